What follows belongs to an exercise in optimizing a design on an open flow for small area, a short achievable clock period and few clock cycles; a production flow would make more cautious choices. RTL that was checked went through simulation tests only; none was proved equivalent to the original. The runs stand in the order in which they began. Some may have run side by side, so a run need not build on the results above it, and the first need not be the original design. Not every run is shown, and edits may drop behaviour that the tests do not exercise. No functional check of the RTL was part of runs 2 to 4, 6 to 8 and 11 to 13. No activity file was given, so power comes from the tool's default toggle rates.

File: flow/config.mk
export PLATFORM = sky130hd
export DESIGN_NAME = netflow_v5_packet_builder_core
export DESIGN_NICKNAME = netflow_v5_packet_builder_core
export VERILOG_FILES = /design/flow/design.v
export SDC_FILE = /design/flow/constraint.sdc
export NUM_CORES = 4
export LEC_CHECK = 0
export CAP_MARGIN = 20
export CORE_MARGIN = 2
export CORE_UTILIZATION = 40
export PLACE_DENSITY = 0.6
export SLEW_MARGIN = 20
File: flow/constraint.sdc
create_clock -name core_clock -period 10.0 [get_ports {clk}]
set_input_delay 2.0000 -clock core_clock [delete_from_list [all_inputs] [get_ports {clk}]]
set_output_delay 2.0000 -clock core_clock [all_outputs]
set_load 0.01 [all_outputs]
File: flow/design.v
`timescale 1ns / 1ps
`default_nettype none
package nfv5_pkg;
	localparam logic [15:0] NF_VERSION = 16'd5;
	localparam int unsigned HDR_WORDS = 6;
	localparam int unsigned REC_WORDS = 12;
	localparam int unsigned DIV1000_MUL_W = 29;
	localparam logic [DIV1000_MUL_W-1:0] DIV1000_MUL = 29'd274877907;
	localparam int unsigned DIV1000_SHIFT = 38;
	localparam int unsigned MS_Q_W = 23;
	localparam logic [31:0] K1000 = 32'd1000;
	typedef struct packed {
		logic [31:0] src_ip;
		logic [31:0] dst_ip;
		logic [31:0] packet_count;
		logic [31:0] byte_count;
		logic [31:0] ms_first;
		logic [31:0] ms_last;
		logic [31:0] epoch_secs;
		logic [31:0] epoch_nsecs;
		logic [15:0] src_port;
		logic [15:0] dst_port;
		logic [7:0]  tcp_flag_bits;
		logic [7:0]  protocol;
		logic        end_of_batch;
	} flow_ms_t;
endpackage
`default_nettype wire
`timescale 1ns / 1ps
`default_nettype none
module nfv5_time (
	input  logic              clk,
	input  logic              arst_n,
	input  logic              flow_valid,
	output logic              flow_ready,
	input  logic [31:0]       flow_src_ip,
	input  logic [31:0]       flow_dst_ip,
	input  logic [31:0]       flow_packet_count,
	input  logic [31:0]       flow_byte_count,
	input  logic [63:0]       flow_first_seen,
	input  logic [63:0]       flow_last_seen,
	input  logic [15:0]       flow_src_port,
	input  logic [15:0]       flow_dst_port,
	input  logic [7:0]        flow_tcp_flag_bits,
	input  logic [7:0]        flow_protocol,
	input  logic              flow_end_of_batch,
	output logic              out_valid,
	input  logic              out_ready,
	output nfv5_pkg::flow_ms_t out_rec
);
	localparam int unsigned ProdW = 32 + nfv5_pkg::DIV1000_MUL_W;
	typedef struct packed {
		logic [31:0] src_ip;
		logic [31:0] dst_ip;
		logic [31:0] packet_count;
		logic [31:0] byte_count;
		logic [63:0] first_seen;
		logic [63:0] last_seen;
		logic [15:0] src_port;
		logic [15:0] dst_port;
		logic [7:0]  tcp_flag_bits;
		logic [7:0]  protocol;
		logic        end_of_batch;
	} raw_t;
	raw_t              raw_s1;
	nfv5_pkg::flow_ms_t          rec_s2, rec_s3, rec_c2, rec_c3;
	logic [nfv5_pkg::MS_Q_W-1:0] qf_s2, ql_s2;
	logic              v_s1, v_s2, v_s3;
	logic              adv_s1, adv_s2, adv_s3;
	logic [ProdW-1:0]  prod_f, prod_l;
	assign adv_s3 = !v_s3 || out_ready;
	assign adv_s2 = !v_s2 || adv_s3;
	assign adv_s1 = !v_s1 || adv_s2;
	assign flow_ready = adv_s1;
	assign prod_f = ProdW'(raw_s1.first_seen[31:0]) * ProdW'(nfv5_pkg::DIV1000_MUL);
	assign prod_l = ProdW'(raw_s1.last_seen[31:0]) * ProdW'(nfv5_pkg::DIV1000_MUL);
	always_comb begin
		rec_c2               = '0;
		rec_c2.src_ip        = raw_s1.src_ip;
		rec_c2.dst_ip        = raw_s1.dst_ip;
		rec_c2.packet_count  = raw_s1.packet_count;
		rec_c2.byte_count    = raw_s1.byte_count;
		rec_c2.ms_first      = raw_s1.first_seen[63:32] * nfv5_pkg::K1000;
		rec_c2.ms_last       = raw_s1.last_seen[63:32] * nfv5_pkg::K1000;
		rec_c2.epoch_secs    = raw_s1.last_seen[63:32];
		rec_c2.epoch_nsecs   = raw_s1.last_seen[31:0] * nfv5_pkg::K1000;
		rec_c2.src_port      = raw_s1.src_port;
		rec_c2.dst_port      = raw_s1.dst_port;
		rec_c2.tcp_flag_bits = raw_s1.tcp_flag_bits;
		rec_c2.protocol      = raw_s1.protocol;
		rec_c2.end_of_batch  = raw_s1.end_of_batch;
	end
	always_comb begin
		rec_c3          = rec_s2;
		rec_c3.ms_first = rec_s2.ms_first + 32'(qf_s2);
		rec_c3.ms_last  = rec_s2.ms_last + 32'(ql_s2);
	end
	always_ff @(posedge clk or negedge arst_n) begin
		if (!arst_n) begin
			v_s1 <= 1'b0;
			v_s2 <= 1'b0;
			v_s3 <= 1'b0;
		end else begin
			if (adv_s1) v_s1 <= flow_valid;
			if (adv_s2) v_s2 <= v_s1;
			if (adv_s3) v_s3 <= v_s2;
		end
	end
	always_ff @(posedge clk) begin
		if (adv_s1 && flow_valid) begin
			raw_s1.src_ip        <= flow_src_ip;
			raw_s1.dst_ip        <= flow_dst_ip;
			raw_s1.packet_count  <= flow_packet_count;
			raw_s1.byte_count    <= flow_byte_count;
			raw_s1.first_seen    <= flow_first_seen;
			raw_s1.last_seen     <= flow_last_seen;
			raw_s1.src_port      <= flow_src_port;
			raw_s1.dst_port      <= flow_dst_port;
			raw_s1.tcp_flag_bits <= flow_tcp_flag_bits;
			raw_s1.protocol      <= flow_protocol;
			raw_s1.end_of_batch  <= flow_end_of_batch;
		end
		if (adv_s2 && v_s1) begin
			rec_s2 <= rec_c2;
			qf_s2  <= prod_f[nfv5_pkg::DIV1000_SHIFT +: nfv5_pkg::MS_Q_W];
			ql_s2  <= prod_l[nfv5_pkg::DIV1000_SHIFT +: nfv5_pkg::MS_Q_W];
		end
		if (adv_s3 && v_s2) begin
			rec_s3 <= rec_c3;
		end
	end
	assign out_valid = v_s3;
	assign out_rec   = rec_s3;
endmodule
`default_nettype wire
`timescale 1ns / 1ps
`default_nettype none
module nfv5_fmt #(
	parameter int unsigned RECORDS_PER_PACKET = 30
) (
	input  logic               clk,
	input  logic               arst_n,
	input  logic               in_valid,
	output logic               in_ready,
	input  nfv5_pkg::flow_ms_t in_rec,
	output logic               words_valid,
	input  logic               words_ready,
	output logic [8:0]         words_word_index,
	output logic [31:0]        words_data_word,
	output logic               words_last_of_packet
);
	localparam int unsigned AllWords = nfv5_pkg::REC_WORDS + nfv5_pkg::HDR_WORDS;
	logic [31:0] base_q, seq_q, hdr_up_q, hdr_secs_q, hdr_ns_q;
	logic [4:0]  rec_q;
	logic        busy_q, close_q;
	logic [4:0]  wcnt_q, cnt_q;
	logic [8:0]  base_idx_q;
	logic [31:0] rec_w_q [nfv5_pkg::REC_WORDS];
	logic        ov_q, olast_q;
	logic [8:0]  oidx_q;
	logic [31:0] odata_q;
	logic        emit, done, load, is_hdr, close_next;
	logic [4:0]  last_cnt, cnt_next, hofs;
	logic [2:0]  hsel;
	logic [31:0] base_eff, uptime, first_rel, first_ms;
	logic [8:0]  base_idx;
	logic [31:0] hdr_w [nfv5_pkg::HDR_WORDS];
	logic [31:0] word;
	logic [8:0]  widx;
	logic        wlast;
	assign last_cnt = close_q ? 5'(AllWords - 1) : 5'(nfv5_pkg::REC_WORDS - 1);
	assign emit     = busy_q && (!ov_q || words_ready);
	assign done     = emit && (wcnt_q == last_cnt);
	assign in_ready = !busy_q || done;
	assign load     = in_valid && in_ready;
	assign base_eff   = (base_q == '0) ? in_rec.ms_first : base_q;
	assign uptime     = in_rec.ms_last - base_eff;
	assign first_rel  = in_rec.ms_first - base_eff;
	assign first_ms   = (first_rel > uptime) ? uptime : first_rel;
	assign cnt_next   = rec_q + 5'd1;
	assign close_next = (cnt_next >= 5'(RECORDS_PER_PACKET)) || in_rec.end_of_batch;
	assign base_idx   = 9'(nfv5_pkg::HDR_WORDS) + {1'b0, rec_q, 3'b000} + {2'b00, rec_q, 2'b00};
	assign hdr_w[0] = {nfv5_pkg::NF_VERSION, 11'd0, cnt_q};
	assign hdr_w[1] = hdr_up_q;
	assign hdr_w[2] = hdr_secs_q;
	assign hdr_w[3] = hdr_ns_q;
	assign hdr_w[4] = seq_q;
	assign hdr_w[5] = '0;
	assign is_hdr = wcnt_q >= 5'(nfv5_pkg::REC_WORDS);
	assign hofs   = wcnt_q - 5'(nfv5_pkg::REC_WORDS);
	assign hsel   = hofs[2:0];
	always_comb begin
		if (is_hdr) begin
			word  = hdr_w[hsel];
			widx  = 9'(hsel);
			wlast = (hsel == 3'(nfv5_pkg::HDR_WORDS - 1));
		end else begin
			word  = rec_w_q[wcnt_q[3:0]];
			widx  = base_idx_q + 9'(wcnt_q);
			wlast = 1'b0;
		end
	end
	always_ff @(posedge clk or negedge arst_n) begin
		if (!arst_n) begin
			busy_q     <= 1'b0;
			wcnt_q     <= '0;
			ov_q       <= 1'b0;
			base_q     <= '0;
			seq_q      <= '0;
			rec_q      <= '0;
			hdr_up_q   <= '0;
			hdr_secs_q <= '0;
			hdr_ns_q   <= '0;
		end else begin
			if (load) begin
				busy_q <= 1'b1;
				wcnt_q <= '0;
				base_q <= base_eff;
				rec_q  <= close_next ? 5'd0 : cnt_next;
				if (rec_q == '0) begin
					hdr_up_q   <= uptime;
					hdr_secs_q <= in_rec.epoch_secs;
					hdr_ns_q   <= in_rec.epoch_nsecs;
				end
			end else if (done) begin
				busy_q <= 1'b0;
			end else if (emit) begin
				wcnt_q <= wcnt_q + 5'd1;
			end
			if (done && close_q) seq_q <= seq_q + 32'(cnt_q);
			if (emit) ov_q <= 1'b1;
			else if (words_ready) ov_q <= 1'b0;
		end
	end
	always_ff @(posedge clk) begin
		if (load) begin
			close_q     <= close_next;
			cnt_q       <= cnt_next;
			base_idx_q  <= base_idx;
			rec_w_q[0]  <= in_rec.src_ip;
			rec_w_q[1]  <= in_rec.dst_ip;
			rec_w_q[2]  <= '0;
			rec_w_q[3]  <= '0;
			rec_w_q[4]  <= in_rec.packet_count;
			rec_w_q[5]  <= in_rec.byte_count;
			rec_w_q[6]  <= first_ms;
			rec_w_q[7]  <= uptime;
			rec_w_q[8]  <= {in_rec.src_port, in_rec.dst_port};
			rec_w_q[9]  <= {8'd0, in_rec.tcp_flag_bits, in_rec.protocol, 8'd0};
			rec_w_q[10] <= '0;
			rec_w_q[11] <= '0;
		end
		if (emit) begin
			oidx_q  <= widx;
			odata_q <= word;
			olast_q <= wlast;
		end
	end
	assign words_valid          = ov_q;
	assign words_word_index     = oidx_q;
	assign words_data_word      = odata_q;
	assign words_last_of_packet = olast_q;
endmodule
`default_nettype wire
`timescale 1ns / 1ps
`default_nettype none
module netflow_v5_packet_builder_core #(
	parameter int unsigned RECORDS_PER_PACKET = 30
) (
	input  logic        clk,
	input  logic        arst_n,
	input  logic        flow_valid,
	output logic        flow_ready,
	input  logic [31:0] flow_src_ip,
	input  logic [31:0] flow_dst_ip,
	input  logic [31:0] flow_packet_count,
	input  logic [31:0] flow_byte_count,
	input  logic [63:0] flow_first_seen,
	input  logic [63:0] flow_last_seen,
	input  logic [15:0] flow_src_port,
	input  logic [15:0] flow_dst_port,
	input  logic [7:0]  flow_tcp_flag_bits,
	input  logic [7:0]  flow_protocol,
	input  logic        flow_end_of_batch,
	output logic        words_valid,
	input  logic        words_ready,
	output logic [8:0]  words_word_index,
	output logic [31:0] words_data_word,
	output logic        words_last_of_packet
);
	logic     cv_valid, cv_ready;
	nfv5_pkg::flow_ms_t cv_rec;
	nfv5_time u_time (
		.clk       (clk),
		.arst_n    (arst_n),
		.flow_valid         (flow_valid),
		.flow_ready         (flow_ready),
		.flow_src_ip        (flow_src_ip),
		.flow_dst_ip        (flow_dst_ip),
		.flow_packet_count  (flow_packet_count),
		.flow_byte_count    (flow_byte_count),
		.flow_first_seen    (flow_first_seen),
		.flow_last_seen     (flow_last_seen),
		.flow_src_port      (flow_src_port),
		.flow_dst_port      (flow_dst_port),
		.flow_tcp_flag_bits (flow_tcp_flag_bits),
		.flow_protocol      (flow_protocol),
		.flow_end_of_batch  (flow_end_of_batch),
		.out_valid (cv_valid),
		.out_ready (cv_ready),
		.out_rec   (cv_rec)
	);
	nfv5_fmt #(
		.RECORDS_PER_PACKET (RECORDS_PER_PACKET)
	) u_fmt (
		.clk      (clk),
		.arst_n   (arst_n),
		.in_valid (cv_valid),
		.in_ready (cv_ready),
		.in_rec   (cv_rec),
		.words_valid          (words_valid),
		.words_ready          (words_ready),
		.words_word_index     (words_word_index),
		.words_data_word      (words_data_word),
		.words_last_of_packet (words_last_of_packet)
	);
endmodule
`default_nettype wire
File: flow/run.sh
#!/bin/bash
# synth_recipe.tcl (not shown) runs the flow's synth.tcl, then flattens the netlist and writes it again
# the make line also repeats each setting of config.mk as NAME=value (left out here)
make -C /OpenROAD-flow-scripts/flow DESIGN_CONFIG=/design/flow/config.mk WORK_HOME=/design/flow/orfs CLKGATE_MAP_FILE= SYNTH_SCRIPT=/design/flow/synth_recipe.tcl finish
==> metrics.yaml, run 1 <==
cp.arrival_ns: 8.68
async_reset_ff_frac: 0.1220
cp_cell_sequence: "ha_1 > fa_1 > fa_1 > inv_1 > fa_1 > inv_1 > fa_1 > fa_1 > fa_1 > inv_1 > fa_1 > inv_1 > ha_1 > nand2_1 > nor3_1 > a31oi_1 > a31oi_1 > o311ai_2 > a31oi_2 > o21ai_2 > a41oi_2 > nand3_2 > and2_1 > xnor2_1"
ys_seq_elements: 1410
grt_pass1_wl_um: 346800
max_clock_freq_mhz: 122.8
detailed_place_hpwl_um: 177300
cts_root_buffer: "clkbuf_16"
grt_pass1_vias: 55823
dieArea_um2: 231700
cts_resized: 0
start_util: 0.4015
fin_crit_sh: 0.8143
drc: 0
io_buffers: 349
grt_usage: 0.1998
crit_required_ns: 10.54
syn2layout_area_growth_pct: 14.08
place_congestion: 0.8908
cts_tree: "done"
insertion_delay_ns: 0.82
finalNetCount: 9741
synth_cells: 7011
drtAntennaViolNets: 0
grt_overflow: 0
netlist.area_leader.share: 0.4078
drv_cap: 0
fin_skew_ns: 0.04910
clk_pin_slew_worst_paths_ns: 0.06
path_class: "reg2reg"
ios: 353
antenna_found_initial: 18
numClockSinks: 1410
first_pass_iters: 6
slew_headroom: 0.2765
critPathTopFamily: "adder cells"
fill_cells: 20296
core_um2: 227100
drtIter0Drc: 3925
tightest_slew_ns: 1.085
cts_made_buffers: 153
grt_max_degree: 144
rsz0062_at_grt: "no"
syn_avg_cell_area_um2: 13.00
synthDistinctLibCells: 95
final_common_cell: "inv_1"
routed_wirelength_um: 227700
slowest_delay_ns: 1.06
core.rowCount: 175
synth_warnings: 4
syn_nets: 9269
critPathLaunchType: "register"
die_w_um: 481.4
fin_setup_tns_ns: 0
hold_viol_final: 0
final_cell_mix: "1381 x inv_1, 1238 x edfxtp_1, 1073 x ha_1"
hp-class: "reg2reg"
synth_edf_count: 1238
crit_path_end_kind: "register"
slowest_stage: "edfxtp_1"
synth_flop_cell: "edfxtp_1"
post_drt_wl_per_cell_um: 21.41
syn-cell-area_um2: 91160
seq_area_frac_synth: 0.4550
fp.dieH_um: 481.4
outcome: "finished clean"
setup_viol: 0
cts_setup_buffers: 0
drt-vias-per-instance: 5.032
ctsHtreeMaxLevel: 4
crit_fanout: 14
critPathBufInv: 4
clockBufferDepth: 3
drive_gt1_frac: 0.04978
synth_top_area_cell: "edfxtp_1"
vias: 53513
drv_slew: 0
cts_hold_buf: 0
fin_crit_ns: 8.143
crit_path_frequent_cell: "fa_1"
ys_top_cells_by_area: "edfxtp_1 41%, fa_1 19%, ha_1 15%"
==> cell usage after synthesis, drive strengths merged (5+ instances only) <==
cell type  number
inv          1382
edfxtp       1238
ha           1073
fa            876
nand2         409
a21oi         230
xnor2         202
o21ai         199
nor2          194
dfrtp         172
a21o          102
nand3          97
clkbuf         90
a22oi          74
xor2           70
nor3           51
nor2b          45
a221oi         37
o21a           37
nand4          30
o21bai         30
a211oi         29
a22o           28
and3           28
o22ai          27
a31oi          26
nand2b         24
and2           22
a222oi         17
or3            15
nor4           12
or2            12
o211ai         11
a31o           10
a41oi          10
a21boi          9
mux2i           8
o41ai           8
o2111ai         7
o31ai           7
nor3b           6
o311ai          6
a2111oi         5
and4            5
==> state kept, by name (all words and copies together), names as in the netlist, 29 cells and up <==
| name | flops |
|---|---|
| u_time.rec_s2 | 294 |
| u_fmt.hdr_ns_q | 29 |
| u_fmt.seq_q | 32 |
| u_fmt.hdr_secs_q | 32 |
| u_fmt.hdr_up_q | 32 |
| u_fmt.rec_w_q | 240 |
| u_time.raw_s1 | 302 |
| u_fmt.base_q | 32 |
| u_fmt.odata_q | 32 |
| u_time.rec_s3 | 302 |
==> final cells by class <==
cell class,instances,area [µm²],share of cell area
Multi-Input combinational cell,4126,44200,0.4250
Sequential cell,1410,41480,0.3989
Inverter,1382,5195,0.04995
Clock buffer,189,4140,0.03981
Timing Repair Buffer,410,4030,0.03875
Tap cell,3009,3765,0.03620
Clock inverter,96,1152,0.01108
Antenna cell,13,32.53,0.0003128
==> logic make-up after synthesis <==
family          Yosys count  synth area share
mux                      11          0.001290
compound gates          934           0.06890
fa+ha+maj              1949            0.3397
flops                  1410            0.4550
xor+xnor                272           0.02622
buf+inv                1475           0.06075
simple gates            960           0.04816
==> metrics by stage <==
step	util	hold slack, ns	cell area (µm²)	setup WS, ns	std cells
after floorplan	-	0.4003	91190	0.4319	7011
final	0.4580	0.3863	104000	1.857	10635
after global routing	0.4579	0.3888	104000	1.532	10623
after detailed placement	0.4346	0.4045	98670	1.881	10337
after global placement	0.4346	0.4006	98670	1.885	10337
after CTS	0.4579	0.3838	104000	1.845	10622
==> worst paths after layout <==
| path | start | cells after the start | slack, ns | endpoint |
|---|---|---|---|---|
| setup / recovery | u_time.raw_s1[60]$_DFFE_PP_ | 24 | 1.86 | u_time.ql_s2[20]$_DFFE_PP_ |
| hold / removal | u_time.rec_s2[208]$_DFFE_PP_ | 0 | 0.39 | u_time.rec_s3[208]$_DFFE_PP_ |
| setup reg to reg | u_time.raw_s1[60]$_DFFE_PP_ | 24 | 1.86 | u_time.ql_s2[20]$_DFFE_PP_ |
| hold reg to reg | u_time.rec_s2[208]$_DFFE_PP_ | 0 | 0.39 | u_time.rec_s3[208]$_DFFE_PP_ |
| max in group asynchronous | arst_n | 2 | 7.18 | u_fmt.base_q[8]$_DFFE_PN0P_ |
| min in group asynchronous | arst_n | 1 | 1.32 | u_fmt.hdr_ns_q[13]$_DFFE_PN0P_ |
==> layer usage <==
metal	GRT usage	vias to the layer above	share of wire
met3	0.03122	250	0.062
li1	-	24818	-
met2	0.3062	1309	0.44
met4	0.05154	22	0.023
met1	0.2956	27114	0.47
met5	0	-	0.00058
Testbench counts, summed over its fixed seeds: cycles 40,378.
Power of run 1 is not shown: the default activity estimate is doubtful for this run.
==> run 2: changes to the inputs <==
==> flow/design.v (replaced) <==
`timescale 1ns / 1ps
`default_nettype none
package nfv5_pkg;
	localparam logic [15:0] NF_VERSION = 16'd5;
	localparam int unsigned HDR_WORDS = 6;
	localparam int unsigned REC_WORDS = 12;
	localparam int unsigned DIV1000_MUL_W = 29;
	localparam logic [DIV1000_MUL_W-1:0] DIV1000_MUL = 29'd274877907;
	localparam int unsigned DIV1000_SHIFT = 38;
	localparam int unsigned MS_Q_W = 23;
	localparam logic [31:0] K1000 = 32'd1000;
	typedef struct packed {
		logic [31:0] src_ip;
		logic [31:0] dst_ip;
		logic [31:0] packet_count;
		logic [31:0] byte_count;
		logic [31:0] ms_first;
		logic [31:0] ms_last;
		logic [31:0] epoch_secs;
		logic [31:0] epoch_nsecs;
		logic [15:0] src_port;
		logic [15:0] dst_port;
		logic [7:0]  tcp_flag_bits;
		logic [7:0]  protocol;
		logic        end_of_batch;
	} flow_ms_t;
endpackage
`default_nettype wire
`timescale 1ns / 1ps
`default_nettype none
module netflow_v5_packet_builder_core #(
	parameter int unsigned RECORDS_PER_PACKET = 30
) (
	input  logic        clk,
	input  logic        arst_n,
	input  logic        flow_valid,
	output logic        flow_ready,
	input  logic [31:0] flow_src_ip,
	input  logic [31:0] flow_dst_ip,
	input  logic [31:0] flow_packet_count,
	input  logic [31:0] flow_byte_count,
	input  logic [63:0] flow_first_seen,
	input  logic [63:0] flow_last_seen,
	input  logic [15:0] flow_src_port,
	input  logic [15:0] flow_dst_port,
	input  logic [7:0]  flow_tcp_flag_bits,
	input  logic [7:0]  flow_protocol,
	input  logic        flow_end_of_batch,
	output logic        words_valid,
	input  logic        words_ready,
	output logic [8:0]  words_word_index,
	output logic [31:0] words_data_word,
	output logic        words_last_of_packet
);
	function automatic logic [10:0] div125_step4(input logic [6:0] r_in, input logic [3:0] d);
		logic [7:0] x;
		logic [6:0] r;
		logic [3:0] q;
		r = r_in;
		for (int i = 3; i >= 0; i--) begin
			x = {r, d[i]};
			q[i] = (x >= 8'd125);
			r = q[i] ? 7'(x - 8'd125) : x[6:0];
		end
		div125_step4 = {q, r};
	endfunction
	logic [31:0] r_src, r_dst, r_pc, r_bc, r_ports;
	logic [7:0]  r_flags, r_proto;
	logic [31:0] sf, sl;            
	logic [23:0] uf, ul;            
	logic [6:0]  rf, rl;            
	logic [31:0] base_q, seq_q, h_up, h_secs, h_ns;
	logic [4:0]  cnt_q, hcnt_q;
	logic        opn_q;             
	logic [3:0]  ck_q;              
	logic        c_b0, c_opn;       
	logic        fr_q, busy_q, ov_q, close_q, pend_q, pend_close_q;
	logic [4:0]  pos_q;
	logic [8:0]  widx_q;
	logic       take, close_in;
	logic [4:0] cnt_in;
	assign take     = flow_valid && fr_q;
	assign cnt_in   = opn_q ? 5'd1 : cnt_q + 5'd1;
	assign close_in = (cnt_in == 5'(RECORDS_PER_PACKET)) || flow_end_of_batch;
	logic [10:0] dvf, dvl;
	logic [31:0] qf, ql;
	logic [31:0] f_a, f_b, f_sum, l_a, l_b, l_sum;
	logic        f_ci, l_ci;
	logic [31:0] f_min;
	assign dvf = div125_step4(rf, uf[23:20]);
	assign dvl = div125_step4(rl, ul[23:20]);
	assign qf  = {8'd0, uf};
	assign ql  = {8'd0, ul};
	always_comb begin
		f_a  = sf;
		f_b  = qf;
		f_ci = 1'b0;
		l_a  = sl;
		l_b  = ql;
		l_ci = 1'b0;
		if (ck_q <= 4'd3) begin
			f_b = sf << 2;
			l_b = sl << 2;
		end else if (ck_q == 4'd4) begin
			f_a  = sf << 3;
			f_b  = c_b0 ? 32'd0 : ~base_q;
			f_ci = !c_b0;
			l_a  = sl << 3;
			l_b  = c_b0 ? ~(sf << 3) : ~base_q;
			l_ci = 1'b1;
		end else if (ck_q == 4'd8) begin
			l_b  = c_b0 ? ~qf : 32'hffffffff;
			l_ci = 1'b1;
		end
	end
	assign f_sum = f_a + f_b + 32'(f_ci);
	assign l_sum = l_a + l_b + 32'(l_ci);
	assign f_min = (f_sum > l_sum) ? l_sum : f_sum;
	logic hs, last_w, avail6, avail7, nxt_start;
	logic [4:0] pos_inc;
	assign hs      = ov_q && words_ready;
	assign last_w  = close_q ? (pos_q == 5'd17) : (pos_q == 5'd11);
	assign pos_inc = pos_q + 5'd1;
	assign avail6  = (ck_q == 4'd0) || (ck_q >= 4'd7);
	assign avail7  = (ck_q == 4'd0) || (ck_q == 4'd8);
	logic       busy_n, ov_n, close_n, pend_n, pend_close_n, fr_n;
	logic [4:0] pos_n;
	always_comb begin
		busy_n       = busy_q;
		ov_n         = ov_q;
		close_n      = close_q;
		pend_n       = pend_q;
		pend_close_n = pend_close_q;
		pos_n        = pos_q;
		if (take) begin
			pend_n       = 1'b1;
			pend_close_n = close_in;
		end
		if (!busy_q) begin
			if (take) begin
				busy_n  = 1'b1;
				pos_n   = 5'd0;
				ov_n    = 1'b1;
				close_n = close_in;
				pend_n  = 1'b0;
			end
		end else if (!ov_q || words_ready) begin
			if (ov_q && last_w) begin
				if (pend_n) begin
					pos_n   = 5'd0;
					ov_n    = 1'b1;
					close_n = pend_close_n;
					pend_n  = 1'b0;
				end else begin
					busy_n = 1'b0;
					ov_n   = 1'b0;
				end
			end else begin
				if (ov_q) pos_n = pos_inc;
				ov_n = (pos_n == 5'd6) ? avail6 : (pos_n == 5'd7) ? avail7 : 1'b1;
			end
		end
		fr_n = !pend_n && (!busy_n ||
			(close_n ? (pos_n >= 5'd16) : (pos_n >= 5'd10)));
	end
	always_ff @(posedge clk or negedge arst_n) begin
		if (!arst_n) begin
			fr_q         <= 1'b1;
			busy_q       <= 1'b0;
			ov_q         <= 1'b0;
			close_q      <= 1'b0;
			pend_q       <= 1'b0;
			pend_close_q <= 1'b0;
			pos_q        <= 5'd0;
			widx_q       <= 9'd6;
			ck_q         <= 4'd0;
			opn_q        <= 1'b1;
			cnt_q        <= 5'd0;
			hcnt_q       <= 5'd0;
			base_q       <= 32'd0;
			seq_q        <= 32'd0;
		end else begin
			fr_q         <= fr_n;
			busy_q       <= busy_n;
			ov_q         <= ov_n;
			close_q      <= close_n;
			pend_q       <= pend_n;
			pend_close_q <= pend_close_n;
			pos_q        <= pos_n;
			if (hs) widx_q <= (close_q && pos_q == 5'd11) ? 9'd0 : widx_q + 9'd1;
			if (hs && close_q && pos_q == 5'd11) hcnt_q <= cnt_q;
			if (hs && pos_q == 5'd16) seq_q <= seq_q + 32'(hcnt_q);
			if (take) begin
				opn_q <= close_in;
				cnt_q <= cnt_in;
				ck_q  <= 4'd1;
			end else if (ck_q == 4'd8) begin
				ck_q <= 4'd0;
			end else if (ck_q != 4'd0) begin
				ck_q <= ck_q + 4'd1;
			end
			if (ck_q == 4'd7 && c_b0) base_q <= f_sum;
		end
	end
	always_ff @(posedge clk) begin
		if (fr_q) begin
			r_src   <= flow_src_ip;
			r_dst   <= flow_dst_ip;
			r_pc    <= flow_packet_count;
			r_bc    <= flow_byte_count;
			r_ports <= {flow_src_port, flow_dst_port};
			r_flags <= flow_tcp_flag_bits;
			r_proto <= flow_protocol;
			sf      <= flow_first_seen[63:32];
			sl      <= flow_last_seen[63:32];
			uf      <= flow_first_seen[26:3];
			ul      <= flow_last_seen[26:3];
			rf      <= {2'd0, flow_first_seen[31:27]};
			rl      <= {2'd0, flow_last_seen[31:27]};
			c_b0    <= (base_q == 32'd0);
			c_opn   <= opn_q;
			if (opn_q) begin
				h_secs <= flow_last_seen[63:32];
				h_ns   <= flow_last_seen[31:0];
			end
		end else begin
			if (ck_q >= 4'd1 && ck_q <= 4'd6) begin
				uf <= {uf[19:0], dvf[10:7]};
				rf <= dvf[6:0];
				ul <= {ul[19:0], dvl[10:7]};
				rl <= dvl[6:0];
			end
			if (ck_q >= 4'd1 && ck_q <= 4'd4) begin
				sf <= f_sum;
				sl <= l_sum;
				if (c_opn) h_ns <= (ck_q == 4'd4) ? (h_ns << 3) : (h_ns + (h_ns << 2));
			end
			if (ck_q == 4'd7) begin
				sf <= c_b0 ? 32'd0 : f_min;
				sl <= l_sum;
			end
			if (ck_q == 4'd8) begin
				sl <= l_sum;
				if (c_opn) h_up <= l_sum;
			end
		end
	end
	always_comb begin
		case (pos_q)
			5'd0:    words_data_word = r_src;
			5'd1:    words_data_word = r_dst;
			5'd4:    words_data_word = r_pc;
			5'd5:    words_data_word = r_bc;
			5'd6:    words_data_word = sf;
			5'd7:    words_data_word = sl;
			5'd8:    words_data_word = r_ports;
			5'd9:    words_data_word = {8'h00, r_flags, r_proto, 8'h00};
			5'd12:   words_data_word = {16'd5, 11'd0, hcnt_q};
			5'd13:   words_data_word = h_up;
			5'd14:   words_data_word = h_secs;
			5'd15:   words_data_word = h_ns;
			5'd16:   words_data_word = seq_q;
			default: words_data_word = 32'd0;
		endcase
	end
	assign flow_ready           = fr_q;
	assign words_valid          = ov_q;
	assign words_word_index     = widx_q;
	assign words_last_of_packet = (pos_q == 5'd17);
endmodule
`default_nettype wire
==> run 2 against run 1 <==
Still clean; register-to-register slack lost 0.37 ns; non-clock buffer count shrank 19; critical endpoint is now sf[23]$_DFFE_PP_; highest routed layer is now met4; cell area shrank 64%.
==> metrics.yaml, run 2 <==
outcome: "finished clean"  # unchanged
numClockSinks: 499  # was 1410
clockBufferDepth: 3  # unchanged
min_from: "seq_q[31]$_DFFE_PN0P_"  # was u_time.rec_s2[208]$_DFFE_PP_
drive_gt1_frac: 0.07590  # was 0.04978
syn2layout_area_growth_pct: 21.21  # was 14.08%
cts_hold_buf: 0  # unchanged
drv_slew: 0  # unchanged
synth_top_area_cell: "edfxtp_1"  # unchanged
final_common_cell: "nand2_1"  # was inv_1
synthDistinctLibCells: 95  # unchanged
crit_path_frequent_cell: "a21oi_1"  # was fa_1
seq_area_um2: 14460  # was 41480 µm²
crit_fanout: 19  # was 14
tightest_slew_ns: 1.031  # was 1.085 ns
detailed_place_hpwl_um: 87400  # was 177300 µm
rr_startpoint: "ck_q[1]$_DFFE_PN0P_"  # was u_time.raw_s1[60]$_DFFE_PP_
fp.dieH_um: 281.7  # was 481.4 µm
cts_resized: 0  # unchanged
crit_path_end_kind: "register"  # unchanged
drt-vias-per-instance: 5.943  # was 5.032
io_buffers: 349  # unchanged
async_reset_ff_frac: 0.1984  # was 0.1220
post-route-util: 0.4908  # was 0.4580
cts_tree: "done"  # unchanged
routed_wirelength_um: 114800  # was 227700 µm
core_um2: 76200  # was 227100 µm²
insertion_delay_ns: 0.65  # was 0.82 ns
yosys-top-cells-count: "527 x nand2_1, 396 x edfxtp_1, 196 x o21ai_0"  # was 1382 x inv_1, 1238 x edfxtp_1, 1073 x ha_1
core.rowCount: 101  # was 175
antenna_found_initial: 8  # was 18
post_drt_wl_per_cell_um: 25.58  # was 21.41 µm
seq_area_frac_synth: 0.4684  # was 0.4550
ctsHtreeMaxLevel: 2  # was 4
synth_edf_count: 396  # was 1238
critPathTopFamily: "compound AO/OA/AOI/OAI gates"  # was adder cells
fin_crit_sh: 0.8516  # was 0.8143
drtIter0Drc: 2960  # was 3925
fill_cells: 7082  # was 20296
syn_nets: 3579  # was 9269
crit_cells: 29  # was 24
cp.arrival_ns: 8.88  # was 8.68 ns
grt_usage: 0.2834  # was 0.1998
vias: 26677  # was 53513
synth_warnings: 1  # was 4
fin_skew_ns: 0.04457  # was 0.04910 ns
first_pass_iters: 9  # was 6
path_class: "reg2reg"  # unchanged
rsz0062_at_grt: "no"  # unchanged
finalNetCount: 3874  # was 9741
slowest_stage: "o211a_1"  # was edfxtp_1
cts_root_buffer: "clkbuf_16"  # unchanged
grt_pass1_vias: 25221  # was 55823
grt_max_degree: 84  # was 144
grt_pass1_wl_um: 166100  # was 346800 µm
multi_input_area_um2: 15490  # was 44200 µm²
drv_cap: 0  # unchanged
ys_top_cells_by_area: "edfxtp_1 39%, dfrtp_1 7.7%, nand2_1 6.4%"  # was edfxtp_1 41%, fa_1 19%, ha_1 15%
netlist.area_leader.share: 0.3854  # was 0.4078
fin_crit_ns: 8.516  # was 8.143 ns
cts_setup_buffers: 0  # unchanged
place_congestion: 0.9693  # was 0.8908
setup_viol: 0  # unchanged
final_cell_mix: "527 x nand2_1, 396 x edfxtp_1, 348 x clkdlybuf4s50_1"  # was 1381 x inv_1, 1238 x edfxtp_1, 1073 x ha_1
synth_flop_cell: "edfxtp_1"  # unchanged
cts_made_buffers: 56  # was 153
grt_overflow: 0  # unchanged
slew_headroom: 0.3127  # was 0.2765
whs_path_depth: 1  # was 0
ios: 353  # unchanged
start_util: 0.4049  # was 0.4015
reg2regPathDepth: 29  # was 24
hp-class: "reg2reg"  # unchanged
critPathBufInv: 4  # unchanged
crit_required_ns: 10.36  # was 10.54 ns
synth_cells: 3110  # was 7011
fin_setup_tns_ns: 0  # unchanged
hold_viol_final: 0  # unchanged
startpoint: "ck_q[1]$_DFFE_PN0P_"  # was u_time.raw_s1[60]$_DFFE_PP_
slowest_delay_ns: 0.62  # was 1.06 ns
syn-cell-area_um2: 30860  # was 91160 µm²
syn_avg_cell_area_um2: 9.922  # was 13.00 µm²
post-synth-top-count-cell: "nand2_1"  # was inv_1
drc: 0  # unchanged
drtAntennaViolNets: 0  # unchanged
dieArea_um2: 79380  # was 231700 µm²
clk_pin_slew_worst_paths_ns: 0.07  # was 0.06 ns
critPathLaunchType: "register"  # unchanged
die_w_um: 281.7  # was 481.4 µm
max_clock_freq_mhz: 117.4  # was 122.8 MHz
ys_seq_elements: 499  # was 1410
-- run 2: cell count changes after synthesis, moves of 42 or more --
cell      before  now
a21o_1       102   53
clkbuf_1      90  132
dfrtp_1      172   95
edfxtp_1    1238  396
fa_1         876    6
ha_1        1073  154
inv_1       1382  111
mux2_2         2   56
mux2i_1        8   64
nand2_1      409  527
nor2_1       193  146
xnor2_1      202   86
-- run 2: worst paths after layout --
check | endpoint | slack, ns
max | sf[23]$_DFFE_PP_ | 1.48
min | seq_q[31]$_DFFE_PN0P_ | 0.47
max reg2reg | sf[23]$_DFFE_PP_ | 1.48
min reg2reg | seq_q[31]$_DFFE_PN0P_ | 0.47
max in group asynchronous | widx_q[3]$_DFFE_PN0P_ | 7.26
min in group asynchronous | seq_q[23]$_DFFE_PN0P_ | 1.39
-- run 2: stage by stage --
stage	area (µm²)	hold WS (ns)	std cells	setup slack [ns]
final	37400	0.4748	4489	1.484
after global routing	37400	0.5043	4488	0.9185
after CTS	37360	0.4783	4481	1.621
after detailed placement	35450	0.4692	4376	1.679
after global placement	35450	0.4609	4376	1.657
after floorplan	30860	0.4417	3110	3.015
-- run 2: kinds of logic (layout without fill, tap and decap cells) --
group | Yosys count | count (layout) | share of synthesized area
adders and majority gates | 160 | 160 | 0.06634
AOI/OAI and AO/OA | 878 | 878 | 0.1962
other | 0 | 7 | 0
and+or+nand+nor | 1043 | 1043 | 0.1539
xor gates and xnor gates | 143 | 143 | 0.04059
buffers and inverters | 266 | 608 | 0.03288
DFF | 499 | 499 | 0.4684
muxes | 121 | 121 | 0.04168
-- run 2: layout make-up --
cell class              instances  area share
multi-input cells            2345      0.4141
clock inverters                31     0.01024
flip-flops and latches        499      0.3866
clock buffers                  74     0.04088
inverters                     112     0.01124
repair buffers                391      0.1021
diodes                          7   0.0004684
well taps                    1030     0.03446
-- run 2: routing by layer --
metal | routed length (µm) | GRT usage | share of wire
met2 | 53900 | 0.4660 | 0.47
met4 | 4732 | 0.1076 | 0.041
met1 | 47390 | 0.3794 | 0.41
met3 | 8810 | 0.03961 | 0.077
met5 | 0 | 0 | 0
-- run 2: worst register-to-register path, delay by kind of cell, from the launching register on --
family | cells | cell delay (ns)
multiplexers | 1 | 0.26
buffers and inverters | 4 | 0.94
adder cells (fa/ha/maj) | 3 | 0.94
XOR/XNOR | 1 | 0.15
flip-flops | 1 | 0.46
AO/OA/AOI/OAI | 13 | 3.52
AND/OR/NAND/NOR | 7 | 1.98
Power of run 2 is not shown: default switching activity piles up to over one toggle a cycle in this logic, so the estimate is an artifact.
==> run 3: changes to the inputs <==
==> flow/design.v (replaced) <==
`timescale 1ns / 1ps
`default_nettype none
package nfv5_pkg;
	localparam logic [15:0] NF_VERSION = 16'd5;
	localparam int unsigned HDR_WORDS = 6;
	localparam int unsigned REC_WORDS = 12;
	localparam int unsigned DIV1000_MUL_W = 29;
	localparam logic [DIV1000_MUL_W-1:0] DIV1000_MUL = 29'd274877907;
	localparam int unsigned DIV1000_SHIFT = 38;
	localparam int unsigned MS_Q_W = 23;
	localparam logic [31:0] K1000 = 32'd1000;
	typedef struct packed {
		logic [31:0] src_ip;
		logic [31:0] dst_ip;
		logic [31:0] packet_count;
		logic [31:0] byte_count;
		logic [31:0] ms_first;
		logic [31:0] ms_last;
		logic [31:0] epoch_secs;
		logic [31:0] epoch_nsecs;
		logic [15:0] src_port;
		logic [15:0] dst_port;
		logic [7:0]  tcp_flag_bits;
		logic [7:0]  protocol;
		logic        end_of_batch;
	} flow_ms_t;
endpackage
`default_nettype wire
`timescale 1ns / 1ps
`default_nettype none
module netflow_v5_packet_builder_core #(
	parameter int unsigned RECORDS_PER_PACKET = 30
) (
	input  logic        clk,
	input  logic        arst_n,
	input  logic        flow_valid,
	output logic        flow_ready,
	input  logic [31:0] flow_src_ip,
	input  logic [31:0] flow_dst_ip,
	input  logic [31:0] flow_packet_count,
	input  logic [31:0] flow_byte_count,
	input  logic [63:0] flow_first_seen,
	input  logic [63:0] flow_last_seen,
	input  logic [15:0] flow_src_port,
	input  logic [15:0] flow_dst_port,
	input  logic [7:0]  flow_tcp_flag_bits,
	input  logic [7:0]  flow_protocol,
	input  logic        flow_end_of_batch,
	output logic        words_valid,
	input  logic        words_ready,
	output logic [8:0]  words_word_index,
	output logic [31:0] words_data_word,
	output logic        words_last_of_packet
);
	function automatic logic [8:0] div125_r4(input logic [6:0] r, input logic [1:0] d);
		logic [9:0] x, x1, x2, x3;
		logic [1:0] q;
		logic [6:0] ro;
		x  = {1'b0, r, d};
		x1 = x - 10'd125;
		x2 = x - 10'd250;
		x3 = x - 10'd375;
		if (!x3[9]) begin
			q  = 2'd3;
			ro = x3[6:0];
		end else if (!x2[9]) begin
			q  = 2'd2;
			ro = x2[6:0];
		end else if (!x1[9]) begin
			q  = 2'd1;
			ro = x1[6:0];
		end else begin
			q  = 2'd0;
			ro = x[6:0];
		end
		div125_r4 = {q, ro};
	endfunction
	logic [31:0] r_src, r_dst, r_pc, r_bc, r_ports;
	logic [7:0]  r_flags, r_proto;
	logic [31:0] sf, sl;            
	logic [23:0] uf, ul;            
	logic [6:0]  rf, rl;            
	logic [31:0] base_q, seq_q, h_up, h_secs, h_ns;
	logic [4:0]  cnt_q, hcnt_q;
	logic        opn_q;             
	logic [8:1]  k_q;
	logic        c_b0, c_opn;       
	logic        fr_q, nb_q, nclose_q, pend_q, pend_close_q, wrap_q;
	logic [4:0]  np_q;              
	logic        ov_q, olast_q;
	logic [8:0]  oidx_q;
	logic [31:0] od_q;
	logic       take, close_in;
	logic [4:0] cnt_in;
	assign take     = flow_valid && fr_q;
	assign cnt_in   = opn_q ? 5'd1 : cnt_q + 5'd1;
	assign close_in = (cnt_in == 5'(RECORDS_PER_PACKET)) || flow_end_of_batch;
	logic        k_div, k_mul, k_idle;
	logic [8:0]  f1, f2, l1, l2;
	logic [31:0] qf, ql;
	logic [31:0] f_a, f_b, f_sum, l_a, l_b, l_sum;
	logic        f_ci, l_ci;
	assign k_div  = |k_q[6:1];
	assign k_mul  = |k_q[3:1];
	assign k_idle = !(|k_q);
	assign f1 = div125_r4(rf, uf[23:22]);
	assign f2 = div125_r4(f1[6:0], uf[21:20]);
	assign l1 = div125_r4(rl, ul[23:22]);
	assign l2 = div125_r4(l1[6:0], ul[21:20]);
	assign qf = {8'd0, uf};
	assign ql = {8'd0, ul};
	always_comb begin
		f_a  = sf;
		f_b  = qf;
		f_ci = 1'b0;
		l_a  = sl;
		l_b  = ql;
		l_ci = 1'b0;
		if (k_mul) begin
			f_b = sf << 2;
			l_b = sl << 2;
		end else if (k_q[4]) begin
			f_a  = sf << 3;
			f_b  = c_b0 ? 32'd0 : ~base_q;
			f_ci = !c_b0;
			l_a  = sl << 3;
			l_b  = c_b0 ? ~(sf << 3) : ~base_q;
			l_ci = 1'b1;
		end else if (k_q[8]) begin
			l_b  = c_b0 ? ~qf : 32'hffffffff;
			l_ci = 1'b1;
		end
	end
	assign f_sum = f_a + f_b + 32'(f_ci);
	assign l_sum = l_a + l_b + 32'(l_ci);
	logic adv, avail, load, last_np;
	assign adv     = !ov_q || words_ready;
	assign avail   = (np_q == 5'd6) ? (k_q[8] || k_idle) :
	                 (np_q == 5'd7) ? k_idle : 1'b1;
	assign load    = adv && nb_q && avail;
	assign last_np = nclose_q ? (np_q == 5'd17) : (np_q == 5'd11);
	logic       nb_n, nclose_n, pend_n, pend_close_n, fr_n;
	logic [4:0] np_n;
	always_comb begin
		nb_n         = nb_q;
		nclose_n     = nclose_q;
		pend_n       = pend_q;
		pend_close_n = pend_close_q;
		np_n         = np_q;
		if (take) begin
			pend_n       = 1'b1;
			pend_close_n = close_in;
		end
		if (load) begin
			np_n = np_q + 5'd1;
			if (last_np) nb_n = 1'b0;
		end
		if (!nb_n && pend_n) begin
			nb_n     = 1'b1;
			np_n     = 5'd0;
			nclose_n = pend_close_n;
			pend_n   = 1'b0;
		end
		fr_n = !pend_n && (!nb_n || (nclose_n ? (np_n >= 5'd16) : (np_n >= 5'd10)));
	end
	logic [31:0] word;
	always_comb begin
		case (np_q)
			5'd0:    word = r_src;
			5'd1:    word = r_dst;
			5'd4:    word = r_pc;
			5'd5:    word = r_bc;
			5'd6:    word = (sf > sl) ? sl : sf;
			5'd7:    word = sl;
			5'd8:    word = r_ports;
			5'd9:    word = {8'h00, r_flags, r_proto, 8'h00};
			5'd12:   word = {16'd5, 11'd0, cnt_q};
			5'd13:   word = h_up;
			5'd14:   word = h_secs;
			5'd15:   word = h_ns;
			5'd16:   word = seq_q;
			default: word = 32'd0;
		endcase
	end
	always_ff @(posedge clk or negedge arst_n) begin
		if (!arst_n) begin
			fr_q         <= 1'b1;
			nb_q         <= 1'b0;
			nclose_q     <= 1'b0;
			pend_q       <= 1'b0;
			pend_close_q <= 1'b0;
			np_q         <= 5'd0;
			wrap_q       <= 1'b0;
			ov_q         <= 1'b0;
			oidx_q       <= 9'd5;
			k_q          <= '0;
			opn_q        <= 1'b1;
			cnt_q        <= 5'd0;
			hcnt_q       <= 5'd0;
			base_q       <= 32'd0;
			seq_q        <= 32'd0;
		end else begin
			fr_q         <= fr_n;
			nb_q         <= nb_n;
			nclose_q     <= nclose_n;
			pend_q       <= pend_n;
			pend_close_q <= pend_close_n;
			np_q         <= np_n;
			if (adv) ov_q <= load;
			if (load) begin
				oidx_q <= wrap_q ? 9'd0 : oidx_q + 9'd1;
				wrap_q <= nclose_q && (np_q == 5'd11);
				if (np_q == 5'd12) hcnt_q <= cnt_q;
				if (np_q == 5'd16) seq_q <= seq_q + 32'(hcnt_q);
			end
			k_q <= {k_q[7:1], take};
			if (take) begin
				opn_q <= close_in;
				cnt_q <= cnt_in;
			end
			if (k_q[7] && c_b0) base_q <= f_sum;
		end
	end
	always_ff @(posedge clk) begin
		if (adv) begin
			od_q    <= word;
			olast_q <= (np_q == 5'd17);
		end
		if (fr_q) begin
			r_src   <= flow_src_ip;
			r_dst   <= flow_dst_ip;
			r_pc    <= flow_packet_count;
			r_bc    <= flow_byte_count;
			r_ports <= {flow_src_port, flow_dst_port};
			r_flags <= flow_tcp_flag_bits;
			r_proto <= flow_protocol;
			sf      <= flow_first_seen[63:32];
			sl      <= flow_last_seen[63:32];
			uf      <= flow_first_seen[26:3];
			ul      <= flow_last_seen[26:3];
			rf      <= {2'd0, flow_first_seen[31:27]};
			rl      <= {2'd0, flow_last_seen[31:27]};
			c_b0    <= (base_q == 32'd0);
			c_opn   <= opn_q;
			if (opn_q) begin
				h_secs <= flow_last_seen[63:32];
				h_ns   <= flow_last_seen[31:0];
			end
		end else begin
			if (k_div) begin
				uf <= {uf[19:0], f1[8:7], f2[8:7]};
				rf <= f2[6:0];
				ul <= {ul[19:0], l1[8:7], l2[8:7]};
				rl <= l2[6:0];
			end
			if (k_mul || k_q[4] || k_q[7]) sf <= (k_q[7] && c_b0) ? 32'd0 : f_sum;
			if (k_mul || k_q[4] || k_q[7] || k_q[8]) sl <= l_sum;
			if (c_opn && k_mul) h_ns <= h_ns + (h_ns << 2);
			if (c_opn && k_q[4]) h_ns <= h_ns << 3;
			if (c_opn && k_q[8]) h_up <= l_sum;
		end
	end
	assign flow_ready           = fr_q;
	assign words_valid          = ov_q;
	assign words_word_index     = oidx_q;
	assign words_data_word      = od_q;
	assign words_last_of_packet = olast_q;
endmodule
`default_nettype wire
==> run 3 against run 2 <==
Synthesized cell count shrank 4.5%; sequential share of layout area is 2.4 points higher; flip-flop and latch count grew 38; synthesized area increased by 1.5%; wire length up 3.4%; critical path type unchanged.
==> metrics.yaml, run 3 <==
antenna_found_initial: 6  # was 8
seq_area_frac_synth: 0.4971  # was 0.4684
cts_tree: "done"  # unchanged
crit_required_ns: 10.41  # was 10.36 ns
grt_max_degree: 150  # was 84
synth_top_area_cell: "edfxtp_1"  # unchanged
min_to: "k_q[6]$_DFF_PN0_"  # was seq_q[31]$_DFFE_PN0P_
cp.arrival_ns: 6.54  # was 8.88 ns
path_class: "reg2reg"  # unchanged
cts_resized: 0  # unchanged
place_congestion: 0.9449  # was 0.9693
drt-vias-per-instance: 6.041  # was 5.943
first_pass_iters: 7  # was 9
ys_seq_elements: 537  # was 499
rr_startpoint: "k_q[2]$_DFF_PN0_"  # was ck_q[1]$_DFFE_PN0P_
critPathBufInv: 1  # was 4
grt_pass1_wl_um: 174400  # was 166100 µm
async_reset_ff_frac: 0.1937  # was 0.1984
cts_made_buffers: 61  # was 56
fp.dieH_um: 283.8  # was 281.7 µm
grt_usage: 0.2872  # was 0.2834
synth_cells: 2969  # was 3110
clk_pin_slew_worst_paths_ns: 0.06  # was 0.07 ns
drv_cap: 0  # unchanged
drive_gt1_frac: 0.08459  # was 0.07590
io_buffers: 349  # unchanged
cp_cell_sequence: "nor3_2 > buf_4 > and2_2 > nand2b_1 > o22ai_1 > a211oi_1 > ha_1 > a21o_1 > a21oi_1 > o21ai_0 > a211o_1 > a31oi_1 > o22ai_1 > o41ai_2 > o2111ai_1 > xor2_1 > mux2_2"
placed_cells: 4246  # was 4376
post_drt_wl_per_cell_um: 27.20  # was 25.58 µm
slowest_delay_ns: 0.59  # was 0.62 ns
detailed_place_hpwl_um: 90220  # was 87400 µm
routed_wirelength_um: 118800  # was 114800 µm
final_cell_mix: "429 x edfxtp_1, 398 x nand2_1, 348 x clkdlybuf4s50_1"  # was 527 x nand2_1, 396 x edfxtp_1, 348 x clkdlybuf4s50_1
syn2layout_area_growth_pct: 20.99  # was 21.21%
crit_fanout: 54  # was 19
whs_path_depth: 0  # was 1
crit_path_end_kind: "register"  # unchanged
insertion_delay_ns: 0.67  # was 0.65 ns
ctsHtreeMaxLevel: 2  # unchanged
fin_setup_tns_ns: 0  # unchanged
ys_top_cells_by_area: "edfxtp_1 41%, dfrtp_1 8.0%, ha_1 6.1%"  # was edfxtp_1 39%, dfrtp_1 7.7%, nand2_1 6.4%
drtIter0Drc: 2821  # was 2960
crit_path_frequent_cell: "o22ai_1"  # was a21oi_1
syn_avg_cell_area_um2: 10.55  # was 9.922 µm²
critPathLaunchType: "register"  # unchanged
cts_setup_buffers: 0  # unchanged
setup_viol: 0  # unchanged
synth_warnings: 1  # unchanged
rsz0062_at_grt: "no"  # unchanged
fin_crit_sh: 0.6127  # was 0.8516
start_util: 0.4043  # was 0.4049
clockBufferDepth: 3  # unchanged
reg2reg_setup_slack_ns: 3.87  # was 1.48 ns
cts_root_buffer: "clkbuf_16"  # unchanged
core_um2: 77470  # was 76200 µm²
core.rowCount: 102  # was 101
numClockSinks: 537  # was 499
hp-class: "reg2reg"  # unchanged
syn-cell-area_um2: 31320  # was 30860 µm²
yosys-top-cells-count: "429 x edfxtp_1, 398 x nand2_1, 191 x o21ai_0"  # was 527 x nand2_1, 396 x edfxtp_1, 196 x o21ai_0
slew_headroom: 0.2996  # was 0.3127
post-synth-top-count-cell: "edfxtp_1"  # was nand2_1
synth_edf_count: 429  # was 396
finalNetCount: 3737  # was 3874
rr_endpoint: "sl[28]$_DFFE_PP_"  # was sf[23]$_DFFE_PP_
drc: 0  # unchanged
critPathTopFamily: "compound AO/OA/AOI/OAI gates"  # unchanged
max_clock_freq_mhz: 163.2  # was 117.4 MHz
dieArea_um2: 80550  # was 79380 µm²
ios: 353  # unchanged
die_w_um: 283.8  # was 281.7 µm
hold_viol_final: 0  # unchanged
synthDistinctLibCells: 105  # was 95
outcome: "finished clean"  # unchanged
min_from: "k_q[5]$_DFF_PN0_"  # was seq_q[31]$_DFFE_PN0P_
reg2regPathDepth: 17  # was 29
grt_pass1_vias: 25898  # was 25221
fin_crit_ns: 6.127  # was 8.516 ns
drtAntennaViolNets: 0  # unchanged
vias: 26376  # was 26677
final_common_cell: "edfxtp_1"  # was nand2_1
grt_overflow: 0  # unchanged
drv_slew: 0  # unchanged
tightest_slew_ns: 1.051  # was 1.031 ns
syn_nets: 3437  # was 3579
cts_hold_buf: 0  # unchanged
fin_cells: 4366  # was 4489
synth_flop_cell: "edfxtp_1"  # unchanged
fin_skew_ns: 0.04120  # was 0.04457 ns
netlist.area_leader.share: 0.4113  # was 0.3854
slowest_stage: "and2_2"  # was o211a_1
## run 3: routing by layer
layer / track usage / vias up / part of all wire
met3: 0.05193 / 156 / 0.092
met1: 0.3965 / 13115 / 0.42
met2: 0.4630 / 1273 / 0.46
met4: 0.07870 / 4 / 0.028
met5: 0 / - / 0.00020
li1: - / 11828 / -
## run 3: worst register-to-register path, stage by stage, from the launching register on
cell and delay [ns]:
dfrtp_1 0.41, nor3_2 0.18, buf_4 0.50, and2_2 0.60
nand2b_1 0.38, o22ai_1 0.26, a211oi_1 0.09, ha_1 0.39
a21o_1 0.19, a21oi_1 0.28, o21ai_0 0.23, a211o_1 0.36
a31oi_1 0.52, o22ai_1 0.29, o41ai_2 0.50, o2111ai_1 0.24
xor2_1 0.21, mux2_2 0.28
## run 3: final cells by class
| cell class | instances | area (µm²) |
|---|---|---|
| Timing Repair Buffer | 383 | 3759 |
| Fill cell | 7030 | 39570 |
| Antenna cell | 4 | 10.01 |
| Clock inverter | 32 | 379.1 |
| Inverter | 127 | 476.7 |
| Multi-Input combinational cell | 2159 | 14740 |
| Sequential cell | 537 | 15570 |
| Clock buffer | 84 | 1653 |
| Tap cell | 1040 | 1301 |
## run 3: worst max-delay path by stage
stage	start	endpoint	cells after the start
floorplan	fr_q$_DFF_PN1_	h_ns[10]$_DFFE_PP_	6
global placement	k_q[2]$_DFF_PN0_	sl[28]$_DFFE_PP_	17
detailed placement	c_b0$_DFFE_PP_	sl[28]$_DFFE_PP_	14
CTS	c_b0$_DFFE_PP_	sl[28]$_DFFE_PP_	14
global route	k_q[2]$_DFF_PN0_	sl[28]$_DFFE_PP_	17
finish	k_q[2]$_DFF_PN0_	sl[28]$_DFFE_PP_	17
## run 3: cell families after synthesis
kind of cell	Yosys count	share of synthesized area
DFF	537	0.4971
AOI/OAI and AO/OA	887	0.1953
adders and majority gates	159	0.06496
and+or+nand+nor	836	0.1218
muxes	146	0.05010
xor gates and xnor gates	131	0.03663
buffers and inverters	273	0.03412
## run 3: metrics by stage
step           instance area (µm²)  worst slack, ns  hold WS, ns    util
4_1_cts                      37870            3.933       0.4247  0.4889
5_1_grt                      37880            3.527       0.4442  0.4890
3_5_place_dp                 35840            3.940       0.4112  0.4627
2_1_floorplan                31320            4.841       0.3671       -
6_report                     37890            3.873       0.4274  0.4891
3_3_place_gp                 35840            3.973       0.3958  0.4627
Power of run 3 is not shown: the default activity estimate is doubtful for this run.
==> run 4: changes to the inputs <==
--- a/flow/config.mk
+++ b/flow/config.mk
@@ -11,2 +11,3 @@
 export PLACE_DENSITY = 0.6
+export SETUP_SLACK_MARGIN = 5
 export SLEW_MARGIN = 20
==> run 4 against run 3 <==
Register-to-register slack gained 1.2 ns; die area did not move; setup slack improved by 1.2 ns; wire length down 0.62%; non-clock buffer count up 6; flip-flop and latch count unchanged; critical path depth decreased by 2; sequential share of layout area down 0.39 points; critical endpoint unchanged.
==> metrics.yaml, run 4 <==
synth_cells: 2969  # unchanged
ys_seq_elements: 537  # unchanged
max_clock_freq_mhz: 201.9  # was 163.2 MHz
crit_required_ns: 10.40  # was 10.41 ns
tightest_slew_ns: 1.089  # was 1.051 ns
cp.arrival_ns: 5.35  # was 6.54 ns
first_pass_iters: 7  # unchanged
io_buffers: 349  # unchanged
syn_nets: 3437  # unchanged
fin_setup_tns_ns: 0  # unchanged
clk_pin_slew_worst_paths_ns: 0.06  # about the same
cts_made_buffers: 61  # unchanged
drt-vias-per-instance: 6.029  # was 6.041
grt_overflow: 0  # unchanged
fill_cells: 7055  # was 7030
cts_root_buffer: "clkbuf_16"  # unchanged
synth_flop_cell: "edfxtp_1"  # unchanged
finalNetCount: 3744  # was 3737
seq_area_um2: 15580  # was 15570 µm²
antenna_found_initial: 19  # was 6
syn-cell-area_um2: 31320  # unchanged
hp-class: "reg2reg"  # unchanged
rsz0062_at_grt: "yes"  # was no
syn2layout_area_growth_pct: 22.18  # was 20.99%
drtAntennaViolNets: 0  # unchanged
dieArea_um2: 80550  # unchanged
cp_cell_sequence: "or3_4 > nor2_2 > and3_4 > a211oi_1 > ha_1 > o21a_1 > o21a_1 > o2111a_1 > a211o_1 > a31oi_4 > o22ai_1 > o41ai_4 > o2111ai_1 > xor2_1 > mux2_2"  # was nor3_2 > buf_4 > and2_2 > nand2b_1 > o22ai_1 > a211oi_1 > ha_1 > a21o_1 > a21oi_1 > o21ai_0 > a211o_1 > a31oi_1 > o22ai_1 > o41ai_2 > o2111ai_1 > xor2_1 > mux2_2
grt_usage: 0.2822  # was 0.2872
routed_wirelength_um: 118000  # was 118800 µm
outcome: "finished clean"  # unchanged
netlist.area_leader.share: 0.4113  # unchanged
fin_crit_ns: 4.953  # was 6.127 ns
hold_viol_final: 0  # unchanged
vias: 26413  # was 26376
synth_edf_count: 429  # unchanged
fin_skew_ns: 0.05160  # was 0.04120 ns
core.rowCount: 102  # unchanged
ctsHtreeMaxLevel: 2  # unchanged
synth_top_area_cell: "edfxtp_1"  # unchanged
critPathBufInv: 0  # was 1
whs_ns: 0.4303  # was 0.4274 ns
slowest_stage: "or3_4"  # was and2_2
crit_path_end_kind: "register"  # unchanged
final_cell_mix: "429 x edfxtp_1, 398 x nand2_1, 348 x clkdlybuf4s50_1"  # unchanged
insertion_delay_ns: 0.68  # was 0.67 ns
place_congestion: 0.9294  # was 0.9449
multi_input_area_um2: 14820  # was 14740 µm²
slowest_delay_ns: 0.55  # was 0.59 ns
slew_headroom: 0.2714  # was 0.2996
core_um2: 77470  # unchanged
async_reset_ff_frac: 0.1937  # unchanged
critPathTopFamily: "compound AO/OA/AOI/OAI gates"  # unchanged
cts_hold_buf: 0  # unchanged
crit_path_frequent_cell: "o21a_1"  # was o22ai_1
post-synth-top-count-cell: "edfxtp_1"  # unchanged
drv_cap: 0  # unchanged
synth_warnings: 1  # unchanged
post_drt_wl_per_cell_um: 26.94  # was 27.20 µm
path_class: "reg2reg"  # unchanged
drc: 0  # unchanged
fp.dieH_um: 283.8  # unchanged
critPathLaunchType: "register"  # unchanged
start_util: 0.4043  # unchanged
drv_slew: 0  # unchanged
seq_area_frac_synth: 0.4971  # unchanged
grt_max_degree: 89  # was 150
ios: 353  # unchanged
drive_gt1_frac: 0.09042  # was 0.08459
whs_path_depth: 0  # unchanged
detailed_place_hpwl_um: 89160  # was 90220 µm
ys_top_cells_by_area: "edfxtp_1 41%, dfrtp_1 8.0%, ha_1 6.1%"  # unchanged
fin_crit_sh: 0.4953  # was 0.6127
numClockSinks: 537  # unchanged
die_w_um: 283.8  # unchanged
grt_pass1_vias: 25733  # was 25898
final_common_cell: "edfxtp_1"  # unchanged
drtIter0Drc: 2991  # was 2821
reg2regPathDepth: 15  # was 17
cts_tree: "done"  # unchanged
clockBufferDepth: 3  # unchanged
crit_cells: 15  # was 17
setup_viol: 0  # unchanged
crit_fanout: 21  # was 54
syn_avg_cell_area_um2: 10.55  # unchanged
synthDistinctLibCells: 105  # unchanged
grt_pass1_wl_um: 170400  # was 174400 µm
yosys-top-cells-count: "429 x edfxtp_1, 398 x nand2_1, 191 x o21ai_0"  # unchanged
==> run 4: final cells by class <==
| type | count | share of cell area |
|---|---|---|
| Sequential cell | 537 | 0.4071 |
| Multi-Input combinational cell | 2160 | 0.3873 |
| Timing Repair Buffer | 389 | 0.1006 |
| Clock buffer | 82 | 0.04408 |
| Tap cell | 1040 | 0.03401 |
| Clock inverter | 34 | 0.01364 |
| Inverter | 127 | 0.01246 |
| Antenna cell | 12 | 0.0007848 |
==> run 4: cell families after synthesis <==
| kind of cell | after synthesis | synth area share |
|---|---|---|
| DFF | 537 | 0.4971 |
| AOI/OAI and AO/OA | 887 | 0.1953 |
| buffers and inverters | 273 | 0.03412 |
| adders and majority gates | 159 | 0.06496 |
| muxes | 146 | 0.05010 |
| and+or+nand+nor | 836 | 0.1218 |
| xor gates and xnor gates | 131 | 0.03663 |
==> run 4: timing repair <==
action	CTS	global route
gates cloned	0	2
resized for setup	20	15
endpoints found under the setup margin	51	21
pin swaps	0	3
endpoints found under the hold margin	0	0
setup buffers	1	3
==> run 4: path summary, 6_finish.rpt <==
kind / start / end / slack, ns
max in group asynchronous: arst_n / k_q[4]$_DFF_PN0_ / 7.09
worst min register to register: k_q[5]$_DFF_PN0_ / k_q[6]$_DFF_PN0_ / 0.43
worst max register to register: k_q[2]$_DFF_PN0_ / sl[28]$_DFFE_PP_ / 5.05
worst min-delay path: k_q[5]$_DFF_PN0_ / k_q[6]$_DFF_PN0_ / 0.43
worst max-delay path: k_q[2]$_DFF_PN0_ / sl[28]$_DFFE_PP_ / 5.05
min in group asynchronous: arst_n / oidx_q[8]$_DFFE_PN0N_ / 1.42
==> run 4: per-layer routing <==
layer	track usage	wire, µm	vias to the layer above
met5	0	92	-
met4	0.1073	4386	14
met3	0.06857	11690	216
met2	0.4432	53280	1311
met1	0.3764	48580	13026
li1	-	-	11846
==> run 4: worst reg2reg max path: cells and delay by family, from the launching register on <==
kind,cells,cell delay (ns)
simple gates,3,1.18
xor+xnor,1,0.20
compound gates,9,2.30
mux,1,0.28
flops,1,0.43
fa+ha+maj,1,0.33
==> run 4: through the flow <==
step | std cells | setup WS [ns] | area [µm²] | util
global placement | 4247 | 4.150 | 35840 | 0.4626
global route | 4375 | 4.945 | 38250 | 0.4938
floorplan | 2969 | 5.079 | 31320 | -
CTS | 4364 | 4.990 | 38140 | 0.4924
finish | 4381 | 5.047 | 38270 | 0.4940
detailed placement | 4247 | 4.095 | 35840 | 0.4626
Power of run 4 is not shown: the default activity estimate is doubtful for this run.
==> run 5: changes to the inputs <==
==> flow/design.v (replaced) <==
`timescale 1ns / 1ps
`default_nettype none
package nfv5_pkg;
	localparam logic [15:0] NF_VERSION = 16'd5;
	localparam int unsigned HDR_WORDS = 6;
	localparam int unsigned REC_WORDS = 12;
	localparam int unsigned DIV1000_MUL_W = 29;
	localparam logic [DIV1000_MUL_W-1:0] DIV1000_MUL = 29'd274877907;
	localparam int unsigned DIV1000_SHIFT = 38;
	localparam int unsigned MS_Q_W = 23;
	localparam logic [31:0] K1000 = 32'd1000;
	typedef struct packed {
		logic [31:0] src_ip;
		logic [31:0] dst_ip;
		logic [31:0] packet_count;
		logic [31:0] byte_count;
		logic [31:0] ms_first;
		logic [31:0] ms_last;
		logic [31:0] epoch_secs;
		logic [31:0] epoch_nsecs;
		logic [15:0] src_port;
		logic [15:0] dst_port;
		logic [7:0]  tcp_flag_bits;
		logic [7:0]  protocol;
		logic        end_of_batch;
	} flow_ms_t;
endpackage
`default_nettype wire
`timescale 1ns / 1ps
`default_nettype none
module netflow_v5_packet_builder_core #(
	parameter int unsigned RECORDS_PER_PACKET = 30
) (
	input  logic        clk,
	input  logic        arst_n,
	input  logic        flow_valid,
	output logic        flow_ready,
	input  logic [31:0] flow_src_ip,
	input  logic [31:0] flow_dst_ip,
	input  logic [31:0] flow_packet_count,
	input  logic [31:0] flow_byte_count,
	input  logic [63:0] flow_first_seen,
	input  logic [63:0] flow_last_seen,
	input  logic [15:0] flow_src_port,
	input  logic [15:0] flow_dst_port,
	input  logic [7:0]  flow_tcp_flag_bits,
	input  logic [7:0]  flow_protocol,
	input  logic        flow_end_of_batch,
	output logic        words_valid,
	input  logic        words_ready,
	output logic [8:0]  words_word_index,
	output logic [31:0] words_data_word,
	output logic        words_last_of_packet
);
	function automatic logic [8:0] div125_r4(input logic [6:0] r, input logic [1:0] d);
		logic [9:0] x, x1, x2, x3;
		logic [1:0] q;
		logic [6:0] ro;
		x  = {1'b0, r, d};
		x1 = x - 10'd125;
		x2 = x - 10'd250;
		x3 = x - 10'd375;
		if (!x3[9]) begin
			q  = 2'd3;
			ro = x3[6:0];
		end else if (!x2[9]) begin
			q  = 2'd2;
			ro = x2[6:0];
		end else if (!x1[9]) begin
			q  = 2'd1;
			ro = x1[6:0];
		end else begin
			q  = 2'd0;
			ro = x[6:0];
		end
		div125_r4 = {q, ro};
	endfunction
	function automatic logic [9:0] div125_top(input logic [8:0] x);
		logic [2:0] q;
		logic [8:0] ro;
		if (x >= 9'd500) begin
			q  = 3'd4;
			ro = x - 9'd500;
		end else if (x >= 9'd375) begin
			q  = 3'd3;
			ro = x - 9'd375;
		end else if (x >= 9'd250) begin
			q  = 3'd2;
			ro = x - 9'd250;
		end else if (x >= 9'd125) begin
			q  = 3'd1;
			ro = x - 9'd125;
		end else begin
			q  = 3'd0;
			ro = x;
		end
		div125_top = {q, ro[6:0]};
	endfunction
	logic [31:0] r_src, r_dst, r_pc, r_bc, r_ports;
	logic [7:0]  r_flags, r_proto;
	logic [31:0] sf, sl;            
	logic [22:0] uf, ul;            
	logic [6:0]  rf, rl;            
	logic [31:0] base_q, seq_q, h_up, h_secs;
	logic [31:0] h_ns;              
	logic [4:0]  cnt_q, hcnt_q;
	logic        opn_q;             
	logic        seq_c;             
	logic [8:1]  k_q;
	logic        c_b0, c_opn;       
	logic        c_gt;              
	logic        fr_q, busy_q, ov_q, close_q, pend_q, pend_close_q;
	logic [4:0]  pos_q;
	logic [8:0]  widx_q;
	logic       take, close_in;
	logic [4:0] cnt_in;
	assign take     = flow_valid && fr_q;
	assign cnt_in   = opn_q ? 5'd1 : cnt_q + 5'd1;
	assign close_in = (cnt_in == 5'(RECORDS_PER_PACKET)) || flow_end_of_batch;
	logic        k_div, k_mul, k_ns, k_idle;
	logic [9:0]  tf, tl;
	logic [8:0]  f1, f2, l1, l2;
	logic [31:0] qf, ql;
	logic [31:0] f_a, f_b, f_sum, l_a, l_b, l_sum;
	logic        f_ci, l_ci, l_co;
	assign k_div  = |k_q[5:1];
	assign k_mul  = |k_q[3:1];
	assign k_ns   = k_q[5] || k_q[7] || k_q[8];
	assign k_idle = !(|k_q);
	assign tf = div125_top(flow_first_seen[31:23]);
	assign tl = div125_top(flow_last_seen[31:23]);
	assign f1 = div125_r4(rf, uf[19:18]);
	assign f2 = div125_r4(f1[6:0], uf[17:16]);
	assign l1 = div125_r4(rl, ul[19:18]);
	assign l2 = div125_r4(l1[6:0], ul[17:16]);
	assign qf = {9'd0, uf};
	assign ql = {9'd0, ul};
	always_comb begin
		f_a  = sf;
		f_b  = qf;
		f_ci = 1'b0;
		l_a  = sl;
		l_b  = ql;
		l_ci = 1'b0;
		if (k_mul) begin
			f_b = sf << 2;
			l_b = sl << 2;
		end else if (k_q[4]) begin
			f_a  = sf << 3;
			f_b  = c_b0 ? 32'd0 : ~base_q;
			f_ci = !c_b0;
			l_a  = sl << 3;
			l_b  = c_b0 ? ~(sf << 3) : ~base_q;
			l_ci = 1'b1;
		end else if (k_q[7]) begin
			l_b  = c_b0 ? ~qf : ~sf;
			l_ci = 1'b1;
		end
		if (k_ns) begin
			f_a = h_ns;
			f_b = h_ns << 2;
		end
	end
	assign f_sum = f_a + f_b + 32'(f_ci);
	assign {l_co, l_sum} = {1'b0, l_a} + {1'b0, l_b} + 33'(l_ci);
	logic hs, last_w, avail67;
	assign hs      = ov_q && words_ready;
	assign last_w  = close_q ? (pos_q == 5'd17) : (pos_q == 5'd11);
	assign avail67 = k_q[7] || k_q[8] || k_idle;
	logic       busy_n, ov_n, close_n, pend_n, pend_close_n, fr_n;
	logic [4:0] pos_n;
	always_comb begin
		busy_n       = busy_q;
		ov_n         = ov_q;
		close_n      = close_q;
		pend_n       = pend_q;
		pend_close_n = pend_close_q;
		pos_n        = pos_q;
		if (take) begin
			pend_n       = 1'b1;
			pend_close_n = close_in;
		end
		if (!busy_q) begin
			if (take) begin
				busy_n  = 1'b1;
				pos_n   = 5'd0;
				ov_n    = 1'b1;
				close_n = close_in;
				pend_n  = 1'b0;
			end
		end else if (!ov_q || words_ready) begin
			if (ov_q && last_w) begin
				if (pend_n) begin
					pos_n   = 5'd0;
					ov_n    = 1'b1;
					close_n = pend_close_n;
					pend_n  = 1'b0;
				end else begin
					busy_n = 1'b0;
					ov_n   = 1'b0;
				end
			end else begin
				if (ov_q) pos_n = pos_q + 5'd1;
				ov_n = (pos_n == 5'd6 || pos_n == 5'd7) ? avail67 : 1'b1;
			end
		end
		fr_n = !pend_n && (!busy_n || (close_n ? (pos_n >= 5'd16) : (pos_n >= 5'd10)));
	end
	always_ff @(posedge clk or negedge arst_n) begin
		if (!arst_n) begin
			fr_q         <= 1'b1;
			busy_q       <= 1'b0;
			ov_q         <= 1'b0;
			close_q      <= 1'b0;
			pend_q       <= 1'b0;
			pend_close_q <= 1'b0;
			pos_q        <= 5'd0;
			widx_q       <= 9'd6;
			k_q          <= '0;
			opn_q        <= 1'b1;
			cnt_q        <= 5'd0;
			hcnt_q       <= 5'd0;
			base_q       <= 32'd0;
			seq_q        <= 32'd0;
			seq_c        <= 1'b0;
		end else begin
			fr_q         <= fr_n;
			busy_q       <= busy_n;
			ov_q         <= ov_n;
			close_q      <= close_n;
			pend_q       <= pend_n;
			pend_close_q <= pend_close_n;
			pos_q        <= pos_n;
			if (hs) widx_q <= (close_q && pos_q == 5'd11) ? 9'd0 : widx_q + 9'd1;
			if (hs && close_q && pos_q == 5'd11) hcnt_q <= cnt_q;
			seq_c <= 1'b0;
			if (hs && pos_q == 5'd16) begin
				{seq_c, seq_q[7:0]} <= {1'b0, seq_q[7:0]} + 9'(hcnt_q);
			end
			if (seq_c) seq_q[31:8] <= seq_q[31:8] + 24'd1;
			k_q <= {k_q[7:1], take};
			if (take) begin
				opn_q <= close_in;
				cnt_q <= cnt_in;
			end
			if (k_q[6] && c_b0) base_q <= f_sum;
		end
	end
	always_ff @(posedge clk) begin
		if (fr_q) begin
			r_src   <= flow_src_ip;
			r_dst   <= flow_dst_ip;
			r_pc    <= flow_packet_count;
			r_bc    <= flow_byte_count;
			r_ports <= {flow_src_port, flow_dst_port};
			r_flags <= flow_tcp_flag_bits;
			r_proto <= flow_protocol;
			sf      <= flow_first_seen[63:32];
			sl      <= flow_last_seen[63:32];
			uf      <= {tf[9:7], flow_first_seen[22:3]};
			ul      <= {tl[9:7], flow_last_seen[22:3]};
			rf      <= tf[6:0];
			rl      <= tl[6:0];
			c_b0    <= (base_q == 32'd0);
			c_opn   <= opn_q;
			if (opn_q) begin
				h_secs <= flow_last_seen[63:32];
				h_ns   <= flow_last_seen[31:0];
			end
		end else begin
			if (k_div) begin
				uf[19:0] <= {uf[15:0], f1[8:7], f2[8:7]};
				rf <= f2[6:0];
				ul[19:0] <= {ul[15:0], l1[8:7], l2[8:7]};
				rl <= l2[6:0];
			end
			if (k_mul || k_q[4] || k_q[6]) sf <= (k_q[6] && c_b0) ? 32'd0 : f_sum;
			if (k_mul || k_q[4] || k_q[6] || (k_q[7] && c_b0)) sl <= l_sum;
			if (k_q[7]) c_gt <= !c_b0 && !l_co;
			if (c_opn && k_ns) h_ns <= f_sum;
			if (c_opn && k_q[7]) h_up <= c_b0 ? l_sum : sl;
		end
	end
	always_comb begin
		case (pos_q)
			5'd0:    words_data_word = r_src;
			5'd1:    words_data_word = r_dst;
			5'd4:    words_data_word = r_pc;
			5'd5:    words_data_word = r_bc;
			5'd6:    words_data_word = c_gt ? sl : sf;
			5'd7:    words_data_word = sl;
			5'd8:    words_data_word = r_ports;
			5'd9:    words_data_word = {8'h00, r_flags, r_proto, 8'h00};
			5'd12:   words_data_word = {16'd5, 11'd0, cnt_q};
			5'd13:   words_data_word = h_up;
			5'd14:   words_data_word = h_secs;
			5'd15:   words_data_word = {h_ns[28:0], 3'd0};
			5'd16:   words_data_word = seq_q;
			default: words_data_word = 32'd0;
		endcase
	end
	assign flow_ready           = fr_q;
	assign words_valid          = ov_q;
	assign words_word_index     = widx_q;
	assign words_last_of_packet = (pos_q == 5'd17);
endmodule
`default_nettype wire
==> run 5 against run 4 <==
Flip-flop and latch count fell by 34; global-route usage increased by 1.5 points; still clean on timing, DRC and antenna; clock skew shrank 0.0060 ns; highest routed layer unchanged; cell area shrank 2.1%.
==> metrics.yaml, run 5 <==
post-synth-top-count-cell: "nand2_1"  # was edfxtp_1
ctsHtreeMaxLevel: 2  # unchanged
cts_made_buffers: 58  # was 61
fin_setup_tns_ns: 0  # unchanged
drt-vias-per-instance: 6.202  # was 6.029
fp.dieH_um: 278.7  # was 283.8 µm
synth_cells: 3008  # was 2969
crit_path_frequent_cell: "ha_4"  # was o21a_1
syn_avg_cell_area_um2: 10.04  # was 10.55 µm²
drv_slew: 0  # unchanged
grt_usage: 0.2967  # was 0.2822
syn-cell-area_um2: 30190  # was 31320 µm²
ys_seq_elements: 503  # was 537
outcome: "finished clean"  # unchanged
drive_gt1_frac: 0.1061  # was 0.09042
synth_edf_count: 399  # was 429
clockBufferDepth: 3  # unchanged
slowest_delay_ns: 0.79  # was 0.55 ns
antenna_found_initial: 7  # was 19
drtIter0Drc: 3280  # was 2991
clk_pin_slew_worst_paths_ns: 0.07  # was 0.06 ns
insertion_delay_ns: 0.66  # was 0.68 ns
setup_viol: 0  # unchanged
hold_viol_final: 0  # unchanged
grt_pass1_vias: 26283  # was 25733
routed_wirelength_um: 118100  # was 118000 µm
slew_headroom: 0.2689  # was 0.2714
drtAntennaViolNets: 0  # unchanged
die_w_um: 278.7  # was 283.8 µm
synth_top_area_cell: "edfxtp_1"  # unchanged
grt_overflow: 0  # unchanged
core.rowCount: 100  # was 102
yosys-top-cells-count: "448 x nand2_1, 399 x edfxtp_1, 298 x o21ai_0"  # was 429 x edfxtp_1, 398 x nand2_1, 191 x o21ai_0
critPathLaunchType: "register"  # unchanged
fin_crit_sh: 0.5436  # was 0.4953
rsz0062_at_grt: "yes"  # unchanged
dieArea_um2: 77680  # was 80550 µm²
netlist.area_leader.share: 0.3969  # was 0.4113
drc: 0  # unchanged
crit_required_ns: 8.00  # was 10.40 ns
finalNetCount: 3755  # was 3744
tightest_slew_ns: 1.094  # was 1.089 ns
hp-class: "reg2reg"  # unchanged
crit_fanout: 5  # was 21
vias: 26965  # was 26413
first_pass_iters: 8  # was 7
start_util: 0.4048  # was 0.4043
ios: 353  # unchanged
slowest_stage: "a222oi_1"  # was or3_4
post_drt_wl_per_cell_um: 27.17  # was 26.94 µm
crit_path_end_kind: "output pin"  # was register
synth_flop_cell: "edfxtp_1"  # unchanged
grt_pass1_wl_um: 174000  # was 170400 µm
cts_root_buffer: "clkbuf_16"  # unchanged
fin_skew_ns: 0.04561  # was 0.05160 ns
final_cell_mix: "443 x nand2_1, 399 x edfxtp_1, 316 x clkdlybuf4s50_1"  # was 429 x edfxtp_1, 398 x nand2_1, 348 x clkdlybuf4s50_1
synth_warnings: 1  # unchanged
drv_cap: 0  # unchanged
fin_crit_ns: 5.436  # was 4.953 ns
cts_hold_buf: 0  # unchanged
numClockSinks: 503  # was 537
final_common_cell: "nand2_1"  # was edfxtp_1
ys_top_cells_by_area: "edfxtp_1 40%, dfrtp_1 8.3%, nand2_1 5.6%"  # was edfxtp_1 41%, dfrtp_1 8.0%, ha_1 6.1%
async_reset_ff_frac: 0.2068  # was 0.1937
max_clock_freq_mhz: 184.0  # was 201.9 MHz
grt_max_degree: 183  # was 89
reg2reg_setup_slack_ns: 5.07  # was 5.05 ns
seq_area_frac_synth: 0.4833  # was 0.4971
fin_cells: 4348  # was 4381
syn2layout_area_growth_pct: 24.12  # was 22.18%
cts_tree: "done"  # unchanged
synthDistinctLibCells: 102  # was 105
post-route-util: 0.5025  # was 0.4940
io_buffers: 349  # unchanged
placed_cells: 4195  # was 4247
cp_cell_sequence: "ha_4 > and3_4 > ha_4 > buf_12 > a222oi_1 > o211ai_1 > nor2_1 > nand2_1 > buf_2"  # was or3_4 > nor2_2 > and3_4 > a211oi_1 > ha_1 > o21a_1 > o21a_1 > o2111a_1 > a211o_1 > a31oi_4 > o22ai_1 > o41ai_4 > o2111ai_1 > xor2_1 > mux2_2
core_um2: 74570  # was 77470 µm²
place_congestion: 0.9434  # was 0.9294
critPathTopFamily: "compound AO/OA/AOI/OAI gates"  # unchanged
cp.arrival_ns: 3.44  # was 5.35 ns
detailed_place_hpwl_um: 84470  # was 89160 µm
critPathBufInv: 2  # was 0
path_class: "reg2out"  # was reg2reg
syn_nets: 3438  # was 3437
fill_cells: 6702  # was 7055
## run 5: cell count changes after synthesis, moves of 37 or more
cell and delta:
ha_1 -37, mux2i_1 +42, nand2_1 +50, a21oi_1 -47
mux2_2 -45, o21ai_0 +107
## run 5: final timing paths
kind / start / end / depth (start not counted)
worst max-delay path: pos_q[1]$_DFF_PN0_ / words_data_word[19] / 9
worst min-delay path: k_q[3]$_DFF_PN0_ / k_q[4]$_DFF_PN0_ / 0
worst max register to register: c_b0$_DFFE_PP_ / h_up[21]$_DFFE_PP_ / 17
worst min register to register: k_q[3]$_DFF_PN0_ / k_q[4]$_DFF_PN0_ / 0
max in group asynchronous: arst_n / base_q[24]$_DFFE_PN0P_ / 2
min in group asynchronous: arst_n / widx_q[8]$_DFFE_PN0P_ / 1
## run 5: cells by family after synthesis
family	after synthesis	synth area share
and+or+nand+nor	936	0.1419
buffers and inverters	272	0.03498
AOI/OAI and AO/OA	936	0.2112
xor gates and xnor gates	97	0.02814
adders and majority gates	121	0.05140
muxes	143	0.04912
DFF	503	0.4833
## run 5: through the flow
| step | hold slack, ns | cell area (µm²) | setup slack (ns) |
|---|---|---|---|
| 6_report | 0.4116 | 37470 | 4.564 |
| 4_1_cts | 0.4120 | 37300 | 4.570 |
| 5_1_grt | 0.4391 | 37460 | 4.512 |
| 2_1_floorplan | 0.3645 | 30190 | 5.396 |
| 3_3_place_gp | 0.4007 | 34590 | 3.380 |
| 3_5_place_dp | 0.4087 | 34590 | 3.421 |
## run 5: layout make-up
cell class / count / area [µm²] / area share
clock buffer: 85 / 1684 / 0.04495
sequential: 503 / 14600 / 0.3897
inverter: 103 / 390.4 / 0.01042
multi-input combinational: 2234 / 15030 / 0.4011
antenna: 4 / 10.01 / 0.0002671
clock inverter: 25 / 272.8 / 0.007280
tap: 969 / 1212 / 0.03236
timing repair buffer: 425 / 4269 / 0.1139
## run 5: per-layer routing
| layer | global-route usage | wire length [µm] | part of all wire | vias to the layer above |
|---|---|---|---|---|
| met5 | 0 | 42 | 0.00036 | - |
| met2 | 0.4735 | 53610 | 0.45 | 1363 |
| met3 | 0.05313 | 10870 | 0.092 | 195 |
| met4 | 0.08519 | 3499 | 0.030 | 6 |
| li1 | - | - | - | 12070 |
| met1 | 0.4131 | 50120 | 0.42 | 13331 |
## run 5: repair_timing
action / in CTS / in global routing
cloned: 4 / 1
pin swaps: 46 / 50
endpoints found under the setup margin: 131 / 73
setup buffers: 31 / 3
endpoints found under the hold margin: 0 / 0
resized for setup: 205 / 55
Testbench counts for the RTL of run 5, summed over its fixed seeds: cycles 40,354.
Power of run 5 is not shown: the default activity estimate is doubtful for this run.
==> run 6: changes to the inputs <==
--- a/flow/design.v
+++ b/flow/design.v
@@ -104,3 +104,3 @@
 	logic [31:0] base_q, seq_q, h_up, h_secs;
-	logic [31:0] h_ns;              
+	logic [31:0] h_ns;
 	logic [4:0]  cnt_q, hcnt_q;
@@ -111,5 +111,7 @@
 	logic        c_gt;              
-	logic        fr_q, busy_q, ov_q, close_q, pend_q, pend_close_q;
-	logic [4:0]  pos_q;
-	logic [8:0]  widx_q;
+	logic        fr_q, nb_q, nclose_q, pend_q, pend_close_q, wrap_q;
+	logic [4:0]  np_q;              
+	logic        ov_q, olast_q;
+	logic [8:0]  oidx_q;
+	logic [31:0] od_q;
 	logic       take, close_in;
@@ -148,7 +150,5 @@
 		end else if (k_q[4]) begin
-			f_a  = sf << 3;
 			f_b  = c_b0 ? 32'd0 : ~base_q;
 			f_ci = !c_b0;
-			l_a  = sl << 3;
-			l_b  = c_b0 ? ~(sf << 3) : ~base_q;
+			l_b  = c_b0 ? ~sf : ~base_q;
 			l_ci = 1'b1;
@@ -165,15 +165,15 @@
 	assign {l_co, l_sum} = {1'b0, l_a} + {1'b0, l_b} + 33'(l_ci);
-	logic hs, last_w, avail67;
-	assign hs      = ov_q && words_ready;
-	assign last_w  = close_q ? (pos_q == 5'd17) : (pos_q == 5'd11);
-	assign avail67 = k_q[7] || k_q[8] || k_idle;
-	logic       busy_n, ov_n, close_n, pend_n, pend_close_n, fr_n;
-	logic [4:0] pos_n;
+	logic adv, avail, load, last_np;
+	assign adv     = !ov_q || words_ready;
+	assign avail   = (np_q == 5'd6 || np_q == 5'd7) ? (k_q[8] || k_idle) : 1'b1;
+	assign load    = adv && nb_q && avail;
+	assign last_np = nclose_q ? (np_q == 5'd17) : (np_q == 5'd11);
+	logic       nb_n, nclose_n, pend_n, pend_close_n, fr_n;
+	logic [4:0] np_n;
 	always_comb begin
-		busy_n       = busy_q;
-		ov_n         = ov_q;
-		close_n      = close_q;
+		nb_n         = nb_q;
+		nclose_n     = nclose_q;
 		pend_n       = pend_q;
 		pend_close_n = pend_close_q;
-		pos_n        = pos_q;
+		np_n         = np_q;
 		if (take) begin
@@ -182,27 +182,32 @@
 		end
-		if (!busy_q) begin
-			if (take) begin
-				busy_n  = 1'b1;
-				pos_n   = 5'd0;
-				ov_n    = 1'b1;
-				close_n = close_in;
-				pend_n  = 1'b0;
-			end
-		end else if (!ov_q || words_ready) begin
-			if (ov_q && last_w) begin
-				if (pend_n) begin
-					pos_n   = 5'd0;
-					ov_n    = 1'b1;
-					close_n = pend_close_n;
-					pend_n  = 1'b0;
-				end else begin
-					busy_n = 1'b0;
-					ov_n   = 1'b0;
-				end
-			end else begin
-				if (ov_q) pos_n = pos_q + 5'd1;
-				ov_n = (pos_n == 5'd6 || pos_n == 5'd7) ? avail67 : 1'b1;
-			end
+		if (load) begin
+			np_n = np_q + 5'd1;
+			if (last_np) nb_n = 1'b0;
+		end
+		if (!nb_n && pend_n) begin
+			nb_n     = 1'b1;
+			np_n     = 5'd0;
+			nclose_n = pend_close_n;
+			pend_n   = 1'b0;
 		end
-		fr_n = !pend_n && (!busy_n || (close_n ? (pos_n >= 5'd16) : (pos_n >= 5'd10)));
+		fr_n = !pend_n && (!nb_n || (nclose_n ? (np_n >= 5'd16) : (np_n >= 5'd10)));
+	end
+	logic [31:0] word;
+	always_comb begin
+		case (np_q)
+			5'd0:    word = r_src;
+			5'd1:    word = r_dst;
+			5'd4:    word = r_pc;
+			5'd5:    word = r_bc;
+			5'd6:    word = c_gt ? sl : sf;
+			5'd7:    word = sl;
+			5'd8:    word = r_ports;
+			5'd9:    word = {8'h00, r_flags, r_proto, 8'h00};
+			5'd12:   word = {16'd5, 11'd0, cnt_q};
+			5'd13:   word = h_up;
+			5'd14:   word = h_secs;
+			5'd15:   word = h_ns;
+			5'd16:   word = seq_q;
+			default: word = 32'd0;
+		endcase
 	end
@@ -211,9 +216,10 @@
 			fr_q         <= 1'b1;
-			busy_q       <= 1'b0;
-			ov_q         <= 1'b0;
-			close_q      <= 1'b0;
+			nb_q         <= 1'b0;
+			nclose_q     <= 1'b0;
 			pend_q       <= 1'b0;
 			pend_close_q <= 1'b0;
-			pos_q        <= 5'd0;
-			widx_q       <= 9'd6;
+			np_q         <= 5'd0;
+			wrap_q       <= 1'b0;
+			ov_q         <= 1'b0;
+			oidx_q       <= 9'd5;
 			k_q          <= '0;
@@ -227,13 +233,14 @@
 			fr_q         <= fr_n;
-			busy_q       <= busy_n;
-			ov_q         <= ov_n;
-			close_q      <= close_n;
+			nb_q         <= nb_n;
+			nclose_q     <= nclose_n;
 			pend_q       <= pend_n;
 			pend_close_q <= pend_close_n;
-			pos_q        <= pos_n;
-			if (hs) widx_q <= (close_q && pos_q == 5'd11) ? 9'd0 : widx_q + 9'd1;
-			if (hs && close_q && pos_q == 5'd11) hcnt_q <= cnt_q;
+			np_q         <= np_n;
+			if (adv) ov_q <= load;
 			seq_c <= 1'b0;
-			if (hs && pos_q == 5'd16) begin
-				{seq_c, seq_q[7:0]} <= {1'b0, seq_q[7:0]} + 9'(hcnt_q);
+			if (load) begin
+				oidx_q <= wrap_q ? 9'd0 : oidx_q + 9'd1;
+				wrap_q <= nclose_q && (np_q == 5'd11);
+				if (np_q == 5'd12) hcnt_q <= cnt_q;
+				if (np_q == 5'd16) {seq_c, seq_q[7:0]} <= {1'b0, seq_q[7:0]} + 9'(hcnt_q);
 			end
@@ -249,2 +256,6 @@
 	always_ff @(posedge clk) begin
+		if (adv) begin
+			od_q    <= word;
+			olast_q <= (np_q == 5'd17);
+		end
 		if (fr_q) begin
@@ -257,4 +268,4 @@
 			r_proto <= flow_protocol;
-			sf      <= flow_first_seen[63:32];
-			sl      <= flow_last_seen[63:32];
+			sf      <= {flow_first_seen[60:32], 3'd0};
+			sl      <= {flow_last_seen[60:32], 3'd0};
 			uf      <= {tf[9:7], flow_first_seen[22:3]};
@@ -267,3 +278,3 @@
 				h_secs <= flow_last_seen[63:32];
-				h_ns   <= flow_last_seen[31:0];
+				h_ns   <= {flow_last_seen[28:0], 3'd0};
 			end
@@ -283,24 +294,7 @@
 	end
-	always_comb begin
-		case (pos_q)
-			5'd0:    words_data_word = r_src;
-			5'd1:    words_data_word = r_dst;
-			5'd4:    words_data_word = r_pc;
-			5'd5:    words_data_word = r_bc;
-			5'd6:    words_data_word = c_gt ? sl : sf;
-			5'd7:    words_data_word = sl;
-			5'd8:    words_data_word = r_ports;
-			5'd9:    words_data_word = {8'h00, r_flags, r_proto, 8'h00};
-			5'd12:   words_data_word = {16'd5, 11'd0, cnt_q};
-			5'd13:   words_data_word = h_up;
-			5'd14:   words_data_word = h_secs;
-			5'd15:   words_data_word = {h_ns[28:0], 3'd0};
-			5'd16:   words_data_word = seq_q;
-			default: words_data_word = 32'd0;
-		endcase
-	end
 	assign flow_ready           = fr_q;
 	assign words_valid          = ov_q;
-	assign words_word_index     = widx_q;
-	assign words_last_of_packet = (pos_q == 5'd17);
+	assign words_word_index     = oidx_q;
+	assign words_data_word      = od_q;
+	assign words_last_of_packet = olast_q;
 endmodule
==> flow/flow/run.sh (new file) <==
#!/bin/bash
set -euo pipefail
bash standard.sh SETUP_SLACK_MARGIN=6.5 finish > layout.log 2>&1
==> flow/standard.sh (new file) <==
#!/bin/bash
# synth_recipe.tcl (not shown) runs the flow's synth.tcl, then flattens the netlist and writes it again
# the make line also repeats each setting of config.mk as NAME=value (left out here)
make -C /OpenROAD-flow-scripts/flow DESIGN_CONFIG=/design/flow/config.mk WORK_HOME=/design/flow/orfs CLKGATE_MAP_FILE= SYNTH_SCRIPT=/design/flow/synth_recipe.tcl "${@:-finish}"
removed: flow/run.sh
==> run 6 against run 5 <==
Synthesized cell count decreased by 7.7%; setup slack better by 1.2 ns; flip-flop and latch count rose by 34; wire length is 0.99% higher; largest cell class unchanged; highest routed layer unchanged; cell count hardly changed; worst hold slack better by 0.057 ns; critical path depth rose by 8.
==> metrics.yaml, run 6 <==
outcome: "finished clean"  # unchanged
detailed_place_hpwl_um: 80220  # was 84470 µm
fin_crit_sh: 0.4190  # was 0.5436
grt_usage: 0.2946  # was 0.2967
drtIter0Drc: 2924  # was 3280
muxShareOfSynthArea: 0.05264  # was 0.04912
synth-adder-area-share: 0.05210  # was 0.05140
fin_setup_tns_ns: 0  # unchanged
critPathBufInv: 2  # unchanged
start_util: 0.4033  # was 0.4048
setup_viol: 0  # unchanged
grt_overflow: 0  # unchanged
path_class: "reg2reg"  # was reg2out
core.rowCount: 100  # unchanged
placedInstanceArea_um2: 35030  # was 34590 µm²
synth_warnings: 1  # unchanged
drtAntennaViolNets: 0  # unchanged
async_reset_ff_frac: 0.1955  # was 0.2068
yosys-top-cells-count: "426 x edfxtp_1, 312 x nand2_1, 234 x o21ai_0"  # was 448 x nand2_1, 399 x edfxtp_1, 298 x o21ai_0
critPathLaunchType: "register"  # unchanged
first_pass_iters: 6  # was 8
netlist.area_leader.share: 0.4268  # was 0.3969
synth_comb_area_leader: "compound AO/OA/AOI/OAI gates"  # unchanged
io_buffers: 346  # was 349
critPathTopFamily: "compound AO/OA/AOI/OAI gates"  # unchanged
cts_tree: "done"  # unchanged
place_congestion: 0.9539  # was 0.9434
drt-vias-per-instance: 6.068  # was 6.202
seq_area_frac_synth: 0.5187  # was 0.4833
ys_seq_elements: 537  # was 503
routed_wirelength_um: 119300  # was 118100 µm
fin_crit_ns: 4.190  # was 5.436 ns
vias: 26372  # was 26965
n_antenna_cell: 0  # was 4
synth_compound_area_frac: 0.1946  # was 0.2112
cts_hold_buf: 0  # unchanged
hp-class: "reg2reg"  # unchanged
hold_viol_final: 0  # unchanged
crit_required_ns: 10.38  # was 8.00 ns
fill_cells: 6302  # was 6702
post_drt_wl_per_cell_um: 27.45  # was 27.17 µm
numClockSinks: 537  # was 503
core_um2: 74320  # was 74570 µm²
ys_top_cells_by_area: "edfxtp_1 43%, dfrtp_1 8.4%, ha_1 4.8%"  # was edfxtp_1 40%, dfrtp_1 8.3%, nand2_1 5.6%
slew_headroom: 0.3571  # was 0.2689
crit_path_frequent_cell: "nand2_4"  # was ha_4
syn_nets: 3205  # was 3438
synth-simple-area-share: 0.1140  # was 0.1419
syn-cell-area_um2: 29970  # was 30190 µm²
synth_cells: 2775  # was 3008
syn2layout_area_growth_pct: 37.97  # was 24.12%
synth_top_area_cell: "edfxtp_1"  # unchanged
rsz0062_at_grt: "yes"  # unchanged
synth_xor_area_frac: 0.03448  # was 0.02814
tightest_slew_ns: 0.9591  # was 1.094 ns
final_cell_area_um2: 41350  # was 37470 µm²
synth_flop_cell: "edfxtp_1"  # unchanged
cts_made_buffers: 60  # was 58
insertion_delay_ns: 0.65  # was 0.66 ns
post-synth-top-count-cell: "edfxtp_1"  # was nand2_1
synth_edf_count: 426  # was 399
fp.dieH_um: 277.7  # was 278.7 µm
synthDistinctLibCells: 98  # was 102
final_cell_mix: "426 x edfxtp_1, 283 x clkdlybuf4s50_1, 282 x nand2_1"  # was 443 x nand2_1, 399 x edfxtp_1, 316 x clkdlybuf4s50_1
final_common_cell: "edfxtp_1"  # was nand2_1
grt_pass1_wl_um: 170300  # was 174000 µm
finalNetCount: 3755  # unchanged
slowest_delay_ns: 0.50  # was 0.79 ns
clockBufferDepth: 3  # unchanged
antenna_found_initial: 7  # unchanged
cp.arrival_ns: 4.57  # was 3.44 ns
cts_root_buffer: "clkbuf_16"  # unchanged
ctsHtreeMaxLevel: 2  # unchanged
dieArea_um2: 77130  # was 77680 µm²
slowest_stage: "or3_4"  # was a222oi_1
cp_cell_sequence: "or3_4 > buf_16 > nand2_4 > nand2_4 > mux2_4 > ha_4 > buf_6 > nand3_4 > nor2_4 > a221o_1 > and3_4 > o21ai_4 > a2111oi_4 > o2111ai_2 > and3b_2 > a211oi_4 > o21ai_1"  # was ha_4 > and3_4 > ha_4 > buf_12 > a222oi_1 > o211ai_1 > nor2_1 > nand2_1 > buf_2
drive_gt1_frac: 0.2609  # was 0.1061
syn_avg_cell_area_um2: 10.80  # was 10.04 µm²
fin_skew_ns: 0.02006  # was 0.04561 ns
grt_pass1_vias: 25740  # was 26283
ios: 353  # unchanged
drv_cap: 0  # unchanged
crit_path_end_kind: "register"  # was output pin
crit_fanout: 8  # was 5
clk_pin_slew_worst_paths_ns: 0.06  # was 0.07 ns
die_w_um: 277.7  # was 278.7 µm
drc: 0  # unchanged
max_clock_freq_mhz: 238.7  # was 184.0 MHz
grt_max_degree: 87  # was 183
drv_slew: 0  # unchanged
[run 6: cell types whose count changed after synthesis, moves of 27 or more]
cell and delta:
nand2_1 -136, o21ai_0 -64, mux2_2 +40, mux2i_1 -37, a211oi_1 -29, a22o_1 +29, edfxtp_1 +27
[run 6: through the flow]
step	cells	hold slack [ns]	util	worst slack, ns
final	4346	0.4687	0.5564	5.810
after detailed placement	3983	0.4353	0.4714	4.815
after floorplan	2775	0.3519	-	6.114
after global routing	4346	0.4722	0.5564	5.677
after CTS	4259	0.4563	0.5342	5.929
after global placement	3983	0.4339	0.4714	4.845
[run 6: repair_timing]
action	4_1_cts	5_1_grt
resized for setup	380	244
cloned	19	3
pin swaps	141	148
endpoints found under the setup margin	261	225
setup buffers	143	84
[run 6: area by class of cell]
| type | count | area, µm² | area share |
|---|---|---|---|
| clock buffer | 82 | 1667 | 0.04030 |
| inverter | 110 | 469.2 | 0.01135 |
| clock inverter | 32 | 322.8 | 0.007807 |
| timing repair buffer | 623 | 6087 | 0.1472 |
| multi-input combinational | 1992 | 16030 | 0.3876 |
| tap | 969 | 1212 | 0.02932 |
| sequential | 537 | 15560 | 0.3762 |
| timing repair inverter | 1 | 7.507 | 0.0001815 |
[run 6: final timing paths]
check                            startpoint                     to  depth (start not counted)  slack [ns]
hold reg to reg            k_q[3]$_DFF_PN0_       k_q[4]$_DFF_PN0_                          0        0.47
hold / removal             k_q[3]$_DFF_PN0_       k_q[4]$_DFF_PN0_                          0        0.47
setup reg to reg           k_q[5]$_DFF_PN0_       sf[31]$_DFFE_PP_                         17        5.81
max in group asynchronous            arst_n       k_q[7]$_DFF_PN0_                          2        7.09
min in group asynchronous            arst_n  oidx_q[1]$_DFFE_PN0N_                          1        1.42
setup / recovery           k_q[5]$_DFF_PN0_       sf[31]$_DFFE_PP_                         17        5.81
[run 6: routing by layer]
metal	track usage	wire [µm]	part of all wire	up-vias
li1	-	-	-	11674
met1	0.3975	48380	0.41	13033
met2	0.4753	54970	0.46	1354
met3	0.05441	10910	0.091	299
met4	0.1037	4971	0.042	12
met5	0	86	0.00072	-
[run 6: cell families (layout without fill, tap and decap cells)]
kind of cell / count (synthesis) / after routing
fa+ha+maj: 122 / 122
xor+xnor: 118 / 119
flops: 537 / 537
compound gates: 844 / 845
simple gates: 752 / 759
mux: 147 / 147
buf+inv: 255 / 848
[run 6: worst register-to-register path, stage by stage (launching register included)]
cell and delay [ns]:
dfrtp_2 0.42, or3_4 0.50, buf_16 0.19, nand2_4 0.06
nand2_4 0.05, mux2_4 0.27, ha_4 0.29, buf_6 0.10
nand3_4 0.08, nor2_4 0.14, a221o_1 0.20, and3_4 0.23
o21ai_4 0.08, a2111oi_4 0.46, o2111ai_2 0.16, and3b_2 0.25
a211oi_4 0.32, o21ai_1 0.12
Power of run 6 is not shown: the default activity estimate is doubtful for this run.
==> run 7: changes to the inputs <==
==> flow/run.sh (new file) <==
#!/bin/bash
# synth_recipe.tcl (not shown) runs the flow's synth.tcl, then flattens the netlist and writes it again
# the make line also repeats each setting of config.mk as NAME=value (left out here)
make -C /OpenROAD-flow-scripts/flow DESIGN_CONFIG=/design/flow/config.mk WORK_HOME=/design/flow/orfs CLKGATE_MAP_FILE= SYNTH_SCRIPT=/design/flow/synth_recipe.tcl finish
removed: flow/flow/run.sh
removed: flow/standard.sh
==> run 7 against run 6 <==
Sequential share of layout area rose by 5.1 points; via count fell by 6.5%; die area did not move; cell count fell by 5.9%; fmax fell by 13%; critical endpoint is now rl[6]$_DFFE_PP_.
==> metrics.yaml, run 7 <==
yosys-top-cells-count: "426 x edfxtp_1, 312 x nand2_1, 234 x o21ai_0"  # unchanged
fp.dieH_um: 277.7  # unchanged
ir_drop_mv: 0.1973
min_from: "k_q[3]$_DFF_PN0_"  # unchanged
netlist.area_leader.share: 0.4268  # unchanged
drv_cap: 0  # unchanged
seq_area_frac_synth: 0.5187  # unchanged
cts_root_buffer: "clkbuf_16"  # unchanged
fin_crit_sh: 0.4832  # was 0.4190
core_um2: 74320  # unchanged
final_cell_mix: "426 x edfxtp_1, 345 x clkdlybuf4s50_1, 311 x nand2_1"  # was 426 x edfxtp_1, 283 x clkdlybuf4s50_1, 282 x nand2_1
slowest_stage: "clkdlybuf4s50_1"  # was or3_4
syn2layout_area_growth_pct: 21.51  # was 37.97%
synth_cells: 2775  # unchanged
fin_skew_ns: 0.01417  # was 0.02006 ns
grt_pass1_vias: 24137  # was 25740
drv_slew: 0  # unchanged
outcome: "finished clean"  # unchanged
crit_path_end_kind: "register"  # unchanged
tightest_slew_ns: 1.111  # was 0.9591 ns
clk_pin_slew_worst_paths_ns: 0.06  # about the same
fin_crit_ns: 4.832  # was 4.190 ns
drtAntennaViolNets: 0  # unchanged
leakagePower_nw: 13.61
cts_made_buffers: 57  # was 60
post_drt_wl_per_cell_um: 26.57  # was 27.45 µm
async_reset_ff_frac: 0.1955  # unchanged
insertion_delay_ns: 0.63  # was 0.65 ns
fin_setup_tns_ns: 0  # unchanged
place_congestion: 0.9266  # was 0.9539
path_class: "in2reg"  # was reg2reg
ys_seq_elements: 537  # unchanged
drive_gt1_frac: 0.09423  # was 0.2609
power_per_cell_area_nw_per_um2: 377.9
post-synth-top-count-cell: "edfxtp_1"  # unchanged
numClockSinks: 537  # unchanged
clockBufferDepth: 3  # unchanged
routed_wirelength_um: 108700  # was 119300 µm
grt_usage: 0.2745  # was 0.2946
ys_top_cells_by_area: "edfxtp_1 43%, dfrtp_1 8.4%, ha_1 4.8%"  # unchanged
post-route-util: 0.4900  # was 0.5564
synthDistinctLibCells: 98  # unchanged
startpoint: "flow_last_seen[24]"  # was k_q[5]$_DFF_PN0_
start_util: 0.4033  # unchanged
slew_headroom: 0.2568  # was 0.3571
final_common_cell: "edfxtp_1"  # unchanged
vias: 24652  # was 26372
rr_startpoint: "k_q[7]$_DFF_PN0_"  # was k_q[5]$_DFF_PN0_
crit_required_ns: 10.39  # was 10.38 ns
ios: 353  # unchanged
first_pass_iters: 8  # was 6
syn-cell-area_um2: 29970  # unchanged
cp.arrival_ns: 5.22  # was 4.57 ns
grt_overflow: 0  # unchanged
core.rowCount: 100  # unchanged
synth_flop_cell: "edfxtp_1"  # unchanged
max_clock_freq_mhz: 206.9  # was 238.7 MHz
hp-class: "reg2reg"  # unchanged
hold_viol_final: 0  # unchanged
drtIter0Drc: 2858  # was 2924
drc: 0  # unchanged
finalNetCount: 3502  # was 3755
grt_pass1_wl_um: 159400  # was 170300 µm
detailed_place_hpwl_um: 80420  # was 80220 µm
drt-vias-per-instance: 6.029  # was 6.068
crit_fanout: 7  # was 8
cp_cell_sequence: "clkdlybuf4s50_1 > inv_1 > ha_1 > a21o_1 > a22o_1 > a211oi_1 > o21ai_0 > o311ai_0 > mux2_2 > nor2_1 > xnor2_1 > a22oi_1 > o21a_1"  # was or3_4 > buf_16 > nand2_4 > nand2_4 > mux2_4 > ha_4 > buf_6 > nand3_4 > nor2_4 > a221o_1 > and3_4 > o21ai_4 > a2111oi_4 > o2111ai_2 > and3b_2 > a211oi_4 > o21ai_1
syn_nets: 3205  # unchanged
synth_top_area_cell: "edfxtp_1"  # unchanged
io_buffers: 346  # unchanged
slowest_delay_ns: 0.63  # was 0.50 ns
n_antenna_cell: 0  # unchanged
dieArea_um2: 77130  # unchanged
setup_viol: 0  # unchanged
critPathLaunchType: "input pin"  # was register
rsz0062_at_grt: "no"  # was yes
grt_max_degree: 164  # was 87
cts_hold_buf: 0  # unchanged
ctsHtreeMaxLevel: 2  # unchanged
cts_tree: "done"  # unchanged
synth_warnings: 1  # unchanged
antenna_found_initial: 4  # was 7
die_w_um: 277.7  # unchanged
syn_avg_cell_area_um2: 10.80  # unchanged
synth_edf_count: 426  # unchanged
[run 7: cell counts after synthesis]
Identical to the previous run, type by type.
[run 7: metrics by stage]
| stage | setup slack (ns) | std cells | hold WS (ns) | area (µm²) | power [mW] |
|---|---|---|---|---|---|
| 2_1_floorplan | 5.377 | 2775 | 0.3519 | 29980 | 9.036 |
| 3_3_place_gp | 3.978 | 3978 | 0.3984 | 34420 | 11.39 |
| 3_5_place_dp | 3.959 | 3978 | 0.3988 | 34420 | 11.51 |
| 4_1_cts | 5.007 | 4085 | 0.4159 | 36270 | 13.61 |
| 5_1_grt | 4.943 | 4089 | 0.4340 | 36420 | 14.62 |
| 6_report | 5.168 | 4089 | 0.4162 | 36420 | 13.76 |
[run 7: per-layer routing]
metal	GRT usage	up-vias	routed length, µm
met5	0	-	35
met4	0.06431	6	2476
met3	0.04708	127	9062
met2	0.4508	1121	50770
met1	0.3783	12238	46310
li1	-	11160	-
[run 7: final cells by class]
type                       instances  area [µm²]
fill                            6745       37900
clock buffer                      80        1605
timing repair buffer             383        3820
sequential                       537       15550
inverter                         110       412.9
multi-input combinational       1983       13660
clock inverter                    27       158.9
tap                              969        1212
[run 7: final timing paths]
check,to,slack [ns],cells after the start
setup / recovery,rl[6]$_DFFE_PP_,5.17,13
hold / removal,k_q[4]$_DFF_PN0_,0.42,0
setup reg to reg,h_ns[31]$_DFFE_PP_,5.19,15
hold reg to reg,k_q[4]$_DFF_PN0_,0.42,0
max in group asynchronous,k_q[7]$_DFF_PN0_,7.16,2
min in group asynchronous,oidx_q[8]$_DFFE_PN0N_,1.37,1
[run 7: timing repair]
item	CTS	global route
resized for setup	20	17
cloned	0	1
pin swaps	0	1
setup buffers	0	2
endpoints found under the setup margin	80	26
[run 7: logic make-up (layout without fill, tap and decap cells)]
kind of cell	count (synthesis)	after routing	synth area share
muxes	147	147	0.05264
adders and majority gates	122	122	0.05210
buffers and inverters	255	600	0.03356
and+or+nand+nor	752	752	0.1140
DFF	537	537	0.5187
xor gates and xnor gates	118	118	0.03448
AOI/OAI and AO/OA	844	844	0.1946
[run 7: worst max-delay path: cells and delay by family]
kind | cells | cell delay, ns
buffers and inverters | 2 | 0.84
AO/OA/AOI/OAI | 7 | 1.58
adder cells (fa/ha/maj) | 1 | 0.24
multiplexers | 1 | 0.27
AND/OR/NAND/NOR | 1 | 0.05
XOR/XNOR | 1 | 0.23
[run 7: power by group]
group | total, mW | switching (mW) | internal (mW)
logic | 7.39 | 4.47 | 2.92
registers | 4.34 | 0.791 | 3.55
clock network | 2.03 | 0.913 | 1.12
total | 13.8 | 6.18 | 7.59
==> run 8: changes to the inputs <==
==> flow/flow/run.sh (new file) <==
#!/bin/bash
set -euo pipefail
bash standard.sh SETUP_SLACK_MARGIN=6.5 finish > layout.log 2>&1
==> flow/standard.sh (new file) <==
#!/bin/bash
# synth_recipe.tcl (not shown) runs the flow's synth.tcl, then flattens the netlist and writes it again
# the make line also repeats each setting of config.mk as NAME=value (left out here)
make -C /OpenROAD-flow-scripts/flow DESIGN_CONFIG=/design/flow/config.mk WORK_HOME=/design/flow/orfs CLKGATE_MAP_FILE= SYNTH_SCRIPT=/design/flow/synth_recipe.tcl "${@:-finish}"
--- a/flow/config.mk
+++ b/flow/config.mk
@@ -13 +13,2 @@
 export SLEW_MARGIN = 20
+export TNS_END_PERCENT = 0
removed: flow/run.sh
==> run 8 against run 7 <==
Still clean; clock skew shrank 0.0028 ns; cell count grew 2.7%; non-clock buffer count grew 101; worst hold slack gained 0.047 ns; first-iteration DRC count shrank 7.4%; register-to-register slack gained 0.47 ns; critical path depth grew 2; synthesized area is the same; cell area grew 5.6%; core utilization grew 2.8 points; global-route usage grew 1.2 points.
==> metrics.yaml, run 8 <==
setup_viol: 0  # unchanged
cts_tree: "done"  # unchanged
syn2layout_area_growth_pct: 28.37  # was 21.51%
hold_viol_final: 0  # unchanged
fill_cells: 6536  # was 6745
finalNetCount: 3608  # was 3502
syn-cell-area_um2: 29970  # unchanged
synth_cells: 2775  # unchanged
drc: 0  # unchanged
crit_required_ns: 10.38  # was 10.39 ns
clk_pin_slew_worst_paths_ns: 0.06  # about the same
start_util: 0.4033  # unchanged
crit_fanout: 12  # was 7
seq_area_frac_synth: 0.5187  # unchanged
insertion_delay_ns: 0.63  # about the same
fin_skew_ns: 0.01139  # was 0.01417 ns
syn_nets: 3205  # unchanged
yosys-top-cells-count: "426 x edfxtp_1, 312 x nand2_1, 234 x o21ai_0"  # unchanged
clockBufferDepth: 3  # unchanged
fin_crit_ns: 4.344  # was 4.832 ns
io_buffers: 346  # unchanged
slew_headroom: 0.2754  # was 0.2568
first_pass_iters: 7  # was 8
drtIter0Drc: 2647  # was 2858
drive_gt1_frac: 0.1623  # was 0.09423
final_cell_mix: "426 x edfxtp_1, 340 x clkdlybuf4s50_1, 291 x nand2_1"  # was 426 x edfxtp_1, 345 x clkdlybuf4s50_1, 311 x nand2_1
netlist.area_leader.share: 0.4268  # unchanged
synth_edf_count: 426  # unchanged
post_drt_wl_per_cell_um: 27.35  # was 26.57 µm
fin_crit_sh: 0.4344  # was 0.4832
antenna_found_initial: 2  # was 4
hp-class: "reg2reg"  # unchanged
ios: 353  # unchanged
post-synth-top-count-cell: "edfxtp_1"  # unchanged
grt_overflow: 0  # unchanged
grt_pass1_vias: 25049  # was 24137
cts_hold_buf: 0  # unchanged
synth_flop_cell: "edfxtp_1"  # unchanged
fin_setup_tns_ns: 0  # unchanged
rsz0062_at_grt: "yes"  # was no
detailed_place_hpwl_um: 80690  # was 80420 µm
drv_cap: 0  # unchanged
synth_top_area_cell: "edfxtp_1"  # unchanged
async_reset_ff_frac: 0.1955  # unchanged
final_common_cell: "edfxtp_1"  # unchanged
fp.dieH_um: 277.7  # unchanged
synthDistinctLibCells: 98  # unchanged
syn_avg_cell_area_um2: 10.80  # unchanged
placedInstanceArea_um2: 34600  # was 34420 µm²
place_congestion: 0.9473  # was 0.9266
max_clock_freq_mhz: 230.2  # was 206.9 MHz
drv_slew: 0  # unchanged
grt_pass1_wl_um: 165300  # was 159400 µm
vias: 25415  # was 24652
synth_warnings: 1  # unchanged
drt-vias-per-instance: 6.053  # was 6.029
crit_path_end_kind: "register"  # unchanged
path_class: "reg2reg"  # was in2reg
cts_made_buffers: 58  # was 57
grt_usage: 0.2860  # was 0.2745
final_cell_area_um2: 38470  # was 36420 µm²
core.rowCount: 100  # unchanged
dieArea_um2: 77130  # unchanged
routed_wirelength_um: 114800  # was 108700 µm
numClockSinks: 537  # unchanged
outcome: "finished clean"  # unchanged
critPathLaunchType: "register"  # was input pin
ctsHtreeMaxLevel: 2  # unchanged
drtAntennaViolNets: 0  # unchanged
core_um2: 74320  # unchanged
ys_seq_elements: 537  # unchanged
ys_top_cells_by_area: "edfxtp_1 43%, dfrtp_1 8.4%, ha_1 4.8%"  # unchanged
grt_max_degree: 84  # was 164
cp.arrival_ns: 4.72  # was 5.22 ns
tightest_slew_ns: 1.085  # was 1.111 ns
cts_root_buffer: "clkbuf_16"  # unchanged
die_w_um: 277.7  # unchanged
## run 8: cell families (layout without fill, tap and decap cells)
| kind of cell | Yosys count | in the layout | synth area share |
|---|---|---|---|
| AOI/OAI and AO/OA | 844 | 845 | 0.1946 |
| adders and majority gates | 122 | 122 | 0.05210 |
| buffers and inverters | 255 | 704 | 0.03356 |
| muxes | 147 | 147 | 0.05264 |
| xor gates and xnor gates | 118 | 118 | 0.03448 |
| other | 0 | 2 | 0 |
| and+or+nand+nor | 752 | 755 | 0.1140 |
| DFF | 537 | 537 | 0.5187 |
## run 8: per-layer routing
metal | GRT usage | share of wire | routed length (µm)
met2 | 0.4565 | 0.46 | 52250
met4 | 0.1071 | 0.042 | 4845
met3 | 0.05281 | 0.090 | 10320
met5 | 0 | 0 | 0
met1 | 0.3875 | 0.41 | 47420
## run 8: cell type report
class | instances | area, µm² | share of cell area
clock buffers | 79 | 1592 | 0.04137
repair buffers | 484 | 4878 | 0.1268
flip-flops and latches | 537 | 15550 | 0.4043
inverters | 110 | 416.7 | 0.01083
diodes | 2 | 5.005 | 0.0001301
clock inverters | 31 | 366.6 | 0.009528
multi-input cells | 1987 | 14450 | 0.3755
well taps | 969 | 1212 | 0.03151
## run 8: path summary, 6_finish.rpt
path | startpoint | end | slack (ns) | cells past startpoint
min in group asynchronous | arst_n | oidx_q[5]$_DFFE_PN0N_ | 1.37 | 1
worst max register to register | k_q[7]$_DFF_PN0_ | h_up[29]$_DFFE_PP_ | 5.66 | 15
worst min-delay path | k_q[2]$_DFF_PN0_ | k_q[3]$_DFF_PN0_ | 0.46 | 0
worst max-delay path | k_q[7]$_DFF_PN0_ | h_up[29]$_DFFE_PP_ | 5.66 | 15
worst min register to register | k_q[2]$_DFF_PN0_ | k_q[3]$_DFF_PN0_ | 0.46 | 0
max in group asynchronous | arst_n | k_q[7]$_DFF_PN0_ | 7.10 | 2
## run 8: critical path, cell delays in order, from the launching register on
cell and delay [ns]:
dfrtp_4 0.51, buf_4 0.17, or2_4 0.33, nor2_1 0.14, o21ai_0 0.14, o221a_2 0.15
ha_1 0.27, nor4_1 0.42, o21ai_1 0.20, nor4b_2 0.23, or4_4 0.54, a21oi_4 0.24
o2111ai_1 0.17, a21oi_1 0.19, xnor2_1 0.10, mux2_2 0.27
## run 8: through the flow
stage,util,std cells,hold WS [ns],worst slack (ns)
after CTS,0.5094,4155,0.4672,5.881
after detailed placement,0.4656,3983,0.4398,4.173
after global routing,0.5177,4199,0.4738,5.597
final,0.5177,4199,0.4633,5.656
after floorplan,-,2775,0.3519,6.062
after global placement,0.4656,3983,0.4333,4.196
## run 8: timing repair
| item | CTS | global route |
|---|---|---|
| setup endpoints to repair | 318 | 285 |
| gates resized for setup | 146 | 60 |
| gates cloned | 13 | 3 |
| setup buffers | 49 | 39 |
| pin swaps | 49 | 57 |
Power of run 8 is not shown: the default activity estimate is doubtful for this run.
==> run 9: changes to the inputs <==
--- a/flow/design.v
+++ b/flow/design.v
@@ -111,2 +111,4 @@
 	logic        c_gt;              
+	logic        fa_ns, fb_x4, fb_nb, fb_q, fb_ns;
+	logic        lb_x4, lb_nb, lb_nsf, lb_q, lb_nqf;
 	logic        fr_q, nb_q, nclose_q, pend_q, pend_close_q, wrap_q;
@@ -127,2 +129,4 @@
 	logic        f_ci, l_ci, l_co;
+	logic [8:1] k_n;
+	assign k_n    = {k_q[7:1], take};
 	assign k_div  = |k_q[5:1];
@@ -139,26 +143,10 @@
 	assign ql = {9'd0, ul};
-	always_comb begin
-		f_a  = sf;
-		f_b  = qf;
-		f_ci = 1'b0;
-		l_a  = sl;
-		l_b  = ql;
-		l_ci = 1'b0;
-		if (k_mul) begin
-			f_b = sf << 2;
-			l_b = sl << 2;
-		end else if (k_q[4]) begin
-			f_b  = c_b0 ? 32'd0 : ~base_q;
-			f_ci = !c_b0;
-			l_b  = c_b0 ? ~sf : ~base_q;
-			l_ci = 1'b1;
-		end else if (k_q[7]) begin
-			l_b  = c_b0 ? ~qf : ~sf;
-			l_ci = 1'b1;
-		end
-		if (k_ns) begin
-			f_a = h_ns;
-			f_b = h_ns << 2;
-		end
-	end
+	assign f_a  = fa_ns ? h_ns : sf;
+	assign f_b  = ({32{fb_x4}} & (sf << 2)) | ({32{fb_nb}} & ~base_q) |
+	              ({32{fb_q}} & qf) | ({32{fb_ns}} & (h_ns << 2));
+	assign f_ci = fb_nb;
+	assign l_a  = sl;
+	assign l_b  = ({32{lb_x4}} & (sl << 2)) | ({32{lb_nb}} & ~base_q) |
+	              ({32{lb_nsf}} & ~sf) | ({32{lb_q}} & ql) | ({32{lb_nqf}} & ~qf);
+	assign l_ci = lb_nb || lb_nsf || lb_nqf;
 	assign f_sum = f_a + f_b + 32'(f_ci);
@@ -225,2 +213,12 @@
 			k_q          <= '0;
+			fa_ns        <= 1'b0;
+			fb_x4        <= 1'b0;
+			fb_nb        <= 1'b0;
+			fb_q         <= 1'b0;
+			fb_ns        <= 1'b0;
+			lb_x4        <= 1'b0;
+			lb_nb        <= 1'b0;
+			lb_nsf       <= 1'b0;
+			lb_q         <= 1'b0;
+			lb_nqf       <= 1'b0;
 			opn_q        <= 1'b1;
@@ -247,3 +245,13 @@
 			if (seq_c) seq_q[31:8] <= seq_q[31:8] + 24'd1;
-			k_q <= {k_q[7:1], take};
+			k_q   <= k_n;
+			fa_ns <= k_n[5] || k_n[7] || k_n[8];
+			fb_x4 <= |k_n[3:1];
+			fb_nb <= k_n[4] && !c_b0;
+			fb_q  <= k_n[6];
+			fb_ns <= k_n[5] || k_n[7] || k_n[8];
+			lb_x4 <= |k_n[3:1];
+			lb_nb <= k_n[4] && !c_b0;
+			lb_nsf <= (k_n[4] && c_b0) || (k_n[7] && !c_b0);
+			lb_q  <= k_n[6];
+			lb_nqf <= k_n[7] && c_b0;
 			if (take) begin
==> flow/flow/run.sh (replaced) <==
#!/bin/bash
set -euo pipefail
export BUFFER_PORTS_ARGS="-buffer_cell sky130_fd_sc_hd__buf_1"
bash standard.sh SETUP_SLACK_MARGIN=6.5 finish > layout.log 2>&1
==> run 9 against run 8 <==
Core utilization down 3.8 points; highest routed layer is now met5; critical path depth up 1; setup slack better by 0.32 ns; sequential share of layout area up 4.4 points; clock-buffer cell count down 3; wire length down 8.7%; cell count down 3.0%; synthesized area down 1.6%; critical endpoint is now sl[25]$_DFFE_PP_; first-iteration DRC count up 9.4%; global-route usage down 1.6 points.
==> metrics.yaml, run 9 <==
syn-cell-area_um2: 29490  # was 29970 µm²
tightest_slew_ns: 1.074  # was 1.085 ns
met2_usage: 0.4137  # was 0.4565
drive_gt1_frac: 0.1198  # was 0.1623
numClockSinks: 542  # was 537
ctsHtreeMaxLevel: 2  # unchanged
use_met3: 0.04315  # was 0.05281
fin_setup_tns_ns: 0  # unchanged
synthDistinctLibCells: 98  # unchanged
slowest_delay_ns: 0.49  # was 0.54 ns
final_cell_mix: "426 x edfxtp_1, 340 x buf_1, 293 x nand2_1"  # was 426 x edfxtp_1, 340 x clkdlybuf4s50_1, 291 x nand2_1
fin_crit_sh: 0.4024  # was 0.4344
clockBufferDepth: 3  # unchanged
async_reset_ff_frac: 0.2030  # was 0.1955
whs_ns: 0.3943  # was 0.4633 ns
synth_edf_count: 426  # unchanged
slew_headroom: 0.2812  # was 0.2754
dieArea_um2: 75910  # was 77130 µm²
crit_path_frequent_cell: "o2111ai_2"
outcome: "finished clean"  # unchanged
synth_flop_cell: "edfxtp_1"  # unchanged
cp_cell_sequence: "clkinvlp_4 > buf_12 > o22ai_1 > a211o_1 > fa_2 > a21oi_4 > o2111ai_2 > o2111ai_2 > nand3_2 > a2111oi_4 > buf_4 > o31ai_2 > or3_1 > a31oi_1 > xor2_1 > o21ai_0"  # was buf_4 > or2_4 > nor2_1 > o21ai_0 > o221a_2 > ha_1 > nor4_1 > o21ai_1 > nor4b_2 > or4_4 > a21oi_4 > o2111ai_1 > a21oi_1 > xnor2_1 > mux2_2
first_pass_iters: 8  # was 7
drv_cap: 0  # unchanged
netlist.area_leader.share: 0.4338  # was 0.4268
synth_top_area_cell: "edfxtp_1"  # unchanged
final_common_cell: "edfxtp_1"  # unchanged
syn2layout_area_growth_pct: 18.60  # was 28.37%
post_drt_wl_per_cell_um: 25.74  # was 27.35 µm
grt_pass1_wl_um: 153700  # was 165300 µm
routed_wirelength_um: 104800  # was 114800 µm
leakagePower_nw: 13.03
fill_cells: 6731  # was 6536
seq_area_frac_synth: 0.5314  # was 0.5187
grt_overflow: 0  # unchanged
min_from: "k_q[4]$_DFF_PN0_"  # was k_q[2]$_DFF_PN0_
place_congestion: 0.9558  # was 0.9473
syn_nets: 3120  # was 3205
yosys-top-cells-count: "426 x edfxtp_1, 293 x nand2_1, 196 x o21ai_0"  # was 426 x edfxtp_1, 312 x nand2_1, 234 x o21ai_0
rr_startpoint: "lb_nqf$_DFF_PN0_"  # was k_q[7]$_DFF_PN0_
finalNetCount: 3483  # was 3608
reg2reg_setup_slack_ns: 5.98  # was 5.66 ns
hold_viol_final: 0  # unchanged
fin_crit_ns: 4.024  # was 4.344 ns
power_per_cell_area_nw_per_um2: 351.1
cts_hold_buf: 0  # unchanged
busiest_layer: "met2"  # unchanged
fin_skew_ns: 0.03431  # was 0.01139 ns
grt_max_degree: 118  # was 84
setup_viol: 0  # unchanged
reg2regPathDepth: 16  # was 15
fp.dieH_um: 275.5  # was 277.7 µm
die_w_um: 275.5  # was 277.7 µm
crit_path_end_kind: "register"  # unchanged
whs_path_depth: 0  # unchanged
cp.arrival_ns: 4.39  # was 4.72 ns
ios: 353  # unchanged
critPathLaunchType: "register"  # unchanged
syn_avg_cell_area_um2: 10.96  # was 10.80 µm²
post-synth-top-count-cell: "edfxtp_1"  # unchanged
cts_tree: "done"  # unchanged
path_class: "reg2reg"  # unchanged
crit_required_ns: 10.37  # was 10.38 ns
vias: 24484  # was 25415
rr_endpoint: "sl[25]$_DFFE_PP_"  # was h_up[29]$_DFFE_PP_
drtIter0Drc: 2897  # was 2647
rsz0062_at_grt: "yes"  # unchanged
ys_seq_elements: 542  # was 537
detailed_place_hpwl_um: 76000  # was 80690 µm
synth_warnings: 1  # unchanged
slowest_stage: "a2111oi_4"  # was or4_4
min_to: "k_q[5]$_DFF_PN0_"  # was k_q[3]$_DFF_PN0_
max_clock_freq_mhz: 248.5  # was 230.2 MHz
hp-class: "reg2reg"  # unchanged
ir_drop_mv: 0.2009
setup_ws_ns: 5.976  # was 5.656 ns
io_buffers: 346  # unchanged
crit_fanout: 13  # was 12
place_ws_ns: 4.794  # was 4.173 ns
drc: 0  # unchanged
drtAntennaViolNets: 0  # unchanged
cts_made_buffers: 61  # was 58
core_um2: 72960  # was 74320 µm²
clk_pin_slew_worst_paths_ns: 0.06  # about the same
cts_root_buffer: "clkbuf_16"  # unchanged
synth_cells: 2690  # was 2775
insertion_delay_ns: 0.65  # was 0.63 ns
grt_pass1_vias: 23745  # was 25049
antenna_found_initial: 13  # was 2
drt-vias-per-instance: 6.013  # was 6.053
use_met1: 0.3982  # was 0.3875
drv_slew: 0  # unchanged
start_util: 0.4042  # was 0.4033
grt_usage: 0.2697  # was 0.2860
core.rowCount: 99  # was 100
ys_top_cells_by_area: "edfxtp_1 43%, dfrtp_1 9.0%, ha_1 4.9%"  # was edfxtp_1 43%, dfrtp_1 8.4%, ha_1 4.8%
## run 9: cell types whose count changed after synthesis, sizes merged, moves of 20 or more
| cell | change |
|---|---|
| o21ai | -27 |
| a22oi | +43 |
| mux2i | -45 |
| o221a | -20 |
| nand4 | +23 |
| nand2b | +27 |
| clkbuf | -23 |
| o2111ai | +23 |
| nor2 | -59 |
## run 9: how the worst max path moves through the flow
stage,startpoint,endpoint,slack [ns],cells past startpoint
2_1_floorplan,flow_first_seen[24],rf[6]$_DFFE_PP_,6.02,12
3_3_place_gp,lb_nsf$_DFF_PN0_,h_up[27]$_DFFE_PP_,4.82,12
3_5_place_dp,lb_nsf$_DFF_PN0_,h_up[27]$_DFFE_PP_,4.79,12
4_1_cts,fb_nb$_DFF_PN0_,h_ns[30]$_DFFE_PP_,6.10,18
5_1_grt,lb_nqf$_DFF_PN0_,h_up[25]$_DFFE_PP_,5.86,16
6_report,lb_nqf$_DFF_PN0_,sl[25]$_DFFE_PP_,5.98,16
## run 9: layout make-up
cell class / count / area (µm²) / area share
antenna: 7 / 17.52 / 0.0005008
inverter: 126 / 490.5 / 0.01402
timing repair inverter: 1 / 5.005 / 0.0001431
timing repair buffer: 428 / 2172 / 0.06210
multi-input combinational: 1893 / 13270 / 0.3793
clock inverter: 40 / 496.7 / 0.01420
tap: 959 / 1200 / 0.03431
sequential: 542 / 15680 / 0.4484
clock buffer: 76 / 1645 / 0.04704
## run 9: what timing repair did
| item | CTS | global route |
|---|---|---|
| pin swaps | 19 | 19 |
| gates resized for setup | 82 | 26 |
| cloned | 7 | 0 |
| setup endpoints to repair | 254 | 116 |
| setup buffers | 29 | 13 |
## run 9: routing by layer
layer	routed length, µm	vias up
li1	-	11009
met1	45750	12194
met2	46670	1138
met3	10020	133
met4	2320	10
met5	78	-
## run 9: cell families (layout without fill, tap and decap cells)
family | count (synthesis) | after routing | synth area share
flops | 542 | 542 | 0.5314
fa+ha+maj | 122 | 122 | 0.05299
compound gates | 801 | 801 | 0.1879
xor+xnor | 121 | 121 | 0.03644
simple gates | 757 | 757 | 0.1226
other cells | 0 | 7 | 0
buf+inv | 255 | 671 | 0.03445
mux | 92 | 92 | 0.03428
## run 9: report_power, final
part / switching [mW] / internal (mW)
clock network: 0.952 / 1.43
registers: 0.796 / 3.45
logic: 3.46 / 2.19
## run 9: worst max-delay path, delay by kind of cell (launching register included)
| kind | cells | cell delay, ns |
|---|---|---|
| buffers and inverters | 3 | 0.43 |
| AOI/OAI and AO/OA | 9 | 1.79 |
| adders and majority gates | 1 | 0.38 |
| and+or+nand+nor | 2 | 0.49 |
| DFF | 1 | 0.42 |
| xor gates and xnor gates | 1 | 0.25 |
## run 9: through the flow
step                total power, mW  instances  area, µm²    util
finish                        12.28       4072      34980  0.4794
global route                  12.99       4069      34970  0.4793
CTS                           12.12       4052      34710  0.4757
detailed placement            9.469       3900      31790  0.4357
global placement              9.385       3900      31780  0.4356
floorplan                     7.684       2690      29500       -
Testbench counts for the RTL of run 9, summed over its fixed seeds: cycles 40,362.
==> run 10: changes to the inputs <==
--- a/flow/config.mk
+++ b/flow/config.mk
@@ -9,4 +9,5 @@
 export CORE_MARGIN = 2
-export CORE_UTILIZATION = 40
-export PLACE_DENSITY = 0.6
+export CORE_UTILIZATION = 55
+export CTS_BUF_LIST = sky130_fd_sc_hd__clkbuf_4 sky130_fd_sc_hd__clkbuf_8
+export PLACE_DENSITY = 0.7
 export SETUP_SLACK_MARGIN = 5
==> run 10 against run 9 <==
Clock skew down 0.0050 ns; critical endpoint is now h_up[22]$_DFFE_PP_; die area down 27%; sequential power about the same; cell area down 1.1%; wire length down 3.0%; power down 1.9%; fmax up 2.3%; core utilization up 18 points; worst hold slack better by 0.010 ns; clock-buffer cell count up 55.
==> metrics.yaml, run 10 <==
clk_pin_slew_worst_paths_ns: 0.06  # about the same
syn2layout_area_growth_pct: 17.24  # was 18.60%
detailed_place_hpwl_um: 72060  # was 76000 µm
place_congestion: 0.9774  # was 0.9558
numClockSinks: 542  # unchanged
grt_pass1_wl_um: 149700  # was 153700 µm
drtAntennaViolNets: 0  # unchanged
synth_flop_cell: "edfxtp_1"  # unchanged
tightest_slew_ns: 1.134  # was 1.074 ns
antenna_found_initial: 7  # was 13
drtIter0Drc: 3325  # was 2897
combPwrFrac: 0.474  # was 0.460
final_common_cell: "edfxtp_1"  # unchanged
fin_skew_ns: 0.02931  # was 0.03431 ns
final_cell_mix: "426 x edfxtp_1, 341 x buf_1, 293 x nand2_1"  # was 426 x edfxtp_1, 340 x buf_1, 293 x nand2_1
p_int_mw: 6.830  # was 7.066 mW
critPathLaunchType: "register"  # unchanged
ys_seq_elements: 542  # unchanged
rsz0062_at_grt: "yes"  # unchanged
cp.arrival_ns: 4.34  # was 4.39 ns
setup_viol: 0  # unchanged
crit_path_end_kind: "register"  # unchanged
clockBufferDepth: 3  # unchanged
fill_cells: 4145  # was 6731
routed_wirelength_um: 101700  # was 104800 µm
post-route-util: 0.6553  # was 0.4794
whs_ns: 0.4048  # was 0.3943 ns
grt_pass1_vias: 24228  # was 23745
first_pass_iters: 7  # was 8
syn_avg_cell_area_um2: 10.96  # unchanged
post-synth-top-count-cell: "edfxtp_1"  # unchanged
core_um2: 52760  # was 72960 µm²
ir_drop_mv: 0.2588  # was 0.2009 mV
power_per_cell_area_nw_per_um2: 348.5  # was 351.1 nW/µm²
drc: 0  # unchanged
syn-cell-area_um2: 29490  # unchanged
finalNetCount: 3523  # was 3483
ios: 353  # unchanged
start_util: 0.5590  # was 0.4042
cts_hold_buf: 0  # unchanged
core.rowCount: 84  # was 99
ctsHtreeMaxLevel: 3  # was 2
fin_crit_ns: 3.933  # was 4.024 ns
post_drt_wl_per_cell_um: 26.33  # was 25.74 µm
grt_usage: 0.3577  # was 0.2697
max_clock_freq_mhz: 254.2  # was 248.5 MHz
power.net_switching_mw: 5.219  # was 5.212 mW
async_reset_ff_frac: 0.2030  # unchanged
grt_max_degree: 74  # was 118
outcome: "finished clean"  # unchanged
netSwitchingFraction: 0.4331  # was 0.4245
p_clk_frac: 0.174  # was 0.194
yosys-top-cells-count: "426 x edfxtp_1, 293 x nand2_1, 196 x o21ai_0"  # unchanged
cts_tree: "done"  # unchanged
cts_made_buffers: 91  # was 61
synthDistinctLibCells: 98  # unchanged
slew_headroom: 0.2443  # was 0.2812
grt_overflow: 0  # unchanged
leakagePower_nw: 13.09  # was 13.03 nW
fin_crit_sh: 0.3933  # was 0.4024
synth_top_area_cell: "edfxtp_1"  # unchanged
drv_slew: 0  # unchanged
synth_edf_count: 426  # unchanged
hp-class: "reg2reg"  # unchanged
drv_cap: 0  # unchanged
path_class: "reg2reg"  # unchanged
syn_nets: 3120  # unchanged
drive_gt1_frac: 0.1434  # was 0.1198
crit_required_ns: 10.41  # was 10.37 ns
seq_power_share: 0.352  # was 0.346
drt-vias-per-instance: 6.482  # was 6.013
netlist.area_leader.share: 0.4338  # unchanged
cts_root_buffer: "clkbuf_8"  # was clkbuf_16
seq_area_frac_synth: 0.5314  # unchanged
fin_setup_tns_ns: 0  # unchanged
synth_warnings: 1  # unchanged
ys_top_cells_by_area: "edfxtp_1 43%, dfrtp_1 9.0%, ha_1 4.9%"  # unchanged
vias: 25027  # was 24484
hold_viol_final: 0  # unchanged
dieArea_um2: 55490  # was 75910 µm²
synth_cells: 2690  # unchanged
io_buffers: 346  # unchanged
insertion_delay_ns: 0.69  # was 0.65 ns
fp.dieH_um: 235.6  # was 275.5 µm
die_w_um: 235.6  # was 275.5 µm
crit_fanout: 13  # unchanged
run 10: final timing paths:
| check | endpoint | from | slack [ns] | cells past startpoint |
|---|---|---|---|---|
| worst max-delay path | h_up[22]$_DFFE_PP_ | lb_nqf$_DFF_PN0_ | 6.07 | 16 |
| worst min-delay path | k_q[3]$_DFF_PN0_ | k_q[2]$_DFF_PN0_ | 0.40 | 0 |
| worst max register to register | h_up[22]$_DFFE_PP_ | lb_nqf$_DFF_PN0_ | 6.07 | 16 |
| worst min register to register | k_q[3]$_DFF_PN0_ | k_q[2]$_DFF_PN0_ | 0.40 | 0 |
| max in group asynchronous | lb_nqf$_DFF_PN0_ | arst_n | 7.10 | 2 |
| min in group asynchronous | oidx_q[4]$_DFFE_PN0N_ | arst_n | 1.37 | 1 |
run 10: cell families (layout without fill, tap and decap cells):
| group | after synthesis | after routing | synth area share |
|---|---|---|---|
| compound gates | 801 | 801 | 0.1879 |
| xor+xnor | 121 | 121 | 0.03644 |
| fa+ha+maj | 122 | 122 | 0.05299 |
| buf+inv | 255 | 732 | 0.03445 |
| flops | 542 | 542 | 0.5314 |
| mux | 92 | 92 | 0.03428 |
| other cells | 0 | 6 | 0 |
| simple gates | 757 | 757 | 0.1226 |
run 10: timing repair:
item / CTS / global route
endpoints found under the setup margin: 284 / 133
resized for setup: 79 / 39
gates cloned: 7 / 0
setup buffers: 33 / 19
pin swaps: 22 / 23
run 10: power by group through the flow:
stage	Clock (mW)	Combinational [mW]	Sequential, mW
6_report	2.10	5.71	4.24
5_1_grt	2.21	6.21	4.28
4_1_cts	2.12	5.41	4.19
3_5_place_dp	0	5.14	4.24
3_3_place_gp	0	5.01	4.23
2_1_floorplan	0	3.81	3.88
run 10: cell type report:
type / instances / area, µm² / area share
clock buffer: 131 / 1640 / 0.04744
antenna: 6 / 15.01 / 0.0004343
timing repair buffer: 439 / 2286 / 0.06612
clock inverter: 36 / 292.8 / 0.008468
tap: 688 / 860.8 / 0.02490
multi-input combinational: 1893 / 13300 / 0.3846
sequential: 542 / 15680 / 0.4536
inverter: 126 / 498.0 / 0.01440
run 10: stage by stage:
step	total power [mW]	worst slack (ns)	cell area, µm²	instances
2_1_floorplan	7.684	6.018	29500	2690
3_3_place_gp	9.239	4.792	31430	3628
3_5_place_dp	9.383	4.671	31430	3628
4_1_cts	11.72	6.100	34170	3835
5_1_grt	12.70	5.926	34560	3857
6_report	12.05	6.067	34570	3861
run 10: layer usage:
| layer | vias to the layer above | track usage | share of wire |
|---|---|---|---|
| met5 | - | 0 | 0.00026 |
| met4 | 4 | 0.1073 | 0.028 |
| met1 | 12209 | 0.4918 | 0.40 |
| met2 | 1524 | 0.5481 | 0.45 |
| li1 | 11110 | - | - |
| met3 | 180 | 0.1085 | 0.12 |
run 10: worst max-delay path, stage by stage (launching register included):
cell and delay [ns]:
dfrtp_4 0.57, clkinv_8 0.12, o22ai_1 0.08, a211o_1 0.26
fa_2 0.39, inv_1 0.12, fa_2 0.23, nor2b_1 0.06
o21a_1 0.19, o21ai_0 0.15, nand2b_1 0.11, a41o_2 0.31
o21ai_4 0.21, o21ai_0 0.14, a21oi_2 0.26, nor3_1 0.09
or3_1 0.39
==> run 11: changes to the inputs <==
--- a/flow/design.v
+++ b/flow/design.v
@@ -114,3 +114,3 @@
 	logic        fr_q, nb_q, nclose_q, pend_q, pend_close_q, wrap_q;
-	logic [4:0]  np_q;              
+	logic [17:0] np_q;              
 	logic        ov_q, olast_q;
@@ -155,7 +155,7 @@
 	assign adv     = !ov_q || words_ready;
-	assign avail   = (np_q == 5'd6 || np_q == 5'd7) ? (k_q[8] || k_idle) : 1'b1;
+	assign avail   = (np_q[6] || np_q[7]) ? (k_q[8] || k_idle) : 1'b1;
 	assign load    = adv && nb_q && avail;
-	assign last_np = nclose_q ? (np_q == 5'd17) : (np_q == 5'd11);
+	assign last_np = nclose_q ? np_q[17] : np_q[11];
 	logic       nb_n, nclose_n, pend_n, pend_close_n, fr_n;
-	logic [4:0] np_n;
+	logic [17:0] np_n;
 	always_comb begin
@@ -171,3 +171,3 @@
 		if (load) begin
-			np_n = np_q + 5'd1;
+			np_n = {np_q[16:0], 1'b0};
 			if (last_np) nb_n = 1'b0;
@@ -176,3 +176,3 @@
 			nb_n     = 1'b1;
-			np_n     = 5'd0;
+			np_n     = 18'd1;
 			nclose_n = pend_close_n;
@@ -180,23 +180,11 @@
 		end
-		fr_n = !pend_n && (!nb_n || (nclose_n ? (np_n >= 5'd16) : (np_n >= 5'd10)));
+		fr_n = !pend_n && (!nb_n || (nclose_n ? (|np_n[17:16]) : (|np_n[17:10])));
 	end
 	logic [31:0] word;
-	always_comb begin
-		case (np_q)
-			5'd0:    word = r_src;
-			5'd1:    word = r_dst;
-			5'd4:    word = r_pc;
-			5'd5:    word = r_bc;
-			5'd6:    word = c_gt ? sl : sf;
-			5'd7:    word = sl;
-			5'd8:    word = r_ports;
-			5'd9:    word = {8'h00, r_flags, r_proto, 8'h00};
-			5'd12:   word = {16'd5, 11'd0, cnt_q};
-			5'd13:   word = h_up;
-			5'd14:   word = h_secs;
-			5'd15:   word = h_ns;
-			5'd16:   word = seq_q;
-			default: word = 32'd0;
-		endcase
-	end
+	assign word = ({32{np_q[0]}} & r_src) | ({32{np_q[1]}} & r_dst) |
+	              ({32{np_q[4]}} & r_pc) | ({32{np_q[5]}} & r_bc) |
+	              ({32{np_q[6] && !c_gt}} & sf) | ({32{np_q[7] || (np_q[6] && c_gt)}} & sl) |
+	              ({32{np_q[8]}} & r_ports) | ({32{np_q[9]}} & {8'h00, r_flags, r_proto, 8'h00}) |
+	              ({32{np_q[12]}} & {16'd5, 11'd0, cnt_q}) | ({32{np_q[13]}} & h_up) |
+	              ({32{np_q[14]}} & h_secs) | ({32{np_q[15]}} & h_ns) | ({32{np_q[16]}} & seq_q);
 	always_ff @(posedge clk or negedge arst_n) begin
@@ -208,3 +196,3 @@
 			pend_close_q <= 1'b0;
-			np_q         <= 5'd0;
+			np_q         <= 18'd0;
 			wrap_q       <= 1'b0;
@@ -240,5 +228,5 @@
 				oidx_q <= wrap_q ? 9'd0 : oidx_q + 9'd1;
-				wrap_q <= nclose_q && (np_q == 5'd11);
-				if (np_q == 5'd12) hcnt_q <= cnt_q;
-				if (np_q == 5'd16) {seq_c, seq_q[7:0]} <= {1'b0, seq_q[7:0]} + 9'(hcnt_q);
+				wrap_q <= nclose_q && np_q[11];
+				if (np_q[12]) hcnt_q <= cnt_q;
+				if (np_q[16]) {seq_c, seq_q[7:0]} <= {1'b0, seq_q[7:0]} + 9'(hcnt_q);
 			end
@@ -266,3 +254,3 @@
 			od_q    <= word;
-			olast_q <= (np_q == 5'd17);
+			olast_q <= np_q[17];
 		end
@@ -299,3 +287,3 @@
 			if (c_opn && k_ns) h_ns <= f_sum;
-			if (c_opn && k_q[7]) h_up <= c_b0 ? l_sum : sl;
+			if (c_opn && k_q[8]) h_up <= sl;
 		end
==> run 11 against run 10 <==
Synthesized area decreased by 1.3%; sequential share of layout area rose by 1.5 points; fmax rose by 3.2%; sequential power fell by 12%; register-to-register slack improved by 0.12 ns; clock skew is 0.0031 ns higher; flip-flop and latch count is 13 higher.
==> metrics.yaml, run 11 <==
place_congestion: 0.9931  # was 0.9774
fill_cells: 4119  # was 4145
dieArea_um2: 54790  # was 55490 µm²
slew_headroom: 0.2173  # was 0.2443
synth_cells: 2609  # was 2690
synth_edf_count: 426  # unchanged
synth_flop_cell: "edfxtp_1"  # unchanged
drv_cap: 0  # unchanged
rsz0062_at_grt: "yes"  # unchanged
fp.dieH_um: 234.1  # was 235.6 µm
critPathBufInv: 2  # unchanged
yosys-top-cells-count: "426 x edfxtp_1, 295 x nand2_1, 167 x o21ai_0"  # was 426 x edfxtp_1, 293 x nand2_1, 196 x o21ai_0
seq_area_frac_synth: 0.5494  # was 0.5314
drive_gt1_frac: 0.1302  # was 0.1434
netlist.area_leader.share: 0.4394  # was 0.4338
numClockSinks: 555  # was 542
reg2reg_setup_slack_ns: 6.19  # was 6.07 ns
power_per_cell_area_nw_per_um2: 289.3  # was 348.5 nW/µm²
detailed_place_hpwl_um: 71270  # was 72060 µm
post_drt_wl_per_cell_um: 26.39  # was 26.33 µm
synthDistinctLibCells: 91  # was 98
critPathTopFamily: "compound AO/OA/AOI/OAI gates"  # unchanged
grt_usage: 0.3572  # was 0.3577
hold_viol_final: 0  # unchanged
cp.arrival_ns: 4.27  # was 4.34 ns
start_util: 0.5551  # was 0.5590
async_reset_ff_frac: 0.2216  # was 0.2030
finalNetCount: 3436  # was 3523
crit_required_ns: 10.46  # was 10.41 ns
drc: 0  # unchanged
crit_path_end_kind: "register"  # unchanged
drt-vias-per-instance: 6.476  # was 6.482
synth_top_area_cell: "edfxtp_1"  # unchanged
crit_fanout: 7  # was 13
final_common_cell: "edfxtp_1"  # unchanged
rr_endpoint: "sl[29]$_DFFE_PP_"  # was h_up[22]$_DFFE_PP_
clockBufferDepth: 3  # unchanged
antenna_found_initial: 4  # was 7
rr_startpoint: "lb_nqf$_DFF_PN0_"  # unchanged
grt_pass1_vias: 23550  # was 24228
cts_hold_buf: 0  # unchanged
grt_max_degree: 88  # was 74
max_clock_freq_mhz: 262.4  # was 254.2 MHz
outcome: "finished clean"  # unchanged
cp_cell_sequence: "clkinvlp_4 > buf_12 > o221ai_2 > a221o_1 > ha_4 > a21o_1 > a21o_1 > a221o_1 > a211o_1 > o21ai_2 > and2_4 > a21oi_2 > or3_1 > a32o_1"  # was clkinv_8 > o22ai_1 > a211o_1 > fa_2 > inv_1 > fa_2 > nor2b_1 > o21a_1 > o21ai_0 > nand2b_1 > a41o_2 > o21ai_4 > o21ai_0 > a21oi_2 > nor3_1 > or3_1
synth_warnings: 1  # unchanged
slowest_stage: "dfrtp_4"  # unchanged
setup_viol: 0  # unchanged
cp-endpoint: "sl[29]$_DFFE_PP_"  # was h_up[22]$_DFFE_PP_
leakagePower_nw: 13.05  # was 13.09 nW
core_um2: 52450  # was 52760 µm²
fin_setup_tns_ns: 0  # unchanged
grt_overflow: 0  # unchanged
setup_ws_ns: 6.189  # was 6.067 ns
place_ws_ns: 4.913  # was 4.671 ns
cts_made_buffers: 92  # was 91
core.rowCount: 84  # unchanged
routed_wirelength_um: 99580  # was 101700 µm
grt_pass1_wl_um: 145600  # was 149700 µm
slowest_delay_ns: 0.50  # was 0.57 ns
io_buffers: 346  # unchanged
drtIter0Drc: 3057  # was 3325
cts_tree: "done"  # unchanged
insertion_delay_ns: 0.72  # was 0.69 ns
ctsHtreeMaxLevel: 3  # unchanged
syn_avg_cell_area_um2: 11.16  # was 10.96 µm²
final_cell_mix: "426 x edfxtp_1, 339 x buf_1, 294 x nand2_1"  # was 426 x edfxtp_1, 341 x buf_1, 293 x nand2_1
fin_skew_ns: 0.03236  # was 0.02931 ns
startpoint: "lb_nqf$_DFF_PN0_"  # unchanged
first_pass_iters: 8  # was 7
die_w_um: 234.1  # was 235.6 µm
multi_input_area_um2: 12590  # was 13300 µm²
ios: 353  # unchanged
tightest_slew_ns: 1.172  # was 1.134 ns
syn2layout_area_growth_pct: 17.26  # was 17.24%
drtAntennaViolNets: 0  # unchanged
ys_seq_elements: 555  # was 542
syn_nets: 3042  # was 3120
ys_top_cells_by_area: "edfxtp_1 44%, dfrtp_1 10%, ha_1 5.1%"  # was edfxtp_1 43%, dfrtp_1 9.0%, ha_1 4.9%
reg2regPathDepth: 14  # was 16
fin_crit_sh: 0.3811  # was 0.3933
cts_root_buffer: "clkbuf_8"  # unchanged
seq_area_um2: 16010  # was 15680 µm²
post-synth-top-count-cell: "edfxtp_1"  # unchanged
path_class: "reg2reg"  # unchanged
drv_slew: 0  # unchanged
syn-cell-area_um2: 29110  # was 29490 µm²
ir_drop_mv: 0.2133  # was 0.2588 mV
hp-class: "reg2reg"  # unchanged
clk_pin_slew_worst_paths_ns: 0.06  # about the same
fin_crit_ns: 3.811  # was 3.933 ns
vias: 24434  # was 25027
crit_cells: 14  # was 16
total_power_mw: 9.875  # was 12.05 mW
critPathLaunchType: "register"  # unchanged
[run 11: changes by cell type in the layout (fill, tap and decap cells not counted), sizes merged, moves of 12 or more]
cell	change
a21oi	+17
a221oi	-16
a222oi	+16
a22oi	+13
clkbuf	+18
clkinv	-18
dfrtp	+13
mux2	-27
mux2i	-12
nor2	-37
o211ai	+16
o21ai	-32
xnor2	-14
[run 11: layout make-up]
type,instances,share of cell area
diodes,4,0.0002932
well taps,688,0.02522
inverters,125,0.01418
clock buffers,150,0.05296
clock inverters,22,0.007587
flip-flops and latches,555,0.4690
repair inverters,1,0.0001466
repair buffers,424,0.06190
multi-input cells,1804,0.3688
[run 11: what timing repair did]
| action | 4_1_cts | 5_1_grt |
|---|---|---|
| resized for setup | 71 | 35 |
| pin swaps | 15 | 19 |
| cloned | 4 | 1 |
| setup buffers | 33 | 10 |
| setup endpoints to repair | 152 | 99 |
[run 11: cells by family after synthesis]
family / synth area share
xor+xnor: 0.03189
fa+ha+maj: 0.05458
mux: 0.02016
compound gates: 0.1955
flops: 0.5494
simple gates: 0.1154
buf+inv: 0.03296
[run 11: layer usage]
layer	part of all wire	global-route usage
met5	0.00014	0
met3	0.11	0.07016
met2	0.46	0.5504
met4	0.034	0.1301
met1	0.40	0.5038
[run 11: power breakdown]
group	total, mW	internal, mW	leakage (nW)	switching, mW
logic	3.92	1.51	6.38	2.42
registers	3.73	3.18	5.58	0.555
clock network	2.22	1.26	1.09	0.960
total	9.87	5.94	13.1	3.93
[run 11: how the worst min path moves through the flow]
| stage | from | endpoint | slack, ns | cells past startpoint |
|---|---|---|---|---|
| after floorplan | k_q[6]$_DFF_PN0_ | k_q[7]$_DFF_PN0_ | 0.35 | 0 |
| after global placement | k_q[4]$_DFF_PN0_ | k_q[5]$_DFF_PN0_ | 0.37 | 0 |
| after detailed placement | k_q[2]$_DFF_PN0_ | k_q[3]$_DFF_PN0_ | 0.38 | 0 |
| after CTS | k_q[2]$_DFF_PN0_ | k_q[3]$_DFF_PN0_ | 0.40 | 0 |
| after global routing | k_q[2]$_DFF_PN0_ | k_q[3]$_DFF_PN0_ | 0.41 | 0 |
| final | k_q[2]$_DFF_PN0_ | k_q[3]$_DFF_PN0_ | 0.40 | 0 |
[run 11: through the flow]
step / util / instance area [µm²] / hold WS (ns) / std cells
2_1_floorplan: - / 29150 / 0.3519 / 2609
3_3_place_gp: 0.5924 / 31070 / 0.3727 / 3549
3_5_place_dp: 0.5924 / 31070 / 0.3841 / 3549
4_1_cts: 0.6454 / 33850 / 0.3980 / 3758
5_1_grt: 0.6509 / 34140 / 0.4101 / 3772
6_report: 0.6509 / 34140 / 0.3953 / 3773
==> run 12: changes to the inputs <==
==> flow/flow/run.sh (replaced) <==
#!/bin/bash
set -euo pipefail
export BUFFER_PORTS_ARGS="-buffer_cell sky130_fd_sc_hd__buf_1"
bash standard.sh SETUP_SLACK_MARGIN=7 finish > layout.log 2>&1
==> run 12 against run 11 <==
Critical path depth stayed put; die area stayed put; setup slack worse by 0.058 ns; flip-flop and latch count stayed put; non-clock buffer count is 3 lower; clock-buffer cell count stayed put; sequential power hardly changed; core utilization is 0.22 points lower; wire length is 0.20% lower; via count is 0.16% lower; synthesized cell count stayed put; largest power group unchanged; highest routed layer unchanged.
==> metrics.yaml, run 12 <==
grt_pass1_vias: 23603  # was 23550
power_per_cell_area_nw_per_um2: 289.1  # was 289.3 nW/µm²
cp.arrival_ns: 4.33  # was 4.27 ns
netlist.area_leader.share: 0.4394  # unchanged
synth_warnings: 1  # unchanged
routed_wirelength_um: 99390  # was 99580 µm
max_clock_freq_mhz: 258.5  # was 262.4 MHz
hold_viol_final: 0  # unchanged
seq_power_share: 0.379  # was 0.378
synth_flop_cell: "edfxtp_1"  # unchanged
ctsHtreeMaxLevel: 3  # unchanged
clk_pin_slew_worst_paths_ns: 0.06  # about the same
leakagePower_nw: 13.04  # was 13.05 nW
finalNetCount: 3433  # was 3436
fin_setup_tns_ns: 0  # unchanged
tightest_slew_ns: 1.210  # was 1.172 ns
fin_crit_ns: 3.868  # was 3.811 ns
setup_viol: 0  # unchanged
cts_hold_buf: 0  # unchanged
crit_path_end_kind: "register"  # unchanged
post-synth-top-count-cell: "edfxtp_1"  # unchanged
die_w_um: 234.1  # unchanged
numClockSinks: 555  # unchanged
vias: 24395  # was 24434
ys_top_cells_by_area: "edfxtp_1 44%, dfrtp_1 10%, ha_1 5.1%"  # unchanged
total_power_mw: 9.837  # was 9.875 mW
synthDistinctLibCells: 91  # unchanged
ys_seq_elements: 555  # unchanged
drtIter0Drc: 2816  # was 3057
final_common_cell: "edfxtp_1"  # unchanged
drive_gt1_frac: 0.1267  # was 0.1302
slew_headroom: 0.1920  # was 0.2173
reg2reg_setup_slack_ns: 6.13  # was 6.19 ns
drv_slew: 0  # unchanged
seq_area_um2: 16010  # about the same
async_reset_ff_frac: 0.2216  # unchanged
grt_max_degree: 88  # unchanged
io_buffers: 346  # unchanged
setup_ws_ns: 6.132  # was 6.189 ns
min_from: "k_q[2]$_DFF_PN0_"  # unchanged
outcome: "finished clean"  # unchanged
crit_fanout: 9  # was 7
antenna_found_initial: 4  # unchanged
fp.dieH_um: 234.1  # unchanged
drt-vias-per-instance: 6.473  # was 6.476
power.net_switching_mw: 3.910  # was 3.930 mW
whs_ns: 0.3953  # about the same
place_congestion: 0.9931  # unchanged
hp-class: "reg2reg"  # unchanged
syn_avg_cell_area_um2: 11.16  # unchanged
first_pass_iters: 8  # unchanged
synth_edf_count: 426  # unchanged
synth_top_area_cell: "edfxtp_1"  # unchanged
drv_cap: 0  # unchanged
whs_path_depth: 0  # unchanged
drtAntennaViolNets: 0  # unchanged
drc: 0  # unchanged
syn-cell-area_um2: 29110  # unchanged
multi_input_area_um2: 12500  # was 12590 µm²
fin_skew_ns: 0.03225  # was 0.03236 ns
core_um2: 52450  # unchanged
syn2layout_area_growth_pct: 16.87  # was 17.26%
final_cell_mix: "426 x edfxtp_1, 339 x buf_1, 294 x nand2_1"  # unchanged
grt_overflow: 0  # unchanged
cts_made_buffers: 92  # unchanged
grt_pass1_wl_um: 145800  # was 145600 µm
start_util: 0.5551  # unchanged
synth_cells: 2609  # unchanged
yosys-top-cells-count: "426 x edfxtp_1, 295 x nand2_1, 167 x o21ai_0"  # unchanged
cts_tree: "done"  # unchanged
reg2regPathDepth: 14  # unchanged
netSwitchingFraction: 0.3975  # was 0.3980
fill_cells: 4124  # was 4119
p_int_mw: 5.927  # was 5.945 mW
combPwrFrac: 0.395  # was 0.397
ir_drop_mv: 0.2139  # was 0.2133 mV
syn_nets: 3042  # unchanged
crit_required_ns: 10.46  # about the same
core.rowCount: 84  # unchanged
place_ws_ns: 4.913  # unchanged
rr_endpoint: "sl[29]$_DFFE_PP_"  # unchanged
post_drt_wl_per_cell_um: 26.37  # was 26.39 µm
path_class: "reg2reg"  # unchanged
critPathLaunchType: "register"  # unchanged
seq_area_frac_synth: 0.5494  # unchanged
rr_startpoint: "lb_nqf$_DFF_PN0_"  # unchanged
rsz0062_at_grt: "yes"  # unchanged
dieArea_um2: 54790  # unchanged
p_clk_frac: 0.226  # was 0.225
ios: 353  # unchanged
grt_usage: 0.3578  # was 0.3572
insertion_delay_ns: 0.71  # was 0.72 ns
clockBufferDepth: 3  # unchanged
detailed_place_hpwl_um: 71270  # unchanged
fin_crit_sh: 0.3868  # was 0.3811
cts_root_buffer: "clkbuf_8"  # unchanged
min_to: "k_q[3]$_DFF_PN0_"  # unchanged
run 12: cell counts after synthesis:
No cell type changed its count.
run 12: power groups by stage:
stage / Clock (mW) / Sequential (mW) / Combinational [mW]
floorplan: 0 / 3.49 / 2.63
global placement: 0 / 3.74 / 3.51
detailed placement: 0 / 3.75 / 3.61
CTS: 2.23 / 3.70 / 3.78
global route: 2.33 / 3.75 / 4.25
finish: 2.22 / 3.73 / 3.89
run 12: how the worst max path moves through the flow:
| stage | start | endpoint | slack (ns) | cells past startpoint |
|---|---|---|---|---|
| 2_1_floorplan | flow_last_seen[25] | rl[6]$_DFFE_PP_ | 6.14 | 11 |
| 3_3_place_gp | lb_nqf$_DFF_PN0_ | c_gt$_DFFE_PP_ | 4.86 | 15 |
| 3_5_place_dp | lb_nqf$_DFF_PN0_ | c_gt$_DFFE_PP_ | 4.91 | 15 |
| 4_1_cts | fb_nb$_DFF_PN0_ | sl[28]$_DFFE_PP_ | 6.22 | 16 |
| 5_1_grt | lb_nqf$_DFF_PN0_ | sl[29]$_DFFE_PP_ | 6.07 | 14 |
| 6_report | lb_nqf$_DFF_PN0_ | sl[29]$_DFFE_PP_ | 6.13 | 14 |
run 12: critical path, cell delays in order (launching register included):
cell and delay [ns]:
dfrtp_4 0.50, clkinvlp_4 0.13, buf_12 0.14, o221ai_1 0.12
a221o_1 0.33, ha_4 0.26, a21o_1 0.17, a21o_1 0.19
a221o_1 0.44, a211o_1 0.33, o21ai_2 0.18, and2_4 0.19
a21oi_1 0.08, or3_1 0.31, a32o_1 0.25
run 12: layer usage:
layer	vias up	track usage	routed length [µm]
met2	1443	0.5513	45180
li1	10828	-	-
met3	208	0.06919	10770
met5	-	0	14
met1	11914	0.5028	39730
met4	2	0.1369	3697
run 12: repair_timing:
action | CTS | global route
cloned | 4 | 0
setup endpoints to repair | 329 | 326
gates resized for setup | 73 | 19
pin swaps | 16 | 0
setup buffers | 41 | 0
run 12: final cells by class:
class,count,area share
repair buffers,421,0.06130
clock buffers,150,0.05314
inverters,125,0.01423
multi-input cells,1804,0.3675
diodes,3,0.0002206
clock inverters,22,0.007612
flip-flops and latches,555,0.4705
well taps,688,0.02530
repair inverters,1,0.0001839
run 12: cells by family after synthesis:
family | count (synthesis) | synth area share
compound gates | 819 | 0.1955
simple gates | 702 | 0.1154
flops | 555 | 0.5494
buf+inv | 250 | 0.03296
fa+ha+maj | 124 | 0.05458
xor+xnor | 106 | 0.03189
mux | 53 | 0.02016
run 12: metrics by stage:
stage          area (µm²)  utilization  instances
3_5_place_dp        31070       0.5924       3549
5_1_grt             34020       0.6488       3769
3_3_place_gp        31070       0.5924       3549
6_report            34020       0.6488       3769
2_1_floorplan       29150            -       2609
4_1_cts             33930       0.6469       3766
==> run 13: changes to the inputs <==
--- a/flow/design.v
+++ b/flow/design.v
@@ -77,23 +77,2 @@
 	endfunction
-	function automatic logic [9:0] div125_top(input logic [8:0] x);
-		logic [2:0] q;
-		logic [8:0] ro;
-		if (x >= 9'd500) begin
-			q  = 3'd4;
-			ro = x - 9'd500;
-		end else if (x >= 9'd375) begin
-			q  = 3'd3;
-			ro = x - 9'd375;
-		end else if (x >= 9'd250) begin
-			q  = 3'd2;
-			ro = x - 9'd250;
-		end else if (x >= 9'd125) begin
-			q  = 3'd1;
-			ro = x - 9'd125;
-		end else begin
-			q  = 3'd0;
-			ro = x;
-		end
-		div125_top = {q, ro[6:0]};
-	endfunction
 	logic [31:0] r_src, r_dst, r_pc, r_bc, r_ports;
@@ -101,3 +80,3 @@
 	logic [31:0] sf, sl;            
-	logic [22:0] uf, ul;            
+	logic [23:0] uf, ul;            
 	logic [6:0]  rf, rl;            
@@ -108,5 +87,4 @@
 	logic        seq_c;             
-	logic [8:1]  k_q;
+	logic [9:1]  k_q;
 	logic        c_b0, c_opn;       
-	logic        c_gt;              
 	logic        fa_ns, fb_x4, fb_nb, fb_q, fb_ns;
@@ -124,3 +102,2 @@
 	logic        k_div, k_mul, k_ns, k_idle;
-	logic [9:0]  tf, tl;
 	logic [8:0]  f1, f2, l1, l2;
@@ -128,17 +105,15 @@
 	logic [31:0] f_a, f_b, f_sum, l_a, l_b, l_sum;
-	logic        f_ci, l_ci, l_co;
-	logic [8:1] k_n;
-	assign k_n    = {k_q[7:1], take};
-	assign k_div  = |k_q[5:1];
+	logic        f_ci, l_ci;
+	logic [9:1] k_n;
+	assign k_n    = {k_q[8:1], take};
+	assign k_div  = |k_q[6:1];
 	assign k_mul  = |k_q[3:1];
-	assign k_ns   = k_q[5] || k_q[7] || k_q[8];
+	assign k_ns   = k_q[5] || k_q[6] || k_q[8];
 	assign k_idle = !(|k_q);
-	assign tf = div125_top(flow_first_seen[31:23]);
-	assign tl = div125_top(flow_last_seen[31:23]);
-	assign f1 = div125_r4(rf, uf[19:18]);
-	assign f2 = div125_r4(f1[6:0], uf[17:16]);
-	assign l1 = div125_r4(rl, ul[19:18]);
-	assign l2 = div125_r4(l1[6:0], ul[17:16]);
-	assign qf = {9'd0, uf};
-	assign ql = {9'd0, ul};
+	assign f1 = div125_r4(rf, uf[23:22]);
+	assign f2 = div125_r4(f1[6:0], uf[21:20]);
+	assign l1 = div125_r4(rl, ul[23:22]);
+	assign l2 = div125_r4(l1[6:0], ul[21:20]);
+	assign qf = {8'd0, uf};
+	assign ql = {8'd0, ul};
 	assign f_a  = fa_ns ? h_ns : sf;
@@ -152,6 +127,6 @@
 	assign f_sum = f_a + f_b + 32'(f_ci);
-	assign {l_co, l_sum} = {1'b0, l_a} + {1'b0, l_b} + 33'(l_ci);
+	assign l_sum = l_a + l_b + 32'(l_ci);
 	logic adv, avail, load, last_np;
 	assign adv     = !ov_q || words_ready;
-	assign avail   = (np_q[6] || np_q[7]) ? (k_q[8] || k_idle) : 1'b1;
+	assign avail   = np_q[6] ? (k_q[8] || k_q[9] || k_idle) : np_q[7] ? (k_q[9] || k_idle) : 1'b1;
 	assign load    = adv && nb_q && avail;
@@ -182,6 +157,8 @@
 	end
+	logic        first_gt;
 	logic [31:0] word;
+	assign first_gt = sf > sl;
 	assign word = ({32{np_q[0]}} & r_src) | ({32{np_q[1]}} & r_dst) |
 	              ({32{np_q[4]}} & r_pc) | ({32{np_q[5]}} & r_bc) |
-	              ({32{np_q[6] && !c_gt}} & sf) | ({32{np_q[7] || (np_q[6] && c_gt)}} & sl) |
+	              ({32{np_q[6] && !first_gt}} & sf) | ({32{np_q[7] || (np_q[6] && first_gt)}} & sl) |
 	              ({32{np_q[8]}} & r_ports) | ({32{np_q[9]}} & {8'h00, r_flags, r_proto, 8'h00}) |
@@ -193,6 +170,3 @@
 			nb_q         <= 1'b0;
-			nclose_q     <= 1'b0;
 			pend_q       <= 1'b0;
-			pend_close_q <= 1'b0;
-			np_q         <= 18'd0;
 			wrap_q       <= 1'b0;
@@ -201,15 +175,3 @@
 			k_q          <= '0;
-			fa_ns        <= 1'b0;
-			fb_x4        <= 1'b0;
-			fb_nb        <= 1'b0;
-			fb_q         <= 1'b0;
-			fb_ns        <= 1'b0;
-			lb_x4        <= 1'b0;
-			lb_nb        <= 1'b0;
-			lb_nsf       <= 1'b0;
-			lb_q         <= 1'b0;
-			lb_nqf       <= 1'b0;
 			opn_q        <= 1'b1;
-			cnt_q        <= 5'd0;
-			hcnt_q       <= 5'd0;
 			base_q       <= 32'd0;
@@ -220,6 +182,3 @@
 			nb_q         <= nb_n;
-			nclose_q     <= nclose_n;
 			pend_q       <= pend_n;
-			pend_close_q <= pend_close_n;
-			np_q         <= np_n;
 			if (adv) ov_q <= load;
@@ -229,3 +188,2 @@
 				wrap_q <= nclose_q && np_q[11];
-				if (np_q[12]) hcnt_q <= cnt_q;
 				if (np_q[16]) {seq_c, seq_q[7:0]} <= {1'b0, seq_q[7:0]} + 9'(hcnt_q);
@@ -234,18 +192,22 @@
 			k_q   <= k_n;
-			fa_ns <= k_n[5] || k_n[7] || k_n[8];
-			fb_x4 <= |k_n[3:1];
-			fb_nb <= k_n[4] && !c_b0;
-			fb_q  <= k_n[6];
-			fb_ns <= k_n[5] || k_n[7] || k_n[8];
-			lb_x4 <= |k_n[3:1];
-			lb_nb <= k_n[4] && !c_b0;
-			lb_nsf <= (k_n[4] && c_b0) || (k_n[7] && !c_b0);
-			lb_q  <= k_n[6];
-			lb_nqf <= k_n[7] && c_b0;
-			if (take) begin
-				opn_q <= close_in;
-				cnt_q <= cnt_in;
-			end
-			if (k_q[6] && c_b0) base_q <= f_sum;
-		end
+			if (take) opn_q <= close_in;
+			if (k_q[7] && c_b0) base_q <= f_sum;
+		end
+	end
+	always_ff @(posedge clk) begin
+		nclose_q     <= nclose_n;
+		pend_close_q <= pend_close_n;
+		np_q         <= np_n;
+		if (load && np_q[12]) hcnt_q <= cnt_q;
+		if (take) cnt_q <= cnt_in;
+		fa_ns  <= k_n[5] || k_n[6] || k_n[8];
+		fb_x4  <= |k_n[3:1];
+		fb_nb  <= k_n[4] && !c_b0;
+		fb_q   <= k_n[7];
+		fb_ns  <= k_n[5] || k_n[6] || k_n[8];
+		lb_x4  <= |k_n[3:1];
+		lb_nb  <= k_n[4] && !c_b0;
+		lb_nsf <= k_n[4] && c_b0;
+		lb_q   <= k_n[7];
+		lb_nqf <= k_n[8] && c_b0;
 	end
@@ -266,6 +228,6 @@
 			sl      <= {flow_last_seen[60:32], 3'd0};
-			uf      <= {tf[9:7], flow_first_seen[22:3]};
-			ul      <= {tl[9:7], flow_last_seen[22:3]};
-			rf      <= tf[6:0];
-			rl      <= tl[6:0];
+			uf      <= flow_first_seen[26:3];
+			ul      <= flow_last_seen[26:3];
+			rf      <= {2'd0, flow_first_seen[31:27]};
+			rl      <= {2'd0, flow_last_seen[31:27]};
 			c_b0    <= (base_q == 32'd0);
@@ -278,12 +240,11 @@
 			if (k_div) begin
-				uf[19:0] <= {uf[15:0], f1[8:7], f2[8:7]};
+				uf <= {uf[19:0], f1[8:7], f2[8:7]};
 				rf <= f2[6:0];
-				ul[19:0] <= {ul[15:0], l1[8:7], l2[8:7]};
+				ul <= {ul[19:0], l1[8:7], l2[8:7]};
 				rl <= l2[6:0];
 			end
-			if (k_mul || k_q[4] || k_q[6]) sf <= (k_q[6] && c_b0) ? 32'd0 : f_sum;
-			if (k_mul || k_q[4] || k_q[6] || (k_q[7] && c_b0)) sl <= l_sum;
-			if (k_q[7]) c_gt <= !c_b0 && !l_co;
+			if (k_mul || k_q[4] || k_q[7]) sf <= (k_q[7] && c_b0) ? 32'd0 : f_sum;
+			if (k_mul || k_q[4] || k_q[7] || (k_q[8] && c_b0)) sl <= l_sum;
 			if (c_opn && k_ns) h_ns <= f_sum;
-			if (c_opn && k_q[8]) h_up <= sl;
+			if (c_opn && k_q[9]) h_up <= sl;
 		end
==> flow/flow/run.sh (replaced) <==
#!/bin/bash
set -euo pipefail
export BUFFER_PORTS_ARGS="-buffer_cell sky130_fd_sc_hd__buf_1"
bash standard.sh SETUP_SLACK_MARGIN=6.5 finish > layout.log 2>&1
==> run 13 against run 12 <==
Critical path depth grew 1; sequential share of layout area grew 0.091 points; clock skew grew 0.023 ns; worst hold slack lost 0.0051 ns; clock-buffer cell count grew 6; power grew 4.1%; synthesized area shrank 0.48%; via count is essentially flat; fmax shrank 2.1%; core utilization shrank 0.097 points; global-route usage shrank 0.90 points.
==> metrics.yaml, run 13 <==
outcome: "finished clean"  # unchanged
critPathLaunchType: "register"  # unchanged
startpoint: "lb_nb$_DFF_P_"  # was lb_nqf$_DFF_PN0_
final_common_cell: "edfxtp_1"  # unchanged
clockBufferDepth: 3  # unchanged
slew_headroom: 0.3733  # was 0.1920
syn2layout_area_growth_pct: 17.02  # was 16.87%
detailed_place_hpwl_um: 69180  # was 71270 µm
netlist.area_leader.share: 0.4488  # was 0.4394
slowest_delay_ns: 0.44  # was 0.50 ns
fill_cells: 4218  # was 4124
placed_cells: 3542  # was 3549
finalNetCount: 3433  # unchanged
grt_usage: 0.3488  # was 0.3578
clk_pin_slew_worst_paths_ns: 0.07  # was 0.06 ns
synth_cells: 2608  # was 2609
fin_skew_ns: 0.05531  # was 0.03225 ns
ir_drop_mv: 0.2711  # was 0.2139 mV
routed_wirelength_um: 96720  # was 99390 µm
crit_path_frequent_cell: "a21o_1"
synthDistinctLibCells: 96  # was 91
crit_fanout: 6  # was 9
fin_crit_ns: 3.949  # was 3.868 ns
syn_avg_cell_area_um2: 11.11  # was 11.16 µm²
first_pass_iters: 7  # was 8
synth_warnings: 1  # unchanged
critPathBufInv: 2  # unchanged
yosys-top-cells-count: "433 x edfxtp_1, 284 x nand2_1, 206 x o21ai_0"  # was 426 x edfxtp_1, 295 x nand2_1, 167 x o21ai_0
cts_tree: "done"  # unchanged
vias: 24376  # was 24395
cp.arrival_ns: 4.37  # was 4.33 ns
cts_root_buffer: "clkbuf_8"  # unchanged
critPathTopFamily: "compound AO/OA/AOI/OAI gates"  # unchanged
fin_cells: 3777  # was 3769
start_util: 0.5535  # was 0.5551
leakagePower_nw: 12.83  # was 13.04 nW
tightest_slew_ns: 0.9388  # was 1.210 ns
drv_slew: 0  # unchanged
core.rowCount: 84  # unchanged
dieArea_um2: 54530  # was 54790 µm²
grt_max_degree: 160  # was 88
hold_viol_final: 0  # unchanged
total_power_mw: 10.24  # was 9.837 mW
die_w_um: 233.5  # was 234.1 µm
final_cell_mix: "433 x edfxtp_1, 345 x buf_1, 282 x nand2_1"  # was 426 x edfxtp_1, 339 x buf_1, 294 x nand2_1
ys_seq_elements: 558  # was 555
post-synth-top-count-cell: "edfxtp_1"  # unchanged
hp-class: "reg2reg"  # unchanged
cts_hold_buf: 0  # unchanged
whs_ns: 0.3902  # was 0.3953 ns
path_class: "reg2reg"  # unchanged
fin_crit_sh: 0.3949  # was 0.3868
io_buffers: 346  # unchanged
grt_overflow: 0  # unchanged
fp.dieH_um: 233.5  # was 234.1 µm
grt_pass1_wl_um: 141600  # was 145800 µm
post_drt_wl_per_cell_um: 25.61  # was 26.37 µm
syn_nets: 3042  # unchanged
insertion_delay_ns: 0.72  # was 0.71 ns
syn-cell-area_um2: 28970  # was 29110 µm²
fin_setup_tns_ns: 0  # unchanged
post-route-util: 0.6478  # was 0.6488
rsz0062_at_grt: "yes"  # unchanged
synth_edf_count: 433  # was 426
drc: 0  # unchanged
crit_required_ns: 10.42  # was 10.46 ns
drtAntennaViolNets: 0  # unchanged
cp_cell_sequence: "buf_12 > inv_4 > nor2_1 > a21o_1 > fa_2 > a21o_1 > nand4_1 > a21boi_2 > o32a_4 > a2111o_1 > a221o_1 > a31oi_4 > o2111ai_2 > xnor2_2 > mux2_2"  # was clkinvlp_4 > buf_12 > o221ai_1 > a221o_1 > ha_4 > a21o_1 > a21o_1 > a221o_1 > a211o_1 > o21ai_2 > and2_4 > a21oi_1 > or3_1 > a32o_1
synth_top_area_cell: "edfxtp_1"  # unchanged
antenna_found_initial: 11  # was 4
rr_startpoint: "lb_nb$_DFF_P_"  # was lb_nqf$_DFF_PN0_
max_clock_freq_mhz: 253.2  # was 258.5 MHz
ctsHtreeMaxLevel: 3  # unchanged
min_from: "k_q[4]$_DFF_PN0_"  # was k_q[2]$_DFF_PN0_
ios: 353  # unchanged
drive_gt1_frac: 0.1304  # was 0.1267
drtIter0Drc: 2981  # was 2816
seq_area_frac_synth: 0.5507  # was 0.5494
slowest_stage: "a2111o_1"  # was dfrtp_4
drt-vias-per-instance: 6.454  # was 6.473
ys_top_cells_by_area: "edfxtp_1 45%, dfrtp_1 7.3%, ha_1 5.2%"  # was edfxtp_1 44%, dfrtp_1 10%, ha_1 5.1%
core_um2: 52340  # was 52450 µm²
crit_path_end_kind: "register"  # unchanged
grt_pass1_vias: 23308  # was 23603
power_per_cell_area_nw_per_um2: 302.0  # was 289.1 nW/µm²
synth_flop_cell: "edfxtp_1"  # unchanged
drv_cap: 0  # unchanged
place_congestion: 0.9554  # was 0.9931
async_reset_ff_frac: 0.1595  # was 0.2216
cts_made_buffers: 95  # was 92
numClockSinks: 558  # was 555
setup_viol: 0  # unchanged
## run 13: cell types whose count changed after synthesis, sizes merged, moves of 11 or more
cell    previous run  this run
a21oi            148       121
inv              124       155
a221oi            12        35
o21ai            177       210
a222oi            45        15
a221o              7        47
o31ai             25        12
dfxtp              6        36
dfrtp            119        85
nand2            295       284
xnor2             68        55
a22oi            124       110
## run 13: per-stage QoR
stage / setup WS (ns) / instance area [µm²]
2_1_floorplan: 6.041 / 28990
3_3_place_gp: 5.404 / 30920
3_5_place_dp: 5.336 / 30920
4_1_cts: 6.071 / 33590
5_1_grt: 5.948 / 33900
6_report: 6.051 / 33910
## run 13: power breakdown
group	switching [mW]	total, mW	internal, mW	leakage, nW
registers	0.637	3.85	3.21	5.45
logic	2.47	4.15	1.68	6.25
clock network	0.982	2.24	1.26	1.13
## run 13: routing by layer
metal / share of wire / global-route usage
met2: 0.44 / 0.5281
met4: 0.041 / 0.1418
met3: 0.12 / 0.08386
met5: 0.00055 / 0
met1: 0.39 / 0.4837
## run 13: worst paths after layout
path / end / slack, ns / cells past startpoint
max: h_ns[31]$_DFFE_PP_ / 6.05 / 15
min: k_q[5]$_DFF_PN0_ / 0.39 / 0
max reg2reg: h_ns[31]$_DFFE_PP_ / 6.05 / 15
min reg2reg: k_q[5]$_DFF_PN0_ / 0.39 / 0
max in group asynchronous: base_q[31]$_DFFE_PN0P_ / 7.42 / 2
min in group asynchronous: oidx_q[3]$_DFFE_PN0P_ / 1.28 / 1
## run 13: worst reg2reg max path, stage by stage, from the launching register on
cell	delay [ns]
dfxtp_4	0.35
buf_12	0.14
inv_4	0.07
nor2_1	0.06
a21o_1	0.18
fa_2	0.37
a21o_1	0.18
nand4_1	0.14
a21boi_2	0.09
o32a_4	0.35
a2111o_1	0.44
a221o_1	0.40
a31oi_4	0.27
o2111ai_2	0.18
xnor2_2	0.17
mux2_2	0.28
## run 13: area by class of cell
class	count	area (µm²)	area share
diodes	7	17.52	0.0005166
clock buffers	156	1897	0.05595
clock inverters	24	212.7	0.006274
inverters	155	588.1	0.01734
multi-input cells	1761	12180	0.3594
flip-flops and latches	558	15980	0.4714
well taps	688	860.8	0.02539
repair buffers	427	2157	0.06362
repair inverters	1	5.005	0.0001476
## run 13: repair_timing
item,CTS,global route
setup buffers,19,22
gates resized for setup,62,27
pin swaps,17,14
setup endpoints to repair,144,132
gates cloned,6,1
## run 13: logic make-up (layout without fill, tap and decap cells)
group	Yosys count	after routing	synth area share
AOI/OAI and AO/OA	805	805	0.1943
xor gates and xnor gates	87	87	0.02656
adders and majority gates	125	125	0.05528
buffers and inverters	289	763	0.03856
DFF	558	558	0.5507
muxes	49	49	0.01879
other	0	7	0
and+or+nand+nor	695	695	0.1158
==> run 14: changes to the inputs <==
--- a/flow/design.v
+++ b/flow/design.v
@@ -77,2 +77,23 @@
 	endfunction
+	function automatic logic [9:0] div125_top(input logic [8:0] x);
+		logic [2:0] q;
+		logic [8:0] ro;
+		if (x >= 9'd500) begin
+			q  = 3'd4;
+			ro = x - 9'd500;
+		end else if (x >= 9'd375) begin
+			q  = 3'd3;
+			ro = x - 9'd375;
+		end else if (x >= 9'd250) begin
+			q  = 3'd2;
+			ro = x - 9'd250;
+		end else if (x >= 9'd125) begin
+			q  = 3'd1;
+			ro = x - 9'd125;
+		end else begin
+			q  = 3'd0;
+			ro = x;
+		end
+		div125_top = {q, ro[6:0]};
+	endfunction
 	logic [31:0] r_src, r_dst, r_pc, r_bc, r_ports;
@@ -80,3 +101,3 @@
 	logic [31:0] sf, sl;            
-	logic [23:0] uf, ul;            
+	logic [22:0] uf, ul;            
 	logic [6:0]  rf, rl;            
@@ -87,6 +108,6 @@
 	logic        seq_c;             
-	logic [9:1]  k_q;
+	logic [8:1]  k_q;
 	logic        c_b0, c_opn;       
-	logic        fa_ns, fb_x4, fb_nb, fb_q, fb_ns;
-	logic        lb_x4, lb_nb, lb_nsf, lb_q, lb_nqf;
+	logic        c_gt;              
+	logic        s_x4, s_ns, s_nb, s_nsf, s_nqf;
 	logic        fr_q, nb_q, nclose_q, pend_q, pend_close_q, wrap_q;
@@ -102,2 +123,3 @@
 	logic        k_div, k_mul, k_ns, k_idle;
+	logic [9:0]  tf, tl;
 	logic [8:0]  f1, f2, l1, l2;
@@ -105,28 +127,30 @@
 	logic [31:0] f_a, f_b, f_sum, l_a, l_b, l_sum;
-	logic        f_ci, l_ci;
-	logic [9:1] k_n;
-	assign k_n    = {k_q[8:1], take};
-	assign k_div  = |k_q[6:1];
+	logic        f_ci, l_ci, l_co;
+	logic [8:1] k_n;
+	assign k_n    = {k_q[7:1], take};
+	assign k_div  = |k_q[5:1];
 	assign k_mul  = |k_q[3:1];
-	assign k_ns   = k_q[5] || k_q[6] || k_q[8];
+	assign k_ns   = k_q[5] || k_q[7] || k_q[8];
 	assign k_idle = !(|k_q);
-	assign f1 = div125_r4(rf, uf[23:22]);
-	assign f2 = div125_r4(f1[6:0], uf[21:20]);
-	assign l1 = div125_r4(rl, ul[23:22]);
-	assign l2 = div125_r4(l1[6:0], ul[21:20]);
-	assign qf = {8'd0, uf};
-	assign ql = {8'd0, ul};
-	assign f_a  = fa_ns ? h_ns : sf;
-	assign f_b  = ({32{fb_x4}} & (sf << 2)) | ({32{fb_nb}} & ~base_q) |
-	              ({32{fb_q}} & qf) | ({32{fb_ns}} & (h_ns << 2));
-	assign f_ci = fb_nb;
+	assign tf = div125_top(flow_first_seen[31:23]);
+	assign tl = div125_top(flow_last_seen[31:23]);
+	assign f1 = div125_r4(rf, uf[19:18]);
+	assign f2 = div125_r4(f1[6:0], uf[17:16]);
+	assign l1 = div125_r4(rl, ul[19:18]);
+	assign l2 = div125_r4(l1[6:0], ul[17:16]);
+	assign qf = {9'd0, uf};
+	assign ql = {9'd0, ul};
+	assign f_a  = s_ns ? h_ns : sf;
+	assign f_b  = ({32{s_x4}} & (sf << 2)) | ({32{s_nb}} & ~base_q) |
+	              ({32{k_q[6]}} & qf) | ({32{s_ns}} & (h_ns << 2));
+	assign f_ci = s_nb;
 	assign l_a  = sl;
-	assign l_b  = ({32{lb_x4}} & (sl << 2)) | ({32{lb_nb}} & ~base_q) |
-	              ({32{lb_nsf}} & ~sf) | ({32{lb_q}} & ql) | ({32{lb_nqf}} & ~qf);
-	assign l_ci = lb_nb || lb_nsf || lb_nqf;
+	assign l_b  = ({32{s_x4}} & (sl << 2)) | ({32{s_nb}} & ~base_q) |
+	              ({32{s_nsf}} & ~sf) | ({32{k_q[6]}} & ql) | ({32{s_nqf}} & ~qf);
+	assign l_ci = s_nb || s_nsf || s_nqf;
 	assign f_sum = f_a + f_b + 32'(f_ci);
-	assign l_sum = l_a + l_b + 32'(l_ci);
+	assign {l_co, l_sum} = {1'b0, l_a} + {1'b0, l_b} + 33'(l_ci);
 	logic adv, avail, load, last_np;
 	assign adv     = !ov_q || words_ready;
-	assign avail   = np_q[6] ? (k_q[8] || k_q[9] || k_idle) : np_q[7] ? (k_q[9] || k_idle) : 1'b1;
+	assign avail   = (np_q[6] || np_q[7]) ? (k_q[8] || k_idle) : 1'b1;
 	assign load    = adv && nb_q && avail;
@@ -157,8 +181,6 @@
 	end
-	logic        first_gt;
 	logic [31:0] word;
-	assign first_gt = sf > sl;
 	assign word = ({32{np_q[0]}} & r_src) | ({32{np_q[1]}} & r_dst) |
 	              ({32{np_q[4]}} & r_pc) | ({32{np_q[5]}} & r_bc) |
-	              ({32{np_q[6] && !first_gt}} & sf) | ({32{np_q[7] || (np_q[6] && first_gt)}} & sl) |
+	              ({32{np_q[6] && !c_gt}} & sf) | ({32{np_q[7] || (np_q[6] && c_gt)}} & sl) |
 	              ({32{np_q[8]}} & r_ports) | ({32{np_q[9]}} & {8'h00, r_flags, r_proto, 8'h00}) |
@@ -193,3 +215,3 @@
 			if (take) opn_q <= close_in;
-			if (k_q[7] && c_b0) base_q <= f_sum;
+			if (k_q[6] && c_b0) base_q <= f_sum;
 		end
@@ -202,12 +224,7 @@
 		if (take) cnt_q <= cnt_in;
-		fa_ns  <= k_n[5] || k_n[6] || k_n[8];
-		fb_x4  <= |k_n[3:1];
-		fb_nb  <= k_n[4] && !c_b0;
-		fb_q   <= k_n[7];
-		fb_ns  <= k_n[5] || k_n[6] || k_n[8];
-		lb_x4  <= |k_n[3:1];
-		lb_nb  <= k_n[4] && !c_b0;
-		lb_nsf <= k_n[4] && c_b0;
-		lb_q   <= k_n[7];
-		lb_nqf <= k_n[8] && c_b0;
+		s_x4  <= |k_n[3:1];
+		s_ns  <= k_n[5] || k_n[7] || k_n[8];
+		s_nb  <= k_n[4] && !c_b0;
+		s_nsf <= (k_n[4] && c_b0) || (k_n[7] && !c_b0);
+		s_nqf <= k_n[7] && c_b0;
 	end
@@ -228,6 +245,6 @@
 			sl      <= {flow_last_seen[60:32], 3'd0};
-			uf      <= flow_first_seen[26:3];
-			ul      <= flow_last_seen[26:3];
-			rf      <= {2'd0, flow_first_seen[31:27]};
-			rl      <= {2'd0, flow_last_seen[31:27]};
+			uf      <= {tf[9:7], flow_first_seen[22:3]};
+			ul      <= {tl[9:7], flow_last_seen[22:3]};
+			rf      <= tf[6:0];
+			rl      <= tl[6:0];
 			c_b0    <= (base_q == 32'd0);
@@ -240,11 +257,12 @@
 			if (k_div) begin
-				uf <= {uf[19:0], f1[8:7], f2[8:7]};
+				uf[19:0] <= {uf[15:0], f1[8:7], f2[8:7]};
 				rf <= f2[6:0];
-				ul <= {ul[19:0], l1[8:7], l2[8:7]};
+				ul[19:0] <= {ul[15:0], l1[8:7], l2[8:7]};
 				rl <= l2[6:0];
 			end
-			if (k_mul || k_q[4] || k_q[7]) sf <= (k_q[7] && c_b0) ? 32'd0 : f_sum;
-			if (k_mul || k_q[4] || k_q[7] || (k_q[8] && c_b0)) sl <= l_sum;
+			if (k_mul || k_q[4] || k_q[6]) sf <= (k_q[6] && c_b0) ? 32'd0 : f_sum;
+			if (k_mul || k_q[4] || k_q[6] || (k_q[7] && c_b0)) sl <= l_sum;
+			if (k_q[7]) c_gt <= !c_b0 && !l_co;
 			if (c_opn && k_ns) h_ns <= f_sum;
-			if (c_opn && k_q[9]) h_up <= sl;
+			if (c_opn && k_q[8]) h_up <= sl;
 		end
--- a/flow/config.mk
+++ b/flow/config.mk
@@ -9,5 +9,7 @@
 export CORE_MARGIN = 2
-export CORE_UTILIZATION = 55
-export CTS_BUF_LIST = sky130_fd_sc_hd__clkbuf_4 sky130_fd_sc_hd__clkbuf_8
-export PLACE_DENSITY = 0.7
+export CORE_UTILIZATION = 65
+export CTS_BUF_LIST = sky130_fd_sc_hd__clkbuf_8 sky130_fd_sc_hd__clkbuf_16
+export CTS_CLUSTER_DIAMETER = 100
+export CTS_CLUSTER_SIZE = 20
+export PLACE_DENSITY = 0.8
 export SETUP_SLACK_MARGIN = 5
==> run 14 against run 13 <==
Critical path depth is 2 higher; cell area shrank 5.0%; core utilization up 8.2 points; first-iteration DRC count rose by 21%; sequential share of layout area up 2.4 points; fmax shrank 2.2%; clock power fell by 41%; clock skew fell by 0.019 ns; critical path type unchanged; largest cell class unchanged.
==> metrics.yaml, run 14 <==
antenna_found_initial: 1  # was 11
first_pass_iters: 8  # was 7
fin_skew_ns: 0.03680  # was 0.05531 ns
crit_cells: 17  # was 15
synthDistinctLibCells: 102  # was 96
cts_made_buffers: 31  # was 95
rr_startpoint: "s_nb$_DFF_P_"  # was lb_nb$_DFF_P_
critPathBufInv: 3  # was 2
cp_cell_sequence: "buf_12 > clkinvlp_4 > nor2_2 > a211o_1 > fa_2 > inv_1 > fa_2 > nand3b_1 > a21oi_2 > o211ai_1 > a21oi_2 > o31ai_4 > a211oi_4 > o31ai_4 > a21boi_1 > or3_1 > a32o_1"  # was buf_12 > inv_4 > nor2_1 > a21o_1 > fa_2 > a21o_1 > nand4_1 > a21boi_2 > o32a_4 > a2111o_1 > a221o_1 > a31oi_4 > o2111ai_2 > xnor2_2 > mux2_2
n_antenna_cell: 0  # was 7
cp-endpoint: "sl[28]$_DFFE_PP_"  # was h_ns[31]$_DFFE_PP_
ios: 353  # unchanged
seq_power_share: 0.434  # was 0.376
drc: 0  # unchanged
drtAntennaViolNets: 0  # unchanged
ir_drop_mv: 0.2162  # was 0.2711 mV
numClockSinks: 555  # was 558
fin_crit_sh: 0.4037  # was 0.3949
path_class: "reg2reg"  # unchanged
cp.arrival_ns: 4.39  # was 4.37 ns
fin_crit_ns: 4.037  # was 3.949 ns
critPathTopFamily: "compound AO/OA/AOI/OAI gates"  # unchanged
p_clk_frac: 0.153  # was 0.219
final_cell_mix: "436 x edfxtp_1, 341 x buf_1, 299 x nand2_1"  # was 433 x edfxtp_1, 345 x buf_1, 282 x nand2_1
met2_usage: 0.5865  # was 0.5281
busiest_layer: "met2"  # unchanged
clockBufferDepth: 3  # unchanged
grt_usage: 0.3867  # was 0.3488
slowest_delay_ns: 0.39  # was 0.44 ns
syn_nets: 3025  # was 3042
place_congestion: 1.030  # was 0.9554
fill_cells: 3116  # was 4218
crit_fanout: 16  # was 6
syn2layout_area_growth_pct: 10.94  # was 17.02%
cts_root_buffer: "clkbuf_16"  # was clkbuf_8
power_per_cell_area_nw_per_um2: 268.2  # was 302.0 nW/µm²
drv_cap: 0  # unchanged
outcome: "finished clean"  # unchanged
setup_viol: 0  # unchanged
startpoint: "s_nb$_DFF_P_"  # was lb_nb$_DFF_P_
synth_warnings: 1  # unchanged
synth_cells: 2592  # was 2608
vias: 23850  # was 24376
ys_top_cells_by_area: "edfxtp_1 45%, dfrtp_1 7.2%, ha_1 5.1%"  # was edfxtp_1 45%, dfrtp_1 7.3%, ha_1 5.2%
leakagePower_nw: 11.90  # was 12.83 nW
power.net_switching_mw: 3.501  # was 4.087 mW
io_buffers: 346  # unchanged
use_met1: 0.5374  # was 0.4837
syn-cell-area_um2: 29030  # was 28970 µm²
combPwrFrac: 0.414  # was 0.405
cts_tree: "done"  # unchanged
netlist.area_leader.share: 0.4510  # was 0.4488
die_w_um: 215.3  # was 233.5 µm
synth_flop_cell: "edfxtp_1"  # unchanged
drive_gt1_frac: 0.08402  # was 0.1304
fin_setup_tns_ns: 0  # unchanged
drtIter0Drc: 3595  # was 2981
grt_pass1_vias: 22941  # was 23308
finalNetCount: 3325  # was 3433
fp.dieH_um: 215.3  # was 233.5 µm
critPathLaunchType: "register"  # unchanged
grt_pass1_wl_um: 136700  # was 141600 µm
slowest_stage: "o31ai_4"  # was a2111o_1
fin_cells: 3508  # was 3777
seq_area_um2: 15950  # was 15980 µm²
synth_top_area_cell: "edfxtp_1"  # unchanged
core_um2: 44120  # was 52340 µm²
rr_endpoint: "sl[28]$_DFFE_PP_"  # was h_ns[31]$_DFFE_PP_
grt_max_degree: 171  # was 160
crit_path_end_kind: "register"  # unchanged
hold_viol_final: 0  # unchanged
ys_seq_elements: 555  # was 558
total_power_mw: 8.637  # was 10.24 mW
rsz0062_at_grt: "yes"  # unchanged
seq_area_frac_synth: 0.5484  # was 0.5507
ctsHtreeMaxLevel: 1  # was 3
hp-class: "reg2reg"  # unchanged
p_int_mw: 5.136  # was 6.150 mW
tightest_slew_ns: 1.200  # was 0.9388 ns
post-synth-top-count-cell: "edfxtp_1"  # unchanged
drv_slew: 0  # unchanged
crit_required_ns: 10.35  # was 10.42 ns
yosys-top-cells-count: "436 x edfxtp_1, 300 x nand2_1, 191 x o21ai_0"  # was 433 x edfxtp_1, 284 x nand2_1, 206 x o21ai_0
detailed_place_hpwl_um: 65940  # was 69180 µm
async_reset_ff_frac: 0.1586  # was 0.1595
dieArea_um2: 46360  # was 54530 µm²
setup_ws_ns: 5.963  # was 6.051 ns
place_ws_ns: 4.658  # was 5.336 ns
post_drt_wl_per_cell_um: 26.04  # was 25.61 µm
insertion_delay_ns: 0.63  # was 0.72 ns
reg2reg_setup_slack_ns: 5.96  # was 6.05 ns
synth_edf_count: 436  # was 433
drt-vias-per-instance: 6.799  # was 6.454
grt_overflow: 0  # unchanged
multi_input_area_um2: 12400  # was 12180 µm²
syn_avg_cell_area_um2: 11.20  # was 11.11 µm²
max_clock_freq_mhz: 247.7  # was 253.2 MHz
slew_headroom: 0.2002  # was 0.3733
placed_cells: 3422  # was 3542
whs_path_depth: 0  # unchanged
clk_pin_slew_worst_paths_ns: 0.09  # was 0.07 ns
routed_wirelength_um: 91360  # was 96720 µm
netSwitchingFraction: 0.4053  # was 0.3992
start_util: 0.6579  # was 0.5535
core.rowCount: 77  # was 84
final_common_cell: "edfxtp_1"  # unchanged
reg2regPathDepth: 17  # was 15
use_met3: 0.09498  # was 0.08386
==> run 14: cell types whose count changed in the layout (fill, tap and decap cells not counted), moves of 21 or more <==
cell	previous run	this run
a221o_1	46	12
a221oi_1	34	13
a222oi_1	15	46
buf_4	66	44
clkbuf_16	1	31
clkbuf_4	41	1
clkbuf_8	116	1
==> run 14: cell families (layout without fill, tap and decap cells) <==
kind of cell | Yosys count | count (layout) | share of synthesized area
compound gates | 808 | 808 | 0.1952
xor+xnor | 112 | 112 | 0.03431
fa+ha+maj | 124 | 124 | 0.05474
buf+inv | 253 | 577 | 0.03453
flops | 555 | 555 | 0.5484
simple gates | 686 | 686 | 0.1122
mux | 54 | 54 | 0.02056
==> run 14: routing by layer <==
layer	wire [µm]	share of wire
met1	34020	0.37
met4	4382	0.048
met2	40430	0.44
met5	0	0
met3	12530	0.14
==> run 14: what timing repair did <==
| action | CTS | global route |
|---|---|---|
| pin swaps | 12 | 4 |
| gates resized for setup | 57 | 15 |
| cloned | 3 | 0 |
| hold buffers | 0 | 0 |
| setup buffers | 23 | 3 |
| endpoints found under the setup margin | 160 | 143 |
==> run 14: worst min path at each step <==
stage	startpoint	endpoint	slack, ns
global route	k_q[1]$_DFF_PN0_	k_q[2]$_DFF_PN0_	0.42
detailed placement	k_q[1]$_DFF_PN0_	k_q[2]$_DFF_PN0_	0.39
global placement	k_q[1]$_DFF_PN0_	k_q[2]$_DFF_PN0_	0.38
CTS	k_q[1]$_DFF_PN0_	k_q[2]$_DFF_PN0_	0.41
finish	k_q[1]$_DFF_PN0_	k_q[2]$_DFF_PN0_	0.41
floorplan	k_q[2]$_DFF_PN0_	k_q[3]$_DFF_PN0_	0.36
==> run 14: cell type report <==
| cell class | count | share of cell area |
|---|---|---|
| clock buffers | 32 | 0.02452 |
| clock inverters | 25 | 0.002953 |
| inverters | 122 | 0.01457 |
| multi-input cells | 1784 | 0.3851 |
| flip-flops and latches | 555 | 0.4951 |
| well taps | 592 | 0.02300 |
| repair buffers | 396 | 0.05443 |
| repair inverters | 2 | 0.0003108 |
==> run 14: stage by stage <==
step	hold WS (ns)	util	area, µm²
finish	0.4130	0.7298	32200
global route	0.4227	0.7298	32200
CTS	0.4100	0.7277	32110
detailed placement	0.3922	0.6978	30790
global placement	0.3781	0.6978	30790
floorplan	0.3617	-	29100
==> run 14: power groups by stage <==
stage / Clock (mW) / Sequential (mW) / Combinational, mW
CTS: 1.32 / 3.70 / 3.46
global placement: 0 / 3.73 / 3.25
finish: 1.32 / 3.75 / 3.57
floorplan: 0 / 3.47 / 2.63
global route: 1.39 / 3.78 / 3.88
detailed placement: 0 / 3.75 / 3.39
==> run 14: worst register-to-register path: cells and delay by family, from the launching register on <==
| kind | cells | cell delay, ns |
|---|---|---|
| fa+ha+maj | 2 | 0.56 |
| simple gates | 3 | 0.55 |
| buf+inv | 3 | 0.36 |
| compound gates | 9 | 1.96 |
| flops | 1 | 0.37 |
Testbench counts for the RTL of run 14, summed over its fixed seeds: cycles 40,362.
==> run 15: changes to the inputs <==
--- a/flow/config.mk
+++ b/flow/config.mk
@@ -10,5 +10,5 @@
 export CORE_UTILIZATION = 65
-export CTS_BUF_LIST = sky130_fd_sc_hd__clkbuf_8 sky130_fd_sc_hd__clkbuf_16
-export CTS_CLUSTER_DIAMETER = 100
-export CTS_CLUSTER_SIZE = 20
+export CTS_BUF_LIST = sky130_fd_sc_hd__clkbuf_4 sky130_fd_sc_hd__clkbuf_8
+export CTS_CLUSTER_DIAMETER = 60
+export CTS_CLUSTER_SIZE = 14
 export PLACE_DENSITY = 0.8
==> run 15 against run 14 <==
Clock skew shrank 0.0050 ns; clock-buffer cell count grew 44; fmax grew 1.1%; combinational power is essentially flat; power grew 1.8%; via count grew 1.2%.
==> metrics.yaml, run 15 <==
first_pass_iters: 10  # was 8
io_buffers: 346  # unchanged
cts_root_buffer: "clkbuf_8"  # was clkbuf_16
start_util: 0.6579  # unchanged
fill_cells: 3105  # was 3116
fin_crit_ns: 3.991  # was 4.037 ns
leakagePower_nw: 11.97  # was 11.90 nW
crit_path_end_kind: "register"  # unchanged
grt_usage: 0.3899  # was 0.3867
fp.dieH_um: 215.3  # unchanged
total_power_mw: 8.789  # was 8.637 mW
syn_avg_cell_area_um2: 11.20  # unchanged
max_clock_freq_mhz: 250.5  # was 247.7 MHz
drv_slew: 0  # unchanged
clockBufferDepth: 3  # unchanged
syn-cell-area_um2: 29030  # unchanged
core_um2: 44120  # unchanged
post-synth-top-count-cell: "edfxtp_1"  # unchanged
drt-vias-per-instance: 6.792  # was 6.799
dieArea_um2: 46360  # unchanged
synth_top_area_cell: "edfxtp_1"  # unchanged
slowest_stage: "dfrtp_1"  # was o31ai_4
syn_nets: 3025  # unchanged
outcome: "finished clean"  # unchanged
vias: 24137  # was 23850
fin_setup_tns_ns: 0  # unchanged
crit_required_ns: 10.44  # was 10.35 ns
synth_edf_count: 436  # unchanged
cts_made_buffers: 50  # was 31
synthDistinctLibCells: 102  # unchanged
cp.arrival_ns: 4.43  # was 4.39 ns
slowest_delay_ns: 0.41  # was 0.39 ns
fin_skew_ns: 0.03180  # was 0.03680 ns
critPathTopFamily: "compound AO/OA/AOI/OAI gates"  # unchanged
slew_headroom: 0.2016  # was 0.2002
drtAntennaViolNets: 0  # unchanged
synth_flop_cell: "edfxtp_1"  # unchanged
netSwitchingFraction: 0.4068  # was 0.4053
critPathBufInv: 2  # was 3
seq_area_frac_synth: 0.5484  # unchanged
power_per_cell_area_nw_per_um2: 270.9  # was 268.2 nW/µm²
post_drt_wl_per_cell_um: 25.80  # was 26.04 µm
synth_cells: 2592  # unchanged
place_congestion: 1.030  # unchanged
drive_gt1_frac: 0.1055  # was 0.08402
drc: 0  # unchanged
grt_max_degree: 171  # unchanged
clk_pin_slew_worst_paths_ns: 0.10  # was 0.09 ns
ys_top_cells_by_area: "edfxtp_1 45%, dfrtp_1 7.2%, ha_1 5.1%"  # unchanged
routed_wirelength_um: 91690  # was 91360 µm
crit_fanout: 51  # was 16
syn2layout_area_growth_pct: 11.76  # was 10.94%
antenna_found_initial: 5  # was 1
drv_cap: 0  # unchanged
seq_power_share: 0.427  # was 0.434
path_class: "reg2reg"  # unchanged
cts_tree: "done"  # unchanged
final_common_cell: "edfxtp_1"  # unchanged
numClockSinks: 555  # unchanged
drtIter0Drc: 3513  # was 3595
power.net_switching_mw: 3.575  # was 3.501 mW
fin_crit_sh: 0.3991  # was 0.4037
netlist.area_leader.share: 0.4510  # unchanged
async_reset_ff_frac: 0.1586  # unchanged
core.rowCount: 77  # unchanged
finalNetCount: 3350  # was 3325
grt_pass1_wl_um: 137400  # was 136700 µm
tightest_slew_ns: 1.196  # was 1.200 ns
cp_cell_sequence: "buf_12 > a211o_1 > fa_2 > inv_2 > fa_2 > nand3b_1 > a21oi_2 > o211ai_1 > a21oi_2 > o31ai_4 > a211oi_4 > o31ai_4 > a21boi_1 > or3_1 > a32o_1"  # was buf_12 > clkinvlp_4 > nor2_2 > a211o_1 > fa_2 > inv_1 > fa_2 > nand3b_1 > a21oi_2 > o211ai_1 > a21oi_2 > o31ai_4 > a211oi_4 > o31ai_4 > a21boi_1 > or3_1 > a32o_1
ctsHtreeMaxLevel: 2  # was 1
final_cell_mix: "436 x edfxtp_1, 341 x buf_1, 299 x nand2_1"  # unchanged
ir_drop_mv: 0.2217  # was 0.2162 mV
rsz0062_at_grt: "yes"  # unchanged
detailed_place_hpwl_um: 65940  # unchanged
ios: 353  # unchanged
grt_overflow: 0  # unchanged
cts_hold_buf: 0  # unchanged
yosys-top-cells-count: "436 x edfxtp_1, 300 x nand2_1, 191 x o21ai_0"  # unchanged
hold_viol_final: 0  # unchanged
grt_pass1_vias: 23097  # was 22941
insertion_delay_ns: 0.70  # was 0.63 ns
synth_warnings: 1  # unchanged
combPwrFrac: 0.408  # was 0.414
setup_viol: 0  # unchanged
hp-class: "reg2reg"  # unchanged
p_int_mw: 5.213  # was 5.136 mW
die_w_um: 215.3  # unchanged
ys_seq_elements: 555  # unchanged
p_clk_frac: 0.165  # was 0.153
critPathLaunchType: "register"  # unchanged
run 15: cell type report:
class,count,area (µm²),area share
flip-flops and latches,555,15950,0.4915
multi-input cells,1784,12410,0.3824
repair buffers,402,1798,0.05542
clock buffers,76,895.9,0.02761
well taps,592,740.7,0.02283
inverters,122,469.2,0.01446
clock inverters,17,165.2,0.005091
repair inverters,2,10.01,0.0003085
diodes,4,10.01,0.0003085
run 15: metrics by stage:
step / setup slack (ns) / area, µm² / hold slack (ns) / util / cells
6_report: 6.009 / 32440 / 0.4058 / 0.7352 / 3554
4_1_cts: 6.135 / 32360 / 0.4039 / 0.7335 / 3548
3_5_place_dp: 4.658 / 30790 / 0.3922 / 0.6978 / 3422
5_1_grt: 5.849 / 32430 / 0.4174 / 0.7350 / 3551
2_1_floorplan: 6.102 / 29100 / 0.3617 / - / 2592
3_3_place_gp: 4.714 / 30790 / 0.3781 / 0.6978 / 3422
run 15: kinds of logic after synthesis:
family,after synthesis,share of synthesized area
simple gates,686,0.1122
xor+xnor,112,0.03431
mux,54,0.02056
compound gates,808,0.1952
buf+inv,253,0.03453
flops,555,0.5484
fa+ha+maj,124,0.05474
run 15: path summary, 6_finish.rpt:
kind                                   from                endpoint  slack, ns  cells past startpoint
min in group asynchronous            arst_n   seq_q[27]$_DFFE_PN0P_       1.35                      1
max in group asynchronous            arst_n  base_q[13]$_DFFE_PN0P_       7.43                      2
hold / removal             k_q[1]$_DFF_PN0_        k_q[2]$_DFF_PN0_       0.41                      0
setup reg to reg           k_q[6]$_DFF_PN0_        sl[28]$_DFFE_PP_       6.01                     15
setup / recovery           k_q[6]$_DFF_PN0_        sl[28]$_DFFE_PP_       6.01                     15
hold reg to reg            k_q[1]$_DFF_PN0_        k_q[2]$_DFF_PN0_       0.41                      0
run 15: power groups by stage:
stage	Sequential [mW]	Clock (mW)	Combinational [mW]
global route	3.77	1.53	3.89
CTS	3.70	1.45	3.49
finish	3.75	1.45	3.59
detailed placement	3.75	0	3.39
global placement	3.73	0	3.25
floorplan	3.47	0	2.63
run 15: layer usage:
metal	global-route usage	share of wire	vias to the layer above
li1	-	-	10538
met1	0.5343	0.38	11577
met2	0.5869	0.44	1739
met3	0.1100	0.13	277
met4	0.1662	0.048	6
met5	0	0.00047	-
run 15: repair_timing:
action                                  CTS  global route
endpoints found under the setup margin  159           131
pin swaps                                16             2
resized for setup                        63            12
gates cloned                              3             0
setup buffers                            30             1
==> run 16: changes to the inputs <==
--- a/flow/design.v
+++ b/flow/design.v
@@ -111,3 +111,4 @@
 	logic        c_gt;              
-	logic        s_x4, s_ns, s_nb, s_nsf, s_nqf;
+	logic        fa_ns, fb_x4, fb_nb, fb_q, fb_ns;
+	logic        lb_x4, lb_nb, lb_nsf, lb_q, lb_nqf;
 	logic        fr_q, nb_q, nclose_q, pend_q, pend_close_q, wrap_q;
@@ -142,10 +143,10 @@
 	assign ql = {9'd0, ul};
-	assign f_a  = s_ns ? h_ns : sf;
-	assign f_b  = ({32{s_x4}} & (sf << 2)) | ({32{s_nb}} & ~base_q) |
-	              ({32{k_q[6]}} & qf) | ({32{s_ns}} & (h_ns << 2));
-	assign f_ci = s_nb;
+	assign f_a  = fa_ns ? h_ns : sf;
+	assign f_b  = ({32{fb_x4}} & (sf << 2)) | ({32{fb_nb}} & ~base_q) |
+	              ({32{fb_q}} & qf) | ({32{fb_ns}} & (h_ns << 2));
+	assign f_ci = fb_nb;
 	assign l_a  = sl;
-	assign l_b  = ({32{s_x4}} & (sl << 2)) | ({32{s_nb}} & ~base_q) |
-	              ({32{s_nsf}} & ~sf) | ({32{k_q[6]}} & ql) | ({32{s_nqf}} & ~qf);
-	assign l_ci = s_nb || s_nsf || s_nqf;
+	assign l_b  = ({32{lb_x4}} & (sl << 2)) | ({32{lb_nb}} & ~base_q) |
+	              ({32{lb_nsf}} & ~sf) | ({32{lb_q}} & ql) | ({32{lb_nqf}} & ~qf);
+	assign l_ci = lb_nb || lb_nsf || lb_nqf;
 	assign f_sum = f_a + f_b + 32'(f_ci);
@@ -224,7 +225,12 @@
 		if (take) cnt_q <= cnt_in;
-		s_x4  <= |k_n[3:1];
-		s_ns  <= k_n[5] || k_n[7] || k_n[8];
-		s_nb  <= k_n[4] && !c_b0;
-		s_nsf <= (k_n[4] && c_b0) || (k_n[7] && !c_b0);
-		s_nqf <= k_n[7] && c_b0;
+		fa_ns  <= k_n[5] || k_n[7] || k_n[8];
+		fb_x4  <= |k_n[3:1];
+		fb_nb  <= k_n[4] && !c_b0;
+		fb_q   <= k_n[6];
+		fb_ns  <= k_n[5] || k_n[7] || k_n[8];
+		lb_x4  <= |k_n[3:1];
+		lb_nb  <= k_n[4] && !c_b0;
+		lb_nsf <= (k_n[4] && c_b0) || (k_n[7] && !c_b0);
+		lb_q   <= k_n[6];
+		lb_nqf <= k_n[7] && c_b0;
 	end
--- a/flow/config.mk
+++ b/flow/config.mk
@@ -9,7 +9,5 @@
 export CORE_MARGIN = 2
-export CORE_UTILIZATION = 65
+export CORE_UTILIZATION = 55
 export CTS_BUF_LIST = sky130_fd_sc_hd__clkbuf_4 sky130_fd_sc_hd__clkbuf_8
-export CTS_CLUSTER_DIAMETER = 60
-export CTS_CLUSTER_SIZE = 14
-export PLACE_DENSITY = 0.8
+export PLACE_DENSITY = 0.7
 export SETUP_SLACK_MARGIN = 5
==> run 16 against run 15 <==
Power increased by 15%; clock skew shrank 0.00087 ns; first-iteration DRC count is 15% lower; flip-flop and latch count rose by 1; via count rose by 1.6%; synthesized cell count shrank 0.31%; wire length up 11%; synthesized area shrank 0.29%; critical endpoint is now sf[31]$_DFFE_PP_; sequential power is 1% lower; non-clock buffer count increased by 74; still clean; clock power up 51%.
==> metrics.yaml, run 16 <==
antenna_found_initial: 12  # was 5
synth_edf_count: 436  # unchanged
fin_crit_ns: 3.715  # was 3.991 ns
path_class: "reg2reg"  # unchanged
insertion_delay_ns: 0.70  # about the same
fin_setup_tns_ns: 0  # unchanged
core.rowCount: 84  # was 77
synth_cells: 2584  # was 2592
cts_tree: "done"  # unchanged
clk_pin_slew_worst_paths_ns: 0.07  # was 0.10 ns
grt_max_degree: 138  # was 171
post-synth-top-count-cell: "edfxtp_1"  # unchanged
grt_usage: 0.3657  # was 0.3899
place_ws_ns: 5.010  # was 4.658 ns
outcome: "finished clean"  # unchanged
reg2regPathDepth: 16  # was 15
core_um2: 52340  # was 44120 µm²
ir_drop_mv: 0.3036  # was 0.2217 mV
whs_path_depth: 0  # unchanged
max_clock_freq_mhz: 269.2  # was 250.5 MHz
fin_skew_ns: 0.03093  # was 0.03180 ns
power_per_cell_area_nw_per_um2: 293.4  # was 270.9 nW/µm²
whs_ns: 0.4024  # was 0.4058 ns
cts_hold_buf: 0  # unchanged
grt_pass1_vias: 23609  # was 23097
fp.dieH_um: 233.4  # was 215.3 µm
drv_slew: 0  # unchanged
crit_path_end_kind: "register"  # unchanged
vias: 24518  # was 24137
setup_viol: 0  # unchanged
drtIter0Drc: 2991  # was 3513
io_buffers: 346  # unchanged
ys_top_cells_by_area: "edfxtp_1 45%, dfrtp_1 7.3%, ha_1 5.1%"  # was edfxtp_1 45%, dfrtp_1 7.2%, ha_1 5.1%
fin_crit_sh: 0.3715  # was 0.3991
final_common_cell: "edfxtp_1"  # unchanged
synth_warnings: 1  # unchanged
detailed_place_hpwl_um: 71610  # was 65940 µm
ctsHtreeMaxLevel: 3  # was 2
critPathLaunchType: "register"  # unchanged
start_util: 0.5530  # was 0.6579
drive_gt1_frac: 0.1566  # was 0.1055
first_pass_iters: 10  # unchanged
cts_root_buffer: "clkbuf_8"  # unchanged
numClockSinks: 556  # was 555
synth_compound_area_frac: 0.1947  # was 0.1952
drv_cap: 0  # unchanged
tightest_slew_ns: 1.141  # was 1.196 ns
place_congestion: 0.9773  # was 1.030
slew_headroom: 0.2394  # was 0.2016
final_cell_mix: "436 x edfxtp_1, 338 x buf_1, 302 x nand2_1"  # was 436 x edfxtp_1, 341 x buf_1, 299 x nand2_1
crit_required_ns: 10.45  # was 10.44 ns
cts_made_buffers: 93  # was 50
drt-vias-per-instance: 6.456  # was 6.792
total_power_mw: 10.15  # was 8.789 mW
synth-adder-area-share: 0.05490  # was 0.05474
routed_wirelength_um: 101800  # was 91690 µm
synthDistinctLibCells: 97  # was 102
cp.arrival_ns: 4.16  # was 4.43 ns
yosys-top-cells-count: "436 x edfxtp_1, 306 x nand2_1, 167 x o21ai_0"  # was 436 x edfxtp_1, 300 x nand2_1, 191 x o21ai_0
syn_nets: 3017  # was 3025
synth_top_area_cell: "edfxtp_1"  # unchanged
leakagePower_nw: 13.18  # was 11.97 nW
seq_area_frac_synth: 0.5507  # was 0.5484
grt_overflow: 0  # unchanged
synth-simple-area-share: 0.1082  # was 0.1122
post-route-util: 0.6608  # was 0.7352
die_w_um: 233.4  # was 215.3 µm
async_reset_ff_frac: 0.1583  # was 0.1586
syn-cell-area_um2: 28940  # was 29030 µm²
hp-class: "reg2reg"  # unchanged
setup_ws_ns: 6.285  # was 6.009 ns
synth_xor_area_frac: 0.03614  # was 0.03431
netlist.area_leader.share: 0.4523  # was 0.4510
grt_pass1_wl_um: 147300  # was 137400 µm
crit_fanout: 6  # was 51
drtAntennaViolNets: 0  # unchanged
dieArea_um2: 54480  # was 46360 µm²
post_drt_wl_per_cell_um: 26.80  # was 25.80 µm
syn_avg_cell_area_um2: 11.20  # about the same
clockBufferDepth: 3  # unchanged
syn2layout_area_growth_pct: 19.50  # was 11.76%
finalNetCount: 3456  # was 3350
ys_seq_elements: 556  # was 555
hold_viol_final: 0  # unchanged
ios: 353  # unchanged
rsz0062_at_grt: "yes"  # unchanged
muxShareOfSynthArea: 0.02166  # was 0.02056
synth_flop_cell: "edfxtp_1"  # unchanged
drc: 0  # unchanged
synth_comb_area_leader: "compound AO/OA/AOI/OAI gates"  # unchanged
-- run 16: power breakdown --
group / internal [mW] / switching, mW
clock network: 1.20 / 0.983
registers: 3.19 / 0.511
logic: 1.70 / 2.55
-- run 16: critical path, stage by stage (launching register included) --
cell and delay (ns):
dfxtp_4 0.38, buf_12 0.16, buf_4 0.15, buf_4 0.14
nand2_1 0.08, o21ai_0 0.10, ha_1 0.39, nand2_4 0.11
a2111oi_4 0.44, o21ai_2 0.13, o21ai_2 0.28, a221oi_2 0.09
buf_4 0.19, o21bai_2 0.18, a21oi_2 0.09, mux2_2 0.26
a221o_1 0.31
-- run 16: repair_timing --
| item | CTS | global route |
|---|---|---|
| setup buffers | 46 | 37 |
| gates resized for setup | 110 | 67 |
| pin swaps | 32 | 43 |
| endpoints found under the setup margin | 176 | 163 |
| gates cloned | 8 | 1 |
-- run 16: cell type report --
cell class | count | area, µm²
timing repair buffer | 476 | 2621
antenna | 6 | 15.01
tap | 688 | 860.8
sequential | 556 | 15960
fill | 4121 | 17750
multi-input combinational | 1775 | 12650
inverter | 120 | 466.7
clock inverter | 42 | 355.3
timing repair inverter | 1 | 7.507
clock buffer | 134 | 1650
-- run 16: path summary, 6_finish.rpt --
check                            startpoint               endpoint  slack (ns)
min reg2reg                k_q[2]$_DFF_PN0_       k_q[3]$_DFF_PN0_        0.40
max                           fb_ns$_DFF_P_       sf[31]$_DFFE_PP_        6.29
max reg2reg                   fb_ns$_DFF_P_       sf[31]$_DFFE_PP_        6.29
min                        k_q[2]$_DFF_PN0_       k_q[3]$_DFF_PN0_        0.40
max in group asynchronous            arst_n   seq_q[0]$_DFFE_PN0P_        7.38
min in group asynchronous            arst_n  seq_q[10]$_DFFE_PN0P_        1.30
-- run 16: metrics by stage --
step,cells,cell area (µm²)
3_5_place_dp,3523,30920
2_1_floorplan,2584,28960
5_1_grt,3794,34580
3_3_place_gp,3523,30920
4_1_cts,3753,33970
6_report,3798,34590
-- run 16: cell families after synthesis --
group,after synthesis
compound gates,807
xor+xnor,116
fa+ha+maj,124
buf+inv,253
flops,556
mux,57
simple gates,671
-- run 16: routing by layer --
metal  vias to the layer above  part of all wire  global-route usage
met5                         -            0.0010                   0
met4                        16             0.041              0.1412
met3                       251              0.12             0.09424
met2                      1523              0.45              0.5721
met1                     11969              0.38              0.4899
li1                      10759                 -                   -
Testbench counts for the RTL of run 16, summed over its fixed seeds: cycles 40,362.
==> run 17: changes to the inputs <==
--- a/flow/design.v
+++ b/flow/design.v
@@ -111,4 +111,3 @@
 	logic        c_gt;              
-	logic        fa_ns, fb_x4, fb_nb, fb_q, fb_ns;
-	logic        lb_x4, lb_nb, lb_nsf, lb_q, lb_nqf;
+	logic        s_x4, s_ns, s_nb, s_nsf, s_nqf;
 	logic        fr_q, nb_q, nclose_q, pend_q, pend_close_q, wrap_q;
@@ -143,10 +142,10 @@
 	assign ql = {9'd0, ul};
-	assign f_a  = fa_ns ? h_ns : sf;
-	assign f_b  = ({32{fb_x4}} & (sf << 2)) | ({32{fb_nb}} & ~base_q) |
-	              ({32{fb_q}} & qf) | ({32{fb_ns}} & (h_ns << 2));
-	assign f_ci = fb_nb;
+	assign f_a  = s_ns ? h_ns : sf;
+	assign f_b  = ({32{s_x4}} & (sf << 2)) | ({32{s_nb}} & ~base_q) |
+	              ({32{k_q[6]}} & qf) | ({32{s_ns}} & (h_ns << 2));
+	assign f_ci = s_nb;
 	assign l_a  = sl;
-	assign l_b  = ({32{lb_x4}} & (sl << 2)) | ({32{lb_nb}} & ~base_q) |
-	              ({32{lb_nsf}} & ~sf) | ({32{lb_q}} & ql) | ({32{lb_nqf}} & ~qf);
-	assign l_ci = lb_nb || lb_nsf || lb_nqf;
+	assign l_b  = ({32{s_x4}} & (sl << 2)) | ({32{s_nb}} & ~base_q) |
+	              ({32{s_nsf}} & ~sf) | ({32{k_q[6]}} & ql) | ({32{s_nqf}} & ~qf);
+	assign l_ci = s_nb || s_nsf || s_nqf;
 	assign f_sum = f_a + f_b + 32'(f_ci);
@@ -225,12 +224,7 @@
 		if (take) cnt_q <= cnt_in;
-		fa_ns  <= k_n[5] || k_n[7] || k_n[8];
-		fb_x4  <= |k_n[3:1];
-		fb_nb  <= k_n[4] && !c_b0;
-		fb_q   <= k_n[6];
-		fb_ns  <= k_n[5] || k_n[7] || k_n[8];
-		lb_x4  <= |k_n[3:1];
-		lb_nb  <= k_n[4] && !c_b0;
-		lb_nsf <= (k_n[4] && c_b0) || (k_n[7] && !c_b0);
-		lb_q   <= k_n[6];
-		lb_nqf <= k_n[7] && c_b0;
+		s_x4  <= |k_n[3:1];
+		s_ns  <= k_n[5] || k_n[7] || k_n[8];
+		s_nb  <= k_n[4] && !c_b0;
+		s_nsf <= (k_n[4] && c_b0) || (k_n[7] && !c_b0);
+		s_nqf <= k_n[7] && c_b0;
 	end
--- a/flow/config.mk
+++ b/flow/config.mk
@@ -11,2 +11,4 @@
 export CTS_BUF_LIST = sky130_fd_sc_hd__clkbuf_4 sky130_fd_sc_hd__clkbuf_8
+export CTS_CLUSTER_DIAMETER = 60
+export CTS_CLUSTER_SIZE = 14
 export PLACE_DENSITY = 0.7
==> run 17 against run 16 <==
Still clean on timing, DRC and antenna; via count shrank 2.3%; clock skew grew 0.034 ns; clock power shrank 32%; combinational power shrank 13%; wire length shrank 4.1%; register-to-register slack lost 0.20 ns; critical path depth shrank 1; non-clock buffer count shrank 62; largest power group is now sequential cells; highest routed layer is now met4.
==> metrics.yaml, run 17 <==
slowest_delay_ns: 0.55  # was 0.44 ns
ys_seq_elements: 555  # was 556
rsz0062_at_grt: "yes"  # unchanged
final_cell_mix: "436 x edfxtp_1, 340 x buf_1, 299 x nand2_1"  # was 436 x edfxtp_1, 338 x buf_1, 302 x nand2_1
placedInstanceArea_um2: 30970  # was 30920 µm²
post_drt_wl_per_cell_um: 26.64  # was 26.80 µm
tightest_slew_ns: 1.117  # was 1.141 ns
ys_top_cells_by_area: "edfxtp_1 45%, dfrtp_1 7.2%, ha_1 5.1%"  # was edfxtp_1 45%, dfrtp_1 7.3%, ha_1 5.1%
antenna_found_initial: 1  # was 12
synth_cells: 2592  # was 2584
whs_ns: 0.4142  # was 0.4024 ns
grt_pass1_wl_um: 142100  # was 147300 µm
drt-vias-per-instance: 6.538  # was 6.456
cp_cell_sequence: "a211o_1 > fa_2 > inv_2 > fa_2 > nand3b_1 > a21oi_2 > o211ai_1 > a21oi_2 > o31ai_4 > buf_4 > a21oi_1 > o21ai_0 > o21ai_0 > xnor2_1 > o21ai_0"  # was buf_12 > buf_4 > buf_4 > nand2_1 > o21ai_0 > ha_1 > nand2_4 > a2111oi_4 > o21ai_2 > o21ai_2 > a221oi_2 > buf_4 > o21bai_2 > a21oi_2 > mux2_2 > a221o_1
crit_required_ns: 10.41  # was 10.45 ns
start_util: 0.5546  # was 0.5530
insertion_delay_ns: 0.72  # was 0.70 ns
clk_pin_slew_worst_paths_ns: 0.10  # was 0.07 ns
drv_cap: 0  # unchanged
fp.dieH_um: 233.7  # was 233.4 µm
synthDistinctLibCells: 102  # was 97
async_reset_ff_frac: 0.1586  # was 0.1583
io_buffers: 346  # unchanged
clockBufferDepth: 3  # unchanged
cts_root_buffer: "clkbuf_8"  # unchanged
slowest_stage: "edfxtp_1"  # was a2111oi_4
crit_path_end_kind: "register"  # unchanged
synth_top_area_cell: "edfxtp_1"  # unchanged
fin_skew_ns: 0.06522  # was 0.03093 ns
finalNetCount: 3363  # was 3456
grt_usage: 0.3512  # was 0.3657
numClockSinks: 555  # was 556
slew_headroom: 0.2552  # was 0.2394
leakagePower_nw: 12.19  # was 13.18 nW
path_class: "reg2reg"  # unchanged
critPathLaunchType: "register"  # unchanged
max_clock_freq_mhz: 255.6  # was 269.2 MHz
total_power_mw: 8.928  # was 10.15 mW
detailed_place_hpwl_um: 69830  # was 71610 µm
final_cell_area_um2: 33110  # was 34590 µm²
syn_nets: 3025  # was 3017
ir_drop_mv: 0.2054  # was 0.3036 mV
place_congestion: 0.9796  # was 0.9773
syn-cell-area_um2: 29030  # was 28940 µm²
syn2layout_area_growth_pct: 14.08  # was 19.50%
post-synth-top-count-cell: "edfxtp_1"  # unchanged
drc: 0  # unchanged
ctsHtreeMaxLevel: 2  # was 3
core.rowCount: 84  # unchanged
setup_viol: 0  # unchanged
drtIter0Drc: 2976  # was 2991
cts_made_buffers: 52  # was 93
seq_area_frac_synth: 0.5484  # was 0.5507
setup_ws_ns: 6.088  # was 6.285 ns
grt_overflow: 0  # unchanged
post-route-util: 0.6327  # was 0.6608
hold_viol_final: 0  # unchanged
fin_crit_ns: 3.912  # was 3.715 ns
fin_cells: 3663  # was 3798
grt_max_degree: 95  # was 138
crit_fanout: 2  # was 6
outcome: "finished clean"  # unchanged
dieArea_um2: 54630  # was 54480 µm²
cp.arrival_ns: 4.32  # was 4.16 ns
synth_warnings: 1  # unchanged
power_per_cell_area_nw_per_um2: 269.6  # was 293.4 nW/µm²
synth_flop_cell: "edfxtp_1"  # unchanged
netlist.area_leader.share: 0.4510  # was 0.4523
first_pass_iters: 6  # was 10
place_ws_ns: 4.649  # was 5.010 ns
ios: 353  # unchanged
fin_crit_sh: 0.3912  # was 0.3715
cts_hold_buf: 0  # unchanged
yosys-top-cells-count: "436 x edfxtp_1, 300 x nand2_1, 191 x o21ai_0"  # was 436 x edfxtp_1, 306 x nand2_1, 167 x o21ai_0
die_w_um: 233.7  # was 233.4 µm
drv_slew: 0  # unchanged
crit_path_frequent_cell: "o21ai_0"  # was buf_4
vias: 23948  # was 24518
drtAntennaViolNets: 0  # unchanged
hp-class: "reg2reg"  # unchanged
placed_cells: 3524  # was 3523
routed_wirelength_um: 97590  # was 101800 µm
grt_pass1_vias: 22472  # was 23609
critPathTopFamily: "compound AO/OA/AOI/OAI gates"  # unchanged
syn_avg_cell_area_um2: 11.20  # about the same
cts_tree: "done"  # unchanged
final_common_cell: "edfxtp_1"  # unchanged
synth_edf_count: 436  # unchanged
critPathBufInv: 2  # was 4
fin_setup_tns_ns: 0  # unchanged
drive_gt1_frac: 0.1197  # was 0.1566
core_um2: 52340  # unchanged
[run 17: routing by layer]
layer	vias to the layer above	GRT usage	routed length (µm)	share of wire
met5	-	0	0	0
met4	0	0.1183	3638	0.037
met3	187	0.05764	10400	0.11
met2	1425	0.5412	43730	0.45
met1	11766	0.5076	39820	0.41
li1	10570	-	-	-
[run 17: area by class of cell]
| class | instances | area (µm²) |
|---|---|---|
| Multi-Input combinational cell | 1784 | 12620 |
| Sequential cell | 555 | 15940 |
| Inverter | 122 | 465.4 |
| Tap cell | 688 | 860.8 |
| Timing Repair inverter | 1 | 5.005 |
| Clock buffer | 81 | 945.9 |
| Timing Repair Buffer | 414 | 2086 |
| Fill cell | 4265 | 19230 |
| Antenna cell | 2 | 5.005 |
| Clock inverter | 16 | 182.7 |
[run 17: kinds of logic after synthesis]
family | Yosys count | synth area share
fa+ha+maj | 124 | 0.05474
buf+inv | 253 | 0.03453
simple gates | 686 | 0.1122
flops | 555 | 0.5484
mux | 54 | 0.02056
compound gates | 808 | 0.1952
xor+xnor | 112 | 0.03431
[run 17: path summary, 6_finish.rpt]
path                                        from                endpoint  slack [ns]  cells past startpoint
min in group asynchronous                 arst_n   oidx_q[6]$_DFFE_PN0N_        1.21                      1
worst max register to register   ul[0]$_DFFE_PP_        sl[22]$_DFFE_PP_        6.09                     15
worst min register to register  k_q[1]$_DFF_PN0_        k_q[2]$_DFF_PN0_        0.41                      0
worst min-delay path            k_q[1]$_DFF_PN0_        k_q[2]$_DFF_PN0_        0.41                      0
max in group asynchronous                 arst_n  base_q[13]$_DFFE_PN0P_        7.44                      2
worst max-delay path             ul[0]$_DFFE_PP_        sl[22]$_DFFE_PP_        6.09                     15
[run 17: timing repair]
item | 4_1_cts | 5_1_grt
cloned | 6 | 0
pin swaps | 22 | 21
endpoints found under the setup margin | 160 | 139
setup buffers | 31 | 3
gates resized for setup | 84 | 41
[run 17: where the power goes]
| group | internal, mW | switching, mW | leakage [nW] | total [mW] |
|---|---|---|---|---|
| logic | 1.45 | 2.24 | 6.17 | 3.69 |
| registers | 3.16 | 0.576 | 5.41 | 3.73 |
| clock network | 0.654 | 0.848 | 0.605 | 1.50 |
| total | 5.26 | 3.66 | 12.2 | 8.93 |
Testbench counts for the RTL of run 17, summed over its fixed seeds: cycles 40,362.
==> run 18: changes to the inputs <==
--- a/flow/config.mk
+++ b/flow/config.mk
@@ -11,4 +11,2 @@
 export CTS_BUF_LIST = sky130_fd_sc_hd__clkbuf_4 sky130_fd_sc_hd__clkbuf_8
-export CTS_CLUSTER_DIAMETER = 60
-export CTS_CLUSTER_SIZE = 14
 export PLACE_DENSITY = 0.7
==> run 18 against run 17 <==
Power is 6.6% higher; synthesized cell count unchanged; sequential power about the same; register-to-register slack lost 0.03 ns; synthesized area unchanged; largest power group unchanged; still clean on timing, DRC and antenna.
==> metrics.yaml, run 18 <==
core_um2: 52340  # unchanged
fp.dieH_um: 233.7  # unchanged
place_ws_ns: 4.649  # unchanged
drtAntennaViolNets: 0  # unchanged
whs_ns: 0.4014  # was 0.4142 ns
post-synth-top-count-cell: "edfxtp_1"  # unchanged
busiest_layer: "met2"  # unchanged
drtIter0Drc: 2999  # was 2976
post_drt_wl_per_cell_um: 26.15  # was 26.64 µm
cts_root_buffer: "clkbuf_8"  # unchanged
ctsHtreeMaxLevel: 3  # was 2
cts_made_buffers: 92  # was 52
met2_usage: 0.5360  # was 0.5412
die_w_um: 233.7  # unchanged
detailed_place_hpwl_um: 69830  # unchanged
seq_power_share: 0.392  # was 0.418
netlist.area_leader.share: 0.4510  # unchanged
clockBufferDepth: 3  # unchanged
outcome: "finished clean"  # unchanged
final_common_cell: "edfxtp_1"  # unchanged
finalNetCount: 3401  # was 3363
setup_viol: 0  # unchanged
fin_setup_tns_ns: 0  # unchanged
grt_overflow: 0  # unchanged
yosys-top-cells-count: "436 x edfxtp_1, 300 x nand2_1, 191 x o21ai_0"  # unchanged
tightest_slew_ns: 1.115  # was 1.117 ns
start_util: 0.5546  # unchanged
path_class: "reg2reg"  # unchanged
combPwrFrac: 0.385  # was 0.413
syn-cell-area_um2: 29030  # unchanged
crit_fanout: 3  # was 2
insertion_delay_ns: 0.72  # about the same
synth_warnings: 1  # unchanged
cts_hold_buf: 0  # unchanged
first_pass_iters: 8  # was 6
final_cell_mix: "436 x edfxtp_1, 342 x buf_1, 299 x nand2_1"  # was 436 x edfxtp_1, 340 x buf_1, 299 x nand2_1
max_clock_freq_mhz: 253.9  # was 255.6 MHz
synthDistinctLibCells: 102  # unchanged
antenna_found_initial: 1  # unchanged
grt_max_degree: 95  # unchanged
core.rowCount: 84  # unchanged
fin_skew_ns: 0.04513  # was 0.06522 ns
drive_gt1_frac: 0.1280  # was 0.1197
use_met1: 0.5008  # was 0.5076
placedInstanceArea_um2: 30970  # unchanged
drc: 0  # unchanged
seq_area_frac_synth: 0.5484  # unchanged
grt_pass1_vias: 22783  # was 22472
vias: 24070  # was 23948
syn_nets: 3025  # unchanged
ys_top_cells_by_area: "edfxtp_1 45%, dfrtp_1 7.2%, ha_1 5.1%"  # unchanged
crit_required_ns: 10.44  # was 10.41 ns
leakagePower_nw: 12.55  # was 12.19 nW
clk_pin_slew_worst_paths_ns: 0.06  # was 0.10 ns
final_cell_area_um2: 33730  # was 33110 µm²
syn2layout_area_growth_pct: 16.19  # was 14.08%
fin_crit_ns: 3.939  # was 3.912 ns
rsz0062_at_grt: "yes"  # unchanged
slew_headroom: 0.2567  # was 0.2552
numClockSinks: 555  # unchanged
grt_usage: 0.3516  # was 0.3512
cts_tree: "done"  # unchanged
p_clk_frac: 0.222  # was 0.168
fin_crit_sh: 0.3939  # was 0.3912
drv_cap: 0  # unchanged
dieArea_um2: 54630  # unchanged
p_int_mw: 5.748  # was 5.263 mW
ys_seq_elements: 555  # unchanged
async_reset_ff_frac: 0.1586  # unchanged
power.net_switching_mw: 3.772  # was 3.665 mW
ios: 353  # unchanged
routed_wirelength_um: 97710  # was 97590 µm
synth_edf_count: 436  # unchanged
crit_path_end_kind: "register"  # unchanged
hp-class: "reg2reg"  # unchanged
synth_cells: 2592  # unchanged
syn_avg_cell_area_um2: 11.20  # unchanged
drt-vias-per-instance: 6.443  # was 6.538
io_buffers: 346  # unchanged
netSwitchingFraction: 0.3962  # was 0.4105
power_per_cell_area_nw_per_um2: 282.3  # was 269.6 nW/µm²
place_congestion: 0.9796  # unchanged
critPathLaunchType: "register"  # unchanged
cp.arrival_ns: 4.38  # was 4.32 ns
setup_ws_ns: 6.061  # was 6.088 ns
hold_viol_final: 0  # unchanged
drv_slew: 0  # unchanged
use_met3: 0.06518  # was 0.05764
ir_drop_mv: 0.2066  # was 0.2054 mV
synth_flop_cell: "edfxtp_1"  # unchanged
grt_pass1_wl_um: 141900  # was 142100 µm
synth_top_area_cell: "edfxtp_1"  # unchanged
[run 18: cell types whose count changed in the layout (fill, tap and decap cells not counted), moves of 3 or more]
| cell | previous run | this run |
|---|---|---|
| clkinv_2 | 3 | 19 |
| ha_4 | 3 | 0 |
| clkinvlp_4 | 2 | 6 |
| o21ai_1 | 12 | 9 |
| bufinv_16 | 1 | 6 |
| a21oi_1 | 122 | 125 |
| inv_8 | 4 | 1 |
| o21ai_0 | 180 | 184 |
| clkinv_1 | 1 | 19 |
| ha_1 | 112 | 117 |
| clkbuf_8 | 54 | 94 |
| clkinv_4 | 3 | 0 |
[run 18: layer usage]
layer / share of wire / up-vias
li1: - / 10682
met1: 0.41 / 11790
met2: 0.45 / 1408
met3: 0.11 / 190
met4: 0.039 / 0
met5: 0 / -
[run 18: power by group through the flow]
stage               registers, mW  logic [mW]  clock network [mW]
floorplan                    3.47        2.63                   0
global placement             3.74        3.37                   0
detailed placement           3.76        3.45                   0
CTS                          3.70        3.56                2.13
global route                 3.76        4.02                2.22
finish                       3.73        3.67                2.12
[run 18: per-stage QoR]
stage | util | std cells | total power, mW
4_1_cts | 0.6408 | 3728 | 9.385
5_1_grt | 0.6443 | 3734 | 10.01
2_1_floorplan | - | 2592 | 6.098
6_report | 0.6444 | 3736 | 9.519
3_5_place_dp | 0.5916 | 3524 | 7.207
3_3_place_gp | 0.5911 | 3523 | 7.111
[run 18: what timing repair did]
item | 4_1_cts | 5_1_grt
gates resized for setup | 70 | 26
cloned | 4 | 1
setup buffers | 28 | 5
endpoints found under the setup margin | 159 | 149
pin swaps | 17 | 15
[run 18: worst paths after layout]
kind	start	to	cells past startpoint	slack, ns
max	uf[0]$_DFFE_PP_	sl[31]$_DFFE_PP_	14	6.06
min	k_q[2]$_DFF_PN0_	k_q[3]$_DFF_PN0_	0	0.40
max reg2reg	uf[0]$_DFFE_PP_	sl[31]$_DFFE_PP_	14	6.06
min reg2reg	k_q[2]$_DFF_PN0_	k_q[3]$_DFF_PN0_	0	0.40
max in group asynchronous	arst_n	base_q[29]$_DFFE_PN0P_	2	7.44
min in group asynchronous	arst_n	oidx_q[8]$_DFFE_PN0N_	1	1.23
[run 18: final cells by class]
type,count,area [µm²]
Antenna cell,2,5.005
Clock buffer,121,1496
Clock inverter,51,425.4
Timing Repair Buffer,412,2031
Tap cell,688,860.8
Multi-Input combinational cell,1784,12500
Fill cell,4220,18610
Sequential cell,555,15940
Timing Repair inverter,1,5.005
Inverter,122,465.4
[run 18: cells by family (layout without fill, tap and decap cells)]
kind of cell / count (synthesis) / count (layout) / share of synthesized area
mux: 54 / 54 / 0.02056
xor+xnor: 112 / 112 / 0.03431
fa+ha+maj: 124 / 124 / 0.05474
simple gates: 686 / 686 / 0.1122
flops: 555 / 555 / 0.5484
other cells: 0 / 2 / 0
compound gates: 808 / 808 / 0.1952
buf+inv: 253 / 707 / 0.03453
[run 18: critical path: stages (launching register included)]
cell	delay [ns]
edfxtp_1	0.53
o22ai_2	0.12
a211o_1	0.30
fa_2	0.38
a21o_1	0.17
a21o_1	0.24
a2111oi_4	0.33
o21bai_2	0.14
a311oi_4	0.32
buf_6	0.16
o31ai_4	0.08
o21ai_2	0.23
a21oi_1	0.12
or3_1	0.32
a32o_1	0.25

-- what the ideal ports hide --
No port has a modelled driver above. Below, the same layouts with a new extraction and two added sets of constraints. Step 1 (the two cells are an assumption about what drives the block):
set clk [get_ports {clk}]
set_driving_cell -lib_cell sky130_fd_sc_hd__clkbuf_16 $clk
set_driving_cell -lib_cell sky130_fd_sc_hd__buf_2 [delete_from_list [all_inputs] $clk]
Step 2 times the ports against the registers' clock, not the clock port: input delays grow and output delays shrink by t, the midpoint of the rising clock arrivals with the driver on. a / b / c = ideal / step 1 / step 2; a / b = the first two.
| run | shift t [ns] | setup slack, ns | latest minus earliest clock arrival (ns) | worst register clock-pin slew, ns | cell pins on the clock port's net |
|---|---|---|---|---|---|
| run 1 | 0.889 | 1.857 / 1.857 / 1.857 | 0.051 / 0.051 | 0.07 / 0.07 | 1 |
| run 2 | 0.690 | 1.484 / 1.484 / 1.484 | 0.048 / 0.047 | 0.07 / 0.07 | 1 |
| run 3 | 0.711 | 3.873 / 3.873 / 3.873 | 0.042 / 0.042 | 0.06 / 0.06 | 1 |
| run 4 | 0.716 | 5.047 / 5.047 / 5.047 | 0.055 / 0.055 | 0.07 / 0.07 | 1 |
| run 5 | 0.702 | 4.564 / 4.500 / 4.545 | 0.046 / 0.045 | 0.07 / 0.07 | 1 |
| run 6 | 0.704 | 5.810 / 5.810 / 5.810 | 0.022 / 0.022 | 0.07 / 0.07 | 1 |
| run 7 | 0.694 | 5.168 / 5.191 / 4.517 | 0.018 / 0.018 | 0.07 / 0.07 | 1 |
| run 8 | 0.691 | 5.656 / 5.656 / 5.192 | 0.012 / 0.011 | 0.07 / 0.07 | 1 |
| run 9 | 0.696 | 5.976 / 5.976 / 5.433 | 0.036 / 0.036 | 0.06 / 0.06 | 1 |
| run 10 | 0.738 | 6.067 / 6.067 / 5.412 | 0.036 / 0.035 | 0.07 / 0.07 | 1 |
| run 11 | 0.755 | 6.189 / 6.189 / 5.505 | 0.041 / 0.040 | 0.07 / 0.07 | 1 |
| run 12 | 0.754 | 6.132 / 6.132 / 5.505 | 0.040 / 0.039 | 0.07 / 0.07 | 1 |
| run 13 | 0.748 | 6.051 / 6.051 / 5.706 | 0.056 / 0.055 | 0.07 / 0.07 | 1 |
| run 14 | 0.673 | 5.963 / 5.963 / 5.449 | 0.039 / 0.039 | 0.10 / 0.10 | 1 |
| run 15 | 0.738 | 6.009 / 6.009 / 5.427 | 0.037 / 0.037 | 0.10 / 0.10 | 1 |
| run 16 | 0.746 | 6.285 / 6.285 / 5.616 | 0.031 / 0.031 | 0.07 / 0.07 | 1 |
| run 17 | 0.747 | 6.088 / 6.088 / 5.506 | 0.065 / 0.066 | 0.10 / 0.10 | 1 |
| run 18 | 0.754 | 6.061 / 6.061 / 5.434 | 0.050 / 0.050 | 0.07 / 0.07 | 1 |
After both steps setup and hold are still met in every run listed. For run 11, which loses most, drivers alone change the setup slack by 0.000 ns; drivers and shift together by -0.684 ns.
